Context: an optimization exercise on an open-source flow, tuned for small area, a short achievable clock period and few clock cycles. The choices shown serve that exercise and are no tape-out recipe. Only simulation tests tie the RTL to the original design; equivalence was not proved. The runs stand in the order in which they began. Some may have run side by side, so a run need not build on the results above it, and the first need not be the original design. Not every run is shown, and edits may drop behaviour that the tests do not exercise. Power and IR drop assume default switching activity.

File: flow/constraint.sdc
create_clock -name core_clock -period 9.0 [get_ports {clk}]
set_input_delay 1.8000 -clock core_clock [delete_from_list [all_inputs] [get_ports {clk}]]
set_output_delay 1.8000 -clock core_clock [all_outputs]
set_load 0.01 [all_outputs]
File: flow/config.mk
export PLATFORM = sky130hd
export DESIGN_NAME = conv_top
export DESIGN_NICKNAME = conv_top
export VERILOG_FILES = /design/flow/design.v
export SDC_FILE = /design/flow/constraint.sdc
export NUM_CORES = 4
export LEC_CHECK = 0
export CAP_MARGIN = 20
export CORE_MARGIN = 2
export CORE_UTILIZATION = 40
export SLEW_MARGIN = 20
File: flow/design.v
package conv_pkg;
    localparam int IN_W       = 18;            
    localparam int ACC_W      = 41;            
    localparam int IMG_R      = 8;
    localparam int IMG_C      = 8;
    localparam int MAX_K      = 5;
    localparam int FIFO_DEPTH = IMG_C - 1;     
    localparam int MAC_LAT    = 2;             
    typedef logic signed [IN_W-1:0]  data_t;
    typedef logic signed [ACC_W-1:0] acc_t;
    typedef logic [2:0]              k_t;
    typedef logic [3:0]              user_t;   
    typedef logic [5:0]              x_addr_t;
    typedef logic [4:0]              w_addr_t;
    typedef logic [2:0]              row_t;
    typedef logic [2:0]              col_t;
    typedef logic [2:0]              tap_t;
    typedef logic [2:0]              fifo_ptr_t;
    typedef logic [2:0]              fifo_cnt_t;
    typedef enum logic [2:0] {
        IDLE, SET_MAC, READ, COMPUTE, WAIT, WRITE, DONE
    } conv_state_t;
endpackage
module sample_ram #(
    parameter int DEPTH = 64
) (
    input  logic                       clk,
    input  logic                       i_wr_en,
    input  logic [$clog2(DEPTH)-1:0]   i_addr,
    input  conv_pkg::data_t            i_data,
    output conv_pkg::data_t            o_data
);
    conv_pkg::data_t mem [DEPTH];
    always_ff @(posedge clk) begin
        if (i_wr_en) mem[i_addr] <= i_data;
        o_data <= mem[i_addr];    
    end
endmodule
module load_ctrl (
    input  logic              clk,
    input  logic              reset,
    input  conv_pkg::data_t   i_data,
    input  logic              i_valid,
    input  conv_pkg::user_t   i_user,
    output logic              o_ready,
    input  logic              i_frame_done,
    output logic              o_loaded,
    output conv_pkg::k_t      o_k,
    output conv_pkg::data_t   o_bias,
    input  conv_pkg::x_addr_t i_x_addr,
    input  conv_pkg::w_addr_t i_w_addr,
    output conv_pkg::data_t   o_x_data,
    output conv_pkg::data_t   o_w_data
);
    typedef enum logic [2:0] {L_IDLE, L_LOAD_W, L_LOAD_B, L_LOAD_X, L_LOADED} load_state_t;
    load_state_t state, state_next;
    conv_pkg::x_addr_t     wr_idx, wr_idx_next;    
    conv_pkg::k_t          k_reg, k_cur;
    conv_pkg::w_addr_t     last_w;
    logic        hs, new_w;
    logic        w_wr_en, x_wr_en;
    conv_pkg::w_addr_t     w_addr;
    conv_pkg::x_addr_t     x_addr;
    assign hs       = i_valid && o_ready;
    assign new_w    = i_user[0];
    assign o_ready  = (state != L_LOADED);
    assign o_loaded = (state == L_LOADED);
    assign o_k      = k_reg;
    assign k_cur  = (state == L_IDLE) ? i_user[3:1] : k_reg;
    assign last_w = conv_pkg::w_addr_t'(k_cur) * conv_pkg::w_addr_t'(k_cur) - conv_pkg::w_addr_t'(1);
    assign w_wr_en = hs && ((state == L_IDLE && new_w) || state == L_LOAD_W);
    assign x_wr_en = hs && ((state == L_IDLE && !new_w) || state == L_LOAD_X);
    assign w_addr  = o_loaded ? i_w_addr : conv_pkg::w_addr_t'(wr_idx);
    assign x_addr  = o_loaded ? i_x_addr : wr_idx;
    always_comb begin
        state_next  = state;
        wr_idx_next = wr_idx;
        case (state)
            L_IDLE, L_LOAD_W: begin
                if (hs && state == L_IDLE && !new_w) begin
                    wr_idx_next = conv_pkg::x_addr_t'(1);      
                    state_next  = L_LOAD_X;
                end else if (hs && conv_pkg::w_addr_t'(wr_idx) == last_w) begin
                    wr_idx_next = '0;
                    state_next  = L_LOAD_B;
                end else if (hs) begin
                    wr_idx_next = wr_idx + conv_pkg::x_addr_t'(1);
                    state_next  = L_LOAD_W;
                end
            end
            L_LOAD_B: if (hs) state_next = L_LOAD_X;
            L_LOAD_X: begin
                if (hs) begin
                    wr_idx_next = wr_idx + conv_pkg::x_addr_t'(1);    
                    if (wr_idx == conv_pkg::x_addr_t'(conv_pkg::IMG_R * conv_pkg::IMG_C - 1)) state_next = L_LOADED;
                end
            end
            L_LOADED: if (i_frame_done) state_next = L_IDLE;
            default:  state_next = L_IDLE;
        endcase
    end
    always_ff @(posedge clk) begin
        if (reset) begin
            state  <= L_IDLE;
            wr_idx <= '0;
            k_reg  <= '0;
        end else begin
            state  <= state_next;
            wr_idx <= wr_idx_next;
            if (hs && state == L_IDLE && new_w) k_reg <= i_user[3:1];
        end
    end
    always_ff @(posedge clk) begin
        if (hs && state == L_LOAD_B) o_bias <= i_data;    
    end
    sample_ram #(.DEPTH(conv_pkg::MAX_K * conv_pkg::MAX_K)) w_ram (
        .clk     (clk),
        .i_wr_en (w_wr_en),
        .i_addr  (w_addr),
        .i_data  (i_data),
        .o_data  (o_w_data)
    );
    sample_ram #(.DEPTH(conv_pkg::IMG_R * conv_pkg::IMG_C)) x_ram (
        .clk     (clk),
        .i_wr_en (x_wr_en),
        .i_addr  (x_addr),
        .i_data  (i_data),
        .o_data  (o_x_data)
    );
endmodule
module window_counter (
    input  logic              clk,
    input  logic              reset,
    input  conv_pkg::k_t      i_k,
    input  logic              i_win_start,
    input  logic              i_tap_step,
    input  logic              i_pos_step,
    output conv_pkg::x_addr_t o_x_addr,
    output conv_pkg::w_addr_t o_w_addr,
    output logic              o_last_tap,
    output logic              o_last_pos
);
    conv_pkg::row_t    r, last_r;
    conv_pkg::col_t    c, last_c;
    conv_pkg::tap_t    i, j;           
    conv_pkg::w_addr_t tap_cnt;        
    assign last_r = conv_pkg::row_t'(conv_pkg::IMG_R - int'(i_k));
    assign last_c = conv_pkg::col_t'(conv_pkg::IMG_C - int'(i_k));
    assign o_x_addr   = conv_pkg::x_addr_t'((r + i) * conv_pkg::IMG_C + c + j);
    assign o_w_addr   = conv_pkg::w_addr_t'(i) * conv_pkg::w_addr_t'(i_k) + conv_pkg::w_addr_t'(j);
    assign o_last_tap = (tap_cnt == conv_pkg::w_addr_t'(i_k) * conv_pkg::w_addr_t'(i_k));
    assign o_last_pos = (r == last_r) && (c == last_c);
    always_ff @(posedge clk) begin
        if (reset || i_win_start) begin
            i       <= '0;
            j       <= '0;
            tap_cnt <= '0;
        end else if (i_tap_step) begin
            tap_cnt <= tap_cnt + conv_pkg::w_addr_t'(1);
            if (j == conv_pkg::tap_t'(i_k - conv_pkg::k_t'(1))) begin
                j <= '0;
                i <= (i == conv_pkg::tap_t'(i_k - conv_pkg::k_t'(1))) ? conv_pkg::tap_t'(0) : i + conv_pkg::tap_t'(1);
            end else begin
                j <= j + conv_pkg::tap_t'(1);
            end
        end
    end
    always_ff @(posedge clk) begin
        if (reset) begin
            r <= '0;
            c <= '0;
        end else if (i_pos_step) begin
            if (c == last_c) begin
                c <= '0;
                r <= (r == last_r) ? conv_pkg::row_t'(0) : r + conv_pkg::row_t'(1);    
            end else begin
                c <= c + conv_pkg::col_t'(1);
            end
        end
    end
endmodule
module conv_ctrl (
    input  logic clk,
    input  logic reset,
    input  logic i_loaded,
    output logic o_frame_done,
    output logic o_win_start,
    output logic o_tap_step,
    output logic o_pos_step,
    input  logic i_last_tap,
    input  logic i_last_pos,
    output logic o_mac_init,
    output logic o_mac_valid,
    output logic o_fifo_valid,
    input  logic i_fifo_ready
);
    conv_pkg::conv_state_t state, state_next;
    logic [1:0]  wait_cnt;    
    always_comb begin
        state_next   = state;
        o_frame_done = 1'b0;
        o_win_start  = 1'b0;
        o_tap_step   = 1'b0;
        o_pos_step   = 1'b0;
        o_mac_init   = 1'b0;
        o_mac_valid  = 1'b0;
        o_fifo_valid = 1'b0;
        case (state)
            conv_pkg::IDLE:    if (i_loaded) state_next = conv_pkg::SET_MAC;
            conv_pkg::SET_MAC: begin
                o_win_start = 1'b1;
                o_mac_init  = 1'b1;       
                state_next  = conv_pkg::READ;
            end
            conv_pkg::READ: begin
                o_tap_step = 1'b1;        
                state_next = conv_pkg::COMPUTE;
            end
            conv_pkg::COMPUTE: begin
                o_mac_valid = 1'b1;
                o_tap_step  = !i_last_tap;
                if (i_last_tap) state_next = conv_pkg::WAIT;
            end
            conv_pkg::WAIT:    if (wait_cnt == 2'(conv_pkg::MAC_LAT - 1)) state_next = conv_pkg::WRITE;
            conv_pkg::WRITE: begin
                o_fifo_valid = 1'b1;
                if (i_fifo_ready) begin
                    o_pos_step = 1'b1;
                    state_next = i_last_pos ? conv_pkg::DONE : conv_pkg::SET_MAC;
                end
            end
            conv_pkg::DONE: begin
                o_frame_done = 1'b1;      
                state_next   = conv_pkg::IDLE;
            end
            default: state_next = conv_pkg::IDLE;
        endcase
    end
    always_ff @(posedge clk) begin
        if (reset) begin
            state    <= conv_pkg::IDLE;
            wait_cnt <= '0;
        end else begin
            state    <= state_next;
            wait_cnt <= (state == conv_pkg::WAIT) ? wait_cnt + 2'd1 : 2'd0;
        end
    end
endmodule
module mac_acc (
    input  logic            clk,
    input  logic            reset,
    input  conv_pkg::data_t i_x,
    input  conv_pkg::data_t i_w,
    input  conv_pkg::data_t i_bias,
    input  logic            i_init,
    input  logic            i_valid,
    output conv_pkg::acc_t  o_acc
);
    logic signed [2*conv_pkg::IN_W-1:0] prod_q;    
    logic                     valid_d;
    always_ff @(posedge clk) begin
        prod_q <= i_x * i_w;
    end
    always_ff @(posedge clk) begin
        if (reset) begin
            valid_d <= 1'b0;
            o_acc   <= '0;
        end else begin
            valid_d <= i_valid;
            if (i_init) o_acc <= conv_pkg::acc_t'(i_bias);                
            else if (valid_d) o_acc <= o_acc + conv_pkg::acc_t'(prod_q);
        end
    end
endmodule
module out_fifo (
    input  logic           clk,
    input  logic           reset,
    input  conv_pkg::acc_t i_data,
    input  logic           i_valid,
    output logic           o_ready,
    output conv_pkg::acc_t o_data,
    output logic           o_valid,
    input  logic           i_ready
);
    conv_pkg::acc_t      mem [conv_pkg::FIFO_DEPTH];
    conv_pkg::fifo_ptr_t wr_ptr, rd_ptr, rd_next;
    conv_pkg::fifo_cnt_t count;
    logic      full, wr_en, rd_en;
    assign full    = (count == conv_pkg::fifo_cnt_t'(conv_pkg::FIFO_DEPTH));
    assign o_valid = (count != '0);
    assign o_ready = !full || rd_en;       
    assign wr_en   = i_valid && o_ready;
    assign rd_en   = o_valid && i_ready;
    always_comb begin
        rd_next = rd_ptr;
        if (rd_en) begin
            rd_next = (rd_ptr == conv_pkg::fifo_ptr_t'(conv_pkg::FIFO_DEPTH - 1)) ? '0 : rd_ptr + conv_pkg::fifo_ptr_t'(1);
        end
    end
    always_ff @(posedge clk) begin
        if (wr_en) mem[wr_ptr] <= i_data;
        if (wr_en && wr_ptr == rd_next) o_data <= i_data;    
        else o_data <= mem[rd_next];
    end
    always_ff @(posedge clk) begin
        if (reset) begin
            wr_ptr <= '0;
            rd_ptr <= '0;
            count  <= '0;
        end else begin
            rd_ptr <= rd_next;
            if (wr_en) begin
                wr_ptr <= (wr_ptr == conv_pkg::fifo_ptr_t'(conv_pkg::FIFO_DEPTH - 1)) ? '0 : wr_ptr + conv_pkg::fifo_ptr_t'(1);
            end
            if (wr_en && !rd_en) count <= count + conv_pkg::fifo_cnt_t'(1);
            else if (!wr_en && rd_en) count <= count - conv_pkg::fifo_cnt_t'(1);
        end
    end
endmodule
module conv_top (
    input  logic            clk,
    input  logic            reset,
    input  conv_pkg::data_t i_in_data,
    input  logic            i_in_valid,
    input  conv_pkg::user_t i_in_user,
    output logic            o_in_ready,
    output conv_pkg::acc_t  o_out_data,
    output logic            o_out_valid,
    input  logic            i_out_ready
);
    logic    loaded, frame_done;
    conv_pkg::k_t      k;
    conv_pkg::data_t   bias, x_data, w_data;
    conv_pkg::x_addr_t x_addr;
    conv_pkg::w_addr_t w_addr;
    logic    win_start, tap_step, pos_step, last_tap, last_pos;
    logic    mac_init, mac_valid;
    conv_pkg::acc_t    acc;
    logic    fifo_valid, fifo_ready;
    load_ctrl u_load (
        .clk(clk), .reset(reset),
        .i_data(i_in_data), .i_valid(i_in_valid), .i_user(i_in_user), .o_ready(o_in_ready),
        .i_frame_done(frame_done), .o_loaded(loaded), .o_k(k), .o_bias(bias),
        .i_x_addr(x_addr), .i_w_addr(w_addr), .o_x_data(x_data), .o_w_data(w_data)
    );
    window_counter u_win (
        .clk(clk), .reset(reset), .i_k(k),
        .i_win_start(win_start), .i_tap_step(tap_step), .i_pos_step(pos_step),
        .o_x_addr(x_addr), .o_w_addr(w_addr), .o_last_tap(last_tap), .o_last_pos(last_pos)
    );
    conv_ctrl u_ctrl (
        .clk(clk), .reset(reset), .i_loaded(loaded), .o_frame_done(frame_done),
        .o_win_start(win_start), .o_tap_step(tap_step), .o_pos_step(pos_step),
        .i_last_tap(last_tap), .i_last_pos(last_pos),
        .o_mac_init(mac_init), .o_mac_valid(mac_valid),
        .o_fifo_valid(fifo_valid), .i_fifo_ready(fifo_ready)
    );
    mac_acc u_mac (
        .clk(clk), .reset(reset), .i_x(x_data), .i_w(w_data), .i_bias(bias),
        .i_init(mac_init), .i_valid(mac_valid), .o_acc(acc)
    );
    out_fifo u_fifo (
        .clk(clk), .reset(reset),
        .i_data(acc), .i_valid(fifo_valid), .o_ready(fifo_ready),
        .o_data(o_out_data), .o_valid(o_out_valid), .i_ready(i_out_ready)
    );
endmodule
File: flow/run.sh
#!/bin/bash
# synth_recipe.tcl (not shown) runs the flow's synth.tcl, then flattens the netlist and writes it again
# the make line also repeats each setting of config.mk as NAME=value (left out here)
make -C /OpenROAD-flow-scripts/flow DESIGN_CONFIG=/design/flow/config.mk WORK_HOME=/design/flow/orfs CLKGATE_MAP_FILE= SYNTH_SCRIPT=/design/flow/synth_recipe.tcl finish
==> results.ini, run 1 <==
[setup_path]
r2r-start = u_load.w_ram.o_data[3]$_DFF_P_
cp_max_fo = 18
crit_end = u_mac.prod_q[33]$_DFF_P_
path_cells = nand2_1, fa_1, fa_1, fa_1, inv_1, fa_1, fa_1, inv_1, fa_1, inv_1, ha_1, a21o_1, a31oi_1, a21oi_1, o41a_1, a31oi_1, o21ai_0, a41o_1, a31oi_1, xnor2_1
reg2reg_depth = 20
crit_arrival_ps = 7630
cp.depth = 20
critical-path-max-stage-delay_ps = 730
cp_top_family = adder cells
crit_path_frequent_cell = fa_1
crit_path_end_kind = register
cpMaxStageDelayCell = dfxtp_1
crit_type = reg -> reg
start_kind = register
r2r_end = u_mac.prod_q[33]$_DFF_P_
cp-startpoint = u_load.w_ram.o_data[3]$_DFF_P_
cp.required_ps = 9760
r2r_setup_slack_ps = 2130
crit_buf_inv = 3

[synthesis]
avgSynthCellArea_um2 = 14.5
synth_cell_type_count = 85
ys.flop_type = edfxtp_1
synth_warnings = 7
synthArstFlopShare_pct = 0
synthCells = 6431
syn_nets = 6953
synth_seq_area_share_pct = 64.9
ys_seq_elements = 2067
synth_area_um2 = 93200
synth-edff-count = 1907

[floorplanning]
die_x_um = 487
initial_core_util_pct = 40.2
ios = 69
rows = 177
fp.dieArea_um2 = 237000
die_h_um = 487
core-area_um2 = 232000

[clock_tree]
clk_latency_ps = 880
cts_buffer_depth = 3
root_buffer = clkbuf_16
tritoncts = built
cts_buffers = 205
clk_pin_slew_ps = 70
hold_buffers = 0
clkSinkCount = 2067
h-tree-depth = 4
cts_resized = 0
cts_setup_buffers = 0

[drt]
firstDrtPassIters = 6
drt-initial-drc-count = 6522
routedWlPerCell_um = 26.9
viasPerCell = 5.72
drc_errors = 0
routed_wl_um = 263000
via_count = 56000
drtAntennaViolNets = 0

[hold_path]
hold_path.class = reg -> reg
holdCritStartpoint = u_ctrl.wait_cnt[0]$_SDFF_PP0_

[placed_design]
dpl.hpwl_um = 161000
finalWeightedCongestion = 0.917
port-buffer-count = 68

[global_route]
grt_usage_pct = 21.9
grt.overflow.total = 0
grt_max_degree = 87
use_met2_pct = 34.8
first_global_vias = 55500
gr-max-usage-layer = met2
grt_pass1_wl_um = 384000
use_met3_pct = 3.78
met1_usage_pct = 30.6
antenna_found_initial = 8

[cells_and_area]
regMostFlops = u_load.x_ram.mem
fillCellCount = 20300
layout.nets = 7094
reg_top3 = u_load.x_ram.mem (1152), u_load.w_ram.mem (450), u_fifo.mem (287)
largest_reg_flops = 1152
layout-drive-gt1-share_pct = 12.6
syn2layout_area_growth_pct = 12.2

[sta]
fmax_mhz = 145
period_share_pct = 76.4
relSlewSlack_pct = 16.8
hold_viol_final = 0
fin_crit_ps = 6870
worstMarginPinSlew_ps = 1250
setup_tns_ps = 0
grt_setup_unrepaired = no
slew_violations = 0
skew_ps = 79.3
setup_violations = 0

[run]
drv_cap = 0

[outcome]
status = timing/DRC/antenna clean

## layout by cell type, fill, tap and decap left out, types with 36 or more instances in the layout
cell	instances
nand2_1	743
and2_1	176
ha_1	160
clkbuf_16	208
a31oi_1	52
nor2_1	201
xnor2_1	69
nand3_1	56
a221oi_1	101
mux4_2	150
mux2i_1	92
dfxtp_1	156
a22oi_1	164
clkdlybuf4s50_1	49
mux2_2	75
inv_1	427
nor2_2	61
fa_1	336
a211oi_1	108
edfxtp_1	1907
buf_4	209
o21ai_0	139
a21oi_1	378
clkbuf_1	58
o22ai_1	59
clkinv_1	46
nor3_1	37
a22o_1	36
xor2_1	45
## cell type report
| type | count | area (um^2) | area share [%] |
|---|---|---|---|
| clock buffers | 276 | 5560 | 5.32 |
| inverters | 429 | 1610 | 1.54 |
| diodes | 4 | 10.0 | 0.00957 |
| multi-input cells | 3604 | 30000 | 28.7 |
| well taps | 3043 | 3810 | 3.64 |
| clock inverters | 103 | 911 | 0.871 |
| repair buffers | 265 | 2160 | 2.07 |
| flip-flops and latches | 2067 | 60500 | 57.8 |
## synthesized netlist by cell type, drive strengths merged (12+ instances only)
cell type,instances,share of area [%]
o22ai,59,0.40
inv,427,1.7
edfxtp,1907,61
xnor2,69,0.65
and2,176,1.2
o211ai,12,0.097
xor2,45,0.42
nand2,743,3.0
o21ai,143,0.77
nor3,48,0.28
a221o,12,0.13
a21oi,379,2.0
and3,27,0.18
nor4,12,0.081
clkbuf,140,0.56
nand3,56,0.30
mux2i,97,1.1
a31oi,53,0.36
mux2,81,0.99
ha,160,2.1
a221oi,106,1.0
a22o,36,0.34
mux4,150,3.6
nand2b,16,0.11
buf,191,1.1
a211oi,108,0.87
a21o,32,0.26
o21a,14,0.11
nor2,277,1.1
or3,12,0.081
o221ai,14,0.13
o22a,13,0.12
fa,336,7.2
nand4,25,0.17
a22oi,164,1.3
dfxtp,160,3.4
## worst min path at each step
stage / endpoint / cells after the start
CTS: u_ctrl.wait_cnt[0]$_SDFF_PP0_ / 1
floorplan: u_ctrl.wait_cnt[0]$_SDFF_PP0_ / 1
global route: u_ctrl.wait_cnt[0]$_SDFF_PP0_ / 1
detailed placement: u_ctrl.wait_cnt[0]$_SDFF_PP0_ / 1
finish: u_ctrl.wait_cnt[0]$_SDFF_PP0_ / 1
global placement: u_ctrl.wait_cnt[0]$_SDFF_PP0_ / 1
## routing by layer
| layer | vias to the layer above | part of all wire [%] |
|---|---|---|
| li1 | 24200 | - |
| met1 | 28900 | 42 |
| met2 | 2593 | 47 |
| met3 | 393 | 8.3 |
| met4 | 0 | 3.4 |
| met5 | - | 0 |
## per-stage QoR
step                      setup WS [ps]  cell area, um^2  util [%]  instances  hold slack (ps)
final                              2130           105000      45.1       9791              432
after global routing               1750           105000      45.1       9788              460
after CTS                          2120           105000      45.1       9787              436
after detailed placement           2140            98100      42.3       9408              428
after global placement             2240            98100      42.3       9406              419
after floorplan                    1980            93200         -       6431              407
## cells by family (layout without fill, tap and decap cells)
family / Yosys count / in the layout / synth area share [%]
DFF: 2067 / 2067 / 64.9
buffers and inverters: 760 / 1073 / 3.39
and+or+nand+nor: 1442 / 1442 / 6.92
xor gates and xnor gates: 114 / 114 / 1.07
other: 0 / 4 / 0
adders and majority gates: 496 / 496 / 9.36
AOI/OAI and AO/OA: 1224 / 1224 / 8.72
muxes: 328 / 328 / 5.67
Testbench counts, summed over its fixed seeds: cycles 43,524.
Power of run 1 is not shown: the default activity estimate is doubtful for this run.
==> inputs of run 2 (changes only) <==
==> flow/design.v (replaced) <==
module mac_acc (
    input  logic [17:0] a,       
    input  logic [8:0]  neg,     
    input  logic [8:0]  one,     
    input  logic [8:0]  two,     
    input  logic [40:0] in1,
    input  logic [40:0] in2,
    output logic [40:0] s,
    output logic [40:0] c
);
    wire [18:0] ax  = {a[17], a};
    wire [18:0] ax2 = {a, 1'b0};
    wire [18:0] pp0 = (({19{one[0]}} & ax) | ({19{two[0]}} & ax2)) ^ {19{neg[0]}};
    wire [18:0] pp1 = (({19{one[1]}} & ax) | ({19{two[1]}} & ax2)) ^ {19{neg[1]}};
    wire [18:0] pp2 = (({19{one[2]}} & ax) | ({19{two[2]}} & ax2)) ^ {19{neg[2]}};
    wire [18:0] pp3 = (({19{one[3]}} & ax) | ({19{two[3]}} & ax2)) ^ {19{neg[3]}};
    wire [18:0] pp4 = (({19{one[4]}} & ax) | ({19{two[4]}} & ax2)) ^ {19{neg[4]}};
    wire [18:0] pp5 = (({19{one[5]}} & ax) | ({19{two[5]}} & ax2)) ^ {19{neg[5]}};
    wire [18:0] pp6 = (({19{one[6]}} & ax) | ({19{two[6]}} & ax2)) ^ {19{neg[6]}};
    wire [18:0] pp7 = (({19{one[7]}} & ax) | ({19{two[7]}} & ax2)) ^ {19{neg[7]}};
    wire [18:0] pp8 = (({19{one[8]}} & ax) | ({19{two[8]}} & ax2)) ^ {19{neg[8]}};
    wire s1 = in1[12] ^ in2[12];
    wire c2 = in1[12] & in2[12];
    wire s3 = in1[13] ^ in2[13];
    wire c4 = in1[13] & in2[13];
    wire s5 = in1[14] ^ in2[14] ^ pp0[14];
    wire c6 = (in1[14] & in2[14]) | (in1[14] & pp0[14]) | (in2[14] & pp0[14]);
    wire s7 = pp1[12] ^ pp2[10];
    wire c8 = pp1[12] & pp2[10];
    wire s9 = in1[15] ^ in2[15] ^ pp0[15];
    wire c10 = (in1[15] & in2[15]) | (in1[15] & pp0[15]) | (in2[15] & pp0[15]);
    wire s11 = pp1[13] ^ pp2[11];
    wire c12 = pp1[13] & pp2[11];
    wire s13 = in1[16] ^ in2[16] ^ pp0[16];
    wire c14 = (in1[16] & in2[16]) | (in1[16] & pp0[16]) | (in2[16] & pp0[16]);
    wire s15 = pp1[14] ^ pp2[12] ^ pp3[10];
    wire c16 = (pp1[14] & pp2[12]) | (pp1[14] & pp3[10]) | (pp2[12] & pp3[10]);
    wire s17 = pp4[8] ^ pp5[6];
    wire c18 = pp4[8] & pp5[6];
    wire s19 = in1[17] ^ in2[17] ^ pp0[17];
    wire c20 = (in1[17] & in2[17]) | (in1[17] & pp0[17]) | (in2[17] & pp0[17]);
    wire s21 = pp1[15] ^ pp2[13] ^ pp3[11];
    wire c22 = (pp1[15] & pp2[13]) | (pp1[15] & pp3[11]) | (pp2[13] & pp3[11]);
    wire s23 = pp4[9] ^ pp5[7];
    wire c24 = pp4[9] & pp5[7];
    wire s25 = in1[18] ^ in2[18] ^ ~pp0[18];
    wire c26 = (in1[18] & in2[18]) | (in1[18] & ~pp0[18]) | (in2[18] & ~pp0[18]);
    wire s27 = pp1[16] ^ pp2[14] ^ pp3[12];
    wire c28 = (pp1[16] & pp2[14]) | (pp1[16] & pp3[12]) | (pp2[14] & pp3[12]);
    wire s29 = pp4[10] ^ pp5[8] ^ pp6[6];
    wire c30 = (pp4[10] & pp5[8]) | (pp4[10] & pp6[6]) | (pp5[8] & pp6[6]);
    wire s31 = in1[19] ^ in2[19] ^ pp1[17];
    wire c32 = (in1[19] & in2[19]) | (in1[19] & pp1[17]) | (in2[19] & pp1[17]);
    wire s33 = pp2[15] ^ pp3[13] ^ pp4[11];
    wire c34 = (pp2[15] & pp3[13]) | (pp2[15] & pp4[11]) | (pp3[13] & pp4[11]);
    wire s35 = pp5[9] ^ pp6[7];
    wire c36 = pp5[9] & pp6[7];
    wire s37 = in1[20] ^ in2[20] ^ ~pp1[18];
    wire c38 = (in1[20] & in2[20]) | (in1[20] & ~pp1[18]) | (in2[20] & ~pp1[18]);
    wire s39 = pp2[16] ^ pp3[14] ^ pp4[12];
    wire c40 = (pp2[16] & pp3[14]) | (pp2[16] & pp4[12]) | (pp3[14] & pp4[12]);
    wire s41 = in1[21] ^ in2[21] ^ pp2[17];
    wire c42 = (in1[21] & in2[21]) | (in1[21] & pp2[17]) | (in2[21] & pp2[17]);
    wire s43 = pp3[15] ^ pp4[13];
    wire c44 = pp3[15] & pp4[13];
    wire s45 = in1[22] ^ in2[22] ^ ~pp2[18];
    wire c46 = (in1[22] & in2[22]) | (in1[22] & ~pp2[18]) | (in2[22] & ~pp2[18]);
    wire s47 = in1[23] ^ in2[23];
    wire c48 = in1[23] & in2[23];
    wire s49 = in1[6] ^ in2[6];
    wire c50 = in1[6] & in2[6];
    wire s51 = in1[7] ^ in2[7];
    wire c52 = in1[7] & in2[7];
    wire s53 = in1[8] ^ in2[8] ^ pp0[8];
    wire c54 = (in1[8] & in2[8]) | (in1[8] & pp0[8]) | (in2[8] & pp0[8]);
    wire s55 = pp1[6] ^ pp2[4];
    wire c56 = pp1[6] & pp2[4];
    wire s57 = in1[9] ^ in2[9] ^ pp0[9];
    wire c58 = (in1[9] & in2[9]) | (in1[9] & pp0[9]) | (in2[9] & pp0[9]);
    wire s59 = pp1[7] ^ pp2[5];
    wire c60 = pp1[7] & pp2[5];
    wire s61 = in1[10] ^ in2[10] ^ pp0[10];
    wire c62 = (in1[10] & in2[10]) | (in1[10] & pp0[10]) | (in2[10] & pp0[10]);
    wire s63 = pp1[8] ^ pp2[6] ^ pp3[4];
    wire c64 = (pp1[8] & pp2[6]) | (pp1[8] & pp3[4]) | (pp2[6] & pp3[4]);
    wire s65 = pp4[2] ^ pp5[0];
    wire c66 = pp4[2] & pp5[0];
    wire s67 = in1[11] ^ in2[11] ^ pp0[11];
    wire c68 = (in1[11] & in2[11]) | (in1[11] & pp0[11]) | (in2[11] & pp0[11]);
    wire s69 = pp1[9] ^ pp2[7] ^ pp3[5];
    wire c70 = (pp1[9] & pp2[7]) | (pp1[9] & pp3[5]) | (pp2[7] & pp3[5]);
    wire s71 = pp4[3] ^ pp5[1];
    wire c72 = pp4[3] & pp5[1];
    wire s73 = s1 ^ pp0[12] ^ pp1[10];
    wire c74 = (s1 & pp0[12]) | (s1 & pp1[10]) | (pp0[12] & pp1[10]);
    wire s75 = pp2[8] ^ pp3[6] ^ pp4[4];
    wire c76 = (pp2[8] & pp3[6]) | (pp2[8] & pp4[4]) | (pp3[6] & pp4[4]);
    wire s77 = pp5[2] ^ pp6[0] ^ neg[6];
    wire c78 = (pp5[2] & pp6[0]) | (pp5[2] & neg[6]) | (pp6[0] & neg[6]);
    wire s79 = s3 ^ pp0[13] ^ pp1[11];
    wire c80 = (s3 & pp0[13]) | (s3 & pp1[11]) | (pp0[13] & pp1[11]);
    wire s81 = pp2[9] ^ pp3[7] ^ pp4[5];
    wire c82 = (pp2[9] & pp3[7]) | (pp2[9] & pp4[5]) | (pp3[7] & pp4[5]);
    wire s83 = pp5[3] ^ pp6[1] ^ c2;
    wire c84 = (pp5[3] & pp6[1]) | (pp5[3] & c2) | (pp6[1] & c2);
    wire s85 = s5 ^ s7 ^ pp3[8];
    wire c86 = (s5 & s7) | (s5 & pp3[8]) | (s7 & pp3[8]);
    wire s87 = pp4[6] ^ pp5[4] ^ pp6[2];
    wire c88 = (pp4[6] & pp5[4]) | (pp4[6] & pp6[2]) | (pp5[4] & pp6[2]);
    wire s89 = pp7[0] ^ neg[7] ^ c4;
    wire c90 = (pp7[0] & neg[7]) | (pp7[0] & c4) | (neg[7] & c4);
    wire s91 = s9 ^ s11 ^ pp3[9];
    wire c92 = (s9 & s11) | (s9 & pp3[9]) | (s11 & pp3[9]);
    wire s93 = pp4[7] ^ pp5[5] ^ pp6[3];
    wire c94 = (pp4[7] & pp5[5]) | (pp4[7] & pp6[3]) | (pp5[5] & pp6[3]);
    wire s95 = pp7[1] ^ c6 ^ c8;
    wire c96 = (pp7[1] & c6) | (pp7[1] & c8) | (c6 & c8);
    wire s97 = s13 ^ s15 ^ s17;
    wire c98 = (s13 & s15) | (s13 & s17) | (s15 & s17);
    wire s99 = pp6[4] ^ pp7[2] ^ pp8[0];
    wire c100 = (pp6[4] & pp7[2]) | (pp6[4] & pp8[0]) | (pp7[2] & pp8[0]);
    wire s101 = neg[8] ^ c10 ^ c12;
    wire c102 = (neg[8] & c10) | (neg[8] & c12) | (c10 & c12);
    wire s103 = s19 ^ s21 ^ s23;
    wire c104 = (s19 & s21) | (s19 & s23) | (s21 & s23);
    wire s105 = pp6[5] ^ pp7[3] ^ pp8[1];
    wire c106 = (pp6[5] & pp7[3]) | (pp6[5] & pp8[1]) | (pp7[3] & pp8[1]);
    wire s107 = c14 ^ c16 ^ c18;
    wire c108 = (c14 & c16) | (c14 & c18) | (c16 & c18);
    wire s109 = s25 ^ s27 ^ s29;
    wire c110 = (s25 & s27) | (s25 & s29) | (s27 & s29);
    wire s111 = pp7[4] ^ pp8[2] ^ 1'b1;
    wire c112 = (pp7[4] & pp8[2]) | (pp7[4] & 1'b1) | (pp8[2] & 1'b1);
    wire s113 = c20 ^ c22 ^ c24;
    wire c114 = (c20 & c22) | (c20 & c24) | (c22 & c24);
    wire s115 = s31 ^ s33 ^ s35;
    wire c116 = (s31 & s33) | (s31 & s35) | (s33 & s35);
    wire s117 = pp7[5] ^ pp8[3] ^ 1'b1;
    wire c118 = (pp7[5] & pp8[3]) | (pp7[5] & 1'b1) | (pp8[3] & 1'b1);
    wire s119 = c26 ^ c28 ^ c30;
    wire c120 = (c26 & c28) | (c26 & c30) | (c28 & c30);
    wire s121 = s37 ^ s39 ^ pp5[10];
    wire c122 = (s37 & s39) | (s37 & pp5[10]) | (s39 & pp5[10]);
    wire s123 = pp6[8] ^ pp7[6] ^ pp8[4];
    wire c124 = (pp6[8] & pp7[6]) | (pp6[8] & pp8[4]) | (pp7[6] & pp8[4]);
    wire s125 = c32 ^ c34 ^ c36;
    wire c126 = (c32 & c34) | (c32 & c36) | (c34 & c36);
    wire s127 = s41 ^ s43 ^ pp5[11];
    wire c128 = (s41 & s43) | (s41 & pp5[11]) | (s43 & pp5[11]);
    wire s129 = pp6[9] ^ pp7[7] ^ pp8[5];
    wire c130 = (pp6[9] & pp7[7]) | (pp6[9] & pp8[5]) | (pp7[7] & pp8[5]);
    wire s131 = 1'b1 ^ c38 ^ c40;
    wire c132 = (1'b1 & c38) | (1'b1 & c40) | (c38 & c40);
    wire s133 = s45 ^ pp3[16] ^ pp4[14];
    wire c134 = (s45 & pp3[16]) | (s45 & pp4[14]) | (pp3[16] & pp4[14]);
    wire s135 = pp5[12] ^ pp6[10] ^ pp7[8];
    wire c136 = (pp5[12] & pp6[10]) | (pp5[12] & pp7[8]) | (pp6[10] & pp7[8]);
    wire s137 = pp8[6] ^ c42 ^ c44;
    wire c138 = (pp8[6] & c42) | (pp8[6] & c44) | (c42 & c44);
    wire s139 = s47 ^ pp3[17] ^ pp4[15];
    wire c140 = (s47 & pp3[17]) | (s47 & pp4[15]) | (pp3[17] & pp4[15]);
    wire s141 = pp5[13] ^ pp6[11] ^ pp7[9];
    wire c142 = (pp5[13] & pp6[11]) | (pp5[13] & pp7[9]) | (pp6[11] & pp7[9]);
    wire s143 = pp8[7] ^ 1'b1 ^ c46;
    wire c144 = (pp8[7] & 1'b1) | (pp8[7] & c46) | (1'b1 & c46);
    wire s145 = in1[24] ^ in2[24] ^ ~pp3[18];
    wire c146 = (in1[24] & in2[24]) | (in1[24] & ~pp3[18]) | (in2[24] & ~pp3[18]);
    wire s147 = pp4[16] ^ pp5[14] ^ pp6[12];
    wire c148 = (pp4[16] & pp5[14]) | (pp4[16] & pp6[12]) | (pp5[14] & pp6[12]);
    wire s149 = pp7[10] ^ pp8[8] ^ c48;
    wire c150 = (pp7[10] & pp8[8]) | (pp7[10] & c48) | (pp8[8] & c48);
    wire s151 = in1[25] ^ in2[25] ^ pp4[17];
    wire c152 = (in1[25] & in2[25]) | (in1[25] & pp4[17]) | (in2[25] & pp4[17]);
    wire s153 = pp5[15] ^ pp6[13] ^ pp7[11];
    wire c154 = (pp5[15] & pp6[13]) | (pp5[15] & pp7[11]) | (pp6[13] & pp7[11]);
    wire s155 = pp8[9] ^ 1'b1;
    wire c156 = pp8[9] & 1'b1;
    wire s157 = in1[26] ^ in2[26] ^ ~pp4[18];
    wire c158 = (in1[26] & in2[26]) | (in1[26] & ~pp4[18]) | (in2[26] & ~pp4[18]);
    wire s159 = pp5[16] ^ pp6[14] ^ pp7[12];
    wire c160 = (pp5[16] & pp6[14]) | (pp5[16] & pp7[12]) | (pp6[14] & pp7[12]);
    wire s161 = in1[27] ^ in2[27] ^ pp5[17];
    wire c162 = (in1[27] & in2[27]) | (in1[27] & pp5[17]) | (in2[27] & pp5[17]);
    wire s163 = pp6[15] ^ pp7[13];
    wire c164 = pp6[15] & pp7[13];
    wire s165 = in1[28] ^ in2[28] ^ ~pp5[18];
    wire c166 = (in1[28] & in2[28]) | (in1[28] & ~pp5[18]) | (in2[28] & ~pp5[18]);
    wire s167 = in1[29] ^ in2[29];
    wire c168 = in1[29] & in2[29];
    wire s169 = in1[2] ^ in2[2];
    wire c170 = in1[2] & in2[2];
    wire s171 = in1[3] ^ in2[3];
    wire c172 = in1[3] & in2[3];
    wire s173 = in1[4] ^ in2[4] ^ pp0[4];
    wire c174 = (in1[4] & in2[4]) | (in1[4] & pp0[4]) | (in2[4] & pp0[4]);
    wire s175 = pp1[2] ^ pp2[0];
    wire c176 = pp1[2] & pp2[0];
    wire s177 = in1[5] ^ in2[5] ^ pp0[5];
    wire c178 = (in1[5] & in2[5]) | (in1[5] & pp0[5]) | (in2[5] & pp0[5]);
    wire s179 = pp1[3] ^ pp2[1];
    wire c180 = pp1[3] & pp2[1];
    wire s181 = s49 ^ pp0[6] ^ pp1[4];
    wire c182 = (s49 & pp0[6]) | (s49 & pp1[4]) | (pp0[6] & pp1[4]);
    wire s183 = pp2[2] ^ pp3[0] ^ neg[3];
    wire c184 = (pp2[2] & pp3[0]) | (pp2[2] & neg[3]) | (pp3[0] & neg[3]);
    wire s185 = s51 ^ pp0[7] ^ pp1[5];
    wire c186 = (s51 & pp0[7]) | (s51 & pp1[5]) | (pp0[7] & pp1[5]);
    wire s187 = pp2[3] ^ pp3[1] ^ c50;
    wire c188 = (pp2[3] & pp3[1]) | (pp2[3] & c50) | (pp3[1] & c50);
    wire s189 = s53 ^ s55 ^ pp3[2];
    wire c190 = (s53 & s55) | (s53 & pp3[2]) | (s55 & pp3[2]);
    wire s191 = pp4[0] ^ neg[4] ^ c52;
    wire c192 = (pp4[0] & neg[4]) | (pp4[0] & c52) | (neg[4] & c52);
    wire s193 = s57 ^ s59 ^ pp3[3];
    wire c194 = (s57 & s59) | (s57 & pp3[3]) | (s59 & pp3[3]);
    wire s195 = pp4[1] ^ c54 ^ c56;
    wire c196 = (pp4[1] & c54) | (pp4[1] & c56) | (c54 & c56);
    wire s197 = s61 ^ s63 ^ s65;
    wire c198 = (s61 & s63) | (s61 & s65) | (s63 & s65);
    wire s199 = neg[5] ^ c58 ^ c60;
    wire c200 = (neg[5] & c58) | (neg[5] & c60) | (c58 & c60);
    wire s201 = s67 ^ s69 ^ s71;
    wire c202 = (s67 & s69) | (s67 & s71) | (s69 & s71);
    wire s203 = c62 ^ c64 ^ c66;
    wire c204 = (c62 & c64) | (c62 & c66) | (c64 & c66);
    wire s205 = s73 ^ s75 ^ s77;
    wire c206 = (s73 & s75) | (s73 & s77) | (s75 & s77);
    wire s207 = c68 ^ c70 ^ c72;
    wire c208 = (c68 & c70) | (c68 & c72) | (c70 & c72);
    wire s209 = s79 ^ s81 ^ s83;
    wire c210 = (s79 & s81) | (s79 & s83) | (s81 & s83);
    wire s211 = c74 ^ c76 ^ c78;
    wire c212 = (c74 & c76) | (c74 & c78) | (c76 & c78);
    wire s213 = s85 ^ s87 ^ s89;
    wire c214 = (s85 & s87) | (s85 & s89) | (s87 & s89);
    wire s215 = c80 ^ c82 ^ c84;
    wire c216 = (c80 & c82) | (c80 & c84) | (c82 & c84);
    wire s217 = s91 ^ s93 ^ s95;
    wire c218 = (s91 & s93) | (s91 & s95) | (s93 & s95);
    wire s219 = c86 ^ c88 ^ c90;
    wire c220 = (c86 & c88) | (c86 & c90) | (c88 & c90);
    wire s221 = s97 ^ s99 ^ s101;
    wire c222 = (s97 & s99) | (s97 & s101) | (s99 & s101);
    wire s223 = c92 ^ c94 ^ c96;
    wire c224 = (c92 & c94) | (c92 & c96) | (c94 & c96);
    wire s225 = s103 ^ s105 ^ s107;
    wire c226 = (s103 & s105) | (s103 & s107) | (s105 & s107);
    wire s227 = c98 ^ c100 ^ c102;
    wire c228 = (c98 & c100) | (c98 & c102) | (c100 & c102);
    wire s229 = s109 ^ s111 ^ s113;
    wire c230 = (s109 & s111) | (s109 & s113) | (s111 & s113);
    wire s231 = c104 ^ c106 ^ c108;
    wire c232 = (c104 & c106) | (c104 & c108) | (c106 & c108);
    wire s233 = s115 ^ s117 ^ s119;
    wire c234 = (s115 & s117) | (s115 & s119) | (s117 & s119);
    wire s235 = c110 ^ c112 ^ c114;
    wire c236 = (c110 & c112) | (c110 & c114) | (c112 & c114);
    wire s237 = s121 ^ s123 ^ s125;
    wire c238 = (s121 & s123) | (s121 & s125) | (s123 & s125);
    wire s239 = c116 ^ c118 ^ c120;
    wire c240 = (c116 & c118) | (c116 & c120) | (c118 & c120);
    wire s241 = s127 ^ s129 ^ s131;
    wire c242 = (s127 & s129) | (s127 & s131) | (s129 & s131);
    wire s243 = c122 ^ c124 ^ c126;
    wire c244 = (c122 & c124) | (c122 & c126) | (c124 & c126);
    wire s245 = s133 ^ s135 ^ s137;
    wire c246 = (s133 & s135) | (s133 & s137) | (s135 & s137);
    wire s247 = c128 ^ c130 ^ c132;
    wire c248 = (c128 & c130) | (c128 & c132) | (c130 & c132);
    wire s249 = s139 ^ s141 ^ s143;
    wire c250 = (s139 & s141) | (s139 & s143) | (s141 & s143);
    wire s251 = c134 ^ c136 ^ c138;
    wire c252 = (c134 & c136) | (c134 & c138) | (c136 & c138);
    wire s253 = s145 ^ s147 ^ s149;
    wire c254 = (s145 & s147) | (s145 & s149) | (s147 & s149);
    wire s255 = c140 ^ c142 ^ c144;
    wire c256 = (c140 & c142) | (c140 & c144) | (c142 & c144);
    wire s257 = s151 ^ s153 ^ s155;
    wire c258 = (s151 & s153) | (s151 & s155) | (s153 & s155);
    wire s259 = c146 ^ c148 ^ c150;
    wire c260 = (c146 & c148) | (c146 & c150) | (c148 & c150);
    wire s261 = s157 ^ s159 ^ pp8[10];
    wire c262 = (s157 & s159) | (s157 & pp8[10]) | (s159 & pp8[10]);
    wire s263 = c152 ^ c154 ^ c156;
    wire c264 = (c152 & c154) | (c152 & c156) | (c154 & c156);
    wire s265 = s161 ^ s163 ^ pp8[11];
    wire c266 = (s161 & s163) | (s161 & pp8[11]) | (s163 & pp8[11]);
    wire s267 = 1'b1 ^ c158 ^ c160;
    wire c268 = (1'b1 & c158) | (1'b1 & c160) | (c158 & c160);
    wire s269 = s165 ^ pp6[16] ^ pp7[14];
    wire c270 = (s165 & pp6[16]) | (s165 & pp7[14]) | (pp6[16] & pp7[14]);
    wire s271 = pp8[12] ^ c162 ^ c164;
    wire c272 = (pp8[12] & c162) | (pp8[12] & c164) | (c162 & c164);
    wire s273 = s167 ^ pp6[17] ^ pp7[15];
    wire c274 = (s167 & pp6[17]) | (s167 & pp7[15]) | (pp6[17] & pp7[15]);
    wire s275 = pp8[13] ^ 1'b1 ^ c166;
    wire c276 = (pp8[13] & 1'b1) | (pp8[13] & c166) | (1'b1 & c166);
    wire s277 = in1[30] ^ in2[30] ^ ~pp6[18];
    wire c278 = (in1[30] & in2[30]) | (in1[30] & ~pp6[18]) | (in2[30] & ~pp6[18]);
    wire s279 = pp7[16] ^ pp8[14] ^ c168;
    wire c280 = (pp7[16] & pp8[14]) | (pp7[16] & c168) | (pp8[14] & c168);
    wire s281 = in1[31] ^ in2[31] ^ pp7[17];
    wire c282 = (in1[31] & in2[31]) | (in1[31] & pp7[17]) | (in2[31] & pp7[17]);
    wire s283 = pp8[15] ^ 1'b1;
    wire c284 = pp8[15] & 1'b1;
    wire s285 = in1[32] ^ in2[32] ^ ~pp7[18];
    wire c286 = (in1[32] & in2[32]) | (in1[32] & ~pp7[18]) | (in2[32] & ~pp7[18]);
    wire s287 = in1[33] ^ in2[33];
    wire c288 = in1[33] & in2[33];
    wire s289 = in1[0] ^ in2[0];
    wire c290 = in1[0] & in2[0];
    wire s291 = in1[1] ^ in2[1];
    wire c292 = in1[1] & in2[1];
    wire s293 = s169 ^ pp0[2] ^ pp1[0];
    wire c294 = (s169 & pp0[2]) | (s169 & pp1[0]) | (pp0[2] & pp1[0]);
    wire s295 = s171 ^ pp0[3] ^ pp1[1];
    wire c296 = (s171 & pp0[3]) | (s171 & pp1[1]) | (pp0[3] & pp1[1]);
    wire s297 = s173 ^ s175 ^ neg[2];
    wire c298 = (s173 & s175) | (s173 & neg[2]) | (s175 & neg[2]);
    wire s299 = s177 ^ s179 ^ c174;
    wire c300 = (s177 & s179) | (s177 & c174) | (s179 & c174);
    wire s301 = s181 ^ s183 ^ c178;
    wire c302 = (s181 & s183) | (s181 & c178) | (s183 & c178);
    wire s303 = s185 ^ s187 ^ c182;
    wire c304 = (s185 & s187) | (s185 & c182) | (s187 & c182);
    wire s305 = s189 ^ s191 ^ c186;
    wire c306 = (s189 & s191) | (s189 & c186) | (s191 & c186);
    wire s307 = s193 ^ s195 ^ c190;
    wire c308 = (s193 & s195) | (s193 & c190) | (s195 & c190);
    wire s309 = s197 ^ s199 ^ c194;
    wire c310 = (s197 & s199) | (s197 & c194) | (s199 & c194);
    wire s311 = s201 ^ s203 ^ c198;
    wire c312 = (s201 & s203) | (s201 & c198) | (s203 & c198);
    wire s313 = s205 ^ s207 ^ c202;
    wire c314 = (s205 & s207) | (s205 & c202) | (s207 & c202);
    wire s315 = s209 ^ s211 ^ c206;
    wire c316 = (s209 & s211) | (s209 & c206) | (s211 & c206);
    wire s317 = s213 ^ s215 ^ c210;
    wire c318 = (s213 & s215) | (s213 & c210) | (s215 & c210);
    wire s319 = s217 ^ s219 ^ c214;
    wire c320 = (s217 & s219) | (s217 & c214) | (s219 & c214);
    wire s321 = s221 ^ s223 ^ c218;
    wire c322 = (s221 & s223) | (s221 & c218) | (s223 & c218);
    wire s323 = s225 ^ s227 ^ c222;
    wire c324 = (s225 & s227) | (s225 & c222) | (s227 & c222);
    wire s325 = s229 ^ s231 ^ c226;
    wire c326 = (s229 & s231) | (s229 & c226) | (s231 & c226);
    wire s327 = s233 ^ s235 ^ c230;
    wire c328 = (s233 & s235) | (s233 & c230) | (s235 & c230);
    wire s329 = s237 ^ s239 ^ c234;
    wire c330 = (s237 & s239) | (s237 & c234) | (s239 & c234);
    wire s331 = s241 ^ s243 ^ c238;
    wire c332 = (s241 & s243) | (s241 & c238) | (s243 & c238);
    wire s333 = s245 ^ s247 ^ c242;
    wire c334 = (s245 & s247) | (s245 & c242) | (s247 & c242);
    wire s335 = s249 ^ s251 ^ c246;
    wire c336 = (s249 & s251) | (s249 & c246) | (s251 & c246);
    wire s337 = s253 ^ s255 ^ c250;
    wire c338 = (s253 & s255) | (s253 & c250) | (s255 & c250);
    wire s339 = s257 ^ s259 ^ c254;
    wire c340 = (s257 & s259) | (s257 & c254) | (s259 & c254);
    wire s341 = s261 ^ s263 ^ c258;
    wire c342 = (s261 & s263) | (s261 & c258) | (s263 & c258);
    wire s343 = s265 ^ s267 ^ c262;
    wire c344 = (s265 & s267) | (s265 & c262) | (s267 & c262);
    wire s345 = s269 ^ s271 ^ c266;
    wire c346 = (s269 & s271) | (s269 & c266) | (s271 & c266);
    wire s347 = s273 ^ s275 ^ c270;
    wire c348 = (s273 & s275) | (s273 & c270) | (s275 & c270);
    wire s349 = s277 ^ s279 ^ c274;
    wire c350 = (s277 & s279) | (s277 & c274) | (s279 & c274);
    wire s351 = s281 ^ s283 ^ c278;
    wire c352 = (s281 & s283) | (s281 & c278) | (s283 & c278);
    wire s353 = s285 ^ pp8[16] ^ c282;
    wire c354 = (s285 & pp8[16]) | (s285 & c282) | (pp8[16] & c282);
    wire s355 = s287 ^ pp8[17] ^ 1'b1;
    wire c356 = (s287 & pp8[17]) | (s287 & 1'b1) | (pp8[17] & 1'b1);
    wire s357 = in1[34] ^ in2[34] ^ ~pp8[18];
    wire c358 = (in1[34] & in2[34]) | (in1[34] & ~pp8[18]) | (in2[34] & ~pp8[18]);
    wire s359 = in1[35] ^ in2[35];
    wire c360 = in1[35] & in2[35];
    wire s361 = in1[36] ^ in2[36];
    wire c362 = in1[36] & in2[36];
    wire s363 = in1[37] ^ in2[37];
    wire c364 = in1[37] & in2[37];
    wire s365 = in1[38] ^ in2[38];
    wire c366 = in1[38] & in2[38];
    wire s367 = in1[39] ^ in2[39];
    wire c368 = in1[39] & in2[39];
    wire s369 = in1[40] ^ in2[40];
    wire c370 = in1[40] & in2[40];
    wire s371 = s289 ^ pp0[0];
    wire c372 = s289 & pp0[0];
    wire s373 = s291 ^ pp0[1] ^ c290;
    wire c374 = (s291 & pp0[1]) | (s291 & c290) | (pp0[1] & c290);
    wire s375 = s293 ^ neg[1] ^ c292;
    wire c376 = (s293 & neg[1]) | (s293 & c292) | (neg[1] & c292);
    wire s377 = s295 ^ c170 ^ c294;
    wire c378 = (s295 & c170) | (s295 & c294) | (c170 & c294);
    wire s379 = s297 ^ c172 ^ c296;
    wire c380 = (s297 & c172) | (s297 & c296) | (c172 & c296);
    wire s381 = s299 ^ c176 ^ c298;
    wire c382 = (s299 & c176) | (s299 & c298) | (c176 & c298);
    wire s383 = s301 ^ c180 ^ c300;
    wire c384 = (s301 & c180) | (s301 & c300) | (c180 & c300);
    wire s385 = s303 ^ c184 ^ c302;
    wire c386 = (s303 & c184) | (s303 & c302) | (c184 & c302);
    wire s387 = s305 ^ c188 ^ c304;
    wire c388 = (s305 & c188) | (s305 & c304) | (c188 & c304);
    wire s389 = s307 ^ c192 ^ c306;
    wire c390 = (s307 & c192) | (s307 & c306) | (c192 & c306);
    wire s391 = s309 ^ c196 ^ c308;
    wire c392 = (s309 & c196) | (s309 & c308) | (c196 & c308);
    wire s393 = s311 ^ c200 ^ c310;
    wire c394 = (s311 & c200) | (s311 & c310) | (c200 & c310);
    wire s395 = s313 ^ c204 ^ c312;
    wire c396 = (s313 & c204) | (s313 & c312) | (c204 & c312);
    wire s397 = s315 ^ c208 ^ c314;
    wire c398 = (s315 & c208) | (s315 & c314) | (c208 & c314);
    wire s399 = s317 ^ c212 ^ c316;
    wire c400 = (s317 & c212) | (s317 & c316) | (c212 & c316);
    wire s401 = s319 ^ c216 ^ c318;
    wire c402 = (s319 & c216) | (s319 & c318) | (c216 & c318);
    wire s403 = s321 ^ c220 ^ c320;
    wire c404 = (s321 & c220) | (s321 & c320) | (c220 & c320);
    wire s405 = s323 ^ c224 ^ c322;
    wire c406 = (s323 & c224) | (s323 & c322) | (c224 & c322);
    wire s407 = s325 ^ c228 ^ c324;
    wire c408 = (s325 & c228) | (s325 & c324) | (c228 & c324);
    wire s409 = s327 ^ c232 ^ c326;
    wire c410 = (s327 & c232) | (s327 & c326) | (c232 & c326);
    wire s411 = s329 ^ c236 ^ c328;
    wire c412 = (s329 & c236) | (s329 & c328) | (c236 & c328);
    wire s413 = s331 ^ c240 ^ c330;
    wire c414 = (s331 & c240) | (s331 & c330) | (c240 & c330);
    wire s415 = s333 ^ c244 ^ c332;
    wire c416 = (s333 & c244) | (s333 & c332) | (c244 & c332);
    wire s417 = s335 ^ c248 ^ c334;
    wire c418 = (s335 & c248) | (s335 & c334) | (c248 & c334);
    wire s419 = s337 ^ c252 ^ c336;
    wire c420 = (s337 & c252) | (s337 & c336) | (c252 & c336);
    wire s421 = s339 ^ c256 ^ c338;
    wire c422 = (s339 & c256) | (s339 & c338) | (c256 & c338);
    wire s423 = s341 ^ c260 ^ c340;
    wire c424 = (s341 & c260) | (s341 & c340) | (c260 & c340);
    wire s425 = s343 ^ c264 ^ c342;
    wire c426 = (s343 & c264) | (s343 & c342) | (c264 & c342);
    wire s427 = s345 ^ c268 ^ c344;
    wire c428 = (s345 & c268) | (s345 & c344) | (c268 & c344);
    wire s429 = s347 ^ c272 ^ c346;
    wire c430 = (s347 & c272) | (s347 & c346) | (c272 & c346);
    wire s431 = s349 ^ c276 ^ c348;
    wire c432 = (s349 & c276) | (s349 & c348) | (c276 & c348);
    wire s433 = s351 ^ c280 ^ c350;
    wire c434 = (s351 & c280) | (s351 & c350) | (c280 & c350);
    wire s435 = s353 ^ c284 ^ c352;
    wire c436 = (s353 & c284) | (s353 & c352) | (c284 & c352);
    wire s437 = s355 ^ c286 ^ c354;
    wire c438 = (s355 & c286) | (s355 & c354) | (c286 & c354);
    wire s439 = s357 ^ c288 ^ c356;
    wire c440 = (s357 & c288) | (s357 & c356) | (c288 & c356);
    wire s441 = s359 ^ 1'b1 ^ c358;
    wire c442 = (s359 & 1'b1) | (s359 & c358) | (1'b1 & c358);
    wire s443 = s361 ^ 1'b1 ^ c360;
    wire c444 = (s361 & 1'b1) | (s361 & c360) | (1'b1 & c360);
    wire s445 = s363 ^ 1'b1 ^ c362;
    wire c446 = (s363 & 1'b1) | (s363 & c362) | (1'b1 & c362);
    wire s447 = s365 ^ 1'b1 ^ c364;
    wire c448 = (s365 & 1'b1) | (s365 & c364) | (1'b1 & c364);
    wire s449 = s367 ^ 1'b1 ^ c366;
    wire c450 = (s367 & 1'b1) | (s367 & c366) | (1'b1 & c366);
    wire s451 = s369 ^ 1'b1 ^ c368;
    wire c452 = (s369 & 1'b1) | (s369 & c368) | (1'b1 & c368);
    assign s[0] = s371;
    assign c[0] = neg[0];
    assign s[1] = s373;
    assign c[1] = c372;
    assign s[2] = s375;
    assign c[2] = c374;
    assign s[3] = s377;
    assign c[3] = c376;
    assign s[4] = s379;
    assign c[4] = c378;
    assign s[5] = s381;
    assign c[5] = c380;
    assign s[6] = s383;
    assign c[6] = c382;
    assign s[7] = s385;
    assign c[7] = c384;
    assign s[8] = s387;
    assign c[8] = c386;
    assign s[9] = s389;
    assign c[9] = c388;
    assign s[10] = s391;
    assign c[10] = c390;
    assign s[11] = s393;
    assign c[11] = c392;
    assign s[12] = s395;
    assign c[12] = c394;
    assign s[13] = s397;
    assign c[13] = c396;
    assign s[14] = s399;
    assign c[14] = c398;
    assign s[15] = s401;
    assign c[15] = c400;
    assign s[16] = s403;
    assign c[16] = c402;
    assign s[17] = s405;
    assign c[17] = c404;
    assign s[18] = s407;
    assign c[18] = c406;
    assign s[19] = s409;
    assign c[19] = c408;
    assign s[20] = s411;
    assign c[20] = c410;
    assign s[21] = s413;
    assign c[21] = c412;
    assign s[22] = s415;
    assign c[22] = c414;
    assign s[23] = s417;
    assign c[23] = c416;
    assign s[24] = s419;
    assign c[24] = c418;
    assign s[25] = s421;
    assign c[25] = c420;
    assign s[26] = s423;
    assign c[26] = c422;
    assign s[27] = s425;
    assign c[27] = c424;
    assign s[28] = s427;
    assign c[28] = c426;
    assign s[29] = s429;
    assign c[29] = c428;
    assign s[30] = s431;
    assign c[30] = c430;
    assign s[31] = s433;
    assign c[31] = c432;
    assign s[32] = s435;
    assign c[32] = c434;
    assign s[33] = s437;
    assign c[33] = c436;
    assign s[34] = s439;
    assign c[34] = c438;
    assign s[35] = s441;
    assign c[35] = c440;
    assign s[36] = s443;
    assign c[36] = c442;
    assign s[37] = s445;
    assign c[37] = c444;
    assign s[38] = s447;
    assign c[38] = c446;
    assign s[39] = s449;
    assign c[39] = c448;
    assign s[40] = s451;
    assign c[40] = c450;
endmodule
module conv_top (
    input  logic        clk,
    input  logic        reset,
    input  logic [17:0] i_in_data,
    input  logic        i_in_valid,
    input  logic [3:0]  i_in_user,
    output logic        o_in_ready,
    output logic [40:0] o_out_data,
    output logic        o_out_valid,
    input  logic        i_out_ready
);
    localparam int M = 6;            
    logic [21:0] q0, q1;
    logic [1:0]  qcnt;
    logic        push, pop;
    assign o_in_ready = (qcnt != 2'd2);
    assign push       = i_in_valid && o_in_ready;
    always_ff @(posedge clk) begin
        if (push && (qcnt == 2'd0 || (qcnt == 2'd1 && pop))) q0 <= {i_in_user, i_in_data};
        else if (pop) q0 <= q1;
        if (push && ((qcnt == 2'd1 && !pop) || qcnt == 2'd2)) q1 <= {i_in_user, i_in_data};
    end
    always_ff @(posedge clk) begin
        if (reset) qcnt <= '0;
        else qcnt <= qcnt + {1'b0, push} - {1'b0, pop};
    end
    wire [17:0] hd = q0[17:0];
    wire [3:0]  hu = q0[21:18];
    wire        hv = (qcnt != 2'd0);
    typedef enum logic [1:0] {LS_FIRST, LS_W, LS_B, LS_X} ls_t;
    ls_t         ls;
    logic [2:0]  k;                
    logic [4:0]  wcnt;             
    logic [2:0]  lrow, lcol;       
    logic [7:0]  row_full;         
    logic [1:0]  fp;               
    logic [17:0] bias;
    logic [17:0] img [8][8];
    logic [17:0] ring [25];
    logic        mv, mfirst, mlast;   
    logic [4:0]  kk;               
    always_comb begin
        case (k)
            3'd1: kk = 5'd1;
            3'd2: kk = 5'd4;
            3'd3: kk = 5'd9;
            3'd4: kk = 5'd16;
            default: kk = 5'd25;
        endcase
    end
    logic        ld_w, ld_x, ld_b, frame_loaded;
    logic [2:0]  xr, xc;           
    always_comb begin
        ld_w = 1'b0;
        ld_x = 1'b0;
        ld_b = 1'b0;
        xr   = lrow;
        xc   = lcol;
        case (ls)
            LS_FIRST: begin
                if (hv && hu[0])  ld_w = (fp == 2'd0) && !mv;
                if (hv && !hu[0]) ld_x = !row_full[0];
                xr = 3'd0;
                xc = 3'd0;
            end
            LS_W: ld_w = hv;
            LS_B: ld_b = hv;
            LS_X: ld_x = hv && !row_full[lrow];
            default: ;
        endcase
    end
    assign pop          = ld_w || ld_x || ld_b;
    assign frame_loaded = ld_x && xr == 3'd7 && xc == 3'd7;
    wire [2:0] k_in = (ls == LS_FIRST) ? hu[3:1] : k;
    logic [4:0] kk_in;
    always_comb begin
        case (k_in)
            3'd1: kk_in = 5'd1;
            3'd2: kk_in = 5'd4;
            3'd3: kk_in = 5'd9;
            3'd4: kk_in = 5'd16;
            default: kk_in = 5'd25;
        endcase
    end
    always_ff @(posedge clk) begin
        if (reset) begin
            ls   <= LS_FIRST;
            k    <= 3'd1;
            wcnt <= '0;
            lrow <= '0;
            lcol <= '0;
        end else begin
            case (ls)
                LS_FIRST: begin
                    if (ld_w) begin
                        k    <= hu[3:1];
                        wcnt <= 5'd1;
                        ls   <= (hu[3:1] == 3'd1) ? LS_B : LS_W;
                    end else if (ld_x) begin
                        lrow <= 3'd0;
                        lcol <= 3'd1;
                        ls   <= LS_X;
                    end
                end
                LS_W: if (ld_w) begin
                    wcnt <= wcnt + 5'd1;
                    if (wcnt == kk - 5'd1) ls <= LS_B;
                end
                LS_B: if (ld_b) begin
                    lrow <= 3'd0;
                    lcol <= 3'd0;
                    ls   <= LS_X;
                end
                LS_X: if (ld_x) begin
                    lcol <= lcol + 3'd1;
                    if (lcol == 3'd7) begin
                        lrow <= lrow + 3'd1;
                        if (lrow == 3'd7) ls <= LS_FIRST;
                    end
                end
                default: ls <= LS_FIRST;
            endcase
        end
    end
    always_ff @(posedge clk) begin
        if (ld_b) bias <= hd;
    end
    always_ff @(posedge clk) begin
        for (int r = 0; r < 8; r++)
            for (int c = 0; c < 8; c++)
                if (ld_x && xr == 3'(r) && xc == 3'(c)) img[r][c] <= hd;
    end
    logic [2:0]  cr;               
    logic        cps;              
    logic [2:0]  ci, cj;           
    logic        hold;             
    logic        issue;
    wire  [3:0]  n      = 4'd9 - {1'b0, k};           
    wire         twop   = (n > 4'(M));
    wire  [2:0]  c0     = 3'(({1'b0, n} + 5'd1) >> 1);    
    wire  [3:0]  pw     = !twop ? n : (cps ? n - {1'b0, c0} : {1'b0, c0});
    wire         tfirst = (ci == 3'd0) && (cj == 3'd0);
    wire         jlast  = (cj == k - 3'd1);
    wire         ilast  = (ci == k - 3'd1);
    wire         plast  = !twop || cps;
    wire         rlast  = (cr == 3'(8 - {1'b0, k}));
    wire  [2:0]  rsel   = cr + ci;
    assign issue = !hold && (!tfirst || row_full[3'(cr + k - 3'd1)]);
    wire step_end = issue && jlast && ilast && plast;      
    wire [7:0] release_mask = !step_end ? 8'h00 :
                              (rlast ? (8'hFF << cr) : (8'h01 << cr));
    always_ff @(posedge clk) begin
        if (reset) begin
            cr  <= '0;
            cps <= 1'b0;
            ci  <= '0;
            cj  <= '0;
        end else if (issue) begin
            if (!jlast) cj <= cj + 3'd1;
            else begin
                cj <= '0;
                if (!ilast) ci <= ci + 3'd1;
                else begin
                    ci <= '0;
                    if (!plast) cps <= 1'b1;
                    else begin
                        cps <= 1'b0;
                        cr  <= rlast ? 3'd0 : cr + 3'd1;
                    end
                end
            end
        end
    end
    always_ff @(posedge clk) begin
        if (reset) begin
            row_full <= '0;
            fp       <= '0;
        end else begin
            row_full <= (row_full & ~release_mask) |
                        ((ld_x && xc == 3'd7) ? (8'h01 << xr) : 8'h00);
            fp       <= fp + {1'b0, frame_loaded} - {1'b0, step_end && rlast};
        end
    end
    always_ff @(posedge clk) begin
        if (ld_w || issue) begin
            for (int p = 0; p < 25; p++) begin
                if (p == 0 || p == 3 || p == 8 || p == 15 || p == 24) begin
                    if (5'(p) == (ld_w ? kk_in : kk) - 5'd1) ring[p] <= ld_w ? hd : ring[0];
                    else if (p < 24) ring[p] <= ring[p + 1];
                end else begin
                    ring[p] <= ring[p + 1];
                end
            end
        end
    end
    logic [17:0] W [8];
    logic [8:0]  bneg, bone, btwo;
    logic [3:0]  mcnt;
    logic [40:0] acc_s [M];
    logic [40:0] acc_c [M];
    logic        pend;
    logic [3:0]  pend_cnt;
    logic [3:0]  ocnt;
    logic [40:0] osr [M];
    logic        capture;
    assign capture = pend && (ocnt == 4'd0);
    assign hold    = mv && mfirst && pend && !capture;
    wire [19:0] wx = {ring[0][17], ring[0], 1'b0};
    always_ff @(posedge clk) begin
        if (issue) begin
            for (int b = 0; b < 8; b++) begin
                if (cj == 3'd0) W[b] <= (cps && b < 4) ? img[rsel][b + 4] : img[rsel][b];
                else if (b < 7) W[b] <= W[b + 1];
            end
            for (int d = 0; d < 9; d++) begin
                bneg[d] <= wx[2*d+2];
                bone[d] <= wx[2*d+1] ^ wx[2*d];
                btwo[d] <= (wx[2*d+2] & ~wx[2*d+1] & ~wx[2*d]) | (~wx[2*d+2] & wx[2*d+1] & wx[2*d]);
            end
            mfirst <= tfirst;
            mlast  <= jlast && ilast;
            mcnt   <= pw;
        end
    end
    always_ff @(posedge clk) begin
        if (reset) mv <= 1'b0;
        else if (!hold) mv <= issue;
    end
    wire [40:0] bias_x = {{23{bias[17]}}, bias};
    for (genvar m = 0; m < M; m++) begin : g_mac
        logic [40:0] ns, nc;
        mac_acc u_mac (
            .a   (W[m]),
            .neg (bneg), .one (bone), .two (btwo),
            .in1 (mfirst ? bias_x : acc_s[m]),
            .in2 (mfirst ? 41'd0  : acc_c[m]),
            .s   (ns), .c (nc)
        );
        always_ff @(posedge clk) begin
            if (mv && !hold) begin
                acc_s[m] <= ns;
                acc_c[m] <= nc;
            end
        end
    end
    always_ff @(posedge clk) begin
        if (reset) begin
            pend     <= 1'b0;
            pend_cnt <= '0;
        end else begin
            if (mv && !hold && mlast) begin
                pend     <= 1'b1;
                pend_cnt <= mcnt;
            end else if (capture) begin
                pend     <= 1'b0;
            end
        end
    end
    wire out_hs = o_out_valid && i_out_ready;
    assign o_out_valid = (ocnt != 4'd0);
    assign o_out_data  = osr[0];
    always_ff @(posedge clk) begin
        for (int m = 0; m < M; m++) begin
            if (capture) osr[m] <= acc_s[m] + acc_c[m];
            else if (out_hs && m < M - 1) osr[m] <= osr[m + 1];
        end
    end
    always_ff @(posedge clk) begin
        if (reset) ocnt <= '0;
        else if (capture) ocnt <= pend_cnt;
        else if (out_hs) ocnt <= ocnt - 4'd1;
    end
endmodule
==> results.ini, run 2 <==
[clock_tree]
cts_buffers = 303
h-tree-depth = 5
clk_latency_ps = 970
clkSinkCount = 2622
clk_pin_slew_ps = 70
cts_setup_buffers = 0
tritoncts = built
root_buffer = clkbuf_16
cts_resized = 0
hold_buffers = 0
cts_buffer_depth = 4

[sta]
relSlewSlack_pct = 18.0
skew_ps = 81.5
setup_violations = 0
hold_viol_final = 0
slew_violations = 0
grt_setup_unrepaired = no
period_share_pct = 58.8
setup_tns_ps = 0
fmax_mhz = 189
fin_crit_ps = 5290
worstMarginPinSlew_ps = 1230

[synthesis]
synth_top_area_share_pct = 49.2
synth_warnings = 13
synth_top_cell_by_area = edfxtp_1
synth-edff-count = 2574
synth_area_um2 = 157000
synth_most_common_cell = edfxtp_1
ys_seq_elements = 2622
syn_nets = 14500
synth_seq_area_share_pct = 49.8
synth_commonest_cells = edfxtp_1 (2574), inv_1 (1453), a22oi_1 (1111)
synthArstFlopShare_pct = 0
ys.flop_type = edfxtp_1
synthCells = 12900
avgSynthCellArea_um2 = 12.2
synth_cell_type_count = 81
synth.area.top_cells = edfxtp_1 (49%), fa_1 (14%), a22oi_1 (5.3%)

[cells_and_area]
syn2layout_area_growth_pct = 10.8
largest_reg_flops = 1152
reg_top3 = img (1152), ring (450)
regMostFlops = img
fillCellCount = 35800
layout_commonest_cell = edfxtp_1
ff_latch_area_um2 = 78300
layout-drive-gt1-share_pct = 7.80
layout.nets = 14300
final_cell_mix = edfxtp_1 (2574), inv_1 (1451), a22oi_1 (1111)
multi_input_area_um2 = 70400

[setup_path]
cp.required_ps = 9590
path_cells = ha_4, fa_4, xnor2_1, xnor2_2, buf_12, buf_4, nor2_4, buf_4, a22oi_1, nand2_1, nor3_1, nand2_1, o21ai_0, o21ai_0
crit_type = reg -> reg
cp_max_fo = 82
reg2reg_depth = 14
r2r_setup_slack_ps = 3710
start_kind = register
crit_arrival_ps = 5890
r2r_end = W[0][3]$_DFFE_PN_
crit_path_end_kind = register
critical-path-max-stage-delay_ps = 590
cpMaxStageDelayCell = buf_4
r2r-start = cr[0]$_SDFFE_PP0P_

[placed_design]
port-buffer-count = 68
dpl.hpwl_um = 313000
finalWeightedCongestion = 0.904

[floorplanning]
core-area_um2 = 392000
initial_core_util_pct = 40.1
fp.dieArea_um2 = 398000
ios = 69
rows = 230
die_h_um = 631
die_x_um = 631

[drt]
drc_errors = 0
firstDrtPassIters = 9
via_count = 105000
routed_wl_um = 498000
viasPerCell = 5.75
routedWlPerCell_um = 27.4
drt-initial-drc-count = 13000
drtAntennaViolNets = 0

[hold_path]
min_to = ring[5][9]$_DFFE_PP_
worstHoldPathCells = 0
holdCritStartpoint = ring[6][9]$_DFFE_PP_
hold_path.class = reg -> reg

[global_route]
use_met2_pct = 37.5
gr-max-usage-layer = met2
antenna_found_initial = 22
grt_max_degree = 197
use_met3_pct = 5.42
first_global_vias = 104000
grt_pass1_wl_um = 722000
met1_usage_pct = 33.7
grt_usage_pct = 24.5
grt.overflow.total = 0

[run]
drv_cap = 0

[outcome]
status = timing/DRC/antenna clean

[run 2: routing by layer]
layer / routed length, um / up-vias
met5: 157 / -
met4: 23500 / 18
met3: 52500 / 1137
met2: 220000 / 5853
met1: 202000 / 52800
li1: - / 44700
[run 2: cell families (layout without fill, tap and decap cells)]
logic type	Yosys count	in the layout	synth area share, %
AO/OA/AOI/OAI	2884	2884	12.2
flip-flops	2622	2622	49.8
buffers and inverters	2364	2422	5.65
AND/OR/NAND/NOR	1899	1899	5.44
adder cells (fa/ha/maj)	1594	1594	17.8
XOR/XNOR	1286	1286	7.16
multiplexers	224	224	2.00
other	0	14	0
[run 2: worst max path at each step]
| stage | cells after the start | start | to |
|---|---|---|---|
| global route | 12 | mfirst$_DFFE_PN_ | acc_s[2][25]$_DFFE_PP_ |
| global placement | 12 | mfirst$_DFFE_PN_ | acc_s[2][25]$_DFFE_PP_ |
| detailed placement | 12 | mfirst$_DFFE_PN_ | acc_s[2][25]$_DFFE_PP_ |
| finish | 14 | cr[0]$_SDFFE_PP0P_ | W[0][3]$_DFFE_PN_ |
| floorplan | 8 | ocnt[0]$_SDFFE_PP0P_ | pend_cnt[0]$_SDFFE_PP0P_ |
| CTS | 14 | cr[0]$_SDFFE_PP0P_ | W[0][3]$_DFFE_PN_ |
[run 2: cell type report]
cell class	count	area share, %
multi-input cells	7887	40.4
well taps	5220	3.75
inverters	1454	3.14
flip-flops and latches	2622	44.9
clock inverters	171	1.01
clock buffers	372	4.58
repair buffers	425	2.19
diodes	14	0.0201
[run 2: critical path, delay by kind of cell, from the launching register on]
family | cells | cell delay (ps)
flops | 1 | 430
xor+xnor | 2 | 710
buf+inv | 3 | 1470
fa+ha+maj | 2 | 640
compound gates | 3 | 660
simple gates | 4 | 860
[run 2: through the flow]
step                      instance area (um^2)  cells  util [%]  setup WS, ps  hold WS (ps)
after floorplan                         157000  12900         -           380           400
final                                   174000  18200      44.5          3710           387
after global routing                    174000  18200      44.5          3550           383
after detailed placement                164000  17600      42.0          3790           405
after global placement                  164000  17600      41.9          3800           400
after CTS                               174000  18200      44.4          3740           388
Testbench counts for the RTL of run 2, summed over its fixed seeds: cycles 8,238.
Power of run 2 is not shown: default switching activity piles up to over one toggle a cycle in this logic, so the estimate is an artifact.
==> inputs of run 3 (changes only) <==
--- a/flow/design.v
+++ b/flow/design.v
@@ -585,26 +585,40 @@
     wire        hv = (qcnt != 2'd0);
     typedef enum logic [1:0] {LS_FIRST, LS_W, LS_B, LS_X} ls_t;
     ls_t         ls;
+    logic [2:0]  ka, kb;           
+    logic        latest;           
+    logic        lsel;             
+    logic [1:0]  tq;               
+    logic [1:0]  tqn;
+    logic        cbusy, csel;      
+    logic        at;               
+    logic        msel;             
     logic [2:0]  k;                
+    logic [2:0]  kl;               
     logic [4:0]  wcnt;             
     logic [2:0]  lrow, lcol;       
     logic [7:0]  row_full;         
-    logic [1:0]  fp;               
-    logic [17:0] bias;
+    logic [17:0] biasa, biasb;
     logic [17:0] img [8][8];
-    logic [17:0] ring [25];
+    logic [17:0] ringa [25];
+    logic [17:0] ringb [25];
     logic        mv, mfirst, mlast;   
-    logic [4:0]  kk;               
-    always_comb begin
-        case (k)
-            3'd1: kk = 5'd1;
-            3'd2: kk = 5'd4;
-            3'd3: kk = 5'd9;
-            3'd4: kk = 5'd16;
-            default: kk = 5'd25;
+    function automatic [4:0] ksq(input [2:0] kv);
+        case (kv)
+            3'd1: ksq = 5'd1;
+            3'd2: ksq = 5'd4;
+            3'd3: ksq = 5'd9;
+            3'd4: ksq = 5'd16;
+            default: ksq = 5'd25;
         endcase
-    end
-    logic        ld_w, ld_x, ld_b, frame_loaded;
+    endfunction
+    assign at = cbusy ? csel : tq[0];
+    assign k  = at ? kb : ka;
+    assign kl = lsel ? kb : ka;
+    wire tgt     = !latest;
+    wire tgt_use = (cbusy && csel == tgt) || (mv && msel == tgt) ||
+                   (tqn != 2'd0 && tq[0] == tgt) || (tqn == 2'd2 && tq[1] == tgt);
+    logic        ld_w, ld_x, ld_b;
     logic [2:0]  xr, xc;           
     always_comb begin
         ld_w = 1'b0;
@@ -614,7 +628,7 @@
         xc   = lcol;
         case (ls)
             LS_FIRST: begin
-                if (hv && hu[0])  ld_w = (fp == 2'd0) && !mv;
+                if (hv && hu[0])  ld_w = !tgt_use;
                 if (hv && !hu[0]) ld_x = !row_full[0];
                 xr = 3'd0;
                 xc = 3'd0;
@@ -626,31 +640,25 @@
         endcase
     end
     assign pop          = ld_w || ld_x || ld_b;
-    assign frame_loaded = ld_x && xr == 3'd7 && xc == 3'd7;
-    wire [2:0] k_in = (ls == LS_FIRST) ? hu[3:1] : k;
-    logic [4:0] kk_in;
-    always_comb begin
-        case (k_in)
-            3'd1: kk_in = 5'd1;
-            3'd2: kk_in = 5'd4;
-            3'd3: kk_in = 5'd9;
-            3'd4: kk_in = 5'd16;
-            default: kk_in = 5'd25;
-        endcase
-    end
+    wire       lring = (ls == LS_FIRST) ? tgt : lsel;
+    wire [4:0] kk_in = ksq((ls == LS_FIRST) ? hu[3:1] : kl);
+    wire       fstart = (ls == LS_FIRST) && (ld_w || ld_x);
+    wire       ftag   = ld_w ? tgt : latest;
     always_ff @(posedge clk) begin
         if (reset) begin
-            ls   <= LS_FIRST;
-            k    <= 3'd1;
-            wcnt <= '0;
+            ls     <= LS_FIRST;
+            latest <= 1'b0;
+            lsel   <= 1'b0;
+            wcnt   <= '0;
             lrow <= '0;
             lcol <= '0;
         end else begin
             case (ls)
                 LS_FIRST: begin
                     if (ld_w) begin
-                        k    <= hu[3:1];
-                        wcnt <= 5'd1;
+                        latest <= tgt;
+                        lsel   <= tgt;
+                        wcnt   <= 5'd1;
                         ls   <= (hu[3:1] == 3'd1) ? LS_B : LS_W;
                     end else if (ld_x) begin
                         lrow <= 3'd0;
@@ -660,7 +668,7 @@
                 end
                 LS_W: if (ld_w) begin
                     wcnt <= wcnt + 5'd1;
-                    if (wcnt == kk - 5'd1) ls <= LS_B;
+                    if (wcnt == ksq(kl) - 5'd1) ls <= LS_B;
                 end
                 LS_B: if (ld_b) begin
                     lrow <= 3'd0;
@@ -679,7 +687,10 @@
         end
     end
     always_ff @(posedge clk) begin
-        if (ld_b) bias <= hd;
+        if (ld_w && ls == LS_FIRST && !tgt) ka <= hu[3:1];
+        if (ld_w && ls == LS_FIRST &&  tgt) kb <= hu[3:1];
+        if (ld_b && !lsel) biasa <= hd;
+        if (ld_b &&  lsel) biasb <= hd;
     end
     always_ff @(posedge clk) begin
         for (int r = 0; r < 8; r++)
@@ -700,28 +711,37 @@
     wire         ilast  = (ci == k - 3'd1);
     wire         plast  = !twop || cps;
     wire         rlast  = (cr == 3'(8 - {1'b0, k}));
-    wire  [2:0]  rsel   = cr + ci;
+    logic [7:0]  rsel;             
+    logic [7:0]  cr_oh;            
     assign issue = !hold && (!tfirst || row_full[3'(cr + k - 3'd1)]);
     wire step_end = issue && jlast && ilast && plast;      
     wire [7:0] release_mask = !step_end ? 8'h00 :
                               (rlast ? (8'hFF << cr) : (8'h01 << cr));
     always_ff @(posedge clk) begin
         if (reset) begin
-            cr  <= '0;
-            cps <= 1'b0;
-            ci  <= '0;
-            cj  <= '0;
+            cr    <= '0;
+            cr_oh <= 8'h01;
+            rsel  <= 8'h01;
+            cps   <= 1'b0;
+            ci    <= '0;
+            cj    <= '0;
         end else if (issue) begin
             if (!jlast) cj <= cj + 3'd1;
             else begin
                 cj <= '0;
-                if (!ilast) ci <= ci + 3'd1;
-                else begin
+                if (!ilast) begin
+                    ci   <= ci + 3'd1;
+                    rsel <= rsel << 1;
+                end else begin
                     ci <= '0;
-                    if (!plast) cps <= 1'b1;
-                    else begin
-                        cps <= 1'b0;
-                        cr  <= rlast ? 3'd0 : cr + 3'd1;
+                    if (!plast) begin
+                        cps  <= 1'b1;
+                        rsel <= cr_oh;
+                    end else begin
+                        cps   <= 1'b0;
+                        cr    <= rlast ? 3'd0 : cr + 3'd1;
+                        cr_oh <= rlast ? 8'h01 : cr_oh << 1;
+                        rsel  <= rlast ? 8'h01 : cr_oh << 1;
                     end
                 end
             end
@@ -730,21 +750,51 @@
     always_ff @(posedge clk) begin
         if (reset) begin
             row_full <= '0;
-            fp       <= '0;
+            tqn      <= '0;
+            cbusy    <= 1'b0;
         end else begin
             row_full <= (row_full & ~release_mask) |
                         ((ld_x && xc == 3'd7) ? (8'h01 << xr) : 8'h00);
-            fp       <= fp + {1'b0, frame_loaded} - {1'b0, step_end && rlast};
+            if (issue && !cbusy) begin
+                cbusy <= 1'b1;
+                csel  <= tq[0];
+            end else if (step_end && rlast) begin
+                cbusy <= 1'b0;
+            end
+            if (fstart) begin
+                if (tqn == 2'd0 || (tqn == 2'd1 && issue && !cbusy)) tq[0] <= ftag;
+                else tq[1] <= ftag;
+            end
+            if (issue && !cbusy) begin
+                if (!(fstart && tqn == 2'd1)) tq[0] <= tq[1];
+            end
+            tqn <= tqn + {1'b0, fstart} - {1'b0, issue && !cbusy};
         end
     end
+    wire lda = ld_w && !lring;
+    wire ldb = ld_w &&  lring;
+    wire rota = issue && !at;
+    wire rotb = issue &&  at;
+    wire [4:0] kka = lda ? kk_in : ksq(ka);
+    wire [4:0] kkb = ldb ? kk_in : ksq(kb);
     always_ff @(posedge clk) begin
-        if (ld_w || issue) begin
+        if (lda || rota) begin
             for (int p = 0; p < 25; p++) begin
                 if (p == 0 || p == 3 || p == 8 || p == 15 || p == 24) begin
-                    if (5'(p) == (ld_w ? kk_in : kk) - 5'd1) ring[p] <= ld_w ? hd : ring[0];
-                    else if (p < 24) ring[p] <= ring[p + 1];
+                    if (5'(p) == kka - 5'd1) ringa[p] <= lda ? hd : ringa[0];
+                    else if (p < 24) ringa[p] <= ringa[p + 1];
                 end else begin
-                    ring[p] <= ring[p + 1];
+                    ringa[p] <= ringa[p + 1];
+                end
+            end
+        end
+        if (ldb || rotb) begin
+            for (int p = 0; p < 25; p++) begin
+                if (p == 0 || p == 3 || p == 8 || p == 15 || p == 24) begin
+                    if (5'(p) == kkb - 5'd1) ringb[p] <= ldb ? hd : ringb[0];
+                    else if (p < 24) ringb[p] <= ringb[p + 1];
+                end else begin
+                    ringb[p] <= ringb[p + 1];
                 end
             end
         end
@@ -759,13 +809,21 @@
     logic [3:0]  ocnt;
     logic [40:0] osr [M];
     logic        capture;
-    assign capture = pend && (ocnt == 4'd0);
+    assign capture = pend && (ocnt == 4'd0 || (ocnt == 4'd1 && i_out_ready));
     assign hold    = mv && mfirst && pend && !capture;
-    wire [19:0] wx = {ring[0][17], ring[0], 1'b0};
+    logic [17:0] rowx [8];
+    always_comb begin
+        for (int b = 0; b < 8; b++) begin
+            rowx[b] = '0;
+            for (int r = 0; r < 8; r++) rowx[b] = rowx[b] | (img[r][b] & {18{rsel[r]}});
+        end
+    end
+    wire [17:0] whead = at ? ringb[0] : ringa[0];
+    wire [19:0] wx = {whead[17], whead, 1'b0};
     always_ff @(posedge clk) begin
         if (issue) begin
             for (int b = 0; b < 8; b++) begin
-                if (cj == 3'd0) W[b] <= (cps && b < 4) ? img[rsel][b + 4] : img[rsel][b];
+                if (cj == 3'd0) W[b] <= (cps && b < 4) ? rowx[b + 4] : rowx[b];
                 else if (b < 7) W[b] <= W[b + 1];
             end
             for (int d = 0; d < 9; d++) begin
@@ -774,6 +832,7 @@
                 btwo[d] <= (wx[2*d+2] & ~wx[2*d+1] & ~wx[2*d]) | (~wx[2*d+2] & wx[2*d+1] & wx[2*d]);
             end
             mfirst <= tfirst;
+            msel   <= at;
             mlast  <= jlast && ilast;
             mcnt   <= pw;
         end
@@ -782,6 +841,7 @@
         if (reset) mv <= 1'b0;
         else if (!hold) mv <= issue;
     end
+    wire [17:0] bias = msel ? biasb : biasa;
     wire [40:0] bias_x = {{23{bias[17]}}, bias};
     for (genvar m = 0; m < M; m++) begin : g_mac
         logic [40:0] ns, nc;
==> results.ini, run 3 <==
[outcome]
status = timing/DRC/antenna clean

[sta]
relSlewSlack_pct = 11.4
setup_violations = 0
fin_crit_ps = 5650
fin_hold_ws_ps = 383
fmax_mhz = 177
grt_setup_unrepaired = no
slew_violations = 0
skew_ps = 89.4
setup_tns_ps = 0
hold_viol_final = 0
period_share_pct = 62.8
worstMarginPinSlew_ps = 1320

[placed_design]
finalWeightedCongestion = 0.869
place_inst = 18500
dpl.hpwl_um = 316000
port-buffer-count = 68

[power_and_ir_drop]
combPwrFrac_pct = 45.7
swShare_pct = 37.9
power_frac_clock_pct = 19.9
internal-power_mw = 43.1
powerDensity_nw_per_um2 = 363
p_seq_share_pct = 34.4
p_sw_mw = 26.3
peakVddDrop_uv = 265
p_leak_nw = 70.8

[clock_tree]
clk_latency_ps = 970
h-tree-depth = 5
clkSinkCount = 3116
cts_resized = 0
clk_pin_slew_ps = 60
tritoncts = built
cts_buffer_depth = 4
hold_buffers = 0
root_buffer = clkbuf_16
cts_setup_buffers = 0
cts_buffers = 336

[global_route]
grt_max_degree = 192
grt_usage_pct = 22.8
grt_pass1_wl_um = 742000
antenna_found_initial = 32
grt.overflow.total = 0
first_global_vias = 110000

[drt]
routedWlPerCell_um = 26.4
via_count = 109000
drc_errors = 0
drtAntennaViolNets = 0
viasPerCell = 5.68
routed_wl_um = 505000
firstDrtPassIters = 6
drt-initial-drc-count = 12100

[setup_path]
crit_type = reg -> reg
crit_arrival_ps = 6280
cp_max_fo = 94
cp.required_ps = 9630
crit_path_end_kind = register
start_kind = register

[synthesis]
synth_warnings = 17
ys.flop_type = edfxtp_1
synth_cell_type_count = 102
synth_most_common_cell = edfxtp_1
synth_top_area_share_pct = 53.0
avgSynthCellArea_um2 = 13.0
synth_area_um2 = 173000
ys_seq_elements = 3116
synth_commonest_cells = edfxtp_1 (3052), a22oi_1 (1500), inv_1 (1490)
synth_seq_area_share_pct = 53.8
synth_top_cell_by_area = edfxtp_1
syn_nets = 14900
synthArstFlopShare_pct = 0
synthCells = 13300
synth-edff-count = 3052
synth.area.top_cells = edfxtp_1 (53%), fa_1 (12%), a22oi_1 (6.5%)

[cells_and_area]
fin_util_pct = 44.4
regMostFlops = img
syn2layout_area_growth_pct = 10.7
layout.nets = 14800
layout-drive-gt1-share_pct = 8.24
final_cells = 19100
layout_commonest_cell = edfxtp_1
largest_reg_flops = 1152
reg_top3 = img (1152), ringa (450), ringb (450)
final_cell_mix = edfxtp_1 (3052), a22oi_1 (1500), inv_1 (1488)

[floorplanning]
rows = 241
ios = 69
die_x_um = 661
initial_core_util_pct = 40.1
fp.dieArea_um2 = 437000
die_h_um = 661
core-area_um2 = 431000

[run]
drv_cap = 0

[hold_path]
hold_path.class = reg -> reg

[run 3: final cells by class]
type | instances | area (um^2)
clock buffers | 416 | 8850
repair buffers | 403 | 3680
clock inverters | 188 | 2010
well taps | 5710 | 7140
multi-input cells | 7790 | 70900
fillers | 38900 | 239000
inverters | 1495 | 5640
diodes | 13 | 32.5
flip-flops and latches | 3116 | 93000
[run 3: final timing paths]
kind / start / to / slack [ps] / cells after the start
worst max-delay path: mfirst$_DFFE_PN_ / acc_s[2][26]$_DFFE_PP_ / 3350 / 13
worst min-delay path: ringa[13][6]$_DFFE_PP_ / ringa[12][6]$_DFFE_PP_ / 380 / 0
worst max register to register: mfirst$_DFFE_PN_ / acc_s[2][26]$_DFFE_PP_ / 3350 / 13
worst min register to register: ringa[13][6]$_DFFE_PP_ / ringa[12][6]$_DFFE_PP_ / 380 / 0
[run 3: power groups by stage]
stage / Clock [mW] / Combinational, mW / Sequential, mW
finish: 13.8 / 31.7 / 23.9
global route: 14.6 / 36.4 / 24.1
CTS: 14.1 / 31.9 / 23.9
detailed placement: 0 / 31.8 / 24.2
global placement: 0 / 30.4 / 24.1
floorplan: 0 / 21.9 / 24.6
[run 3: worst max-delay path, stage by stage, from the launching register on]
cell      delay [ps]
edfxtp_1         460
buf_12           380
inv_8            380
nor2_4           490
buf_12           460
buf_4            610
a21oi_1          130
fa_1             510
inv_1             50
fa_1             480
inv_1             50
fa_1             470
inv_1             50
fa_1             440
[run 3: per-layer routing]
layer  vias to the layer above  global-route usage [%]  wire [um]
li1                      46900                       -          -
met1                     55500                    31.9     212000
met2                      5183                    35.3     226000
met3                      1001                    4.76      49500
met4                         6                    7.66      18100
met5                         -                       0         38
[run 3: logic make-up (layout without fill, tap and decap cells)]
logic type | Yosys count | after routing | share of synthesized area (%)
xor gates and xnor gates | 1296 | 1296 | 6.59
adders and majority gates | 1593 | 1593 | 16.2
AOI/OAI and AO/OA | 2969 | 2969 | 11.6
and+or+nand+nor | 1630 | 1630 | 4.53
buffers and inverters | 2415 | 2502 | 5.28
muxes | 302 | 302 | 2.02
DFF | 3116 | 3116 | 53.8
other | 0 | 13 | 0
[run 3: per-stage QoR]
step                      cell area, um^2  power, mW  setup WS [ps]
after detailed placement           180000       56.0           3430
after CTS                          191000       69.9           3390
after floorplan                    173000       46.5          -3350
final                              191000       69.5           3350
after global placement             180000       54.5           3540
after global routing               191000       75.1           3170
Testbench counts for the RTL of run 3, summed over its fixed seeds: cycles 7,174.
==> inputs of run 4 (changes only) <==
--- a/flow/design.v
+++ b/flow/design.v
@@ -554,6 +554,201 @@
     assign s[40] = s451;
     assign c[40] = c450;
 endmodule
+module add41 (
+    input  logic [40:0] a,
+    input  logic [40:0] b,
+    output logic [40:0] y
+);
+    wire [40:0] p0 = a ^ b;
+    wire [40:0] g0 = a & b;
+    wire gu1 = g0[1] | (p0[1] & g0[0]);
+    wire pu1 = p0[1] & p0[0];
+    wire gu2 = g0[3] | (p0[3] & g0[2]);
+    wire pu2 = p0[3] & p0[2];
+    wire gu3 = g0[5] | (p0[5] & g0[4]);
+    wire pu3 = p0[5] & p0[4];
+    wire gu4 = g0[7] | (p0[7] & g0[6]);
+    wire pu4 = p0[7] & p0[6];
+    wire gu5 = g0[9] | (p0[9] & g0[8]);
+    wire pu5 = p0[9] & p0[8];
+    wire gu6 = g0[11] | (p0[11] & g0[10]);
+    wire pu6 = p0[11] & p0[10];
+    wire gu7 = g0[13] | (p0[13] & g0[12]);
+    wire pu7 = p0[13] & p0[12];
+    wire gu8 = g0[15] | (p0[15] & g0[14]);
+    wire pu8 = p0[15] & p0[14];
+    wire gu9 = g0[17] | (p0[17] & g0[16]);
+    wire pu9 = p0[17] & p0[16];
+    wire gu10 = g0[19] | (p0[19] & g0[18]);
+    wire pu10 = p0[19] & p0[18];
+    wire gu11 = g0[21] | (p0[21] & g0[20]);
+    wire pu11 = p0[21] & p0[20];
+    wire gu12 = g0[23] | (p0[23] & g0[22]);
+    wire pu12 = p0[23] & p0[22];
+    wire gu13 = g0[25] | (p0[25] & g0[24]);
+    wire pu13 = p0[25] & p0[24];
+    wire gu14 = g0[27] | (p0[27] & g0[26]);
+    wire pu14 = p0[27] & p0[26];
+    wire gu15 = g0[29] | (p0[29] & g0[28]);
+    wire pu15 = p0[29] & p0[28];
+    wire gu16 = g0[31] | (p0[31] & g0[30]);
+    wire pu16 = p0[31] & p0[30];
+    wire gu17 = g0[33] | (p0[33] & g0[32]);
+    wire pu17 = p0[33] & p0[32];
+    wire gu18 = g0[35] | (p0[35] & g0[34]);
+    wire pu18 = p0[35] & p0[34];
+    wire gu19 = g0[37] | (p0[37] & g0[36]);
+    wire pu19 = p0[37] & p0[36];
+    wire gu20 = g0[39] | (p0[39] & g0[38]);
+    wire pu20 = p0[39] & p0[38];
+    wire gu21 = gu2 | (pu2 & gu1);
+    wire pu21 = pu2 & pu1;
+    wire gu22 = gu4 | (pu4 & gu3);
+    wire pu22 = pu4 & pu3;
+    wire gu23 = gu6 | (pu6 & gu5);
+    wire pu23 = pu6 & pu5;
+    wire gu24 = gu8 | (pu8 & gu7);
+    wire pu24 = pu8 & pu7;
+    wire gu25 = gu10 | (pu10 & gu9);
+    wire pu25 = pu10 & pu9;
+    wire gu26 = gu12 | (pu12 & gu11);
+    wire pu26 = pu12 & pu11;
+    wire gu27 = gu14 | (pu14 & gu13);
+    wire pu27 = pu14 & pu13;
+    wire gu28 = gu16 | (pu16 & gu15);
+    wire pu28 = pu16 & pu15;
+    wire gu29 = gu18 | (pu18 & gu17);
+    wire pu29 = pu18 & pu17;
+    wire gu30 = gu20 | (pu20 & gu19);
+    wire pu30 = pu20 & pu19;
+    wire gu31 = gu22 | (pu22 & gu21);
+    wire pu31 = pu22 & pu21;
+    wire gu32 = gu24 | (pu24 & gu23);
+    wire pu32 = pu24 & pu23;
+    wire gu33 = gu26 | (pu26 & gu25);
+    wire pu33 = pu26 & pu25;
+    wire gu34 = gu28 | (pu28 & gu27);
+    wire pu34 = pu28 & pu27;
+    wire gu35 = gu30 | (pu30 & gu29);
+    wire pu35 = pu30 & pu29;
+    wire gu36 = gu32 | (pu32 & gu31);
+    wire pu36 = pu32 & pu31;
+    wire gu37 = gu34 | (pu34 & gu33);
+    wire pu37 = pu34 & pu33;
+    wire gu38 = gu37 | (pu37 & gu36);
+    wire pu38 = pu37 & pu36;
+    wire gd39 = gu33 | (pu33 & gu36);
+    wire pd39 = pu33 & pu36;
+    wire gd40 = gu35 | (pu35 & gu38);
+    wire pd40 = pu35 & pu38;
+    wire gd41 = gu23 | (pu23 & gu31);
+    wire pd41 = pu23 & pu31;
+    wire gd42 = gu25 | (pu25 & gu36);
+    wire pd42 = pu25 & pu36;
+    wire gd43 = gu27 | (pu27 & gd39);
+    wire pd43 = pu27 & pd39;
+    wire gd44 = gu29 | (pu29 & gu38);
+    wire pd44 = pu29 & pu38;
+    wire gd45 = gu3 | (pu3 & gu21);
+    wire pd45 = pu3 & pu21;
+    wire gd46 = gu5 | (pu5 & gu31);
+    wire pd46 = pu5 & pu31;
+    wire gd47 = gu7 | (pu7 & gd41);
+    wire pd47 = pu7 & pd41;
+    wire gd48 = gu9 | (pu9 & gu36);
+    wire pd48 = pu9 & pu36;
+    wire gd49 = gu11 | (pu11 & gd42);
+    wire pd49 = pu11 & pd42;
+    wire gd50 = gu13 | (pu13 & gd39);
+    wire pd50 = pu13 & pd39;
+    wire gd51 = gu15 | (pu15 & gd43);
+    wire pd51 = pu15 & pd43;
+    wire gd52 = gu17 | (pu17 & gu38);
+    wire pd52 = pu17 & pu38;
+    wire gd53 = gu19 | (pu19 & gd44);
+    wire pd53 = pu19 & pd44;
+    wire gd54 = g0[2] | (p0[2] & gu1);
+    wire pd54 = p0[2] & pu1;
+    wire gd55 = g0[4] | (p0[4] & gu21);
+    wire pd55 = p0[4] & pu21;
+    wire gd56 = g0[6] | (p0[6] & gd45);
+    wire pd56 = p0[6] & pd45;
+    wire gd57 = g0[8] | (p0[8] & gu31);
+    wire pd57 = p0[8] & pu31;
+    wire gd58 = g0[10] | (p0[10] & gd46);
+    wire pd58 = p0[10] & pd46;
+    wire gd59 = g0[12] | (p0[12] & gd41);
+    wire pd59 = p0[12] & pd41;
+    wire gd60 = g0[14] | (p0[14] & gd47);
+    wire pd60 = p0[14] & pd47;
+    wire gd61 = g0[16] | (p0[16] & gu36);
+    wire pd61 = p0[16] & pu36;
+    wire gd62 = g0[18] | (p0[18] & gd48);
+    wire pd62 = p0[18] & pd48;
+    wire gd63 = g0[20] | (p0[20] & gd42);
+    wire pd63 = p0[20] & pd42;
+    wire gd64 = g0[22] | (p0[22] & gd49);
+    wire pd64 = p0[22] & pd49;
+    wire gd65 = g0[24] | (p0[24] & gd39);
+    wire pd65 = p0[24] & pd39;
+    wire gd66 = g0[26] | (p0[26] & gd50);
+    wire pd66 = p0[26] & pd50;
+    wire gd67 = g0[28] | (p0[28] & gd43);
+    wire pd67 = p0[28] & pd43;
+    wire gd68 = g0[30] | (p0[30] & gd51);
+    wire pd68 = p0[30] & pd51;
+    wire gd69 = g0[32] | (p0[32] & gu38);
+    wire pd69 = p0[32] & pu38;
+    wire gd70 = g0[34] | (p0[34] & gd52);
+    wire pd70 = p0[34] & pd52;
+    wire gd71 = g0[36] | (p0[36] & gd44);
+    wire pd71 = p0[36] & pd44;
+    wire gd72 = g0[38] | (p0[38] & gd53);
+    wire pd72 = p0[38] & pd53;
+    wire gd73 = g0[40] | (p0[40] & gd40);
+    wire pd73 = p0[40] & pd40;
+    assign y[0] = p0[0];
+    assign y[1] = p0[1] ^ g0[0];
+    assign y[2] = p0[2] ^ gu1;
+    assign y[3] = p0[3] ^ gd54;
+    assign y[4] = p0[4] ^ gu21;
+    assign y[5] = p0[5] ^ gd55;
+    assign y[6] = p0[6] ^ gd45;
+    assign y[7] = p0[7] ^ gd56;
+    assign y[8] = p0[8] ^ gu31;
+    assign y[9] = p0[9] ^ gd57;
+    assign y[10] = p0[10] ^ gd46;
+    assign y[11] = p0[11] ^ gd58;
+    assign y[12] = p0[12] ^ gd41;
+    assign y[13] = p0[13] ^ gd59;
+    assign y[14] = p0[14] ^ gd47;
+    assign y[15] = p0[15] ^ gd60;
+    assign y[16] = p0[16] ^ gu36;
+    assign y[17] = p0[17] ^ gd61;
+    assign y[18] = p0[18] ^ gd48;
+    assign y[19] = p0[19] ^ gd62;
+    assign y[20] = p0[20] ^ gd42;
+    assign y[21] = p0[21] ^ gd63;
+    assign y[22] = p0[22] ^ gd49;
+    assign y[23] = p0[23] ^ gd64;
+    assign y[24] = p0[24] ^ gd39;
+    assign y[25] = p0[25] ^ gd65;
+    assign y[26] = p0[26] ^ gd50;
+    assign y[27] = p0[27] ^ gd66;
+    assign y[28] = p0[28] ^ gd43;
+    assign y[29] = p0[29] ^ gd67;
+    assign y[30] = p0[30] ^ gd51;
+    assign y[31] = p0[31] ^ gd68;
+    assign y[32] = p0[32] ^ gu38;
+    assign y[33] = p0[33] ^ gd69;
+    assign y[34] = p0[34] ^ gd52;
+    assign y[35] = p0[35] ^ gd70;
+    assign y[36] = p0[36] ^ gd44;
+    assign y[37] = p0[37] ^ gd71;
+    assign y[38] = p0[38] ^ gd53;
+    assign y[39] = p0[39] ^ gd72;
+    assign y[40] = p0[40] ^ gd40;
+endmodule
 module conv_top (
     input  logic        clk,
     input  logic        reset,
@@ -594,6 +789,7 @@
     logic        at;               
     logic        msel;             
     logic [2:0]  k;                
+    logic        fe_q;             
     logic [2:0]  kl;               
     logic [4:0]  wcnt;             
     logic [2:0]  lrow, lcol;       
@@ -613,7 +809,7 @@
         endcase
     endfunction
     assign at = cbusy ? csel : tq[0];
-    assign k  = at ? kb : ka;
+    always_ff @(posedge clk) k <= at ? kb : ka;
     assign kl = lsel ? kb : ka;
     wire tgt     = !latest;
     wire tgt_use = (cbusy && csel == tgt) || (mv && msel == tgt) ||
@@ -713,7 +909,8 @@
     wire         rlast  = (cr == 3'(8 - {1'b0, k}));
     logic [7:0]  rsel;             
     logic [7:0]  cr_oh;            
-    assign issue = !hold && (!tfirst || row_full[3'(cr + k - 3'd1)]);
+    wire  [7:0]  need   = cr_oh << (k - 3'd1);       
+    assign issue = !hold && !fe_q && (!tfirst || |(row_full & need));
     wire step_end = issue && jlast && ilast && plast;      
     wire [7:0] release_mask = !step_end ? 8'h00 :
                               (rlast ? (8'hFF << cr) : (8'h01 << cr));
@@ -752,7 +949,9 @@
             row_full <= '0;
             tqn      <= '0;
             cbusy    <= 1'b0;
+            fe_q     <= 1'b0;
         end else begin
+            fe_q     <= step_end && rlast;
             row_full <= (row_full & ~release_mask) |
                         ((ld_x && xc == 3'd7) ? (8'h01 << xr) : 8'h00);
             if (issue && !cbusy) begin
@@ -808,9 +1007,10 @@
     logic [3:0]  pend_cnt;
     logic [3:0]  ocnt;
     logic [40:0] osr [M];
+    logic [40:0] res [M];          
     logic        capture;
     assign capture = pend && (ocnt == 4'd0 || (ocnt == 4'd1 && i_out_ready));
-    assign hold    = mv && mfirst && pend && !capture;
+    assign hold    = mv && mfirst && pend && (ocnt != 4'd0);
     logic [17:0] rowx [8];
     always_comb begin
         for (int b = 0; b < 8; b++) begin
@@ -852,6 +1052,7 @@
             .in2 (mfirst ? 41'd0  : acc_c[m]),
             .s   (ns), .c (nc)
         );
+        add41 u_add (.a(acc_s[m]), .b(acc_c[m]), .y(res[m]));
         always_ff @(posedge clk) begin
             if (mv && !hold) begin
                 acc_s[m] <= ns;
@@ -877,7 +1078,7 @@
     assign o_out_data  = osr[0];
     always_ff @(posedge clk) begin
         for (int m = 0; m < M; m++) begin
-            if (capture) osr[m] <= acc_s[m] + acc_c[m];
+            if (capture) osr[m] <= res[m];
             else if (out_hs && m < M - 1) osr[m] <= osr[m + 1];
         end
     end
==> results.ini, run 4 <==
[setup_path]
crit_path_end_kind = register
critical-path-max-stage-delay_ps = 980
start_kind = register
r2r_end = acc_s[1][18]$_DFFE_PP_
crit_type = reg -> reg
reg2reg_depth = 14
r2r-start = msel$_DFFE_PN_
crit_path_frequent_cell = fa_1
crit_buf_inv = 6
cp_top_family = adder cells
r2r_setup_slack_ps = 3190
cp.required_ps = 9700
cpMaxStageDelayCell = mux2i_1
crit_arrival_ps = 6510
path_cells = buf_4, mux2i_1, nand2b_2, buf_4, o21ai_0, fa_1, inv_1, fa_1, inv_1, fa_1, inv_1, fa_1, inv_1, fa_1
cp_max_fo = 20

[cells_and_area]
layout.nets = 14500
reg_top3 = img (1152), ringa (450), ringb (450)
largest_reg_flops = 1152
ff_latch_area_um2 = 93000
layout-drive-gt1-share_pct = 7.90
fillCellCount = 38200
syn2layout_area_growth_pct = 10.9
multi_input_area_um2 = 68500
regMostFlops = img
final_cell_mix = edfxtp_1 (3052), inv_1 (1565), a22oi_1 (1500)
layout_commonest_cell = edfxtp_1

[sta]
grt_setup_unrepaired = no
setup_violations = 0
fmax_mhz = 172
setup_tns_ps = 0
fin_ws_ps = 3190
hold_viol_final = 0
period_share_pct = 64.5
fin_hold_ws_ps = 379
skew_ps = 56.1
slew_violations = 0
fin_crit_ps = 5810
worstMarginPinSlew_ps = 1230
relSlewSlack_pct = 18.1

[hold_path]
worstHoldPathCells = 0
hold_path.class = reg -> reg
min_to = ringa[14][11]$_DFFE_PP_
holdCritStartpoint = ringa[15][11]$_DFFE_PP_

[synthesis]
synth_top_cell_by_area = edfxtp_1
synth_most_common_cell = edfxtp_1
synth_area_um2 = 171000
synth_top_area_share_pct = 53.7
synth_cell_type_count = 76
ys_seq_elements = 3120
synth_commonest_cells = edfxtp_1 (3052), inv_1 (1568), a22oi_1 (1500)
synth_warnings = 18
synth.area.top_cells = edfxtp_1 (54%), fa_1 (14%), a22oi_1 (6.6%)
avgSynthCellArea_um2 = 13.2
syn_nets = 14700
synth-edff-count = 3052
synthCells = 12900
ys.flop_type = edfxtp_1
synthArstFlopShare_pct = 0
synth_seq_area_share_pct = 54.5

[placed_design]
dpl.hpwl_um = 315000
finalWeightedCongestion = 0.896
port-buffer-count = 68
dp_slack_ps = 3420

[floorplanning]
fp.dieArea_um2 = 432000
ios = 69
die_x_um = 657
die_h_um = 657
core-area_um2 = 424000
rows = 239
initial_core_util_pct = 40.2

[global_route]
grt_usage_pct = 23.2
grt_pass1_wl_um = 740000
grt.overflow.total = 0
antenna_found_initial = 20
first_global_vias = 106000
grt_max_degree = 199

[drt]
routedWlPerCell_um = 27.2
drt-initial-drc-count = 12200
firstDrtPassIters = 6
viasPerCell = 5.64
via_count = 106000
drc_errors = 0
routed_wl_um = 510000
drtAntennaViolNets = 0

[run]
drv_cap = 0

[outcome]
status = timing/DRC/antenna clean

[clock_tree]
cts_resized = 0
tritoncts = built
clk_latency_ps = 970
clkSinkCount = 3120
h-tree-depth = 5
hold_buffers = 0
cts_buffer_depth = 4
cts_setup_buffers = 0
clk_pin_slew_ps = 60
cts_buffers = 336
root_buffer = clkbuf_16

==> run 4: changes by cell type after synthesis, sizes merged, moves of 69 or more <==
| cell | delta |
|---|---|
| xor2 | -91 |
| nor2b | -69 |
| mux2 | -88 |
| nand2 | +97 |
| fa | +114 |
| inv | +79 |
==> run 4: cell families after synthesis <==
logic type      Yosys count  synth area share [%]
flops                  3120                  54.5
compound gates         2636                  10.4
buf+inv                2472                  5.46
fa+ha+maj              1698                  17.6
simple gates           1568                  4.23
xor+xnor               1204                  6.19
mux                     230                  1.51
==> run 4: how the worst max path moves through the flow <==
stage / startpoint / endpoint / slack [ps] / cells after the start
finish: msel$_DFFE_PN_ / acc_s[1][18]$_DFFE_PP_ / 3190 / 14
global route: msel$_DFFE_PN_ / acc_s[2][18]$_DFFE_PP_ / 3100 / 14
CTS: msel$_DFFE_PN_ / acc_s[2][18]$_DFFE_PP_ / 3350 / 14
detailed placement: msel$_DFFE_PN_ / acc_s[0][18]$_DFFE_PP_ / 3420 / 14
global placement: msel$_DFFE_PN_ / acc_s[2][18]$_DFFE_PP_ / 3480 / 14
floorplan: mfirst$_DFFE_PN_ / pend_cnt[3]$_SDFFE_PP0P_ / -2150 / 6
==> run 4: layout make-up <==
type	instances	area share [%]
Sequential cell	3120	49.2
Clock buffer	394	4.62
Tap cell	5663	3.75
Multi-Input combinational cell	7336	36.2
Inverter	1574	3.14
Timing Repair Buffer	408	1.98
Antenna cell	18	0.0238
Clock inverter	225	1.07
==> run 4: routing by layer <==
| metal | share of wire (%) | vias up | track usage [%] |
|---|---|---|---|
| met5 | 0.014 | - | 0 |
| met2 | 45 | 5466 | 36.4 |
| li1 | - | 45200 | - |
| met1 | 41 | 54000 | 32.1 |
| met3 | 9.4 | 1056 | 4.20 |
| met4 | 4.2 | 12 | 8.66 |
==> run 4: through the flow <==
stage | utilization [%] | instance area (um^2) | std cells
after floorplan | - | 171000 | 12900
after global placement | 42.0 | 178000 | 18100
after detailed placement | 42.0 | 178000 | 18100
after CTS | 44.6 | 189000 | 18700
after global routing | 44.6 | 189000 | 18700
final | 44.6 | 189000 | 18700
Testbench counts for the RTL of run 4, summed over its fixed seeds: cycles 7,197.
Power of run 4 is not shown: the default activity estimate is doubtful for this run.
==> inputs of run 5 (changes only) <==
--- a/flow/design.v
+++ b/flow/design.v
@@ -909,8 +909,7 @@
     wire         rlast  = (cr == 3'(8 - {1'b0, k}));
     logic [7:0]  rsel;             
     logic [7:0]  cr_oh;            
-    wire  [7:0]  need   = cr_oh << (k - 3'd1);       
-    assign issue = !hold && !fe_q && (!tfirst || |(row_full & need));
+    assign issue = !hold && !fe_q && (cj != 3'd0 || |(row_full & rsel));
     wire step_end = issue && jlast && ilast && plast;      
     wire [7:0] release_mask = !step_end ? 8'h00 :
                               (rlast ? (8'hFF << cr) : (8'h01 << cr));
--- a/flow/config.mk
+++ b/flow/config.mk
@@ -8,4 +8,5 @@
 export CAP_MARGIN = 20
 export CORE_MARGIN = 2
 export CORE_UTILIZATION = 40
+export SETUP_SLACK_MARGIN = 4.5
 export SLEW_MARGIN = 20
==> results.ini, run 5 <==
[synthesis]
synth_most_common_cell = edfxtp_1
yosys.area_share.simple_pct = 4.14
synthCells = 12800
synth-edff-count = 3052
ys.flop_type = edfxtp_1
synth_top_cell_by_area = edfxtp_1
synth_area_um2 = 171000
synth_cell_type_count = 85
avgSynthCellArea_um2 = 13.3
synth_seq_area_share_pct = 54.5
ys_seq_elements = 3120
synth_comb_area_leader = adder cells
muxShareOfSynthArea_pct = 1.74
synth.area.top_cells = edfxtp_1 (54%), fa_1 (14%), a22oi_1 (6.6%)
synthArstFlopShare_pct = 0
synth-compound-area-share_pct = 10.3
synth_commonest_cells = edfxtp_1 (3052), inv_1 (1555), a22oi_1 (1503)
syn_nets = 14600
synth_warnings = 18
synthAdderAreaFrac_pct = 17.6
synth_top_area_share_pct = 53.7
synth-xor-area-share_pct = 6.17

[sta]
slew_violations = 0
grt_setup_unrepaired = yes
fin_hold_ws_ps = 390
worstMarginPinSlew_ps = 1180
hold_viol_final = 0
skew_ps = 93.4
period_share_pct = 50.1
setup_violations = 0
relSlewSlack_pct = 20.8
fin_crit_ps = 4510
fmax_mhz = 222

[placed_design]
place_inst = 18000
dpl.hpwl_um = 325000
port-buffer-count = 68
finalWeightedCongestion = 0.896

[floorplanning]
die_h_um = 657
core-area_um2 = 424000
initial_core_util_pct = 40.2
rows = 239
ios = 69
die_x_um = 657
fp.dieArea_um2 = 432000

[setup_path]
cpMaxStageDelayCell = fa_1
crit_arrival_ps = 5230
cp_max_fo = 44
path_cells = buf_6, buf_16, or2_2, nand2_1, xnor2_1, fa_1, inv_1, fa_1, inv_1, fa_1, fa_1
crit_path_frequent_cell = fa_1
cp.required_ps = 9720
critical-path-max-stage-delay_ps = 730
r2r-start = bone[5]$_DFFE_PP_
crit_type = reg -> reg
crit_path_end_kind = register
start_kind = register
cp-startpoint = bone[5]$_DFFE_PP_

[cells_and_area]
largest_reg_flops = 1152
fillCellCount = 38100
final_cells = 18700
layout_commonest_cell = edfxtp_1
final_cell_mix = edfxtp_1 (3052), inv_1 (1549), a22oi_1 (1503)
regMostFlops = img
reg_top3 = img (1152), ringa (450), ringb (450)
layout.nets = 14500
syn2layout_area_growth_pct = 11.7
layout-drive-gt1-share_pct = 9.52
multi_input_area_um2 = 68700
ff_latch_area_um2 = 93000

[clock_tree]
cts_buffers = 340
h-tree-depth = 5
tritoncts = built
clk_pin_slew_ps = 60
root_buffer = clkbuf_16
cts_buffer_depth = 4
clkSinkCount = 3120
clk_latency_ps = 990

[drt]
via_count = 107000
firstDrtPassIters = 6
routed_wl_um = 536000
routedWlPerCell_um = 28.6
drtAntennaViolNets = 0
drc_errors = 0
drt-initial-drc-count = 14100
viasPerCell = 5.72

[global_route]
first_global_vias = 106000
grt_pass1_wl_um = 762000
grt_usage_pct = 24.0
grt_max_degree = 197
antenna_found_initial = 30
grt.overflow.total = 0

[run]
drv_cap = 0

[hold_path]
hold_path.class = reg -> reg
holdCritStartpoint = ringa[5][11]$_DFFE_PP_

[outcome]
status = timing/DRC/antenna clean

-- run 5: through the flow --
| stage | setup slack [ps] | cell area [um^2] | TNS (ps) | util (%) |
|---|---|---|---|---|
| after global placement | 3850 | 178000 | 0 | 42.0 |
| after CTS | 4500 | 190000 | 0 | 44.8 |
| after floorplan | -1570 | 171000 | -48960 | - |
| final | 4490 | 191000 | 0 | 45.0 |
| after detailed placement | 3800 | 178000 | 0 | 42.0 |
| after global routing | 4400 | 191000 | 0 | 44.9 |
-- run 5: area by class of cell --
class / instances / area share [%]
clock buffer: 418 / 4.63
inverter: 1557 / 3.10
clock inverter: 199 / 1.03
multi-input combinational: 7277 / 36.0
timing repair inverter: 1 / 0.00591
sequential: 3120 / 48.8
timing repair buffer: 478 / 2.65
antenna: 15 / 0.0197
tap: 5663 / 3.72
-- run 5: final timing paths --
path | endpoint | slack [ps] | depth (start not counted)
worst max-delay path | acc_s[5][29]$_DFFE_PP_ | 4490 | 11
worst max register to register | acc_s[5][29]$_DFFE_PP_ | 4490 | 11
worst min-delay path | ringa[4][11]$_DFFE_PP_ | 390 | 0
worst min register to register | ringa[4][11]$_DFFE_PP_ | 390 | 0
-- run 5: timing repair --
item,CTS,global route
endpoints found under the setup margin,337,225
pin swaps,3,4
cloned,11,8
hold buffers,0,0
setup buffers,25,29
resized for setup,76,62
-- run 5: layer usage --
metal / up-vias / wire [um] / global-route usage [%]
met4: 22 / 27300 / 10.5
met3: 1290 / 59000 / 5.58
met1: 54700 / 213000 / 33.0
met5: - / 328 / 0
li1: 45100 / - / -
met2: 6032 / 236000 / 36.6
-- run 5: logic make-up after synthesis --
group	Yosys count
multiplexers	259
flip-flops	3120
AND/OR/NAND/NOR	1527
buffers and inverters	2445
AO/OA/AOI/OAI	2591
XOR/XNOR	1200
adder cells (fa/ha/maj)	1698
-- run 5: critical path: cells and delay by family, from the launching register on --
kind / cells / cell delay [ps]
xor+xnor: 1 / 180
fa+ha+maj: 4 / 2090
buf+inv: 4 / 940
flops: 1 / 350
simple gates: 2 / 620
Testbench counts for the RTL of run 5, summed over its fixed seeds: cycles 6,739.
Power of run 5 is left out: the tool's default activity adds up to more than one toggle a clock period on the data nets, which glitch-free logic cannot reach.
==> inputs of run 6 (changes only) <==
--- a/flow/design.v
+++ b/flow/design.v
@@ -788,6 +788,7 @@
     logic        cbusy, csel;      
     logic        at;               
     logic        msel;             
+    logic [17:0] mbias;            
     logic [2:0]  k;                
     logic        fe_q;             
     logic [2:0]  kl;               
@@ -1032,6 +1033,7 @@
             end
             mfirst <= tfirst;
             msel   <= at;
+            mbias  <= at ? biasb : biasa;
             mlast  <= jlast && ilast;
             mcnt   <= pw;
         end
@@ -1040,8 +1042,7 @@
         if (reset) mv <= 1'b0;
         else if (!hold) mv <= issue;
     end
-    wire [17:0] bias = msel ? biasb : biasa;
-    wire [40:0] bias_x = {{23{bias[17]}}, bias};
+    wire [40:0] bias_x = {{23{mbias[17]}}, mbias};
     for (genvar m = 0; m < M; m++) begin : g_mac
         logic [40:0] ns, nc;
         mac_acc u_mac (
--- a/flow/config.mk
+++ b/flow/config.mk
@@ -7,6 +7,6 @@
 export LEC_CHECK = 0
 export CAP_MARGIN = 20
 export CORE_MARGIN = 2
-export CORE_UTILIZATION = 40
-export SETUP_SLACK_MARGIN = 4.5
+export CORE_UTILIZATION = 55
+export SETUP_SLACK_MARGIN = 5
 export SLEW_MARGIN = 20
==> results.ini, run 6 <==
[synthesis]
synthCells = 13000
synth-edff-count = 3070
synth_top_cell_by_area = edfxtp_1
synthArstFlopShare_pct = 0
avgSynthCellArea_um2 = 13.1
synth.area.top_cells = edfxtp_1 (54%), fa_1 (14%), a22oi_1 (6.6%)
synth_seq_area_share_pct = 54.8
ys.flop_type = edfxtp_1
synth_most_common_cell = edfxtp_1
synth_top_area_share_pct = 54.0
synth_cell_type_count = 75
ys_seq_elements = 3138
syn_nets = 14700
synth_area_um2 = 171000
synth_warnings = 18
synth_commonest_cells = edfxtp_1 (3070), inv_1 (1567), a22oi_1 (1502)

[drt]
firstDrtPassIters = 12
drt-initial-drc-count = 14300
routedWlPerCell_um = 32.6
drtAntennaViolNets = 0
via_count = 112000
routed_wl_um = 574000
drc_errors = 0
viasPerCell = 6.37

[setup_path]
critical-path-max-stage-delay_ps = 470
cp.required_ps = 9650
crit_arrival_ps = 4910
path_cells = ha_1, a21o_1, a21o_1, a21oi_1, o21ai_1, a221oi_2, o31ai_4, buf_6, a31o_4, a221o_1, a21o_1, a21o_1, fa_2, xnor2_2, o21ai_1
cpMaxStageDelayCell = edfxtp_1
start_kind = register
crit_path_frequent_cell = a21o_1
crit_type = reg -> reg
r2r-start = acc_c[1][13]$_DFFE_PP_
cp-startpoint = acc_c[1][13]$_DFFE_PP_
crit_path_end_kind = register
cp_max_fo = 3

[hold_path]
holdCritStartpoint = ringa[5][8]$_DFFE_PP_
hold_path.class = reg -> reg

[clock_tree]
cts_buffer_depth = 4
clk_pin_slew_ps = 60
cts_buffers = 340
hold_buffers = 0
clkSinkCount = 3138
tritoncts = built
h-tree-depth = 5
root_buffer = clkbuf_16
clk_latency_ps = 1000

[cells_and_area]
layout_commonest_cell = edfxtp_1
reg_top3 = img (1152), ringa (450), ringb (450)
final_cell_mix = edfxtp_1 (3070), inv_1 (1531), a22oi_1 (1359)
regMostFlops = img
layout.nets = 14900
syn2layout_area_growth_pct = 15.0
largest_reg_flops = 1152
layout-drive-gt1-share_pct = 13.1

[placed_design]
dpl.hpwl_um = 319000
dp_slack_ps = 3450
finalWeightedCongestion = 0.917
port-buffer-count = 68

[global_route]
antenna_found_initial = 30
first_global_vias = 113000
grt.overflow.total = 0
grt_pass1_wl_um = 808000
grt_max_degree = 208
grt_usage_pct = 35.8

[sta]
slew_violations = 0
fin_crit_ps = 4260
relSlewSlack_pct = 14.3
hold_viol_final = 0
skew_ps = 109
period_share_pct = 47.3
fmax_mhz = 235
fin_ws_ps = 4740
grt_setup_unrepaired = yes
setup_violations = 0
worstMarginPinSlew_ps = 1290

[run]
drv_cap = 0

[outcome]
status = timing/DRC/antenna clean

[floorplanning]
rows = 204
fp.dieArea_um2 = 315000
ios = 69
die_h_um = 561
initial_core_util_pct = 55.2
die_x_um = 561
core-area_um2 = 309000

[run 6: routing by layer]
layer	up-vias	share of wire (%)	GRT usage, %
met5	-	0.032	0
met4	26	7.2	20.5
met3	1857	12	9.49
met2	7099	44	54.2
met1	57100	37	47.0
li1	46000	-	-
[run 6: final timing paths]
kind | endpoint | slack (ps) | cells after the start
setup / recovery | osr[1][39]$_DFFE_PP_ | 4740 | 15
hold / removal | ringa[4][8]$_DFFE_PP_ | 400 | 0
setup reg to reg | osr[1][39]$_DFFE_PP_ | 4740 | 15
hold reg to reg | ringa[4][8]$_DFFE_PP_ | 400 | 0
[run 6: repair_timing]
item | CTS | global route
gates cloned | 71 | 21
hold endpoints to repair | 0 | 0
resized for setup | 558 | 362
setup buffers | 194 | 67
pin swaps | 138 | 178
setup endpoints to repair | 1272 | 940
[run 6: final cells by class]
class                           count  area (um^2)
Multi-Input combinational cell   7368        70500
Sequential cell                  3138        93600
Clock inverter                    212         2390
Clock buffer                      405         8790
Timing Repair Buffer              738         9590
Inverter                         1570         5960
Timing Repair inverter              4         37.5
Tap cell                         4120         5150
Fill cell                       23100       113000
Antenna cell                       35         87.6
[run 6: cell families (layout without fill, tap and decap cells)]
| logic type | Yosys count | after routing | share of synthesized area, % |
|---|---|---|---|
| flops | 3138 | 3138 | 54.8 |
| compound gates | 2711 | 2713 | 10.7 |
| buf+inv | 2480 | 2929 | 5.47 |
| fa+ha+maj | 1698 | 1698 | 17.6 |
| simple gates | 1609 | 1612 | 4.31 |
| xor+xnor | 1199 | 1199 | 6.16 |
| mux | 146 | 146 | 0.920 |
| other cells | 0 | 35 | 0 |
[run 6: critical path, delay by kind of cell, from the launching register on]
kind | cells | cell delay, ps
AOI/OAI and AO/OA | 11 | 2410
DFF | 1 | 470
adders and majority gates | 2 | 750
xor gates and xnor gates | 1 | 170
buffers and inverters | 1 | 160
[run 6: metrics by stage]
stage	cell area (um^2)	std cells	hold slack [ps]	utilization [%]	TNS (ps)
2_1_floorplan	171000	13000	400	-	-43160
3_3_place_gp	176000	16600	401	57.0	0
3_5_place_dp	176000	16600	405	57.0	0
4_1_cts	193000	17500	396	62.6	0
5_1_grt	196000	17600	400	63.5	0
6_report	196000	17600	395	63.5	0
Testbench counts for the RTL of run 6, summed over its fixed seeds: cycles 6,739.
Power of run 6 is left out for the same reason.
==> inputs of run 7 (changes only) <==
--- a/flow/design.v
+++ b/flow/design.v
@@ -764,16 +764,22 @@
     logic [21:0] q0, q1;
     logic [1:0]  qcnt;
     logic        push, pop;
-    assign o_in_ready = (qcnt != 2'd2);
-    assign push       = i_in_valid && o_in_ready;
+    logic [1:0]  qcnt_n;
+    assign push   = i_in_valid && o_in_ready;
+    assign qcnt_n = qcnt + {1'b0, push} - {1'b0, pop};
     always_ff @(posedge clk) begin
         if (push && (qcnt == 2'd0 || (qcnt == 2'd1 && pop))) q0 <= {i_in_user, i_in_data};
         else if (pop) q0 <= q1;
         if (push && ((qcnt == 2'd1 && !pop) || qcnt == 2'd2)) q1 <= {i_in_user, i_in_data};
     end
     always_ff @(posedge clk) begin
-        if (reset) qcnt <= '0;
-        else qcnt <= qcnt + {1'b0, push} - {1'b0, pop};
+        if (reset) begin
+            qcnt       <= '0;
+            o_in_ready <= 1'b1;
+        end else begin
+            qcnt       <= qcnt_n;
+            o_in_ready <= (qcnt_n != 2'd2);
+        end
     end
     wire [17:0] hd = q0[17:0];
     wire [3:0]  hu = q0[21:18];
@@ -1074,7 +1080,6 @@
         end
     end
     wire out_hs = o_out_valid && i_out_ready;
-    assign o_out_valid = (ocnt != 4'd0);
     assign o_out_data  = osr[0];
     always_ff @(posedge clk) begin
         for (int m = 0; m < M; m++) begin
@@ -1083,8 +1088,15 @@
         end
     end
     always_ff @(posedge clk) begin
-        if (reset) ocnt <= '0;
-        else if (capture) ocnt <= pend_cnt;
-        else if (out_hs) ocnt <= ocnt - 4'd1;
+        if (reset) begin
+            ocnt        <= '0;
+            o_out_valid <= 1'b0;
+        end else if (capture) begin
+            ocnt        <= pend_cnt;
+            o_out_valid <= 1'b1;
+        end else if (out_hs) begin
+            ocnt        <= ocnt - 4'd1;
+            o_out_valid <= (ocnt != 4'd1);
+        end
     end
 endmodule
--- a/flow/config.mk
+++ b/flow/config.mk
@@ -8,5 +8,6 @@
 export CAP_MARGIN = 20
 export CORE_MARGIN = 2
 export CORE_UTILIZATION = 55
+export CTS_BUF_LIST = sky130_fd_sc_hd__clkbuf_8
 export SETUP_SLACK_MARGIN = 5
 export SLEW_MARGIN = 20
==> results.ini, run 7 <==
[outcome]
status = timing/DRC/antenna clean

[global_route]
grt.overflow.total = 0
grt_pass1_wl_um = 795000
grt_usage_pct = 34.9
antenna_found_initial = 36
grt_max_degree = 155
first_global_vias = 115000

[drt]
drc_errors = 0
routedWlPerCell_um = 31.9
drt-initial-drc-count = 13800
drtAntennaViolNets = 0
routed_wl_um = 570000
viasPerCell = 6.29
firstDrtPassIters = 9
via_count = 113000

[synthesis]
avgSynthCellArea_um2 = 13.2
synth_warnings = 18
ys_seq_elements = 3140
synth_top_cell_by_area = edfxtp_1
synth-edff-count = 3070
syn_nets = 14600
synth_top_area_share_pct = 53.9
synth_most_common_cell = edfxtp_1
synth.area.top_cells = edfxtp_1 (54%), fa_1 (14%), a22oi_1 (6.6%)
synth_cell_type_count = 83
synthArstFlopShare_pct = 0
ys.flop_type = edfxtp_1
synth_commonest_cells = edfxtp_1 (3070), inv_1 (1557), a22oi_1 (1501)
synth_seq_area_share_pct = 54.7
synthCells = 12900
synth_area_um2 = 171000

[setup_path]
start_kind = register
cp.required_ps = 9880
critical-path-max-stage-delay_ps = 580
crit_type = reg -> reg
r2r_end = acc_s[0][18]$_DFFE_PP_
cp_top_family = adder cells
reg2reg_depth = 12
crit_path_end_kind = register
cpMaxStageDelayCell = fa_1
r2r_setup_slack_ps = 4770
path_cells = buf_4, buf_16, xnor2_1, fa_1, inv_1, fa_1, inv_1, fa_1, inv_2, fa_1, inv_1, fa_2
crit_buf_inv = 6
crit_path_frequent_cell = fa_1
r2r-start = bneg[2]$_DFFE_PP_
cp_max_fo = 43
crit_arrival_ps = 5110

[floorplanning]
rows = 204
core-area_um2 = 309000
die_x_um = 562
fp.dieArea_um2 = 315000
die_h_um = 562
ios = 69
initial_core_util_pct = 55.3

[hold_path]
min_to = ringa[10][8]$_DFFE_PP_
holdCritStartpoint = ringa[11][8]$_DFFE_PP_
worstHoldPathCells = 0
hold_path.class = reg -> reg

[clock_tree]
clk_pin_slew_ps = 60
hold_buffers = 0
root_buffer = clkbuf_8
tritoncts = built
cts_buffers = 543
clkSinkCount = 3140
h-tree-depth = 6
cts_buffer_depth = 4
clk_latency_ps = 1210

[sta]
setup_violations = 0
grt_setup_unrepaired = yes
worstMarginPinSlew_ps = 1300
setup_tns_ps = 0
relSlewSlack_pct = 13.0
fmax_mhz = 236
period_share_pct = 47.0
hold_viol_final = 0
skew_ps = 111
slew_violations = 0
fin_crit_ps = 4230

[cells_and_area]
layout_commonest_cell = edfxtp_1
layout-drive-gt1-share_pct = 15.0
reg_top3 = img (1152), ringa (450), ringb (450)
layout.nets = 15100
largest_reg_flops = 1152
syn2layout_area_growth_pct = 14.2
regMostFlops = img
fin_util_pct = 63.2
final_cell_mix = edfxtp_1 (3070), inv_1 (1669), a22oi_1 (1368)

[placed_design]
finalWeightedCongestion = 0.887
dpl.hpwl_um = 310000
port-buffer-count = 68

[power_and_ir_drop]
p_leak_nw = 74.4
powerDensity_nw_per_um2 = 302
peakVddDrop_uv = 252

[run]
drv_cap = 0

-- run 7: cell types whose count changed after synthesis, sizes merged, moves of 9 or more --
cell	before	now
and3	24	12
xnor2	697	708
a31oi	21	12
mux2	67	121
o21ai	584	559
a21oi	307	253
nor2	278	249
and2	11	22
-- run 7: what timing repair did --
action | 4_1_cts | 5_1_grt
setup buffers | 153 | 122
setup endpoints to repair | 1270 | 1007
gates cloned | 70 | 42
endpoints found under the hold margin | 0 | 0
resized for setup | 427 | 461
pin swaps | 88 | 199
-- run 7: worst max-delay path by stage --
stage | from | endpoint | slack, ps | cells past startpoint
floorplan | cj[0]$_SDFFE_PP0P_ | ringb[24][0]$_DFFE_PP_ | -1080 | 10
global placement | mfirst$_DFFE_PP_ | acc_s[0][19]$_DFFE_PP_ | 3650 | 13
detailed placement | mfirst$_DFFE_PP_ | acc_s[0][17]$_DFFE_PP_ | 3600 | 11
CTS | mfirst$_DFFE_PP_ | acc_s[0][19]$_DFFE_PP_ | 4800 | 13
global route | mfirst$_DFFE_PP_ | acc_s[1][22]$_DFFE_PP_ | 4700 | 13
finish | bneg[2]$_DFFE_PP_ | acc_s[0][18]$_DFFE_PP_ | 4770 | 12
-- run 7: layout make-up --
type	count	area (um^2)
clock inverters	394	2140
flip-flops and latches	3140	93600
clock buffers	549	7560
diodes	19	47.5
well taps	4120	5150
inverters	1561	5950
multi-input cells	7331	70900
repair inverters	3	42.5
repair buffers	770	9870
fillers	23500	114000
-- run 7: metrics by stage --
step,hold WS [ps],cell area [um^2],setup WS (ps),total power [mW],instances
floorplan,400,171000,-1080,38.1,12900
global placement,400,176000,3650,44.1,16500
detailed placement,405,177000,3600,45.1,16500
CTS,393,191000,4800,58.0,17700
global route,402,195000,4700,62.9,17900
finish,400,195000,4770,58.9,17900
-- run 7: metal layers --
metal / up-vias / GRT usage (%) / part of all wire (%)
li1: 46400 / - / -
met1: 57200 / 44.7 / 36
met2: 6965 / 53.9 / 44
met3: 1946 / 9.01 / 12
met4: 26 / 20.9 / 7.7
met5: - / 0 / 0.068
-- run 7: cells by family after synthesis --
group | synth area share (%)
compound gates | 10.6
xor+xnor | 6.16
fa+ha+maj | 17.6
buf+inv | 5.45
flops | 54.7
mux | 1.29
simple gates | 4.26
-- run 7: power by group --
group          total [mW]  switching, mW  internal (mW)
Clock                12.1           6.09           5.98
Sequential           22.5           1.11           21.4
Combinational        24.3           14.7           9.60
Testbench counts for the RTL of run 7, summed over its fixed seeds: cycles 6,739.
==> inputs of run 8 (changes only) <==
--- a/flow/design.v
+++ b/flow/design.v
@@ -761,29 +761,20 @@
     input  logic        i_out_ready
 );
     localparam int M = 6;            
-    logic [21:0] q0, q1;
-    logic [1:0]  qcnt;
+    logic [21:0] q0;
+    logic        hv;               
     logic        push, pop;
-    logic [1:0]  qcnt_n;
-    assign push   = i_in_valid && o_in_ready;
-    assign qcnt_n = qcnt + {1'b0, push} - {1'b0, pop};
+    assign o_in_ready = !hv || pop;
+    assign push       = i_in_valid && o_in_ready;
     always_ff @(posedge clk) begin
-        if (push && (qcnt == 2'd0 || (qcnt == 2'd1 && pop))) q0 <= {i_in_user, i_in_data};
-        else if (pop) q0 <= q1;
-        if (push && ((qcnt == 2'd1 && !pop) || qcnt == 2'd2)) q1 <= {i_in_user, i_in_data};
+        if (push) q0 <= {i_in_user, i_in_data};
     end
     always_ff @(posedge clk) begin
-        if (reset) begin
-            qcnt       <= '0;
-            o_in_ready <= 1'b1;
-        end else begin
-            qcnt       <= qcnt_n;
-            o_in_ready <= (qcnt_n != 2'd2);
-        end
+        if (reset) hv <= 1'b0;
+        else hv <= push || (hv && !pop);
     end
     wire [17:0] hd = q0[17:0];
     wire [3:0]  hu = q0[21:18];
-    wire        hv = (qcnt != 2'd0);
     typedef enum logic [1:0] {LS_FIRST, LS_W, LS_B, LS_X} ls_t;
     ls_t         ls;
     logic [2:0]  ka, kb;           
@@ -793,7 +784,6 @@
     logic [1:0]  tqn;
     logic        cbusy, csel;      
     logic        at;               
-    logic        msel;             
     logic [17:0] mbias;            
     logic [2:0]  k;                
     logic        fe_q;             
@@ -819,7 +809,7 @@
     always_ff @(posedge clk) k <= at ? kb : ka;
     assign kl = lsel ? kb : ka;
     wire tgt     = !latest;
-    wire tgt_use = (cbusy && csel == tgt) || (mv && msel == tgt) ||
+    wire tgt_use = (cbusy && csel == tgt) ||
                    (tqn != 2'd0 && tq[0] == tgt) || (tqn == 2'd2 && tq[1] == tgt);
     logic        ld_w, ld_x, ld_b;
     logic [2:0]  xr, xc;           
@@ -918,8 +908,7 @@
     logic [7:0]  cr_oh;            
     assign issue = !hold && !fe_q && (cj != 3'd0 || |(row_full & rsel));
     wire step_end = issue && jlast && ilast && plast;      
-    wire [7:0] release_mask = !step_end ? 8'h00 :
-                              (rlast ? (8'hFF << cr) : (8'h01 << cr));
+    wire [7:0] release_mask = (issue && cj == 3'd0 && plast && (ci == 3'd0 || rlast)) ? rsel : 8'h00;
     always_ff @(posedge clk) begin
         if (reset) begin
             cr    <= '0;
@@ -1038,7 +1027,6 @@
                 btwo[d] <= (wx[2*d+2] & ~wx[2*d+1] & ~wx[2*d]) | (~wx[2*d+2] & wx[2*d+1] & wx[2*d]);
             end
             mfirst <= tfirst;
-            msel   <= at;
             mbias  <= at ? biasb : biasa;
             mlast  <= jlast && ilast;
             mcnt   <= pw;
==> results.ini, run 8 <==
[synthesis]
synthCells = 12700
synth_top_area_share_pct = 53.8
synth_warnings = 18
avgSynthCellArea_um2 = 13.4
synth_seq_area_share_pct = 54.6
ys.flop_type = edfxtp_1
synth_commonest_cells = edfxtp_1 (3047), inv_1 (1524), a22oi_1 (1503)
synth_top_cell_by_area = edfxtp_1
synth_cell_type_count = 80
synth_most_common_cell = edfxtp_1
syn_nets = 14400
synth-edff-count = 3047
synth_area_um2 = 170000
synthArstFlopShare_pct = 0
ys_seq_elements = 3115
synth.area.top_cells = edfxtp_1 (54%), fa_1 (14%), a22oi_1 (6.6%)

[drt]
firstDrtPassIters = 9
routedWlPerCell_um = 30.9
drtAntennaViolNets = 0
routed_wl_um = 547000
viasPerCell = 6.22
drt-initial-drc-count = 13700
drc_errors = 0
via_count = 110000

[sta]
skew_ps = 105
setup_violations = 0
hold_viol_final = 0
fmax_mhz = 210
fin_ws_ps = 4230
period_share_pct = 53.0
worstMarginPinSlew_ps = 1220
grt_setup_unrepaired = yes
relSlewSlack_pct = 18.0
fin_crit_ps = 4770
slew_violations = 0

[power_and_ir_drop]
p_leak_nw = 74.1
peakVddDrop_uv = 525
power_frac_clock_pct = 16.0
combPwrFrac_pct = 54.0
internal-power_mw = 45.0
p_seq_share_pct = 30.1
powerDensity_nw_per_um2 = 387
swShare_pct = 40.4
p_sw_mw = 30.5

[cells_and_area]
syn2layout_area_growth_pct = 14.8
reg_top3 = img (1152), ringa (450), ringb (450)
layout_commonest_cell = edfxtp_1
final_cells = 17700
fin_util_pct = 63.3
largest_reg_flops = 1152
regMostFlops = img
final_cell_mix = edfxtp_1 (3047), inv_1 (1603), a22oi_1 (1401)
layout.nets = 14900
layout-drive-gt1-share_pct = 16.9

[setup_path]
start_kind = register
crit_arrival_ps = 2970
crit_path_end_kind = primary output
critical-path-max-stage-delay_ps = 520
cpMaxStageDelayCell = mux4_2
cp_max_fo = 3
crit_type = reg -> out
crit_path_frequent_cell = nand2_2
cp.required_ps = 7200
path_cells = mux4_2, mux2i_4, nand2_2, o21ai_2, nand2_2, nand4b_1, buf_2

[clock_tree]
root_buffer = clkbuf_8
tritoncts = built
clkSinkCount = 3115
h-tree-depth = 6
cts_buffer_depth = 4
cts_buffers = 540
hold_buffers = 0
clk_pin_slew_ps = 60
clk_latency_ps = 1190

[floorplanning]
rows = 204
core-area_um2 = 308000
die_x_um = 560
die_h_um = 560
ios = 69
fp.dieArea_um2 = 314000
initial_core_util_pct = 55.2

[run]
drv_cap = 0

[global_route]
grt_usage_pct = 34.0
grt.overflow.total = 0
grt_pass1_wl_um = 771000
first_global_vias = 112000
antenna_found_initial = 32
grt_max_degree = 199

[placed_design]
dpl.hpwl_um = 308000
place_inst = 16300
finalWeightedCongestion = 0.888
port-buffer-count = 68
dp_slack_ps = 3850

[hold_path]
hold_path.class = reg -> reg

[outcome]
status = timing/DRC/antenna clean

[run 8: cell types whose count changed in the layout (fill, tap and decap cells not counted), sizes merged, moves of 17 or more]
| cell | before | now |
|---|---|---|
| mux2 | 121 | 229 |
| nand2 | 846 | 780 |
| o21ai | 560 | 497 |
| a21oi | 253 | 198 |
| nor2 | 249 | 203 |
| mux2i | 77 | 40 |
| buf | 629 | 658 |
| edfxtp | 3070 | 3047 |
| clkdlybuf4s50 | 55 | 38 |
[run 8: what timing repair did]
item | CTS | global route
pin swaps | 139 | 231
setup endpoints to repair | 2091 | 1291
gates resized for setup | 616 | 548
setup buffers | 195 | 93
endpoints found under the hold margin | 0 | 0
gates cloned | 88 | 24
[run 8: worst max-delay path, delay by kind of cell (launching register included)]
family	cells	cell delay [ps]
muxes	2	720
DFF	1	380
and+or+nand+nor	3	350
buffers and inverters	1	170
AOI/OAI and AO/OA	1	190
[run 8: cell families (layout without fill, tap and decap cells)]
group	Yosys count	in the layout	share of synthesized area, %
compound gates	2553	2554	10.3
xor+xnor	1202	1202	6.20
fa+ha+maj	1695	1695	17.7
buf+inv	2416	3280	5.38
flops	3115	3115	54.6
mux	271	271	1.80
other cells	0	18	0
simple gates	1458	1458	4.01
[run 8: cell type report]
type | count | area [um^2]
antenna | 18 | 45.0
clock buffer | 549 | 7560
clock inverter | 407 | 2270
fill | 23200 | 113000
inverter | 1528 | 5790
multi-input combinational | 7180 | 70900
sequential | 3115 | 92900
tap | 4120 | 5150
timing repair buffer | 793 | 10500
timing repair inverter | 3 | 47.5
[run 8: final timing paths]
path,startpoint,cells past startpoint,slack (ps),end
min reg2reg,ringa[2][16]$_DFFE_PP_,0,390,ringa[1][16]$_DFFE_PP_
max,lrow[0]$_SDFFE_PP0P_,7,4230,o_in_ready
max reg2reg,tqn[0]$_SDFF_PP0_,14,4680,ringa[8][14]$_DFFE_PP_
min,ringa[2][16]$_DFFE_PP_,0,390,ringa[1][16]$_DFFE_PP_
[run 8: stage by stage]
| stage | power [mW] | cell area [um^2] | hold slack [ps] | TNS (ps) |
|---|---|---|---|---|
| 4_1_cts | 73.9 | 192000 | 388 | 0 |
| 2_1_floorplan | 49.4 | 170000 | 400 | -30990 |
| 5_1_grt | 82.1 | 195000 | 391 | 0 |
| 6_report | 75.6 | 195000 | 388 | 0 |
| 3_5_place_dp | 59.6 | 176000 | 405 | 0 |
| 3_3_place_gp | 57.8 | 176000 | 400 | 0 |
[run 8: metal layers]
layer  part of all wire, %  global-route usage [%]  vias up
li1                      -                       -    45800
met1                    39                    46.1    56200
met2                    44                    51.9     6503
met3                    11                    8.10     1618
met4                   5.7                    16.0       20
met5                 0.045                       0        -
[run 8: power groups by stage]
stage	logic, mW	clock network [mW]	registers [mW]
6_report	40.8	12.1	22.7
3_5_place_dp	36.5	0	23.0
4_1_cts	38.9	12.3	22.7
5_1_grt	46.4	12.9	22.8
3_3_place_gp	34.8	0	23.0
2_1_floorplan	26.4	0	23.0
Testbench counts for the RTL of run 8, summed over its fixed seeds: cycles 6,649.
==> inputs of run 9 (changes only) <==
--- a/flow/config.mk
+++ b/flow/config.mk
@@ -11,3 +11,4 @@
 export CTS_BUF_LIST = sky130_fd_sc_hd__clkbuf_8
 export SETUP_SLACK_MARGIN = 5
 export SLEW_MARGIN = 20
+export TNS_END_PERCENT = 10
==> results.ini, run 9 <==
[cells_and_area]
reg_top3 = img (1152), ringa (450), ringb (450)
fin_util_pct = 62.0
layout.nets = 14700
multi_input_area_um2 = 68900
ff_latch_area_um2 = 92900
regMostFlops = img
largest_reg_flops = 1152
layout-drive-gt1-share_pct = 12.6
final_cell_mix = edfxtp_1 (3047), inv_1 (1667), a22oi_1 (1494)
layout_commonest_cell = edfxtp_1
syn2layout_area_growth_pct = 12.4
fillCellCount = 23500

[drt]
routedWlPerCell_um = 30.3
firstDrtPassIters = 7
drtAntennaViolNets = 0
viasPerCell = 6.19
drt-initial-drc-count = 13200
via_count = 108000
routed_wl_um = 532000
drc_errors = 0

[global_route]
grt.overflow.total = 0
grt_usage_pct = 33.6
use_met2_pct = 51.1
use_met3_pct = 8.57
grt_max_degree = 198
first_global_vias = 112000
gr-max-usage-layer = met2
met1_usage_pct = 45.2
grt_pass1_wl_um = 764000
antenna_found_initial = 25

[synthesis]
synth_warnings = 18
synth_comb_area_leader = adder cells
yosys.area_share.simple_pct = 4.01
ys_seq_elements = 3115
avgSynthCellArea_um2 = 13.4
synth_top_cell_by_area = edfxtp_1
synth_seq_area_share_pct = 54.6
muxShareOfSynthArea_pct = 1.80
syn_nets = 14400
synthAdderAreaFrac_pct = 17.7
synth-xor-area-share_pct = 6.20
synth_cell_type_count = 80
synthCells = 12700
synth-edff-count = 3047
synth.area.top_cells = edfxtp_1 (54%), fa_1 (14%), a22oi_1 (6.6%)
synthArstFlopShare_pct = 0
synth_most_common_cell = edfxtp_1
synth_top_area_share_pct = 53.8
synth_commonest_cells = edfxtp_1 (3047), inv_1 (1524), a22oi_1 (1503)
ys.flop_type = edfxtp_1
synth_area_um2 = 170000
synth-compound-area-share_pct = 10.3

[setup_path]
cp_max_fo = 6
crit_type = reg -> out
path_cells = mux4_2, mux2i_4, nand2_2, o21ai_4, nand2_2, nand4b_1, buf_2
crit_arrival_ps = 3180
critical-path-max-stage-delay_ps = 540
cpMaxStageDelayCell = mux4_2
crit_path_end_kind = primary output
cp.required_ps = 7200
crit_path_frequent_cell = nand2_2
reg2reg_depth = 14
start_kind = register

[sta]
period_share_pct = 55.3
fin_crit_ps = 4980
hold_viol_final = 0
grt_setup_unrepaired = yes
setup_violations = 0
worstMarginPinSlew_ps = 1270
relSlewSlack_pct = 14.6
skew_ps = 107
fmax_mhz = 201
slew_violations = 0
fin_ws_ps = 4020

[hold_path]
worstHoldPathCells = 0
hold_path.class = reg -> reg

[placed_design]
port-buffer-count = 68
dp_slack_ps = 3810
finalWeightedCongestion = 0.892
dpl.hpwl_um = 304000

[clock_tree]
h-tree-depth = 6
cts_buffers = 542
tritoncts = built
root_buffer = clkbuf_8
clk_pin_slew_ps = 60
cts_buffer_depth = 4
clk_latency_ps = 1220
hold_buffers = 0
clkSinkCount = 3115

[run]
drv_cap = 0

[power_and_ir_drop]
internal-power_mw = 44.0
p_leak_nw = 72.7
p_seq_share_pct = 30.9
power_frac_clock_pct = 16.7
powerDensity_nw_per_um2 = 384
combPwrFrac_pct = 52.4
peakVddDrop_uv = 298
swShare_pct = 40.1
p_sw_mw = 29.4

[floorplanning]
die_h_um = 560
initial_core_util_pct = 55.2
fp.dieArea_um2 = 314000
die_x_um = 560
ios = 69
core-area_um2 = 308000
rows = 204

[outcome]
status = timing/DRC/antenna clean

[run 9: cell counts after synthesis]
Identical to the previous run, type by type.
[run 9: metrics by stage]
stage	setup TNS, ps	power (mW)	hold WS [ps]	area [um^2]	cells
after floorplan	-32730	49.5	400	170000	12700
after global placement	0	57.9	400	176000	16300
after detailed placement	0	59.5	405	176000	16300
after CTS	0	73.3	373	191000	17500
after global routing	0	79.8	385	191000	17500
final	0	73.4	387	191000	17500
[run 9: cells by family after synthesis]
group                    after synthesis
multiplexers                         271
flip-flops                          3115
AND/OR/NAND/NOR                     1458
buffers and inverters               2416
XOR/XNOR                            1202
adder cells (fa/ha/maj)             1695
AO/OA/AOI/OAI                       2553
[run 9: area by class of cell]
type | count | share of cell area (%)
Sequential cell | 3115 | 48.6
Multi-Input combinational cell | 7182 | 36.1
Timing Repair Buffer | 623 | 4.30
Clock buffer | 550 | 3.96
Inverter | 1528 | 3.03
Tap cell | 4120 | 2.70
Clock inverter | 401 | 1.25
Antenna cell | 10 | 0.0131
Timing Repair inverter | 2 | 0.00917
[run 9: final timing paths]
path / start / endpoint / slack, ps
worst max-delay path: lrow[0]$_SDFFE_PP0P_ / o_in_ready / 4020
worst min-delay path: ringa[14][2]$_DFFE_PP_ / ringa[13][2]$_DFFE_PP_ / 390
worst max register to register: tq[0]$_DFFE_PN_ / ringa[0][0]$_DFFE_PP_ / 4250
worst min register to register: ringa[14][2]$_DFFE_PP_ / ringa[13][2]$_DFFE_PP_ / 390
[run 9: metal layers]
| layer | share of wire, % | vias up | routed length [um] |
|---|---|---|---|
| met5 | 0.022 | - | 115 |
| met4 | 5.7 | 16 | 30300 |
| met3 | 11 | 1597 | 58300 |
| met2 | 44 | 6136 | 236000 |
| met1 | 39 | 55200 | 208000 |
| li1 | - | 45500 | - |
[run 9: timing repair]
| item | in CTS | in global routing |
|---|---|---|
| setup endpoints to repair | 1439 | 1257 |
| pin swaps | 70 | 3 |
| setup buffers | 140 | 1 |
| gates resized for setup | 430 | 18 |
| cloned | 81 | 1 |
[run 9: power by group through the flow]
stage,Clock (mW),Combinational [mW],Sequential (mW)
3_5_place_dp,0,36.4,23.0
4_1_cts,12.5,38.2,22.7
3_3_place_gp,0,34.9,23.0
5_1_grt,13.1,44.0,22.8
2_1_floorplan,0,26.4,23.0
6_report,12.2,38.5,22.7
[run 9: worst max-delay path: cells and delay by family (launching register included)]
family,cells,cell delay (ps)
simple gates,3,480
flops,1,390
compound gates,1,190
mux,2,740
buf+inv,1,190
==> inputs of run 10 (changes only) <==
--- a/flow/design.v
+++ b/flow/design.v
@@ -761,20 +761,29 @@
     input  logic        i_out_ready
 );
     localparam int M = 6;            
-    logic [21:0] q0;
-    logic        hv;               
+    logic [21:0] q0, q1;
+    logic [1:0]  qcnt;
     logic        push, pop;
-    assign o_in_ready = !hv || pop;
-    assign push       = i_in_valid && o_in_ready;
+    logic [1:0]  qcnt_n;
+    assign push   = i_in_valid && o_in_ready;
+    assign qcnt_n = qcnt + {1'b0, push} - {1'b0, pop};
     always_ff @(posedge clk) begin
-        if (push) q0 <= {i_in_user, i_in_data};
+        if (push && (qcnt == 2'd0 || (qcnt == 2'd1 && pop))) q0 <= {i_in_user, i_in_data};
+        else if (pop) q0 <= q1;
+        if (push && ((qcnt == 2'd1 && !pop) || qcnt == 2'd2)) q1 <= {i_in_user, i_in_data};
     end
     always_ff @(posedge clk) begin
-        if (reset) hv <= 1'b0;
-        else hv <= push || (hv && !pop);
+        if (reset) begin
+            qcnt       <= '0;
+            o_in_ready <= 1'b1;
+        end else begin
+            qcnt       <= qcnt_n;
+            o_in_ready <= (qcnt_n != 2'd2);
+        end
     end
     wire [17:0] hd = q0[17:0];
     wire [3:0]  hu = q0[21:18];
+    wire        hv = (qcnt != 2'd0);
     typedef enum logic [1:0] {LS_FIRST, LS_W, LS_B, LS_X} ls_t;
     ls_t         ls;
     logic [2:0]  ka, kb;           
--- a/flow/config.mk
+++ b/flow/config.mk
@@ -11,4 +11,3 @@
 export CTS_BUF_LIST = sky130_fd_sc_hd__clkbuf_8
 export SETUP_SLACK_MARGIN = 5
 export SLEW_MARGIN = 20
-export TNS_END_PERCENT = 10
==> results.ini, run 10 <==
[synthesis]
synth_top_area_share_pct = 53.9
synth-edff-count = 3069
ys.flop_type = edfxtp_1
synth-xor-area-share_pct = 6.16
yosys.area_share.simple_pct = 4.02
ys_seq_elements = 3139
synth-compound-area-share_pct = 10.3
synth_area_um2 = 171000
synth_cell_type_count = 83
synth_top_cell_by_area = edfxtp_1
muxShareOfSynthArea_pct = 1.90
avgSynthCellArea_um2 = 13.4
synth_warnings = 18
synth_most_common_cell = edfxtp_1
synth.area.top_cells = edfxtp_1 (54%), fa_1 (14%), a22oi_1 (6.6%)
synthAdderAreaFrac_pct = 17.6
synthCells = 12800
synth_comb_area_leader = adder cells
synth_seq_area_share_pct = 54.7
syn_nets = 14500
synth_commonest_cells = edfxtp_1 (3069), inv_1 (1537), a22oi_1 (1501)
synthArstFlopShare_pct = 0

[placed_design]
dpl-instance-area_um2 = 176000
place_inst = 16400
dp_slack_ps = 3430
finalWeightedCongestion = 0.889
port-buffer-count = 68
dpl.hpwl_um = 307000

[hold_path]
hold_path.class = reg -> reg
worstHoldPathCells = 0

[sta]
fin_crit_ps = 4260
grt_setup_unrepaired = yes
slew_violations = 0
relSlewSlack_pct = 7.88
worstMarginPinSlew_ps = 1370
fmax_mhz = 235
skew_ps = 99.8
setup_violations = 0
fin_ws_ps = 4740
setup_tns_ps = 0
hold_viol_final = 0
period_share_pct = 47.4

[clock_tree]
hold_buffers = 0
cts_buffers = 540
cts_buffer_depth = 4
tritoncts = built
clk_pin_slew_ps = 60
clk_latency_ps = 1210
root_buffer = clkbuf_8
h-tree-depth = 6
clkSinkCount = 3139

[setup_path]
cp_top_family = adder cells
path_cells = buf_6, buf_6, buf_12, buf_12, buf_16, buf_6, or2_4, buf_6, nand2_4, xnor2_2, fa_2, fa_1, inv_1, fa_2, fa_2
critical-path-max-stage-delay_ps = 530
crit_arrival_ps = 5160
crit_path_end_kind = register
reg2reg_depth = 15
crit_type = reg -> reg
start_kind = register
r2r_setup_slack_ps = 4740
crit_path_frequent_cell = buf_6
crit_buf_inv = 8
cp.required_ps = 9900
cp_max_fo = 6
cpMaxStageDelayCell = fa_2
cp.depth = 15

[cells_and_area]
final_cell_mix = edfxtp_1 (3069), inv_1 (1626), a22oi_1 (1350)
reg_top3 = img (1152), ringa (450), ringb (450)
regMostFlops = img
syn2layout_area_growth_pct = 13.5
post-route-cell-area_um2 = 194000
fin_util_pct = 62.8
layout.nets = 14900
final_cells = 17700
largest_reg_flops = 1152
layout_commonest_cell = edfxtp_1
layout-drive-gt1-share_pct = 16.0

[power_and_ir_drop]
peakVddDrop_uv = 259
powerDensity_nw_per_um2 = 347
p_leak_nw = 73.5

[run]
drv_cap = 0

[floorplanning]
core-area_um2 = 309000
ios = 69
rows = 204
fp.dieArea_um2 = 315000
die_h_um = 562
die_x_um = 562
initial_core_util_pct = 55.3

[global_route]
first_global_vias = 113000
grt_pass1_wl_um = 773000
grt_usage_pct = 33.9
grt.overflow.total = 0
grt_max_degree = 212
antenna_found_initial = 34

[outcome]
status = timing/DRC/antenna clean

[drt]
drt-initial-drc-count = 12800
drc_errors = 0
viasPerCell = 6.22
via_count = 110000
drtAntennaViolNets = 0
routedWlPerCell_um = 30.6
firstDrtPassIters = 7
routed_wl_um = 542000

[run 10: cell count changes in the layout (fill, tap and decap cells not counted), moves of 45 or more]
cell and change:
fa_2 +85, inv_2 +64, a22oi_2 +142, fa_1 -86
mux2_2 +45, a22oi_1 -144
[run 10: area by class of cell]
class,count,area [um^2]
sequential,3139,93600
antenna,22,55.1
clock buffer,555,7640
clock inverter,388,2350
timing repair inverter,2,17.5
tap,4120,5150
multi-input combinational,7232,70700
timing repair buffer,693,8890
fill,23300,115000
inverter,1540,5840
[run 10: layer usage]
| metal | vias up | global-route usage (%) | part of all wire, % |
|---|---|---|---|
| met5 | - | 0 | 0.011 |
| met4 | 10 | 17.9 | 6.1 |
| met1 | 56000 | 44.6 | 38 |
| met3 | 1670 | 8.58 | 11 |
| li1 | 45900 | - | - |
| met2 | 6464 | 51.9 | 45 |
[run 10: path summary, 6_finish.rpt]
kind | start | to
hold reg to reg | ringa[3][2]$_DFFE_PP_ | ringa[2][2]$_DFFE_PP_
setup / recovery | btwo[3]$_DFFE_PP_ | acc_s[3][24]$_DFFE_PP_
hold / removal | ringa[3][2]$_DFFE_PP_ | ringa[2][2]$_DFFE_PP_
setup reg to reg | btwo[3]$_DFFE_PP_ | acc_s[3][24]$_DFFE_PP_
[run 10: per-stage QoR]
stage                     total power [mW]  hold slack, ps
after floorplan                       44.1             400
after global placement                50.9             400
after detailed placement              52.4             405
after CTS                             66.1             394
after global routing                  72.5             401
final                                 67.3             400
[run 10: repair_timing]
action / in CTS / in global routing
setup buffers: 191 / 42
endpoints found under the setup margin: 1774 / 768
gates resized for setup: 514 / 422
pin swaps: 115 / 181
cloned: 67 / 13
[run 10: cells by family (layout without fill, tap and decap cells)]
family,Yosys count,in the layout
other,0,22
buffers and inverters,2422,3178
muxes,290,290
and+or+nand+nor,1476,1479
AOI/OAI and AO/OA,2564,2567
xor gates and xnor gates,1202,1202
adders and majority gates,1694,1694
DFF,3139,3139
[run 10: where the power goes]
part           switching, mW  internal (mW)  leakage [nW]
clock network           6.04           6.27          5.71
logic                   19.1           12.8          39.5
registers              0.866           22.3          28.3
total                   26.0           41.3          73.5
Testbench counts for the RTL of run 10, summed over its fixed seeds: cycles 6,649.
==> inputs of run 11 (changes only) <==
--- a/flow/config.mk
+++ b/flow/config.mk
@@ -7,7 +7,7 @@
 export LEC_CHECK = 0
 export CAP_MARGIN = 20
 export CORE_MARGIN = 2
-export CORE_UTILIZATION = 55
+export CORE_UTILIZATION = 65
 export CTS_BUF_LIST = sky130_fd_sc_hd__clkbuf_8
 export SETUP_SLACK_MARGIN = 5
 export SLEW_MARGIN = 20
==> results.ini, run 11 <==
[sta]
slew_violations = 0
period_share_pct = 48.2
skew_ps = 77.2
relSlewSlack_pct = 9.00
setup_violations = 0
hold_viol_final = 0
worstMarginPinSlew_ps = 1350
fin_crit_ps = 4340
fin_hold_ws_ps = 403
grt_setup_unrepaired = yes
fmax_mhz = 231

[synthesis]
syn_nets = 14500
avgSynthCellArea_um2 = 13.4
synth-edff-count = 3069
ys_seq_elements = 3139
synth_top_area_share_pct = 53.9
synth.area.top_cells = edfxtp_1 (54%), fa_1 (14%), a22oi_1 (6.6%)
synth_seq_area_share_pct = 54.7
synth_most_common_cell = edfxtp_1
synthArstFlopShare_pct = 0
synth_cell_type_count = 83
synth_top_cell_by_area = edfxtp_1
synth_warnings = 18
synth_commonest_cells = edfxtp_1 (3069), inv_1 (1537), a22oi_1 (1501)
synth_area_um2 = 171000
ys.flop_type = edfxtp_1
synthCells = 12800

[global_route]
first_global_vias = 114000
use_met2_pct = 58.5
grt_pass1_wl_um = 763000
grt.overflow.total = 0
use_met3_pct = 11.3
grt_max_degree = 206
grt_usage_pct = 39.8
antenna_found_initial = 35
gr-max-usage-layer = met2
met1_usage_pct = 52.9

[placed_design]
port-buffer-count = 68
finalWeightedCongestion = 0.910
dpl.hpwl_um = 303000
dpl-instance-area_um2 = 176000

[setup_path]
start_kind = register
cp.required_ps = 9940
cp_max_fo = 6
crit_type = reg -> reg
crit_path_end_kind = register
crit_arrival_ps = 5270

[clock_tree]
cts_buffers = 525
clk_pin_slew_ps = 60
clkSinkCount = 3139
cts_buffer_depth = 4
h-tree-depth = 6
hold_buffers = 0
root_buffer = clkbuf_8
tritoncts = built
clk_latency_ps = 1200

[drt]
via_count = 112000
routed_wl_um = 536000
viasPerCell = 6.58
drt-initial-drc-count = 14800
routedWlPerCell_um = 31.4
firstDrtPassIters = 6
drc_errors = 0
drtAntennaViolNets = 0

[cells_and_area]
largest_reg_flops = 1152
regMostFlops = img
layout_commonest_cell = edfxtp_1
final_cell_mix = edfxtp_1 (3069), inv_1 (1626), a22oi_1 (1461)
syn2layout_area_growth_pct = 13.0
post-route-cell-area_um2 = 193000
layout.nets = 14900
layout-drive-gt1-share_pct = 15.9
reg_top3 = img (1152), ringa (450), ringb (450)
fin_util_pct = 73.8

[floorplanning]
fp.dieArea_um2 = 267000
die_h_um = 517
rows = 188
die_x_um = 517
ios = 69
core-area_um2 = 262000
initial_core_util_pct = 65.3

[power_and_ir_drop]
p_leak_nw = 73.3
power_mw = 67.6
powerDensity_nw_per_um2 = 350
peakVddDrop_uv = 473

[hold_path]
hold_path.class = reg -> reg

[run]
drv_cap = 0

[outcome]
status = timing/DRC/antenna clean

==> run 11: changes by cell type in the layout (fill, tap and decap cells not counted), sizes merged, moves of 3 or more <==
cell | previous run | this run
inv | 1740 | 1765
clkinv | 159 | 155
bufinv | 18 | 7
dlygate4sd2 | 12 | 15
clkdlybuf4s15 | 13 | 8
bufbuf | 43 | 46
clkbuf | 566 | 544
diode | 22 | 15
buf | 580 | 575
clkdlybuf4s50 | 34 | 40
==> run 11: timing repair <==
item,in CTS,in global routing
cloned,80,10
pin swaps,81,121
endpoints found under the setup margin,1982,1341
resized for setup,598,432
setup buffers,189,51
==> run 11: through the flow <==
step / instances / worst slack, ps / TNS, ps
after global placement: 15800 / 3670 / 0
after CTS: 17000 / 4670 / 0
final: 17100 / 4660 / 0
after floorplan: 12800 / -1230 / -40600
after global routing: 17100 / 4580 / 0
after detailed placement: 15800 / 3580 / 0
==> run 11: final cells by class <==
class,count,area (um^2)
clock inverters,396,2190
multi-input cells,7230,70600
inverters,1540,5860
diodes,15,37.5
repair buffers,698,9140
clock buffers,531,7310
fillers,17000,68800
flip-flops and latches,3139,93600
well taps,3515,4400
repair inverters,5,81.3
==> run 11: final timing paths <==
| check | start | endpoint | slack, ps | cells after the start |
|---|---|---|---|---|
| max | mfirst$_DFFE_PP_ | acc_s[5][20]$_DFFE_PP_ | 4660 | 15 |
| min | ringa[14][16]$_DFFE_PP_ | ringa[13][16]$_DFFE_PP_ | 400 | 0 |
| max reg2reg | mfirst$_DFFE_PP_ | acc_s[5][20]$_DFFE_PP_ | 4660 | 15 |
| min reg2reg | ringa[14][16]$_DFFE_PP_ | ringa[13][16]$_DFFE_PP_ | 400 | 0 |
==> run 11: routing by layer <==
metal / part of all wire (%) / vias up
met3: 13 / 2089
met1: 36 / 56400
met2: 43 / 7937
li1: - / 45900
met5: 0.038 / -
met4: 7.1 / 28
==> run 11: cell families (layout without fill, tap and decap cells) <==
kind of cell	count (synthesis)	count (layout)	synth area share, %
buffers and inverters	2422	3170	5.38
adder cells (fa/ha/maj)	1694	1694	17.6
multiplexers	290	290	1.90
AND/OR/NAND/NOR	1476	1479	4.02
other	0	15	0
flip-flops	3139	3139	54.7
XOR/XNOR	1202	1202	6.16
AO/OA/AOI/OAI	2564	2565	10.3
==> run 11: power breakdown <==
group / switching (mW) / internal (mW)
combinational: 19.5 / 13.1
clock: 6.01 / 5.76
sequential: 0.917 / 22.3
total: 26.4 / 41.2
==> run 11: critical path: stages (launching register included) <==
cell,delay (ps)
edfxtp_1,400
buf_6,140
buf_6,110
buf_16,150
and2_4,250
buf_8,170
buf_6,130
buf_6,110
a21o_1,160
fa_1,520
fa_1,440
fa_2,540
inv_2,40
fa_2,520
inv_2,40
fa_2,400
==> inputs of run 12 (changes only) <==
--- a/flow/design.v
+++ b/flow/design.v
@@ -843,7 +843,6 @@
     end
     assign pop          = ld_w || ld_x || ld_b;
     wire       lring = (ls == LS_FIRST) ? tgt : lsel;
-    wire [4:0] kk_in = ksq((ls == LS_FIRST) ? hu[3:1] : kl);
     wire       fstart = (ls == LS_FIRST) && (ld_w || ld_x);
     wire       ftag   = ld_w ? tgt : latest;
     always_ff @(posedge clk) begin
@@ -978,13 +977,14 @@
     wire ldb = ld_w &&  lring;
     wire rota = issue && !at;
     wire rotb = issue &&  at;
-    wire [4:0] kka = lda ? kk_in : ksq(ka);
-    wire [4:0] kkb = ldb ? kk_in : ksq(kb);
+    wire [2:0] k_ld = (ls == LS_FIRST) ? hu[3:1] : kl;
+    wire [2:0] kta  = lda ? k_ld : ka;
+    wire [2:0] ktb  = ldb ? k_ld : kb;
     always_ff @(posedge clk) begin
         if (lda || rota) begin
             for (int p = 0; p < 25; p++) begin
                 if (p == 0 || p == 3 || p == 8 || p == 15 || p == 24) begin
-                    if (5'(p) == kka - 5'd1) ringa[p] <= lda ? hd : ringa[0];
+                    if (ksq(kta) == 5'(p + 1)) ringa[p] <= lda ? hd : ringa[0];
                     else if (p < 24) ringa[p] <= ringa[p + 1];
                 end else begin
                     ringa[p] <= ringa[p + 1];
@@ -994,7 +994,7 @@
         if (ldb || rotb) begin
             for (int p = 0; p < 25; p++) begin
                 if (p == 0 || p == 3 || p == 8 || p == 15 || p == 24) begin
-                    if (5'(p) == kkb - 5'd1) ringb[p] <= ldb ? hd : ringb[0];
+                    if (ksq(ktb) == 5'(p + 1)) ringb[p] <= ldb ? hd : ringb[0];
                     else if (p < 24) ringb[p] <= ringb[p + 1];
                 end else begin
                     ringb[p] <= ringb[p + 1];
==> flow/config.mk (replaced) <==
export PLATFORM = sky130hd
export DESIGN_NAME = conv_top
export DESIGN_NICKNAME = conv_top
export VERILOG_FILES = /design/flow/design.v
export SDC_FILE = /design/flow/constraint.sdc
export NUM_CORES = 4
export LEC_CHECK = 0
export CAP_MARGIN = 10
export CORE_MARGIN = 2
export CORE_UTILIZATION = 55
export CTS_BUF_LIST = sky130_fd_sc_hd__clkbuf_8
export SETUP_SLACK_MARGIN = 5
export SLEW_MARGIN = 10
==> results.ini, run 12 <==
[cells_and_area]
final_cells = 17800
layout_commonest_cell = edfxtp_1
ff_latch_area_um2 = 93600
multi_input_area_um2 = 70800
syn2layout_area_growth_pct = 14.3
fillCellCount = 23400
reg_top3 = img (1152), ringa (450), ringb (450)
layout-drive-gt1-share_pct = 16.3
layout.nets = 14900
largest_reg_flops = 1152
regMostFlops = img
final_cell_mix = edfxtp_1 (3069), inv_1 (1639), a22oi_1 (1364)

[setup_path]
start_kind = register
crit_path_frequent_cell = fa_2
crit_arrival_ps = 5090
cp.required_ps = 9840
path_cells = buf_12, buf_16, and2_4, buf_12, buf_16, a21o_1, fa_1, fa_2, fa_2, inv_2, fa_2, inv_2, fa_2
cp.depth = 13
cp_top_family = adder cells
critical-path-max-stage-delay_ps = 540
crit_buf_inv = 6
cpMaxStageDelayCell = fa_1
cp_max_fo = 5
crit_path_end_kind = register
reg2reg_depth = 13
crit_type = reg -> reg

[synthesis]
syn_nets = 14500
synth_seq_area_share_pct = 54.7
ys.flop_type = edfxtp_1
synth_cell_type_count = 78
synth-edff-count = 3069
synth_top_area_share_pct = 53.9
synth_most_common_cell = edfxtp_1
synthArstFlopShare_pct = 0
synth_commonest_cells = edfxtp_1 (3069), inv_1 (1540), a22oi_1 (1499)
avgSynthCellArea_um2 = 13.4
synth_area_um2 = 171000
synth_warnings = 18
ys_seq_elements = 3139
synth_top_cell_by_area = edfxtp_1
synthCells = 12800
synth.area.top_cells = edfxtp_1 (54%), fa_1 (14%), a22oi_1 (6.6%)

[drt]
drt-initial-drc-count = 13100
routed_wl_um = 555000
drtAntennaViolNets = 0
drc_errors = 0
firstDrtPassIters = 8
routedWlPerCell_um = 31.2
via_count = 111000
viasPerCell = 6.26

[power_and_ir_drop]
p_leak_nw = 74.3
powerDensity_nw_per_um2 = 299
peakVddDrop_uv = 352

[sta]
fin_crit_ps = 4240
slew_violations = 0
setup_tns_ps = 0
grt_setup_unrepaired = yes
hold_viol_final = 0
fmax_mhz = 236
relSlewSlack_pct = 8.41
worstMarginPinSlew_ps = 1360
fin_ws_ps = 4760
setup_violations = 0
period_share_pct = 47.2
skew_ps = 87.9

[clock_tree]
root_buffer = clkbuf_8
cts_buffers = 545
clk_latency_ps = 1200
tritoncts = built
clk_pin_slew_ps = 60
h-tree-depth = 6
cts_buffer_depth = 4
clkSinkCount = 3139

[outcome]
status = timing/DRC/antenna clean

[floorplanning]
ios = 69
fp.dieArea_um2 = 316000
die_h_um = 562
rows = 204
initial_core_util_pct = 55.3
core-area_um2 = 309000
die_x_um = 562

[global_route]
antenna_found_initial = 37
grt_pass1_wl_um = 781000
grt_usage_pct = 34.2
grt_max_degree = 225
first_global_vias = 114000
grt.overflow.total = 0

[hold_path]
hold_path.class = reg -> reg
worstHoldPathCells = 0

[placed_design]
dp_slack_ps = 3690
finalWeightedCongestion = 0.887
port-buffer-count = 68
dpl.hpwl_um = 309000
place_inst = 16400

[run]
drv_cap = 0

run 12: power by group:
part           internal (mW)  total, mW  switching, mW
clock                   6.02       12.2           6.18
combinational           9.48       23.8           14.3
sequential              21.4       22.5           1.16
run 12: timing repair:
action	4_1_cts	5_1_grt
endpoints found under the setup margin	1507	939
hold buffers	0	0
pin swaps	141	184
setup buffers	244	75
gates resized for setup	487	456
gates cloned	78	33
run 12: cell families after synthesis:
family                     count (synthesis)  share of synthesized area [%]
AOI/OAI and AO/OA                       2558                           10.2
buffers and inverters                   2425                           5.36
muxes                                    298                           2.00
and+or+nand+nor                         1449                           3.99
DFF                                     3139                           54.7
xor gates and xnor gates                1203                           6.16
adders and majority gates               1695                           17.6
run 12: per-stage QoR:
| stage | cell area (um^2) | hold WS, ps | util (%) | total power [mW] |
|---|---|---|---|---|
| after detailed placement | 176000 | 405 | 57.0 | 44.5 |
| after global placement | 176000 | 401 | 57.0 | 43.6 |
| after floorplan | 171000 | 400 | - | 37.8 |
| after CTS | 193000 | 387 | 62.3 | 57.7 |
| after global routing | 196000 | 393 | 63.3 | 62.5 |
| final | 196000 | 398 | 63.3 | 58.5 |
run 12: path summary, 6_finish.rpt:
| check | start | endpoint | slack, ps |
|---|---|---|---|
| max | mfirst$_DFFE_PP_ | acc_s[3][20]$_DFFE_PP_ | 4760 |
| min | ringa[3][2]$_DFFE_PP_ | ringa[2][2]$_DFFE_PP_ | 400 |
| max reg2reg | mfirst$_DFFE_PP_ | acc_s[3][20]$_DFFE_PP_ | 4760 |
| min reg2reg | ringa[3][2]$_DFFE_PP_ | ringa[2][2]$_DFFE_PP_ | 400 |
run 12: final cells by class:
type / count / area share (%)
Timing Repair Buffer: 785 / 5.19
Inverter: 1544 / 3.00
Timing Repair inverter: 4 / 0.0358
Clock buffer: 551 / 3.88
Sequential cell: 3139 / 47.9
Tap cell: 4120 / 2.64
Clock inverter: 407 / 1.18
Antenna cell: 14 / 0.0179
Multi-Input combinational cell: 7208 / 36.2
run 12: per-layer routing:
layer  wire length (um)  GRT usage (%)  vias up
li1                   -              -    46100
met1             210000           45.8    56700
met2             241000           51.2     6965
met3              72700           10.4     1545
met4              31600           16.3       18
met5                132              0        -
Testbench counts for the RTL of run 12, summed over its fixed seeds: cycles 6,649.
==> inputs of run 13 (changes only) <==
--- a/flow/config.mk
+++ b/flow/config.mk
@@ -5,9 +5,9 @@
 export SDC_FILE = /design/flow/constraint.sdc
 export NUM_CORES = 4
 export LEC_CHECK = 0
-export CAP_MARGIN = 10
+export CAP_MARGIN = 20
 export CORE_MARGIN = 2
 export CORE_UTILIZATION = 55
 export CTS_BUF_LIST = sky130_fd_sc_hd__clkbuf_8
 export SETUP_SLACK_MARGIN = 5
-export SLEW_MARGIN = 10
+export SLEW_MARGIN = 20
==> results.ini, run 13 <==
[outcome]
status = complete, but fails checks
violations = max-slew violations

[global_route]
grt_usage_pct = 34.3
antenna_found_initial = 38
use_met2_pct = 51.2
grt.overflow.total = 0
gr-max-usage-layer = met2
met1_usage_pct = 46.0
use_met3_pct = 9.84
grt_max_degree = 225
grt_pass1_wl_um = 782000
first_global_vias = 114000

[synthesis]
syn_nets = 14500
synthCells = 12800
synth_seq_area_share_pct = 54.7
synth_commonest_cells = edfxtp_1 (3069), inv_1 (1540), a22oi_1 (1499)
synth_cell_type_count = 78
avgSynthCellArea_um2 = 13.4
synthArstFlopShare_pct = 0
synth.area.top_cells = edfxtp_1 (54%), fa_1 (14%), a22oi_1 (6.6%)
ys.flop_type = edfxtp_1
synth_most_common_cell = edfxtp_1
synth_top_area_share_pct = 53.9
synth_warnings = 18
synth-edff-count = 3069
synth_area_um2 = 171000
synth_top_cell_by_area = edfxtp_1
ys_seq_elements = 3139

[drt]
routedWlPerCell_um = 30.9
drtAntennaViolNets = 0
drt-initial-drc-count = 13100
routed_wl_um = 550000
firstDrtPassIters = 9
drc_errors = 0
viasPerCell = 6.25
via_count = 111000

[setup_path]
critical-path-max-stage-delay_ps = 550
start_kind = register
crit_arrival_ps = 5160
cpMaxStageDelayCell = fa_1
cp_top_family = adder cells
r2r-start = mfirst$_DFFE_PP_
reg2reg_depth = 13
crit_type = reg -> reg
crit_buf_inv = 6
cp_max_fo = 6
r2r_end = acc_s[1][17]$_DFFE_PP_
crit_path_end_kind = register
cp.required_ps = 9910
path_cells = buf_12, buf_16, and2_4, buf_12, buf_12, a21o_1, fa_1, fa_2, fa_1, inv_2, fa_2, inv_2, fa_2
r2r_setup_slack_ps = 4750

[clock_tree]
tritoncts = built
h-tree-depth = 6
cts_buffers = 542
hold_buffers = 0
clkSinkCount = 3139
clk_latency_ps = 1200
cts_buffer_depth = 4
root_buffer = clkbuf_8
clk_pin_slew_ps = 70

[floorplanning]
ios = 69
core-area_um2 = 309000
fp.dieArea_um2 = 316000
initial_core_util_pct = 55.3
die_h_um = 562
rows = 204
die_x_um = 562

[power_and_ir_drop]
p_leak_nw = 74.3
powerDensity_nw_per_um2 = 300
peakVddDrop_uv = 313
power_mw = 58.7

[hold_path]
hold_path.class = reg -> reg
worstHoldPathCells = 0
holdCritStartpoint = ringb[14][2]$_DFFE_PP_
min_to = ringb[13][2]$_DFFE_PP_

[placed_design]
dpl.hpwl_um = 310000
dp_slack_ps = 3680
port-buffer-count = 68
finalWeightedCongestion = 0.887
dpl-instance-area_um2 = 176000

[cells_and_area]
syn2layout_area_growth_pct = 14.2
post-route-cell-area_um2 = 195000
ff_latch_area_um2 = 93600
largest_reg_flops = 1152
layout-drive-gt1-share_pct = 16.6
fillCellCount = 23200
fin_util_pct = 63.2
multi_input_area_um2 = 70700
layout_commonest_cell = edfxtp_1
regMostFlops = img
final_cell_mix = edfxtp_1 (3069), inv_1 (1624), a22oi_1 (1398)
reg_top3 = img (1152), ringa (450), ringb (450)
layout.nets = 14900

[sta]
fin_ws_ps = 4750
hold_viol_final = 0
period_share_pct = 47.2
worstMarginPinSlew_ps = 1570
fin_crit_ps = 4250
grt_setup_unrepaired = yes
setup_tns_ps = 0
relSlewSlack_pct = -4.64
slew_violations = 74
skew_ps = 86.6
fmax_mhz = 235
setup_violations = 0

[run]
drv_cap = 0

==> run 13: kinds of logic (layout without fill, tap and decap cells) <==
kind of cell               after synthesis  in the layout  share of synthesized area (%)
xor gates and xnor gates              1203           1203                           6.16
DFF                                   3139           3139                           54.7
and+or+nand+nor                       1449           1451                           3.99
adders and majority gates             1695           1695                           17.6
muxes                                  298            298                           2.00
buffers and inverters                 2425           3290                           5.36
other                                    0             14                              0
AOI/OAI and AO/OA                     2558           2559                           10.2
==> run 13: stage by stage <==
stage               hold slack [ps]  instances
detailed placement              405      16400
global route                    396      17800
global placement                401      16400
CTS                             385      17700
floorplan                       400      12800
finish                          393      17800
==> run 13: layout make-up <==
type / instances / area share [%]
antenna: 14 / 0.0179
clock buffer: 547 / 3.85
clock inverter: 406 / 1.20
inverter: 1544 / 3.01
multi-input combinational: 7206 / 36.2
sequential: 3139 / 47.9
tap: 4120 / 2.64
timing repair buffer: 788 / 5.16
timing repair inverter: 5 / 0.0416
==> run 13: worst max-delay path by stage <==
| stage | end | cells past startpoint | slack (ps) | start |
|---|---|---|---|---|
| CTS | acc_s[5][19]$_DFFE_PP_ | 14 | 4730 | mfirst$_DFFE_PP_ |
| global placement | acc_s[0][19]$_DFFE_PP_ | 13 | 3690 | mfirst$_DFFE_PP_ |
| global route | acc_s[1][16]$_DFFE_PP_ | 15 | 4650 | mfirst$_DFFE_PP_ |
| floorplan | ringa[24][0]$_DFFE_PP_ | 9 | -630 | cj[1]$_SDFFE_PP0P_ |
| detailed placement | osr[0][39]$_DFFE_PP_ | 7 | 3680 | i_out_ready |
| finish | acc_s[1][17]$_DFFE_PP_ | 13 | 4750 | mfirst$_DFFE_PP_ |
==> run 13: power by group <==
part	internal [mW]	total, mW	switching (mW)
clock network	6.05	12.2	6.18
logic	9.58	23.9	14.3
registers	21.4	22.5	1.15
==> run 13: layer usage <==
metal / up-vias / wire, um / share of wire [%]
met5: - / 248 / 0.045
met4: 16 / 32800 / 6.0
met3: 1617 / 66300 / 12
met2: 6787 / 240000 / 44
met1: 56600 / 211000 / 38
li1: 46100 / - / -
==> run 13: what timing repair did <==
action,CTS,global route
setup endpoints to repair,1502,992
hold endpoints to repair,0,0
setup buffers,284,48
gates resized for setup,578,397
pin swaps,135,138
cloned,79,19

-- separate check: timing with driven ports --
No port has a modelled driver above. Below, the same layouts with a new extraction and two added sets of constraints.
Step 1 assumes that a clkbuf_16 drives the clock port and a buf_2 every other input.
Step 2 times the ports against the registers' clock, not the clock port: input delays grow and output delays shrink by t, the midpoint of the rising clock arrivals with the driver on.
Slacks: no drivers / after step 1 / after step 2; pairs: no drivers / after step 1.
run	shift t [ns]	slack for setup (ns)	slew at the worst register clock pin (ns)
run 1	0.932	2.127 / 2.127 / 2.127	0.07 / 0.07
run 2	1.040	3.706 / 3.706 / 3.706	0.07 / 0.07
run 3	1.036	3.351 / 3.351 / 3.351	0.07 / 0.07
run 4	1.048	3.192 / 3.192 / 3.192	0.07 / 0.07
run 5	1.044	4.493 / 4.493 / 3.944	0.08 / 0.08
run 6	1.046	4.741 / 4.741 / 3.903	0.07 / 0.07
run 7	1.251	4.768 / 4.768 / 3.914	0.07 / 0.07
run 8	1.250	4.228 / 4.118 / 3.884	0.07 / 0.07
run 9	1.260	4.025 / 3.927 / 3.827	0.07 / 0.07
run 10	1.270	4.738 / 4.738 / 3.815	0.07 / 0.07
run 11	1.263	4.664 / 4.664 / 3.825	0.07 / 0.07
run 12	1.257	4.756 / 4.756 / 3.872	0.07 / 0.07
run 13	1.267	4.750 / 4.750 / 3.819	0.07 / 0.07
The setup slack of run 13, which loses most, moves by 0.000 ns with the drivers and by -0.931 ns with both steps.
